This is an optimization exercise on Yosys and OpenROAD, whose aim is small area, a short achievable clock period and few clock cycles, not a production implementation. Function was checked by simulation only, so behaviour that the tests miss may differ from the original. Runs are listed by start time; runs that overlapped did not see each other's results, and the first one shown may already differ from the original design. Not every run is shown, and edits may drop behaviour that the tests do not exercise.

==> design/flow/design.v <==
module dot_product_unit #(
   parameter int LENGTH    = 96,
   parameter int A_WIDTH   = 5,
   parameter int B_WIDTH   = 5,
   parameter int OUT_WIDTH = 16
) (
   input  logic [LENGTH*A_WIDTH-1:0] feature,
   input  logic [LENGTH*B_WIDTH-1:0] weight,
   output logic [OUT_WIDTH-1:0]      result
);
   localparam int RAW_W = A_WIDTH + B_WIDTH + $clog2(LENGTH);
   localparam int ACC_W = (RAW_W > OUT_WIDTH) ? RAW_W : OUT_WIDTH;
   logic [ACC_W-1:0] acc;
   always_comb begin
      acc = '0;
      for (int k = 0; k < LENGTH; k++) begin
         acc = acc + ACC_W'(feature[k*A_WIDTH +: A_WIDTH]) * ACC_W'(weight[k*B_WIDTH +: B_WIDTH]);
      end
   end
   assign result = acc[OUT_WIDTH-1:0];
endmodule
module transformation_block #(
   parameter int FEATURE_COLS      = 96,
   parameter int WEIGHT_ROWS       = 96,
   parameter int FEATURE_ROWS      = 6,
   parameter int WEIGHT_COLS       = 3,
   parameter int FEATURE_WIDTH     = 5,
   parameter int WEIGHT_WIDTH      = 5,
   parameter int DOT_PROD_WIDTH    = 16,
   parameter int ADDRESS_WIDTH     = 13,
   parameter int FEATURE_BASE_ADDR = 512
) (
   input  logic                                             clk,
   input  logic                                             reset,
   input  logic                                             start,
   input  logic [WEIGHT_ROWS*WEIGHT_WIDTH-1:0]              data_in,
   output logic [ADDRESS_WIDTH-1:0]                         read_address,
   output logic                                             enable_read,
   output logic [FEATURE_ROWS*WEIGHT_COLS*DOT_PROD_WIDTH-1:0] fm_row_out,
   output logic                                             done
);
   localparam logic [1:0] IDLE   = 2'd0;
   localparam logic [1:0] READ_W = 2'd1;
   localparam logic [1:0] READ_F = 2'd2;
   localparam logic [1:0] DONE   = 2'd3;
   localparam int ROW_W = (FEATURE_ROWS > 1) ? $clog2(FEATURE_ROWS) : 1;
   localparam int COL_W = (WEIGHT_COLS > 1) ? $clog2(WEIGHT_COLS) : 1;
   localparam logic [ROW_W-1:0] LAST_ROW = ROW_W'(FEATURE_ROWS - 1);
   localparam logic [COL_W-1:0] LAST_COL = COL_W'(WEIGHT_COLS - 1);
   localparam logic [ADDRESS_WIDTH-1:0] BASE_ADDR = ADDRESS_WIDTH'(FEATURE_BASE_ADDR);
   logic [1:0]                             state;
   logic [1:0]                             next_state;
   logic [ROW_W-1:0]                       row_idx;
   logic [COL_W-1:0]                       col_idx;
   logic [WEIGHT_ROWS*WEIGHT_WIDTH-1:0]    weight_buf;
   logic [FEATURE_COLS*FEATURE_WIDTH-1:0]  feature_vec;
   logic [DOT_PROD_WIDTH-1:0]              dot_result;
   always_comb begin
      for (int k = 0; k < FEATURE_COLS; k++) begin
         feature_vec[k*FEATURE_WIDTH +: FEATURE_WIDTH] =
            FEATURE_WIDTH'(data_in[k*WEIGHT_WIDTH +: WEIGHT_WIDTH]);
      end
   end
   dot_product_unit #(
      .LENGTH   (FEATURE_COLS),
      .A_WIDTH  (FEATURE_WIDTH),
      .B_WIDTH  (WEIGHT_WIDTH),
      .OUT_WIDTH(DOT_PROD_WIDTH)
   ) u_dot (
      .feature(feature_vec),
      .weight (weight_buf),
      .result (dot_result)
   );
   always_ff @(posedge clk or posedge reset) begin
      if (reset) begin
         state <= IDLE;
      end else begin
         state <= next_state;
      end
   end
   always_comb begin
      next_state   = state;
      enable_read  = 1'b0;
      read_address = '0;
      done         = 1'b0;
      case (state)
         IDLE: begin
            if (start) next_state = READ_W;
         end
         READ_W: begin
            enable_read  = 1'b1;
            read_address = ADDRESS_WIDTH'(col_idx);
            next_state   = READ_F;
         end
         READ_F: begin
            enable_read  = 1'b1;
            read_address = BASE_ADDR + ADDRESS_WIDTH'(row_idx);
            if (row_idx == LAST_ROW) begin
               next_state = (col_idx == LAST_COL) ? DONE : READ_W;
            end
         end
         DONE: begin
            done = 1'b1;
            if (!start) next_state = IDLE;
         end
         default: next_state = IDLE;
      endcase
   end
   always_ff @(posedge clk or posedge reset) begin
      if (reset) begin
         row_idx    <= '0;
         col_idx    <= '0;
         weight_buf <= '0;
         fm_row_out <= '0;
      end else begin
         case (state)
            IDLE: begin
               if (start) begin
                  row_idx <= '0;
                  col_idx <= '0;
               end
            end
            READ_W: begin
               weight_buf <= data_in;
               row_idx    <= '0;
            end
            READ_F: begin
               fm_row_out[(row_idx*WEIGHT_COLS + col_idx)*DOT_PROD_WIDTH +: DOT_PROD_WIDTH] <= dot_result;
               if (row_idx != LAST_ROW) begin
                  row_idx <= row_idx + 1'b1;
               end else if (col_idx != LAST_COL) begin
                  col_idx <= col_idx + 1'b1;
               end
            end
            default: ;
         endcase
      end
   end
endmodule
==> design/flow/run.sh <==
#!/bin/bash
# synth_recipe.tcl (not shown) runs the flow's synth.tcl, then flattens the netlist and writes it again
# the make line also repeats each setting of config.mk as NAME=value (left out here)
make -C /OpenROAD-flow-scripts/flow DESIGN_CONFIG=/design/flow/config.mk WORK_HOME=/design/flow/orfs CLKGATE_MAP_FILE= SYNTH_SCRIPT=/design/flow/synth_recipe.tcl finish
==> design/flow/config.mk <==
export PLATFORM = sky130hd
export DESIGN_NAME = transformation_block
export DESIGN_NICKNAME = transformation_block
export VERILOG_FILES = /design/flow/design.v
export SDC_FILE = /design/flow/constraint.sdc
export NUM_CORES = 4
export LEC_CHECK = 0
export CAP_MARGIN = 20
export CORE_MARGIN = 2
export CORE_UTILIZATION = 30
export SLEW_MARGIN = 20
==> design/flow/constraint.sdc <==
create_clock -name core_clock -period 15.0 [get_ports {clk}]
set_input_delay 3.0000 -clock core_clock [delete_from_list [all_inputs] [get_ports {clk}]]
set_output_delay 3.0000 -clock core_clock [all_outputs]
set_load 0.01 [all_outputs]
==> impl.org, run 1 <==
** Status
- Run status :: no timing/DRC/antenna violations

** Placed design
- Once detailed placement completed, the half-perimeter wirelength came to 312000 um.
- # port buffers :: between 700 and 800
- At the end of routability-driven placement, the weighted congestion stood at 0.878.
- At the placement stage, the worst setup path has a slack of around 0.21 ns.

** STA
- Setup violations remaining at the end of the flow were counted as 0.
- Final-layout worst hold slack :: about 0.48 ns
- Setup repair after global routing left no endpoint under its margin.
- Worst-case clock skew :: approximately 0.13 ns
- Max Clk Rate :: 71.9 MHz
- Number of failing hold endpoints at the final stage :: 0
- The final count of pins violating max slew is 0.
- Clock period minus worst slack :: about 14 ns
- Total negative slack for setup checks :: 0 ns
- Worst setup slack after layout :: 1.09 ns
- Of the available clock period, the critical path in the final layout requires 0.927.
- For the pin with the worst max-slew slack, the measured transition is 1.18 ns.
- Slew margin rel. :: 0.214

** Worst hold path
- Hold depth :: 2
- The startpoint identified for the worst hold timing path is fm_row_out[272].
- Worst hold-check path type :: reg2reg
- End of the worst hold path :: fm_row_out[272]

** Critical path
- For this run, the slowest stage of the critical path takes about 0.70 ns.
- The number of cells on the worst reg-to-reg path is 33.
- Among the stages of the critical path, the cell type that occurs most often is sky130_fd_sc_hd__fa_1.
- The startpoint identified for the worst register-to-register timing path is weight_buf[77].
- Tracing the worst setup path back leads to its startpoint at data_in[75].
- Critical path fanouts, max :: 18
- By startpoint and endpoint, the worst setup path is classified as in2reg.
- For this design, the slowest cell found on the critical path is sky130_fd_sc_hd__fa_1.
- The worst setup path is captured at a register.
- Data required time at the worst endpoint :: 15.68 ns
- The worst register-to-register path ends at fm_row_out[223].
- The cell family contributing the most delay on the critical path is adder cells.
- Data arrival at the endpoint of the critical path :: 14.58 ns
- Bufs and invs on worst path :: 7
- Launching element type of the critical path :: input pin
- Reg-to-reg setup timing slack :: 3.36 ns

** Drt
- First-pass iteration count of the detailed router :: 7
- Final routed wirelength across all metal layers :: 360000 um
- The detailed router finished its first iteration with roughly 4000 violations.
- DR WL/cell :: 19.4 um
- Across all layers, the routed design uses 84054 vias.
- In the routed design, unresolved DRC markers number 0.
- In this run the remaining antenna-violating nets after routing total 0.
- In the routed layout, each cell is associated on average with a via count of around 4.5.

** Finish
- Area growth syn-to-layout :: 15.9%
- Final Net Count :: ~17000
- In the final layout, the share of cells above drive strength 1 is 0.0694.
- For this run, the share of the core covered by cells in the final layout is 0.349.

** Synth
- Top-area cell type share of the netlist area :: 0.296
- Each instance of the synthesized netlist takes up on average 9.99 um2.
- Among all flip-flop cells after synthesis, the most frequent one is sky130_fd_sc_hd__dfrtp_1.
- The largest total area in the synthesized netlist belongs to sky130_fd_sc_hd__fa_1.
- Unique masters post-synth :: a little over 60
- The mapped netlist covers 121000 um2.
- Synthesis inferred 775 register bits.
- Synthesized netlist cell count :: 12140
- Post-synth EDFFs :: 0
- Top-count cell post-synth :: sky130_fd_sc_hd__inv_1
- For this run, asynchronously set or reset flops after synthesis account for 1.00.
- Synth warn :: 2
- Cell types occupying the most area after synthesis :: sky130_fd_sc_hd__fa_1 30%, sky130_fd_sc_hd__ha_1 19%, sky130_fd_sc_hd__dfrtp_1 16%
- Leading post-synthesis cells by instance count :: 2114 x sky130_fd_sc_hd__inv_1, 1840 x sky130_fd_sc_hd__ha_1, 1795 x sky130_fd_sc_hd__fa_1
- Share of synthesized area occupied by flip-flops and latches :: 0.160

** Clock network
- The root buffer cell chosen for the clock tree is sky130_fd_sc_hd__clkbuf_16.
- After clock tree synthesis, the clock-pin slew on the worst setup and hold paths is 0.06 ns.
- Max Root-Sink Buffers :: 4
- H-tree levels :: 3
- Clock latency on the worst-skew pair :: 0.91 ns
- TritonCTS built the clock tree.
- Clock tree synthesis found a total of 775 sinks.
- Post-CTS repair changed the size of 0 cells.
- The number of hold buffers added after CTS was 0.
- Post-CTS setup buffers :: 0
- Number of clock buffers inserted by TritonCTS :: 117

** Floorplan
- Top Ports :: about 790
- The die covers 409000 um2.
- The die is 640 um tall.
- After floorplanning, the core was sized to cover 403000 um2.
- Horizontal die dimension :: about 640 um
- Row cnt :: between 200 and 250
- For this configuration, the core starts out at a cell density of 0.301.

** Flow run
- The tool flagged a number of max-cap violations equal to 0.

** Global route
- Global-route wire length before repair :: 549000 um
- After global routing the overflow that remains totals 0.
- Entering global routing, the biggest net connects 169 pins.
- Number of global-route vias before repair :: approximately 88000
- The number of antenna violations at the first check in global routing was around 120.
- In the global route stage, overall resource usage came out at 0.178.
## routing by layer
layer | GRT usage | wire length, um | share of wire | vias up
li1 | - | - | - | 40093
met1 | 0.233 | 157000 | 0.44 | 42117
met2 | 0.298 | 173000 | 0.48 | 1356
met3 | 0.0293 | 18700 | 0.052 | 420
met4 | 0.0566 | 11500 | 0.032 | 68
met5 | 0 | 467 | 0.0013 | -
## worst max path at each step
stage	endpoint	slack (ns)	cells past startpoint
global route	fm_row_out[190]	0.66	35
global placement	fm_row_out[76]	0.26	36
floorplan	col_idx[0]	1.37	1
finish	fm_row_out[223]	1.09	34
detailed placement	fm_row_out[76]	0.21	36
CTS	fm_row_out[254]	1.15	34
## layout make-up
type | instances | area [um2]
Fill cell | 40905 | 262000
Multi-Input combinational cell | 9132 | 93400
Sequential cell | 775 | 19400
Timing Repair Buffer | 878 | 8680
Inverter | 2114 | 7940
Tap cell | 5405 | 6760
Clock buffer | 161 | 3360
Clock inverter | 48 | 751
Antenna cell | 52 | 130
## per-stage QoR
stage               std cells  area (um2)
detailed placement      18303      136000
global placement        18303      136000
floorplan               12148      121000
global route            18545      140000
CTS                     18512      140000
finish                  18565      140000
## registers in the layout (all words and copies together), names as in the netlist
name and flops:
col_idx 2, weight_buf 480, fm_row_out 288, state 2, row_idx 3
## worst register-to-register path: cells and delay by family, from the launching register on
kind                     cells  cell delay (ns)
AO/OA/AOI/OAI                6             1.15
adder cells (fa/ha/maj)     16             8.18
XOR/XNOR                     2             0.55
multiplexers                 1             0.32
AND/OR/NAND/NOR              2             0.33
buffers and inverters        6             0.52
flip-flops                   1             0.42
## cells in the final DEF (no fill, tap or decap), types with 119 or more instances in the layout
master / instances
sky130_fd_sc_hd__inv_1: 2113
sky130_fd_sc_hd__ha_1: 1839
sky130_fd_sc_hd__fa_1: 1795
sky130_fd_sc_hd__nand2_1: 1414
sky130_fd_sc_hd__and2_1: 1412
sky130_fd_sc_hd__clkdlybuf4s50_1: 776
sky130_fd_sc_hd__dfrtp_1: 775
sky130_fd_sc_hd__mux2_2: 571
sky130_fd_sc_hd__xnor2_1: 359
sky130_fd_sc_hd__nor2_1: 317
sky130_fd_sc_hd__a21oi_1: 281
sky130_fd_sc_hd__o21ai_0: 253
sky130_fd_sc_hd__xor2_1: 229
sky130_fd_sc_hd__a21o_1: 196
sky130_fd_sc_hd__clkbuf_16: 119
## logic make-up after synthesis
| logic type | Yosys count | synth area share |
|---|---|---|
| other | 1 | 0.0000309 |
| flip-flops | 775 | 0.160 |
| AND/OR/NAND/NOR | 3337 | 0.136 |
| AO/OA/AOI/OAI | 966 | 0.0495 |
| buffers and inverters | 2241 | 0.0704 |
| adder cells (fa/ha/maj) | 3635 | 0.486 |
| XOR/XNOR | 602 | 0.0437 |
| multiplexers | 583 | 0.0543 |
Testbench counts, summed over its fixed seeds: cycles 23,552.
Power of run 1 is not shown: default switching activity piles up to over one toggle a cycle in this logic, so the estimate is an artifact.
==> run 2: too many edits to list; what changed since run 1 <==
design/flow/design.v: 139 -> 14931 lines; modules unchanged: 0
  dot_product_unit: edited, 21 -> 14824 lines, shown in part
  transformation_block: edited, 118 -> 107 lines
==> module dot_product_unit, changes in run 2, first 88 of 14843 lines <==
@@ -1,21 +1,14824 @@
-module dot_product_unit #(
-   parameter int LENGTH    = 96,
-   parameter int A_WIDTH   = 5,
-   parameter int B_WIDTH   = 5,
-   parameter int OUT_WIDTH = 16
-) (
-   input  logic [LENGTH*A_WIDTH-1:0] feature,
-   input  logic [LENGTH*B_WIDTH-1:0] weight,
-   output logic [OUT_WIDTH-1:0]      result
+module dot_product_unit (
+   input  logic         clk,
+   input  logic [479:0] feature,
+   input  logic [479:0] weight,
+   output logic [15:0]  result
 );
-   localparam int RAW_W = A_WIDTH + B_WIDTH + $clog2(LENGTH);
-   localparam int ACC_W = (RAW_W > OUT_WIDTH) ? RAW_W : OUT_WIDTH;
-   logic [ACC_W-1:0] acc;
-   always_comb begin
-      acc = '0;
-      for (int k = 0; k < LENGTH; k++) begin
-         acc = acc + ACC_W'(feature[k*A_WIDTH +: A_WIDTH]) * ACC_W'(weight[k*B_WIDTH +: B_WIDTH]);
-      end
+   logic p1;
+   logic p2;
+   logic p3;
+   logic p4;
+   logic p5;
+   logic p6;
+   logic p7;
+   logic p8;
+   logic p9;
+   logic p10;
+   logic p11;
+   logic p12;
+   logic p13;
+   logic p14;
+   logic p15;
+   logic p16;
+   logic p17;
+   logic p18;
+   logic p19;
+   logic p20;
+   logic p21;
+   logic p22;
+   logic p23;
+   logic p24;
+   logic p25;
+   logic p26;
+   logic p27;
+   logic p28;
+   logic p29;
+   logic p30;
+   logic p31;
+   logic p32;
+   logic p33;
+   logic p34;
+   logic p35;
+   logic p36;
+   logic p37;
+   logic p38;
+   logic p39;
+   logic p40;
+   logic p41;
+   logic p42;
+   logic p43;
+   logic p44;
+   logic p45;
+   logic p46;
+   logic p47;
+   logic p48;
+   logic p49;
+   logic p50;
+   logic p51;
+   logic p52;
+   logic p53;
+   logic p54;
+   logic p55;
+   logic p56;
+   logic p57;
+   logic p58;
+   logic p59;
+   logic p60;
+   logic p61;
+   logic p62;
+   logic p63;
+   logic p64;
==> module transformation_block as of run 2 <==
module transformation_block (
   input  logic         clk,
   input  logic         reset,
   input  logic         start,
   input  logic [479:0] data_in,
   output logic [12:0]  read_address,
   output logic         enable_read,
   output logic [287:0] fm_row_out,
   output logic         done
);
   localparam int DOT_LAT = 2;    
   logic       busy;        
   logic       running;     
   logic [4:0] s;           
   logic       done_q;
   logic [4:0] s_next;
   logic       run_next;
   logic       last_write;
   logic       a_is_f;
   logic [2:0] a_idx;
   logic [1:0] col;         
   always_comb begin
      run_next = running;
      s_next   = s;
      if (running) begin
         if (s == 5'd20) begin
            run_next = 1'b0;
            s_next   = 5'd0;
         end else begin
            s_next = s + 5'd1;
         end
      end else if (!busy && start) begin
         run_next = 1'b1;
         s_next   = 5'd1;
      end
   end
   always_ff @(posedge clk or posedge reset) begin
      if (reset) begin
         busy    <= 1'b0;
         running <= 1'b0;
         s       <= 5'd0;
         done_q  <= 1'b0;
         a_is_f  <= 1'b0;
         a_idx   <= 3'd0;
         col     <= 2'd0;
      end else begin
         running <= run_next;
         s       <= s_next;
         if (!busy && start) busy <= 1'b1;
         if (last_write) begin
            done_q <= 1'b1;
         end else if (done_q && !start) begin
            done_q <= 1'b0;
            busy   <= 1'b0;
         end
         if (s_next == 5'd0 || s_next == 5'd7 || s_next == 5'd14) begin
            a_is_f <= 1'b0;
            a_idx  <= (s_next == 5'd0) ? 3'd0 : (s_next == 5'd7) ? 3'd1 : 3'd2;
         end else begin
            a_is_f <= 1'b1;
            a_idx  <= (s_next < 5'd7)  ? 3'(s_next - 5'd1) :
                      (s_next < 5'd14) ? 3'(s_next - 5'd8) : 3'(s_next - 5'd15);
         end
         if (!a_is_f) col <= a_idx[1:0];
      end
   end
   assign read_address = {3'b000, a_is_f, 6'b000000, a_idx};
   assign enable_read  = 1'b1;
   assign done         = done_q;
   logic [479:0] d_q;       
   logic [479:0] w_q;       
   logic [15:0]  dot;
   logic [5:0]   tag_d;
   logic [5:0]   tag_p [DOT_LAT];
   logic         d_is_w;
   always_ff @(posedge clk) begin
      d_q <= data_in;
      if (d_is_w) w_q <= d_q;
   end
   always_ff @(posedge clk or posedge reset) begin
      if (reset) begin
         d_is_w <= 1'b0;
         tag_d  <= '0;
         for (int p = 0; p < DOT_LAT; p++) tag_p[p] <= '0;
      end else begin
         d_is_w   <= !a_is_f;
         tag_d    <= {col, a_idx, a_is_f & running};
         tag_p[0] <= tag_d;
         for (int p = 1; p < DOT_LAT; p++) tag_p[p] <= tag_p[p-1];
      end
   end
   dot_product_unit u_dot (
      .clk    (clk),
      .feature(d_q),
      .weight (w_q),
      .result (dot)
   );
   logic [5:0] tag_w;
   assign tag_w      = tag_p[DOT_LAT-1];
   assign last_write = tag_w[0] && tag_w[3:1] == 3'd5 && tag_w[5:4] == 2'd2;
   always_ff @(posedge clk) begin
      for (int i = 0; i < 6; i++)
         for (int j = 0; j < 3; j++)
            if (tag_w[0] && tag_w[3:1] == 3'(i) && tag_w[5:4] == 2'(j))
               fm_row_out[(i*3+j)*16 +: 16] <= dot;
   end
endmodule
==> run 2 against run 1 <==
Effect of this change: sequential share of layout area rose by 18 points; register-to-register slack improved by 7.2 ns; highest routed layer unchanged; critical path depth shrank 33; clock skew is 0.071 ns lower; area after synthesis fell by 17%; first-iteration DRC count grew 94%.
==> impl.org, run 2 <==
** Status
- Run status: no timing/DRC/antenna violations (unchanged).

** Clock network
- Number of buffers added to fix hold violations after cts :: 0 (unchanged)
- The clock edge transition at the registers on the reported setup and hold paths came to 0.07 ns (was 0.06 ns).
- Clk sinks :: 1538 (was 775)
- The root buffer cell was sky130_fd_sc_hd__clkbuf_16 (unchanged).
- The number of gates resized after CTS came to 0 (unchanged).
- Max Root-Sink Buffers :: 4 (unchanged)
- H-tree levels :: 4 (was 3)
- The CTS tree was built (unchanged).
- The clock latency reported for the late side of the worst-skew pair is 0.92 ns (was 0.91 ns).
- The setup fix buffers added after clock tree synthesis is 0 (unchanged).
- Number of clock buffers inserted by TritonCTS :: 187 (was 117)

** STA
- The relative max-transition margin came to 0.291 (was 0.214).
- The setup clock skew after layout is 0.0594 ns (was 0.131 ns).
- The final setup TNS came to 0 ns (unchanged).
- The worst hold slack after final layout was 0.326 ns (was 0.476 ns).
- Number of failing hold endpoints at the final stage :: 0 (unchanged)
- The final worst-path cycle share came to 0.333 (was 0.927).
- The actual slew at the worst max-slew pin was 1.06 ns (was 1.18 ns).
- The final count of pins violating max slew is 0 (unchanged).
- The shortest clock period the worst path allows after layout is 5.00 ns (was 13.91 ns).
- The total setup violations reported at the end of the flow came to 0 (unchanged).
- Max Clk Rate :: 200 MHz (was 71.9 MHz)
- Setup repair after global routing missed its margin: no (unchanged).

** Floorplan
- The overall die width is 582 um (was 640 um).
- The initial standard-cell utilization of the core came to 0.301 (about the same).
- The placeable core area came to 333000 um2 (was 403000 um2).
- The area of the die is 338000 um2 (was 409000 um2).
- Vertical extent of the die :: 582 um (was 640 um)
- Top Ports :: 786 (unchanged)
- The row count is 212 (was 233).

** Drt
- The via density per instance is 4.80 (was 4.53).
- The total wirelength of the detailed-routed design is 410000 um (was 360000 um).
- The first-pass detailed-route iteration total is 6 (was 7).
- Number of design rule violations left after detail routing :: 0 (unchanged)
- The residual antenna-violating net count after detailed routing came to 0 (unchanged).
- DR WL/cell :: 31.5 um (was 19.4 um)
- Starting DRC count in detailed routing :: 7744 (was 3997)
- Via count :: 62559 (was 84054)

** Placed design
- The total instance count after detailed placement was 12659 (was 18303).
- Sum of net half-perimeters after detailed placement :: 360000 um (was 312000 um)
- Placer congestion estimate :: 1.04 (was 0.878)
- # port buffers :: 775 (was 776)

** Critical path
- The sort of element at the start of the critical path is a register (was input pin).
- Critical Path Sink :: read_address[9] (was fm_row_out[223])
- Critical Path Source :: a_is_f (was data_in[75])
- Cell family with most CP delay :: buffers and inverters (was adder cells)
- The capturing element type of the critical path was a primary output (was register).
- The worst setup slack for register-to-register paths was 10.53 ns (was 3.36 ns).
- The endpoint arrival time on the critical path was 2.00 ns (was 14.58 ns).
- The reg-to-reg endpoint is u_dot.r1_6765 (was fm_row_out[223]).
- The type of the setup path with the least slack is reg2out (was in2reg).
- The reg-to-reg critical path startpoint was d_q[190] (was weight_buf[77]).
- The count of buffer and inverter cells on the critical path came to 1 (was 7).
- Traced cell by cell, the critical path runs through clkdlybuf4s50_1.
- Total number of cells along the worst setup path :: 1 (was 34)
- The maximum net fanout on the critical path was 5 (was 18).
- The largest stage delay on the critical path came to 0.59 ns (was 0.70 ns).
- The worst path required time was 12.00 ns (was 15.68 ns).
- Cell with the largest stage delay on the worst path :: sky130_fd_sc_hd__clkdlybuf4s50_1 (was sky130_fd_sc_hd__fa_1)
- Worst Reg-to-Reg Cells :: 8 (was 33)

** Finish
- Final Net Count :: 11341 (was 17136)
- Area growth syn-to-layout :: 20.2% (was 15.9%)
- Final cell count without fillers :: 13022 (was 18565)
- The fraction of final layout cells with drive strength greater than 1 came to 0.0463 (was 0.0694).
- Top library cells by usage in the layout, fill and taps aside: 2402 x sky130_fd_sc_hd__nand2_1, 2376 x sky130_fd_sc_hd__fa_1, 980 x sky130_fd_sc_hd__inv_1 (was 2113 x sky130_fd_sc_hd__inv_1, 1839 x sky130_fd_sc_hd__ha_1, 1795 x sky130_fd_sc_hd__fa_1).
- Largest registers :: d_q: 480 flops, w_q: 480 flops, fm_row_out: 288 flops (was weight_buf: 480 flops, fm_row_out: 288 flops, row_idx: 3 flops)
- The commonest non-fill, non-tap cell in the layout was sky130_fd_sc_hd__nand2_1 (was sky130_fd_sc_hd__inv_1).

** Synth
- Post-synthesis instance area :: 100000 um2 (was 121000 um2)
- The register bit count reported by yosys was 1538 (was 775).
- Leading post-synthesis cells by instance count :: 2402 x sky130_fd_sc_hd__nand2_1, 2376 x sky130_fd_sc_hd__fa_1, 980 x sky130_fd_sc_hd__inv_1 (was 2114 x sky130_fd_sc_hd__inv_1, 1840 x sky130_fd_sc_hd__ha_1, 1795 x sky130_fd_sc_hd__fa_1)
- The largest area contributor in the netlist was sky130_fd_sc_hd__fa_1 (unchanged).
- The distinct cell type count after synthesis was 57 (was 62).
- Cell types occupying the most area after synthesis: sky130_fd_sc_hd__fa_1 47%, sky130_fd_sc_hd__edfxtp_1 23%, sky130_fd_sc_hd__dfxtp_1 15% (was sky130_fd_sc_hd__fa_1 30%, sky130_fd_sc_hd__ha_1 19%, sky130_fd_sc_hd__dfrtp_1 16%).
- The async set or reset register ratio after synthesis was 0.0215 (was 1.00).
- Synth warn :: 3 (was 2)
- Top-count cell post-synth :: sky130_fd_sc_hd__nand2_1 (was sky130_fd_sc_hd__inv_1)
- Avg Synthesized Cell Area :: 13.4 um2 (was 9.99 um2)
- Post-synth EDFFs :: 768 (was 0)
- Share of synthesized area occupied by flip-flops and latches :: 0.386 (was 0.160)
- Prevailing post-synth register cell :: sky130_fd_sc_hd__edfxtp_1 (was sky130_fd_sc_hd__dfrtp_1)
- The proportion of netlist area held by the largest area contributor was 0.475 (was 0.296).
- Synthesized netlist cell count :: 7468 (was 12140)

** Global route
- The number of antenna violations at the first check in global routing was 64 (was 117).
- Pin count of the biggest net entering global routing :: 164 (was 169)
- Global-route wire length before repair :: 560000 um (was 549000 um)
- Total global-route track usage :: 0.244 (was 0.178)
- Remaining Overflow, GRT :: 0 (unchanged)
- Number of global-route vias before repair :: 67449 (was 87775)

** Flow run
- Max-capacitance violation count :: 0 (unchanged)

** Worst hold path
- Worst hold-check path type :: reg2reg (unchanged)
==> run 2: area by class of cell <==
type	count	area (um2)
Clock buffer	238	5280
Fill cell	31954	212000
Timing Repair Buffer	811	8070
Multi-Input combinational cell	4944	57900
Antenna cell	16	40.0
Clock inverter	108	1320
Sequential cell	1538	38600
Inverter	980	3680
Tap cell	4387	5490
==> run 2: cells by family after synthesis <==
kind of cell,synth area share
AO/OA/AOI/OAI,0.00305
XOR/XNOR,0.00114
adder cells (fa/ha/maj),0.477
buffers and inverters,0.0378
flip-flops,0.386
multiplexers,0.000475
other,0.0000750
AND/OR/NAND/NOR,0.0942
==> run 2: worst min-delay path by stage <==
stage	cells past startpoint	endpoint	slack [ns]	start
after floorplan	0	u_dot.r2_7350	0.31	u_dot.r1_6759
after global placement	0	u_dot.r2_7350	0.31	u_dot.r1_6759
after detailed placement	0	u_dot.r2_7350	0.31	u_dot.r1_6759
after CTS	0	u_dot.r2_7350	0.33	u_dot.r1_6759
after global routing	0	u_dot.r2_7351	0.34	u_dot.r1_6760
final	0	u_dot.r2_7350	0.33	u_dot.r1_6759
==> run 2: layer usage <==
layer  wire length [um]  vias up  global-route usage
li1                   -    24539                   -
met5                268        -                   0
met4              24100       44               0.118
met2             183000     4104               0.373
met1             163000    33126               0.328
met3              39800      746              0.0543
==> run 2: metrics by stage <==
stage | util | setup WS, ns | cell area, um2
4_1_cts | 0.362 | 9.85 | 120000
6_report | 0.362 | 10.0 | 120000
3_5_place_dp | 0.342 | 9.38 | 114000
3_3_place_gp | 0.342 | 9.22 | 114000
2_1_floorplan | - | 4.12 | 100000
5_1_grt | 0.362 | 9.87 | 120000
==> run 2: worst reg2reg max path, delay by kind of cell (launching register included) <==
kind	cells	cell delay, ns
buffers and inverters	1	0.15
flip-flops	1	0.48
adder cells (fa/ha/maj)	6	3.57
AND/OR/NAND/NOR	1	0.14
Testbench counts for the RTL of run 2, summed over its fixed seeds: cycles 25,600.
Power of run 2 is left out for the same reason.
==> run 3: changes to the inputs <==
--- a/design/flow/design.v
+++ b/design/flow/design.v
@@ -6762,654 +6762,373 @@
    logic c6756;
    logic s6757;
    logic c6758;
-   logic s6980;
-   logic c6981;
-   logic s6982;
-   logic c6983;
-   logic s6984;
-   logic c6985;
-   logic s6986;
-   logic c6987;
-   logic s6988;
-   logic c6989;
-   logic s6990;
-   logic c6991;
-   logic s6992;
-   logic c6993;
-   logic s6994;
-   logic c6995;
-   logic s6996;
-   logic c6997;
-   logic s6998;
-   logic c6999;
-   logic s7000;
-   logic c7001;
-   logic s7002;
-   logic c7003;
-   logic s7004;
-   logic c7005;
-   logic s7006;
-   logic c7007;
-   logic s7008;
-   logic c7009;
-   logic s7010;
-   logic c7011;
-   logic s7012;
-   logic c7013;
-   logic s7014;
-   logic c7015;
-   logic s7016;
-   logic c7017;
-   logic s7018;
-   logic c7019;
-   logic s7020;
-   logic c7021;
-   logic s7022;
-   logic c7023;
-   logic s7024;
-   logic c7025;
-   logic s7026;
-   logic c7027;
-   logic s7028;
-   logic c7029;
-   logic s7030;
-   logic c7031;
-   logic s7032;
-   logic c7033;
-   logic s7034;
-   logic c7035;
-   logic s7036;
-   logic c7037;
-   logic s7038;
-   logic c7039;
-   logic s7040;
-   logic c7041;
-   logic s7042;
-   logic c7043;
-   logic s7044;
-   logic c7045;
-   logic s7046;
-   logic c7047;
-   logic s7048;
-   logic c7049;
-   logic s7050;
-   logic c7051;
-   logic s7052;
-   logic c7053;
-   logic s7054;
-   logic c7055;
-   logic s7056;
-   logic c7057;
-   logic s7058;
-   logic c7059;
-   logic s7060;
-   logic c7061;
-   logic s7062;
-   logic c7063;
-   logic s7064;
-   logic c7065;
-   logic s7066;
-   logic c7067;
-   logic s7068;
-   logic c7069;
-   logic s7070;
-   logic c7071;
-   logic s7072;
-   logic c7073;
-   logic s7074;
-   logic c7075;
-   logic s7076;
-   logic c7077;
-   logic s7078;
-   logic c7079;
-   logic s7080;
-   logic c7081;
-   logic s7082;
-   logic c7083;
-   logic s7084;
-   logic c7085;
-   logic s7086;
-   logic c7087;
-   logic s7088;
-   logic c7089;
-   logic s7090;
-   logic c7091;
-   logic s7092;
-   logic c7093;
-   logic s7094;
-   logic c7095;
-   logic s7096;
-   logic c7097;
-   logic s7098;
-   logic c7099;
-   logic s7100;
-   logic c7101;
-   logic s7102;
-   logic c7103;
-   logic s7104;
-   logic c7105;
-   logic s7106;
-   logic c7107;
-   logic s7108;
-   logic c7109;
-   logic s7110;
-   logic c7111;
-   logic s7112;
-   logic c7113;
-   logic s7114;
-   logic c7115;
-   logic s7116;
-   logic c7117;
-   logic s7118;
-   logic c7119;
-   logic s7120;
-   logic c7121;
-   logic s7122;
-   logic c7123;
-   logic s7124;
-   logic c7125;
-   logic s7126;
-   logic c7127;
-   logic s7128;
-   logic c7129;
-   logic s7130;
-   logic c7131;
-   logic s7132;
-   logic c7133;
-   logic s7134;
-   logic c7135;
-   logic s7136;
-   logic c7137;
-   logic s7138;
-   logic c7139;
-   logic s7140;
-   logic c7141;
-   logic s7142;
-   logic c7143;
-   logic s7144;
-   logic c7145;
-   logic s7146;
-   logic c7147;
-   logic s7148;
-   logic c7149;
-   logic s7150;
-   logic c7151;
-   logic s7152;
-   logic c7153;
-   logic s7154;
-   logic c7155;
-   logic s7156;
-   logic c7157;
-   logic s7158;
-   logic c7159;
-   logic s7160;
-   logic c7161;
-   logic s7162;
-   logic c7163;
-   logic s7164;
-   logic c7165;
-   logic s7166;
-   logic c7167;
-   logic s7168;
-   logic c7169;
-   logic s7170;
-   logic c7171;
-   logic s7172;
-   logic c7173;
-   logic s7174;
-   logic c7175;
-   logic s7176;
-   logic c7177;
-   logic s7178;
-   logic c7179;
-   logic s7180;
-   logic c7181;
-   logic s7182;
-   logic c7183;
-   logic s7184;
-   logic c7185;
-   logic s7186;
-   logic c7187;
-   logic s7188;
-   logic c7189;
-   logic s7190;
-   logic c7191;
-   logic s7192;
-   logic c7193;
-   logic s7194;
-   logic c7195;
-   logic s7196;
-   logic c7197;
-   logic s7198;
-   logic c7199;
-   logic s7200;
-   logic c7201;
-   logic s7202;
-   logic c7203;
-   logic s7204;
-   logic c7205;
-   logic s7206;
-   logic c7207;
-   logic s7208;
-   logic c7209;
-   logic s7210;
-   logic c7211;
-   logic s7212;
-   logic c7213;
-   logic s7214;
-   logic c7215;
-   logic s7216;
-   logic c7217;
-   logic s7218;
-   logic c7219;
-   logic s7220;
-   logic c7221;
-   logic s7222;
-   logic c7223;
-   logic s7224;
-   logic c7225;
-   logic s7226;
-   logic c7227;
-   logic s7228;
-   logic c7229;
-   logic s7230;
-   logic c7231;
-   logic s7232;
-   logic c7233;
-   logic s7234;
-   logic c7235;
-   logic s7236;
-   logic c7237;
-   logic s7238;
-   logic c7239;
-   logic s7240;
-   logic c7241;
-   logic s7242;
-   logic c7243;
-   logic s7244;
-   logic c7245;
-   logic s7246;
-   logic c7247;
-   logic s7248;
-   logic c7249;
-   logic s7250;
-   logic c7251;
-   logic s7252;
-   logic c7253;
-   logic s7254;
-   logic c7255;
-   logic s7256;
-   logic c7257;
-   logic s7258;
-   logic c7259;
-   logic s7260;
-   logic c7261;
-   logic s7262;
-   logic c7263;
-   logic s7264;
-   logic c7265;
-   logic s7266;
-   logic c7267;
-   logic s7268;
-   logic c7269;
-   logic s7270;
-   logic c7271;
-   logic s7272;
-   logic c7273;
-   logic s7274;
-   logic c7275;
-   logic s7276;
-   logic c7277;
-   logic s7278;
-   logic c7279;
-   logic s7280;
-   logic c7281;
-   logic s7282;
-   logic c7283;
-   logic s7284;
-   logic c7285;
-   logic s7286;
-   logic c7287;
-   logic s7288;
-   logic c7289;
-   logic s7290;
-   logic c7291;
-   logic s7292;
-   logic c7293;
-   logic s7294;
-   logic c7295;
-   logic s7296;
-   logic c7297;
-   logic s7298;
-   logic c7299;
-   logic s7300;
-   logic c7301;
-   logic s7302;
-   logic c7303;
-   logic s7304;
-   logic c7305;
-   logic s7306;
-   logic c7307;
-   logic s7308;
-   logic c7309;
-   logic s7310;
-   logic c7311;
-   logic s7312;
-   logic c7313;
-   logic s7314;
-   logic c7315;
-   logic s7316;
-   logic c7317;
-   logic s7318;
-   logic c7319;
-   logic s7320;
-   logic c7321;
-   logic s7322;
-   logic c7323;
-   logic s7324;
-   logic c7325;
-   logic s7326;
-   logic c7327;
-   logic s7328;
-   logic c7329;
-   logic s7330;
-   logic c7331;
-   logic s7332;
-   logic c7333;
-   logic s7334;
-   logic c7335;
-   logic s7336;
-   logic c7337;
-   logic s7338;
-   logic c7339;
-   logic s7340;
-   logic c7341;
-   logic s7342;
-   logic c7343;
-   logic s7344;
-   logic c7345;
-   logic s7346;
-   logic c7347;
-   logic s7348;
-   logic c7349;
-   logic s7386;
-   logic c7387;
-   logic s7388;
-   logic c7389;
-   logic s7390;
-   logic c7391;
-   logic s7392;
-   logic c7393;
-   logic s7394;
-   logic c7395;
-   logic s7396;
-   logic c7397;
-   logic s7398;
-   logic c7399;
-   logic s7400;
-   logic c7401;
-   logic s7402;
-   logic c7403;
-   logic s7404;
-   logic c7405;
-   logic r1_6759;
-   logic r1_6760;
-   logic r1_6761;
-   logic r1_6762;
-   logic r1_6763;
-   logic r1_6764;
-   logic r1_6765;
-   logic r1_6766;
-   logic r1_6767;
-   logic r1_6768;
-   logic r1_6769;
-   logic r1_6770;
-   logic r1_6771;
-   logic r1_6772;
-   logic r1_6773;
-   logic r1_6774;
-   logic r1_6775;
-   logic r1_6776;
-   logic r1_6777;
-   logic r1_6778;
-   logic r1_6779;
-   logic r1_6780;
-   logic r1_6781;
-   logic r1_6782;
-   logic r1_6783;
-   logic r1_6784;
-   logic r1_6785;
-   logic r1_6786;
-   logic r1_6787;
-   logic r1_6788;
-   logic r1_6789;
-   logic r1_6790;
-   logic r1_6791;
-   logic r1_6792;
-   logic r1_6793;
-   logic r1_6794;
-   logic r1_6795;
-   logic r1_6796;
-   logic r1_6797;
-   logic r1_6798;
-   logic r1_6799;
-   logic r1_6800;
-   logic r1_6801;
-   logic r1_6802;
-   logic r1_6803;
-   logic r1_6804;
-   logic r1_6805;
-   logic r1_6806;
-   logic r1_6807;
-   logic r1_6808;
-   logic r1_6809;
-   logic r1_6810;
-   logic r1_6811;
-   logic r1_6812;
-   logic r1_6813;
-   logic r1_6814;
-   logic r1_6815;
-   logic r1_6816;
-   logic r1_6817;
-   logic r1_6818;
-   logic r1_6819;
-   logic r1_6820;
-   logic r1_6821;
-   logic r1_6822;
-   logic r1_6823;
-   logic r1_6824;
-   logic r1_6825;
-   logic r1_6826;
-   logic r1_6827;
-   logic r1_6828;
-   logic r1_6829;
-   logic r1_6830;
-   logic r1_6831;
-   logic r1_6832;
-   logic r1_6833;
-   logic r1_6834;
-   logic r1_6835;
-   logic r1_6836;
-   logic r1_6837;
-   logic r1_6838;
-   logic r1_6839;
-   logic r1_6840;
-   logic r1_6841;
-   logic r1_6842;
-   logic r1_6843;
-   logic r1_6844;
-   logic r1_6845;
-   logic r1_6846;
-   logic r1_6847;
-   logic r1_6848;
-   logic r1_6849;
-   logic r1_6850;
-   logic r1_6851;
-   logic r1_6852;
-   logic r1_6853;
-   logic r1_6854;
-   logic r1_6855;
-   logic r1_6856;
-   logic r1_6857;
-   logic r1_6858;
-   logic r1_6859;
-   logic r1_6860;
-   logic r1_6861;
-   logic r1_6862;
-   logic r1_6863;
-   logic r1_6864;
-   logic r1_6865;
-   logic r1_6866;
-   logic r1_6867;
-   logic r1_6868;
-   logic r1_6869;
-   logic r1_6870;
-   logic r1_6871;
-   logic r1_6872;
-   logic r1_6873;
-   logic r1_6874;
-   logic r1_6875;
-   logic r1_6876;
-   logic r1_6877;
-   logic r1_6878;
-   logic r1_6879;
-   logic r1_6880;
-   logic r1_6881;
-   logic r1_6882;
-   logic r1_6883;
-   logic r1_6884;
-   logic r1_6885;
-   logic r1_6886;
-   logic r1_6887;
-   logic r1_6888;
-   logic r1_6889;
-   logic r1_6890;
-   logic r1_6891;
-   logic r1_6892;
-   logic r1_6893;
-   logic r1_6894;
-   logic r1_6895;
-   logic r1_6896;
-   logic r1_6897;
-   logic r1_6898;
-   logic r1_6899;
-   logic r1_6900;
-   logic r1_6901;
-   logic r1_6902;
-   logic r1_6903;
-   logic r1_6904;
-   logic r1_6905;
-   logic r1_6906;
-   logic r1_6907;
-   logic r1_6908;
-   logic r1_6909;
-   logic r1_6910;
-   logic r1_6911;
-   logic r1_6912;
-   logic r1_6913;
-   logic r1_6914;
-   logic r1_6915;
-   logic r1_6916;
-   logic r1_6917;
-   logic r1_6918;
-   logic r1_6919;
-   logic r1_6920;
-   logic r1_6921;
-   logic r1_6922;
-   logic r1_6923;
-   logic r1_6924;
-   logic r1_6925;
-   logic r1_6926;
-   logic r1_6927;
-   logic r1_6928;
-   logic r1_6929;
-   logic r1_6930;
-   logic r1_6931;
-   logic r1_6932;
-   logic r1_6933;
-   logic r1_6934;
-   logic r1_6935;
-   logic r1_6936;
-   logic r1_6937;
-   logic r1_6938;
-   logic r1_6939;
-   logic r1_6940;
-   logic r1_6941;
-   logic r1_6942;
-   logic r1_6943;
-   logic r1_6944;
-   logic r1_6945;
-   logic r1_6946;
-   logic r1_6947;
-   logic r1_6948;
-   logic r1_6949;
-   logic r1_6950;
-   logic r1_6951;
-   logic r1_6952;
-   logic r1_6953;
-   logic r1_6954;
-   logic r1_6955;
-   logic r1_6956;
-   logic r1_6957;
-   logic r1_6958;
-   logic r1_6959;
-   logic r1_6960;
-   logic r1_6961;
-   logic r1_6962;
-   logic r1_6963;
-   logic r1_6964;
-   logic r1_6965;
-   logic r1_6966;
-   logic r1_6967;
-   logic r1_6968;
-   logic r1_6969;
-   logic r1_6970;
-   logic r1_6971;
-   logic r1_6972;
-   logic r1_6973;
-   logic r1_6974;
-   logic r1_6975;
-   logic r1_6976;
-   logic r1_6977;
-   logic r1_6978;
-   logic r1_6979;
-   logic r2_7350;
-   logic r2_7351;
-   logic r2_7352;
-   logic r2_7353;
-   logic r2_7354;
-   logic r2_7355;
-   logic r2_7356;
-   logic r2_7357;
-   logic r2_7358;
-   logic r2_7359;
-   logic r2_7360;
-   logic r2_7361;
-   logic r2_7362;
-   logic r2_7363;
-   logic r2_7364;
-   logic r2_7365;
-   logic r2_7366;
-   logic r2_7367;
-   logic r2_7368;
-   logic r2_7369;
-   logic r2_7370;
-   logic r2_7371;
-   logic r2_7372;
-   logic r2_7373;
-   logic r2_7374;
-   logic r2_7375;
-   logic r2_7376;
-   logic r2_7377;
-   logic r2_7378;
-   logic r2_7379;
-   logic r2_7380;
-   logic r2_7381;
-   logic r2_7382;
-   logic r2_7383;
-   logic r2_7384;
-   logic r2_7385;
-   logic [15:0] row0, row1, row2;
+   logic s6759;
+   logic c6760;
+   logic s6761;
+   logic c6762;
+   logic s6763;
+   logic c6764;
+   logic s6765;
+   logic c6766;
+   logic s6767;
+   logic c6768;
+   logic s6769;
+   logic c6770;
+   logic s6771;
+   logic c6772;
+   logic s6773;
+   logic c6774;
+   logic s6775;
+   logic c6776;
+   logic s6777;
+   logic c6778;
+   logic s6779;
+   logic c6780;
+   logic s6781;
+   logic c6782;
+   logic s6783;
+   logic c6784;
+   logic s6785;
+   logic c6786;
+   logic s6787;
+   logic c6788;
+   logic s6789;
+   logic c6790;
+   logic s6791;
+   logic c6792;
+   logic s6793;
+   logic c6794;
+   logic s6795;
+   logic c6796;
+   logic s6797;
+   logic c6798;
+   logic s6799;
+   logic c6800;
+   logic s6801;
+   logic c6802;
+   logic s6803;
+   logic c6804;
+   logic s6805;
+   logic c6806;
+   logic s6807;
+   logic c6808;
+   logic s6809;
+   logic c6810;
+   logic s6811;
+   logic c6812;
+   logic s6813;
+   logic c6814;
+   logic s6815;
+   logic c6816;
+   logic s6817;
+   logic c6818;
+   logic s6819;
+   logic c6820;
+   logic s6821;
+   logic c6822;
+   logic s6823;
+   logic c6824;
+   logic s6825;
+   logic c6826;
+   logic s6827;
+   logic c6828;
+   logic s6829;
+   logic c6830;
+   logic s6831;
+   logic c6832;
+   logic s6833;
+   logic c6834;
+   logic s6835;
+   logic c6836;
+   logic s6837;
+   logic c6838;
+   logic s6839;
+   logic c6840;
+   logic s6841;
+   logic c6842;
+   logic s6843;
+   logic c6844;
+   logic s6845;
+   logic c6846;
+   logic s6847;
+   logic c6848;
+   logic s6849;
+   logic c6850;
+   logic s6851;
+   logic c6852;
+   logic s6853;
+   logic c6854;
+   logic s6855;
+   logic c6856;
+   logic s6857;
+   logic c6858;
+   logic s6859;
+   logic c6860;
+   logic s6861;
+   logic c6862;
+   logic s6863;
+   logic c6864;
+   logic s6865;
+   logic c6866;
+   logic s6867;
+   logic c6868;
+   logic s6869;
+   logic c6870;
+   logic s6871;
+   logic c6872;
+   logic s6873;
+   logic c6874;
+   logic s6875;
+   logic c6876;
+   logic s6877;
+   logic c6878;
+   logic s6879;
+   logic c6880;
+   logic s6881;
+   logic c6882;
+   logic s6883;
+   logic c6884;
+   logic s6885;
+   logic c6886;
+   logic s6887;
+   logic c6888;
+   logic s6889;
+   logic c6890;
+   logic s6891;
+   logic c6892;
+   logic s6893;
+   logic c6894;
+   logic s6895;
+   logic c6896;
+   logic s6897;
+   logic c6898;
+   logic s6899;
+   logic c6900;
+   logic s6901;
+   logic c6902;
+   logic s6903;
+   logic c6904;
+   logic s6905;
+   logic c6906;
+   logic s6907;
+   logic c6908;
+   logic s6909;
+   logic c6910;
+   logic s6911;
+   logic c6912;
+   logic s6913;
+   logic c6914;
+   logic s6915;
+   logic c6916;
+   logic s6917;
+   logic c6918;
+   logic s6919;
+   logic c6920;
+   logic s6921;
+   logic c6922;
+   logic s6923;
+   logic c6924;
+   logic s6925;
+   logic c6926;
+   logic s6927;
+   logic c6928;
+   logic s6929;
+   logic c6930;
+   logic s6931;
+   logic c6932;
+   logic s6933;
+   logic c6934;
+   logic s6935;
+   logic c6936;
+   logic s6937;
+   logic c6938;
+   logic s6939;
+   logic c6940;
+   logic s6941;
+   logic c6942;
+   logic s6943;
+   logic c6944;
+   logic s6945;
+   logic c6946;
+   logic s6947;
+   logic c6948;
+   logic s6949;
+   logic c6950;
+   logic s6951;
+   logic c6952;
+   logic s6953;
+   logic c6954;
+   logic s6955;
+   logic c6956;
+   logic s6957;
+   logic c6958;
+   logic s6959;
+   logic c6960;
+   logic s6961;
+   logic c6962;
+   logic s6963;
+   logic c6964;
+   logic s6965;
+   logic c6966;
+   logic s6967;
+   logic c6968;
+   logic s6969;
+   logic c6970;
+   logic s6971;
+   logic c6972;
+   logic s6973;
+   logic c6974;
+   logic s6975;
+   logic c6976;
+   logic s6977;
+   logic c6978;
+   logic s6979;
+   logic c6980;
+   logic s6981;
+   logic c6982;
+   logic s6983;
+   logic c6984;
+   logic s6985;
+   logic c6986;
+   logic s6987;
+   logic c6988;
+   logic s6989;
+   logic c6990;
+   logic s6991;
+   logic c6992;
+   logic s6993;
+   logic c6994;
+   logic s6995;
+   logic c6996;
+   logic s6997;
+   logic c6998;
+   logic s6999;
+   logic c7000;
+   logic s7001;
+   logic c7002;
+   logic s7003;
+   logic c7004;
+   logic s7005;
+   logic c7006;
+   logic s7007;
+   logic c7008;
+   logic s7009;
+   logic c7010;
+   logic s7011;
+   logic c7012;
+   logic s7013;
+   logic c7014;
+   logic s7015;
+   logic c7016;
+   logic s7017;
+   logic c7018;
+   logic s7019;
+   logic c7020;
+   logic s7021;
+   logic c7022;
+   logic s7023;
+   logic c7024;
+   logic s7025;
+   logic c7026;
+   logic s7027;
+   logic c7028;
+   logic s7029;
+   logic c7030;
+   logic s7031;
+   logic c7032;
+   logic s7033;
+   logic c7034;
+   logic s7035;
+   logic c7036;
+   logic s7037;
+   logic c7038;
+   logic s7039;
+   logic c7040;
+   logic s7041;
+   logic c7042;
+   logic s7043;
+   logic c7044;
+   logic s7045;
+   logic c7046;
+   logic s7047;
+   logic c7048;
+   logic r1_7049;
+   logic r1_7050;
+   logic r1_7051;
+   logic r1_7052;
+   logic r1_7053;
+   logic r1_7054;
+   logic r1_7055;
+   logic r1_7056;
+   logic r1_7057;
+   logic r1_7058;
+   logic r1_7059;
+   logic r1_7060;
+   logic r1_7061;
+   logic r1_7062;
+   logic r1_7063;
+   logic r1_7064;
+   logic r1_7065;
+   logic r1_7066;
+   logic r1_7067;
+   logic r1_7068;
+   logic r1_7069;
+   logic r1_7070;
+   logic r1_7071;
+   logic r1_7072;
+   logic r1_7073;
+   logic r1_7074;
+   logic r1_7075;
+   logic r1_7076;
+   logic r1_7077;
+   logic r1_7078;
+   logic r1_7079;
+   logic r1_7080;
+   logic r1_7081;
+   logic r1_7082;
+   logic r1_7083;
+   logic r1_7084;
+   logic r1_7085;
+   logic r1_7086;
+   logic r1_7087;
+   logic r1_7088;
+   logic r1_7089;
+   logic r1_7090;
+   logic r1_7091;
+   logic r1_7092;
+   logic r1_7093;
+   logic r1_7094;
+   logic r1_7095;
+   logic r1_7096;
+   logic r1_7097;
+   logic r1_7098;
+   logic r1_7099;
+   logic r1_7100;
+   logic r1_7101;
+   logic r1_7102;
+   logic r1_7103;
+   logic r1_7104;
+   logic r1_7105;
+   logic r1_7106;
+   logic r1_7107;
+   logic r1_7108;
+   logic r1_7109;
+   logic r1_7110;
+   logic r1_7111;
+   logic r1_7112;
+   logic r1_7113;
+   logic r1_7114;
+   logic r1_7115;
+   logic r1_7116;
+   logic r1_7117;
+   logic r1_7118;
+   logic r1_7119;
+   logic r1_7120;
+   logic r1_7121;
+   logic r1_7122;
+   logic r1_7123;
+   logic r1_7124;
+   logic [15:0] row0, row1, row2, row3, row4, row5, row6, row7, row8, row9, row10;
    assign p1 = (feature[0] & weight[0]);
    assign p2 = (feature[5] & weight[5]);
    assign p3 = (feature[10] & weight[10]);
@@ -14168,658 +13887,385 @@
    assign c6756 = (s6545 & s6547) | (s6233 & (s6545 ^ s6547));
    assign s6757 = (c6546 ^ c6548) ^ c6234;
    assign c6758 = (c6546 & c6548) | (c6234 & (c6546 ^ c6548));
-   assign s6980 = (r1_6762 ^ r1_6763) ^ r1_6764;
-   assign c6981 = (r1_6762 & r1_6763) | (r1_6764 & (r1_6762 ^ r1_6763));
-   assign s6982 = (r1_6767 ^ r1_6768) ^ r1_6769;
-   assign c6983 = (r1_6767 & r1_6768) | (r1_6769 & (r1_6767 ^ r1_6768));
-   assign s6984 = (r1_6770 ^ r1_6771) ^ r1_6772;
-   assign c6985 = (r1_6770 & r1_6771) | (r1_6772 & (r1_6770 ^ r1_6771));
-   assign s6986 = (r1_6773 ^ r1_6774) ^ r1_6775;
-   assign c6987 = (r1_6773 & r1_6774) | (r1_6775 & (r1_6773 ^ r1_6774));
-   assign s6988 = (r1_6778 ^ r1_6779) ^ r1_6780;
-   assign c6989 = (r1_6778 & r1_6779) | (r1_6780 & (r1_6778 ^ r1_6779));
-   assign s6990 = (r1_6781 ^ r1_6782) ^ r1_6783;
-   assign c6991 = (r1_6781 & r1_6782) | (r1_6783 & (r1_6781 ^ r1_6782));
-   assign s6992 = (r1_6784 ^ r1_6785) ^ r1_6786;
-   assign c6993 = (r1_6784 & r1_6785) | (r1_6786 & (r1_6784 ^ r1_6785));
-   assign s6994 = (r1_6787 ^ r1_6788) ^ r1_6789;
-   assign c6995 = (r1_6787 & r1_6788) | (r1_6789 & (r1_6787 ^ r1_6788));
-   assign s6996 = (r1_6790 ^ r1_6791) ^ r1_6792;
-   assign c6997 = (r1_6790 & r1_6791) | (r1_6792 & (r1_6790 ^ r1_6791));
-   assign s6998 = (r1_6795 ^ r1_6796) ^ r1_6797;
-   assign c6999 = (r1_6795 & r1_6796) | (r1_6797 & (r1_6795 ^ r1_6796));
-   assign s7000 = (r1_6798 ^ r1_6799) ^ r1_6800;
-   assign c7001 = (r1_6798 & r1_6799) | (r1_6800 & (r1_6798 ^ r1_6799));
-   assign s7002 = (r1_6801 ^ r1_6802) ^ r1_6803;
-   assign c7003 = (r1_6801 & r1_6802) | (r1_6803 & (r1_6801 ^ r1_6802));
-   assign s7004 = (r1_6804 ^ r1_6805) ^ r1_6806;
-   assign c7005 = (r1_6804 & r1_6805) | (r1_6806 & (r1_6804 ^ r1_6805));
-   assign s7006 = (r1_6807 ^ r1_6808) ^ r1_6809;
-   assign c7007 = (r1_6807 & r1_6808) | (r1_6809 & (r1_6807 ^ r1_6808));
-   assign s7008 = (r1_6810 ^ r1_6811) ^ r1_6812;
-   assign c7009 = (r1_6810 & r1_6811) | (r1_6812 & (r1_6810 ^ r1_6811));
-   assign s7010 = (r1_6813 ^ r1_6814) ^ r1_6815;
-   assign c7011 = (r1_6813 & r1_6814) | (r1_6815 & (r1_6813 ^ r1_6814));
-   assign s7012 = (r1_6816 ^ r1_6817) ^ r1_6818;
-   assign c7013 = (r1_6816 & r1_6817) | (r1_6818 & (r1_6816 ^ r1_6817));
-   assign s7014 = (r1_6819 ^ r1_6820) ^ r1_6821;
-   assign c7015 = (r1_6819 & r1_6820) | (r1_6821 & (r1_6819 ^ r1_6820));
-   assign s7016 = (r1_6822 ^ r1_6823) ^ r1_6824;
-   assign c7017 = (r1_6822 & r1_6823) | (r1_6824 & (r1_6822 ^ r1_6823));
-   assign s7018 = (r1_6825 ^ r1_6826) ^ r1_6827;
-   assign c7019 = (r1_6825 & r1_6826) | (r1_6827 & (r1_6825 ^ r1_6826));
-   assign s7020 = (r1_6828 ^ r1_6829) ^ r1_6830;
-   assign c7021 = (r1_6828 & r1_6829) | (r1_6830 & (r1_6828 ^ r1_6829));
-   assign s7022 = (r1_6831 ^ r1_6832) ^ r1_6833;
-   assign c7023 = (r1_6831 & r1_6832) | (r1_6833 & (r1_6831 ^ r1_6832));
-   assign s7024 = (r1_6834 ^ r1_6835) ^ r1_6836;
-   assign c7025 = (r1_6834 & r1_6835) | (r1_6836 & (r1_6834 ^ r1_6835));
-   assign s7026 = (r1_6837 ^ r1_6838) ^ r1_6839;
-   assign c7027 = (r1_6837 & r1_6838) | (r1_6839 & (r1_6837 ^ r1_6838));
-   assign s7028 = (r1_6840 ^ r1_6841) ^ r1_6842;
-   assign c7029 = (r1_6840 & r1_6841) | (r1_6842 & (r1_6840 ^ r1_6841));
-   assign s7030 = (r1_6843 ^ r1_6844) ^ r1_6845;
-   assign c7031 = (r1_6843 & r1_6844) | (r1_6845 & (r1_6843 ^ r1_6844));
-   assign s7032 = (r1_6846 ^ r1_6847) ^ r1_6848;
-   assign c7033 = (r1_6846 & r1_6847) | (r1_6848 & (r1_6846 ^ r1_6847));
-   assign s7034 = (r1_6849 ^ r1_6850) ^ r1_6851;
-   assign c7035 = (r1_6849 & r1_6850) | (r1_6851 & (r1_6849 ^ r1_6850));
-   assign s7036 = (r1_6854 ^ r1_6855) ^ r1_6856;
-   assign c7037 = (r1_6854 & r1_6855) | (r1_6856 & (r1_6854 ^ r1_6855));
-   assign s7038 = (r1_6857 ^ r1_6858) ^ r1_6859;
-   assign c7039 = (r1_6857 & r1_6858) | (r1_6859 & (r1_6857 ^ r1_6858));
-   assign s7040 = (r1_6860 ^ r1_6861) ^ r1_6862;
-   assign c7041 = (r1_6860 & r1_6861) | (r1_6862 & (r1_6860 ^ r1_6861));
-   assign s7042 = (r1_6863 ^ r1_6864) ^ r1_6865;
-   assign c7043 = (r1_6863 & r1_6864) | (r1_6865 & (r1_6863 ^ r1_6864));
-   assign s7044 = (r1_6866 ^ r1_6867) ^ r1_6868;
-   assign c7045 = (r1_6866 & r1_6867) | (r1_6868 & (r1_6866 ^ r1_6867));
-   assign s7046 = (r1_6869 ^ r1_6870) ^ r1_6871;
-   assign c7047 = (r1_6869 & r1_6870) | (r1_6871 & (r1_6869 ^ r1_6870));
-   assign s7048 = (r1_6872 ^ r1_6873) ^ r1_6874;
-   assign c7049 = (r1_6872 & r1_6873) | (r1_6874 & (r1_6872 ^ r1_6873));
-   assign s7050 = (r1_6875 ^ r1_6876) ^ r1_6877;
-   assign c7051 = (r1_6875 & r1_6876) | (r1_6877 & (r1_6875 ^ r1_6876));
-   assign s7052 = (r1_6878 ^ r1_6879) ^ r1_6880;
-   assign c7053 = (r1_6878 & r1_6879) | (r1_6880 & (r1_6878 ^ r1_6879));
-   assign s7054 = (r1_6881 ^ r1_6882) ^ r1_6883;
-   assign c7055 = (r1_6881 & r1_6882) | (r1_6883 & (r1_6881 ^ r1_6882));
-   assign s7056 = (r1_6884 ^ r1_6885) ^ r1_6886;
-   assign c7057 = (r1_6884 & r1_6885) | (r1_6886 & (r1_6884 ^ r1_6885));
-   assign s7058 = (r1_6889 ^ r1_6890) ^ r1_6891;
-   assign c7059 = (r1_6889 & r1_6890) | (r1_6891 & (r1_6889 ^ r1_6890));
-   assign s7060 = (r1_6892 ^ r1_6893) ^ r1_6894;
-   assign c7061 = (r1_6892 & r1_6893) | (r1_6894 & (r1_6892 ^ r1_6893));
-   assign s7062 = (r1_6895 ^ r1_6896) ^ r1_6897;
-   assign c7063 = (r1_6895 & r1_6896) | (r1_6897 & (r1_6895 ^ r1_6896));
-   assign s7064 = (r1_6898 ^ r1_6899) ^ r1_6900;
-   assign c7065 = (r1_6898 & r1_6899) | (r1_6900 & (r1_6898 ^ r1_6899));
-   assign s7066 = (r1_6901 ^ r1_6902) ^ r1_6903;
-   assign c7067 = (r1_6901 & r1_6902) | (r1_6903 & (r1_6901 ^ r1_6902));
-   assign s7068 = (r1_6904 ^ r1_6905) ^ r1_6906;
-   assign c7069 = (r1_6904 & r1_6905) | (r1_6906 & (r1_6904 ^ r1_6905));
-   assign s7070 = (r1_6907 ^ r1_6908) ^ r1_6909;
-   assign c7071 = (r1_6907 & r1_6908) | (r1_6909 & (r1_6907 ^ r1_6908));
-   assign s7072 = (r1_6910 ^ r1_6911) ^ r1_6912;
-   assign c7073 = (r1_6910 & r1_6911) | (r1_6912 & (r1_6910 ^ r1_6911));
-   assign s7074 = (r1_6913 ^ r1_6914) ^ r1_6915;
-   assign c7075 = (r1_6913 & r1_6914) | (r1_6915 & (r1_6913 ^ r1_6914));
-   assign s7076 = (r1_6916 ^ r1_6917) ^ r1_6918;
-   assign c7077 = (r1_6916 & r1_6917) | (r1_6918 & (r1_6916 ^ r1_6917));
-   assign s7078 = (r1_6921 ^ r1_6922) ^ r1_6923;
-   assign c7079 = (r1_6921 & r1_6922) | (r1_6923 & (r1_6921 ^ r1_6922));
-   assign s7080 = (r1_6924 ^ r1_6925) ^ r1_6926;
-   assign c7081 = (r1_6924 & r1_6925) | (r1_6926 & (r1_6924 ^ r1_6925));
-   assign s7082 = (r1_6927 ^ r1_6928) ^ r1_6929;
-   assign c7083 = (r1_6927 & r1_6928) | (r1_6929 & (r1_6927 ^ r1_6928));
-   assign s7084 = (r1_6930 ^ r1_6931) ^ r1_6932;
-   assign c7085 = (r1_6930 & r1_6931) | (r1_6932 & (r1_6930 ^ r1_6931));
-   assign s7086 = (r1_6933 ^ r1_6934) ^ r1_6935;
-   assign c7087 = (r1_6933 & r1_6934) | (r1_6935 & (r1_6933 ^ r1_6934));
-   assign s7088 = (r1_6936 ^ r1_6937) ^ r1_6938;
-   assign c7089 = (r1_6936 & r1_6937) | (r1_6938 & (r1_6936 ^ r1_6937));
-   assign s7090 = (r1_6939 ^ r1_6940) ^ r1_6941;
-   assign c7091 = (r1_6939 & r1_6940) | (r1_6941 & (r1_6939 ^ r1_6940));
-   assign s7092 = (r1_6942 ^ r1_6943) ^ r1_6944;
-   assign c7093 = (r1_6942 & r1_6943) | (r1_6944 & (r1_6942 ^ r1_6943));
-   assign s7094 = (r1_6945 ^ r1_6946) ^ r1_6947;
-   assign c7095 = (r1_6945 & r1_6946) | (r1_6947 & (r1_6945 ^ r1_6946));
-   assign s7096 = (r1_6948 ^ r1_6949) ^ r1_6950;
-   assign c7097 = (r1_6948 & r1_6949) | (r1_6950 & (r1_6948 ^ r1_6949));
-   assign s7098 = (r1_6951 ^ r1_6952) ^ r1_6953;
-   assign c7099 = (r1_6951 & r1_6952) | (r1_6953 & (r1_6951 ^ r1_6952));
-   assign s7100 = (r1_6954 ^ r1_6955) ^ r1_6956;
-   assign c7101 = (r1_6954 & r1_6955) | (r1_6956 & (r1_6954 ^ r1_6955));
-   assign s7102 = (r1_6957 ^ r1_6958) ^ r1_6959;
-   assign c7103 = (r1_6957 & r1_6958) | (r1_6959 & (r1_6957 ^ r1_6958));
-   assign s7104 = (r1_6960 ^ r1_6961) ^ r1_6962;
-   assign c7105 = (r1_6960 & r1_6961) | (r1_6962 & (r1_6960 ^ r1_6961));
-   assign s7106 = (r1_6965 ^ r1_6966) ^ r1_6967;
-   assign c7107 = (r1_6965 & r1_6966) | (r1_6967 & (r1_6965 ^ r1_6966));
-   assign s7108 = (r1_6968 ^ r1_6969) ^ r1_6970;
-   assign c7109 = (r1_6968 & r1_6969) | (r1_6970 & (r1_6968 ^ r1_6969));
-   assign s7110 = (r1_6971 ^ r1_6972) ^ r1_6973;
-   assign c7111 = (r1_6971 & r1_6972) | (r1_6973 & (r1_6971 ^ r1_6972));
-   assign s7112 = (r1_6975 ^ r1_6976) ^ r1_6977;
-   assign c7113 = (r1_6975 & r1_6976) | (r1_6977 & (r1_6975 ^ r1_6976));
-   assign s7114 = (s6980 ^ r1_6765) ^ r1_6766;
-   assign c7115 = (s6980 & r1_6765) | (r1_6766 & (s6980 ^ r1_6765));
-   assign s7116 = (c6981 ^ s6982) ^ s6984;
-   assign c7117 = (c6981 & s6982) | (s6984 & (c6981 ^ s6982));
-   assign s7118 = (s6986 ^ r1_6776) ^ r1_6777;
-   assign c7119 = (s6986 & r1_6776) | (r1_6777 & (s6986 ^ r1_6776));
-   assign s7120 = (c6983 ^ c6985) ^ c6987;
-   assign c7121 = (c6983 & c6985) | (c6987 & (c6983 ^ c6985));
-   assign s7122 = (s6988 ^ s6990) ^ s6992;
-   assign c7123 = (s6988 & s6990) | (s6992 & (s6988 ^ s6990));
-   assign s7124 = (s6994 ^ s6996) ^ r1_6793;
-   assign c7125 = (s6994 & s6996) | (r1_6793 & (s6994 ^ s6996));
-   assign s7126 = (c6989 ^ c6991) ^ c6993;
-   assign c7127 = (c6989 & c6991) | (c6993 & (c6989 ^ c6991));
-   assign s7128 = (c6995 ^ c6997) ^ s6998;
-   assign c7129 = (c6995 & c6997) | (s6998 & (c6995 ^ c6997));
-   assign s7130 = (s7000 ^ s7002) ^ s7004;
-   assign c7131 = (s7000 & s7002) | (s7004 & (s7000 ^ s7002));
-   assign s7132 = (s7006 ^ s7008) ^ s7010;
-   assign c7133 = (s7006 & s7008) | (s7010 & (s7006 ^ s7008));
-   assign s7134 = (c6999 ^ c7001) ^ c7003;
-   assign c7135 = (c6999 & c7001) | (c7003 & (c6999 ^ c7001));
-   assign s7136 = (c7005 ^ c7007) ^ c7009;
-   assign c7137 = (c7005 & c7007) | (c7009 & (c7005 ^ c7007));
-   assign s7138 = (c7011 ^ c7013) ^ c7015;
-   assign c7139 = (c7011 & c7013) | (c7015 & (c7011 ^ c7013));
-   assign s7140 = (s7016 ^ s7018) ^ s7020;
-   assign c7141 = (s7016 & s7018) | (s7020 & (s7016 ^ s7018));
-   assign s7142 = (s7022 ^ s7024) ^ s7026;
-   assign c7143 = (s7022 & s7024) | (s7026 & (s7022 ^ s7024));
-   assign s7144 = (s7028 ^ s7030) ^ s7032;
-   assign c7145 = (s7028 & s7030) | (s7032 & (s7028 ^ s7030));
-   assign s7146 = (s7034 ^ r1_6852) ^ r1_6853;
-   assign c7147 = (s7034 & r1_6852) | (r1_6853 & (s7034 ^ r1_6852));
-   assign s7148 = (c7017 ^ c7019) ^ c7021;
-   assign c7149 = (c7017 & c7019) | (c7021 & (c7017 ^ c7019));
-   assign s7150 = (c7023 ^ c7025) ^ c7027;
-   assign c7151 = (c7023 & c7025) | (c7027 & (c7023 ^ c7025));
-   assign s7152 = (c7029 ^ c7031) ^ c7033;
-   assign c7153 = (c7029 & c7031) | (c7033 & (c7029 ^ c7031));
-   assign s7154 = (c7035 ^ s7036) ^ s7038;
-   assign c7155 = (c7035 & s7036) | (s7038 & (c7035 ^ s7036));
-   assign s7156 = (s7040 ^ s7042) ^ s7044;
-   assign c7157 = (s7040 & s7042) | (s7044 & (s7040 ^ s7042));
-   assign s7158 = (s7046 ^ s7048) ^ s7050;
-   assign c7159 = (s7046 & s7048) | (s7050 & (s7046 ^ s7048));
-   assign s7160 = (s7052 ^ s7054) ^ s7056;
-   assign c7161 = (s7052 & s7054) | (s7056 & (s7052 ^ s7054));
-   assign s7162 = (c7037 ^ c7039) ^ c7041;
-   assign c7163 = (c7037 & c7039) | (c7041 & (c7037 ^ c7039));
-   assign s7164 = (c7043 ^ c7045) ^ c7047;
-   assign c7165 = (c7043 & c7045) | (c7047 & (c7043 ^ c7045));
-   assign s7166 = (c7049 ^ c7051) ^ c7053;
-   assign c7167 = (c7049 & c7051) | (c7053 & (c7049 ^ c7051));
-   assign s7168 = (c7055 ^ c7057) ^ s7058;
-   assign c7169 = (c7055 & c7057) | (s7058 & (c7055 ^ c7057));
-   assign s7170 = (s7060 ^ s7062) ^ s7064;
-   assign c7171 = (s7060 & s7062) | (s7064 & (s7060 ^ s7062));
-   assign s7172 = (s7066 ^ s7068) ^ s7070;
-   assign c7173 = (s7066 & s7068) | (s7070 & (s7066 ^ s7068));
-   assign s7174 = (s7072 ^ s7074) ^ s7076;
-   assign c7175 = (s7072 & s7074) | (s7076 & (s7072 ^ s7074));
-   assign s7176 = (c7059 ^ c7061) ^ c7063;
-   assign c7177 = (c7059 & c7061) | (c7063 & (c7059 ^ c7061));
-   assign s7178 = (c7065 ^ c7067) ^ c7069;
-   assign c7179 = (c7065 & c7067) | (c7069 & (c7065 ^ c7067));
-   assign s7180 = (c7071 ^ c7073) ^ c7075;
-   assign c7181 = (c7071 & c7073) | (c7075 & (c7071 ^ c7073));
-   assign s7182 = (c7077 ^ s7078) ^ s7080;
-   assign c7183 = (c7077 & s7078) | (s7080 & (c7077 ^ s7078));
-   assign s7184 = (s7082 ^ s7084) ^ s7086;
-   assign c7185 = (s7082 & s7084) | (s7086 & (s7082 ^ s7084));
-   assign s7186 = (s7088 ^ s7090) ^ s7092;
-   assign c7187 = (s7088 & s7090) | (s7092 & (s7088 ^ s7090));
-   assign s7188 = (c7079 ^ c7081) ^ c7083;
-   assign c7189 = (c7079 & c7081) | (c7083 & (c7079 ^ c7081));
-   assign s7190 = (c7085 ^ c7087) ^ c7089;
-   assign c7191 = (c7085 & c7087) | (c7089 & (c7085 ^ c7087));
-   assign s7192 = (c7091 ^ c7093) ^ c7095;
-   assign c7193 = (c7091 & c7093) | (c7095 & (c7091 ^ c7093));
-   assign s7194 = (s7096 ^ s7098) ^ s7100;
-   assign c7195 = (s7096 & s7098) | (s7100 & (s7096 ^ s7098));
-   assign s7196 = (s7102 ^ s7104) ^ r1_6963;
-   assign c7197 = (s7102 & s7104) | (r1_6963 & (s7102 ^ s7104));
-   assign s7198 = (c7097 ^ c7099) ^ c7101;
-   assign c7199 = (c7097 & c7099) | (c7101 & (c7097 ^ c7099));
-   assign s7200 = (c7103 ^ c7105) ^ s7106;
-   assign c7201 = (c7103 & c7105) | (s7106 & (c7103 ^ c7105));
-   assign s7202 = (s7108 ^ s7110) ^ r1_6974;
-   assign c7203 = (s7108 & s7110) | (r1_6974 & (s7108 ^ s7110));
-   assign s7204 = (c7107 ^ c7109) ^ c7111;
-   assign c7205 = (c7107 & c7109) | (c7111 & (c7107 ^ c7109));
-   assign s7206 = (c7115 ^ s7116) ^ s7118;
-   assign c7207 = (c7115 & s7116) | (s7118 & (c7115 ^ s7116));
-   assign s7208 = (c7117 ^ c7119) ^ s7120;
-   assign c7209 = (c7117 & c7119) | (s7120 & (c7117 ^ c7119));
-   assign s7210 = (s7122 ^ s7124) ^ r1_6794;
-   assign c7211 = (s7122 & s7124) | (r1_6794 & (s7122 ^ s7124));
-   assign s7212 = (c7121 ^ c7123) ^ c7125;
-   assign c7213 = (c7121 & c7123) | (c7125 & (c7121 ^ c7123));
-   assign s7214 = (s7126 ^ s7128) ^ s7130;
-   assign c7215 = (s7126 & s7128) | (s7130 & (s7126 ^ s7128));
-   assign s7216 = (s7132 ^ s7012) ^ s7014;
-   assign c7217 = (s7132 & s7012) | (s7014 & (s7132 ^ s7012));
-   assign s7218 = (c7127 ^ c7129) ^ c7131;
-   assign c7219 = (c7127 & c7129) | (c7131 & (c7127 ^ c7129));
-   assign s7220 = (c7133 ^ s7134) ^ s7136;
-   assign c7221 = (c7133 & s7134) | (s7136 & (c7133 ^ s7134));
-   assign s7222 = (s7138 ^ s7140) ^ s7142;
-   assign c7223 = (s7138 & s7140) | (s7142 & (s7138 ^ s7140));
-   assign s7224 = (c7135 ^ c7137) ^ c7139;
-   assign c7225 = (c7135 & c7137) | (c7139 & (c7135 ^ c7137));
-   assign s7226 = (c7141 ^ c7143) ^ c7145;
-   assign c7227 = (c7141 & c7143) | (c7145 & (c7141 ^ c7143));
-   assign s7228 = (c7147 ^ s7148) ^ s7150;
-   assign c7229 = (c7147 & s7148) | (s7150 & (c7147 ^ s7148));
-   assign s7230 = (s7152 ^ s7154) ^ s7156;
-   assign c7231 = (s7152 & s7154) | (s7156 & (s7152 ^ s7154));
-   assign s7232 = (s7158 ^ s7160) ^ r1_6887;
-   assign c7233 = (s7158 & s7160) | (r1_6887 & (s7158 ^ s7160));
-   assign s7234 = (c7149 ^ c7151) ^ c7153;
-   assign c7235 = (c7149 & c7151) | (c7153 & (c7149 ^ c7151));
-   assign s7236 = (c7155 ^ c7157) ^ c7159;
-   assign c7237 = (c7155 & c7157) | (c7159 & (c7155 ^ c7157));
-   assign s7238 = (c7161 ^ s7162) ^ s7164;
-   assign c7239 = (c7161 & s7162) | (s7164 & (c7161 ^ s7162));
-   assign s7240 = (s7166 ^ s7168) ^ s7170;
-   assign c7241 = (s7166 & s7168) | (s7170 & (s7166 ^ s7168));
-   assign s7242 = (s7172 ^ s7174) ^ r1_6919;
-   assign c7243 = (s7172 & s7174) | (r1_6919 & (s7172 ^ s7174));
-   assign s7244 = (c7163 ^ c7165) ^ c7167;
-   assign c7245 = (c7163 & c7165) | (c7167 & (c7163 ^ c7165));
-   assign s7246 = (c7169 ^ c7171) ^ c7173;
-   assign c7247 = (c7169 & c7171) | (c7173 & (c7169 ^ c7171));
-   assign s7248 = (c7175 ^ s7176) ^ s7178;
-   assign c7249 = (c7175 & s7176) | (s7178 & (c7175 ^ s7176));
-   assign s7250 = (s7180 ^ s7182) ^ s7184;
-   assign c7251 = (s7180 & s7182) | (s7184 & (s7180 ^ s7182));
-   assign s7252 = (c7177 ^ c7179) ^ c7181;
-   assign c7253 = (c7177 & c7179) | (c7181 & (c7177 ^ c7179));
-   assign s7254 = (c7183 ^ c7185) ^ c7187;
-   assign c7255 = (c7183 & c7185) | (c7187 & (c7183 ^ c7185));
-   assign s7256 = (s7188 ^ s7190) ^ s7192;
-   assign c7257 = (s7188 & s7190) | (s7192 & (s7188 ^ s7190));
-   assign s7258 = (s7194 ^ s7196) ^ r1_6964;
-   assign c7259 = (s7194 & s7196) | (r1_6964 & (s7194 ^ s7196));
-   assign s7260 = (c7189 ^ c7191) ^ c7193;
-   assign c7261 = (c7189 & c7191) | (c7193 & (c7189 ^ c7191));
-   assign s7262 = (c7195 ^ c7197) ^ s7198;
-   assign c7263 = (c7195 & c7197) | (s7198 & (c7195 ^ c7197));
-   assign s7264 = (c7199 ^ c7201) ^ c7203;
-   assign c7265 = (c7199 & c7201) | (c7203 & (c7199 ^ c7201));
-   assign s7266 = (s7204 ^ s7112) ^ r1_6978;
-   assign c7267 = (s7204 & s7112) | (r1_6978 & (s7204 ^ s7112));
-   assign s7268 = (c7205 ^ c7113) ^ r1_6979;
-   assign c7269 = (c7205 & c7113) | (r1_6979 & (c7205 ^ c7113));
-   assign s7270 = (c7207 ^ s7208) ^ s7210;
-   assign c7271 = (c7207 & s7208) | (s7210 & (c7207 ^ s7208));
-   assign s7272 = (c7209 ^ c7211) ^ s7212;
-   assign c7273 = (c7209 & c7211) | (s7212 & (c7209 ^ c7211));
-   assign s7274 = (c7213 ^ c7215) ^ c7217;
-   assign c7275 = (c7213 & c7215) | (c7217 & (c7213 ^ c7215));
-   assign s7276 = (s7218 ^ s7220) ^ s7222;
-   assign c7277 = (s7218 & s7220) | (s7222 & (s7218 ^ s7220));
-   assign s7278 = (c7219 ^ c7221) ^ c7223;
-   assign c7279 = (c7219 & c7221) | (c7223 & (c7219 ^ c7221));
-   assign s7280 = (s7224 ^ s7226) ^ s7228;
-   assign c7281 = (s7224 & s7226) | (s7228 & (s7224 ^ s7226));
-   assign s7282 = (s7230 ^ s7232) ^ r1_6888;
-   assign c7283 = (s7230 & s7232) | (r1_6888 & (s7230 ^ s7232));
-   assign s7284 = (c7225 ^ c7227) ^ c7229;
-   assign c7285 = (c7225 & c7227) | (c7229 & (c7225 ^ c7227));
-   assign s7286 = (c7231 ^ c7233) ^ s7234;
-   assign c7287 = (c7231 & c7233) | (s7234 & (c7231 ^ c7233));
-   assign s7288 = (s7236 ^ s7238) ^ s7240;
-   assign c7289 = (s7236 & s7238) | (s7240 & (s7236 ^ s7238));
-   assign s7290 = (c7235 ^ c7237) ^ c7239;
-   assign c7291 = (c7235 & c7237) | (c7239 & (c7235 ^ c7237));
-   assign s7292 = (c7241 ^ c7243) ^ s7244;
-   assign c7293 = (c7241 & c7243) | (s7244 & (c7241 ^ c7243));
-   assign s7294 = (s7246 ^ s7248) ^ s7250;
-   assign c7295 = (s7246 & s7248) | (s7250 & (s7246 ^ s7248));
-   assign s7296 = (c7245 ^ c7247) ^ c7249;
-   assign c7297 = (c7245 & c7247) | (c7249 & (c7245 ^ c7247));
-   assign s7298 = (c7251 ^ s7252) ^ s7254;
-   assign c7299 = (c7251 & s7252) | (s7254 & (c7251 ^ s7252));
-   assign s7300 = (c7253 ^ c7255) ^ c7257;
-   assign c7301 = (c7253 & c7255) | (c7257 & (c7253 ^ c7255));
-   assign s7302 = (c7259 ^ s7260) ^ s7262;
-   assign c7303 = (c7259 & s7260) | (s7262 & (c7259 ^ s7260));
-   assign s7304 = (c7261 ^ c7263) ^ s7264;
-   assign c7305 = (c7261 & c7263) | (s7264 & (c7261 ^ c7263));
-   assign s7306 = (c7265 ^ c7267) ^ s7268;
-   assign c7307 = (c7265 & c7267) | (s7268 & (c7265 ^ c7267));
-   assign s7308 = (c7271 ^ s7272) ^ s7214;
-   assign c7309 = (c7271 & s7272) | (s7214 & (c7271 ^ s7272));
-   assign s7310 = (c7273 ^ s7274) ^ s7276;
-   assign c7311 = (c7273 & s7274) | (s7276 & (c7273 ^ s7274));
-   assign s7312 = (c7275 ^ c7277) ^ s7278;
-   assign c7313 = (c7275 & c7277) | (s7278 & (c7275 ^ c7277));
-   assign s7314 = (c7279 ^ c7281) ^ c7283;
-   assign c7315 = (c7279 & c7281) | (c7283 & (c7279 ^ c7281));
-   assign s7316 = (s7284 ^ s7286) ^ s7288;
-   assign c7317 = (s7284 & s7286) | (s7288 & (s7284 ^ s7286));
-   assign s7318 = (c7285 ^ c7287) ^ c7289;
-   assign c7319 = (c7285 & c7287) | (c7289 & (c7285 ^ c7287));
-   assign s7320 = (s7290 ^ s7292) ^ s7294;
-   assign c7321 = (s7290 & s7292) | (s7294 & (s7290 ^ s7292));
-   assign s7322 = (c7291 ^ c7293) ^ c7295;
-   assign c7323 = (c7291 & c7293) | (c7295 & (c7291 ^ c7293));
-   assign s7324 = (s7296 ^ s7298) ^ s7256;
-   assign c7325 = (s7296 & s7298) | (s7256 & (s7296 ^ s7298));
-   assign s7326 = (c7297 ^ c7299) ^ s7300;
-   assign c7327 = (c7297 & c7299) | (s7300 & (c7297 ^ c7299));
-   assign s7328 = (s7302 ^ s7200) ^ s7202;
-   assign c7329 = (s7302 & s7200) | (s7202 & (s7302 ^ s7200));
-   assign s7330 = (c7301 ^ c7303) ^ s7304;
-   assign c7331 = (c7301 & c7303) | (s7304 & (c7301 ^ c7303));
-   assign s7332 = (c7309 ^ s7310) ^ s7144;
-   assign c7333 = (c7309 & s7310) | (s7144 & (c7309 ^ s7310));
-   assign s7334 = (c7311 ^ s7312) ^ s7280;
-   assign c7335 = (c7311 & s7312) | (s7280 & (c7311 ^ s7312));
-   assign s7336 = (c7313 ^ s7314) ^ s7316;
-   assign c7337 = (c7313 & s7314) | (s7316 & (c7313 ^ s7314));
-   assign s7338 = (c7315 ^ c7317) ^ s7318;
-   assign c7339 = (c7315 & c7317) | (s7318 & (c7315 ^ c7317));
-   assign s7340 = (s7320 ^ s7186) ^ s7094;
-   assign c7341 = (s7320 & s7186) | (s7094 & (s7320 ^ s7186));
-   assign s7342 = (c7319 ^ c7321) ^ s7322;
-   assign c7343 = (c7319 & c7321) | (s7322 & (c7319 ^ c7321));
-   assign s7344 = (c7323 ^ c7325) ^ s7326;
-   assign c7345 = (c7323 & c7325) | (s7326 & (c7323 ^ c7325));
-   assign s7346 = (c7327 ^ c7329) ^ s7330;
-   assign c7347 = (c7327 & c7329) | (s7330 & (c7327 ^ c7329));
-   assign s7348 = (c7331 ^ c7305) ^ s7306;
-   assign c7349 = (c7331 & c7305) | (s7306 & (c7331 ^ c7305));
-   assign s7386 = (r2_7360 ^ r2_7361) ^ r2_7362;
-   assign c7387 = (r2_7360 & r2_7361) | (r2_7362 & (r2_7360 ^ r2_7361));
-   assign s7388 = (r2_7363 ^ r2_7364) ^ r2_7365;
-   assign c7389 = (r2_7363 & r2_7364) | (r2_7365 & (r2_7363 ^ r2_7364));
-   assign s7390 = (r2_7367 ^ r2_7368) ^ r2_7369;
-   assign c7391 = (r2_7367 & r2_7368) | (r2_7369 & (r2_7367 ^ r2_7368));
-   assign s7392 = (r2_7370 ^ r2_7371) ^ r2_7372;
-   assign c7393 = (r2_7370 & r2_7371) | (r2_7372 & (r2_7370 ^ r2_7371));
-   assign s7394 = (r2_7375 ^ r2_7376) ^ r2_7377;
-   assign c7395 = (r2_7375 & r2_7376) | (r2_7377 & (r2_7375 ^ r2_7376));
-   assign s7396 = (r2_7378 ^ r2_7379) ^ r2_7380;
-   assign c7397 = (r2_7378 & r2_7379) | (r2_7380 & (r2_7378 ^ r2_7379));
-   assign s7398 = (r2_7383 ^ r2_7384) ^ r2_7385;
-   assign c7399 = (r2_7383 & r2_7384) | (r2_7385 & (r2_7383 ^ r2_7384));
-   assign s7400 = (c7387 ^ s7388) ^ r2_7366;
-   assign c7401 = (c7387 & s7388) | (r2_7366 & (c7387 ^ s7388));
-   assign s7402 = (c7391 ^ s7392) ^ r2_7373;
-   assign c7403 = (c7391 & s7392) | (r2_7373 & (c7391 ^ s7392));
-   assign s7404 = (c7397 ^ r2_7381) ^ r2_7382;
-   assign c7405 = (c7397 & r2_7381) | (r2_7382 & (c7397 ^ r2_7381));
-   assign row0 = {c7399, c7405, s7404, c7395, c7403, s7402, c7401, s7400, s7386, r2_7358, r2_7356, r2_7355, r2_7354, r2_7353, r2_7352, r2_7350};
-   assign row1 = {1'b0, s7398, 1'b0, s7396, c7393, r2_7374, c7389, 1'b0, 1'b0, r2_7359, r2_7357, 1'b0, 1'b0, 1'b0, 1'b0, r2_7351};
-   assign row2 = {1'b0, 1'b0, 1'b0, 1'b0, s7394, 1'b0, s7390, 1'b0, 1'b0, 1'b0, 1'b0, 1'b0, 1'b0, 1'b0, 1'b0, 1'b0};
-   assign result = row0 + row1 + row2;
+   assign s6759 = (c6550 ^ s6551) ^ s6553;
+   assign c6760 = (c6550 & s6551) | (s6553 & (c6550 ^ s6551));
+   assign s6761 = (c6552 ^ c6554) ^ c6556;
+   assign c6762 = (c6552 & c6554) | (c6556 & (c6552 ^ c6554));
+   assign s6763 = (s6557 ^ s6559) ^ s6561;
+   assign c6764 = (s6557 & s6559) | (s6561 & (s6557 ^ s6559));
+   assign s6765 = (s6563 ^ s6565) ^ s6567;
+   assign c6766 = (s6563 & s6565) | (s6567 & (s6563 ^ s6565));
+   assign s6767 = (c6558 ^ c6560) ^ c6562;
+   assign c6768 = (c6558 & c6560) | (c6562 & (c6558 ^ c6560));
+   assign s6769 = (c6564 ^ c6566) ^ c6568;
+   assign c6770 = (c6564 & c6566) | (c6568 & (c6564 ^ c6566));
+   assign s6771 = (s6569 ^ s6571) ^ s6573;
+   assign c6772 = (s6569 & s6571) | (s6573 & (s6569 ^ s6571));
+   assign s6773 = (s6575 ^ s6577) ^ s6579;
+   assign c6774 = (s6575 & s6577) | (s6579 & (s6575 ^ s6577));
+   assign s6775 = (s6581 ^ s6583) ^ s6585;
+   assign c6776 = (s6581 & s6583) | (s6585 & (s6581 ^ s6583));
+   assign s6777 = (c6570 ^ c6572) ^ c6574;
+   assign c6778 = (c6570 & c6572) | (c6574 & (c6570 ^ c6572));
+   assign s6779 = (c6576 ^ c6578) ^ c6580;
+   assign c6780 = (c6576 & c6578) | (c6580 & (c6576 ^ c6578));
+   assign s6781 = (c6582 ^ c6584) ^ c6586;
+   assign c6782 = (c6582 & c6584) | (c6586 & (c6582 ^ c6584));
+   assign s6783 = (c6588 ^ c6590) ^ s6591;
+   assign c6784 = (c6588 & c6590) | (s6591 & (c6588 ^ c6590));
+   assign s6785 = (s6593 ^ s6595) ^ s6597;
+   assign c6786 = (s6593 & s6595) | (s6597 & (s6593 ^ s6595));
+   assign s6787 = (s6599 ^ s6601) ^ s6603;
+   assign c6788 = (s6599 & s6601) | (s6603 & (s6599 ^ s6601));
+   assign s6789 = (s6605 ^ s6607) ^ s6609;
+   assign c6790 = (s6605 & s6607) | (s6609 & (s6605 ^ s6607));
+   assign s6791 = (s6611 ^ s6613) ^ s6615;
+   assign c6792 = (s6611 & s6613) | (s6615 & (s6611 ^ s6613));
+   assign s6793 = (s6617 ^ s6363) ^ s5999;
+   assign c6794 = (s6617 & s6363) | (s5999 & (s6617 ^ s6363));
+   assign s6795 = (c6592 ^ c6594) ^ c6596;
+   assign c6796 = (c6592 & c6594) | (c6596 & (c6592 ^ c6594));
+   assign s6797 = (c6598 ^ c6600) ^ c6602;
+   assign c6798 = (c6598 & c6600) | (c6602 & (c6598 ^ c6600));
+   assign s6799 = (c6604 ^ c6606) ^ c6608;
+   assign c6800 = (c6604 & c6606) | (c6608 & (c6604 ^ c6606));
+   assign s6801 = (c6610 ^ c6612) ^ c6614;
+   assign c6802 = (c6610 & c6612) | (c6614 & (c6610 ^ c6612));
+   assign s6803 = (c6616 ^ c6618) ^ s6619;
+   assign c6804 = (c6616 & c6618) | (s6619 & (c6616 ^ c6618));
+   assign s6805 = (s6621 ^ s6623) ^ s6625;
+   assign c6806 = (s6621 & s6623) | (s6625 & (s6621 ^ s6623));
+   assign s6807 = (s6627 ^ s6629) ^ s6631;
+   assign c6808 = (s6627 & s6629) | (s6631 & (s6627 ^ s6629));
+   assign s6809 = (s6633 ^ s6635) ^ s6637;
+   assign c6810 = (s6633 & s6635) | (s6637 & (s6633 ^ s6635));
+   assign s6811 = (s6639 ^ s6641) ^ s6643;
+   assign c6812 = (s6639 & s6641) | (s6643 & (s6639 ^ s6641));
+   assign s6813 = (s6645 ^ s6647) ^ s6649;
+   assign c6814 = (s6645 & s6647) | (s6649 & (s6645 ^ s6647));
+   assign s6815 = (c6620 ^ c6622) ^ c6624;
+   assign c6816 = (c6620 & c6622) | (c6624 & (c6620 ^ c6622));
+   assign s6817 = (c6626 ^ c6628) ^ c6630;
+   assign c6818 = (c6626 & c6628) | (c6630 & (c6626 ^ c6628));
+   assign s6819 = (c6632 ^ c6634) ^ c6636;
+   assign c6820 = (c6632 & c6634) | (c6636 & (c6632 ^ c6634));
+   assign s6821 = (c6638 ^ c6640) ^ c6642;
+   assign c6822 = (c6638 & c6640) | (c6642 & (c6638 ^ c6640));
+   assign s6823 = (c6644 ^ c6646) ^ c6648;
+   assign c6824 = (c6644 & c6646) | (c6648 & (c6644 ^ c6646));
+   assign s6825 = (c6650 ^ c6652) ^ s6653;
+   assign c6826 = (c6650 & c6652) | (s6653 & (c6650 ^ c6652));
+   assign s6827 = (s6655 ^ s6657) ^ s6659;
+   assign c6828 = (s6655 & s6657) | (s6659 & (s6655 ^ s6657));
+   assign s6829 = (s6661 ^ s6663) ^ s6665;
+   assign c6830 = (s6661 & s6663) | (s6665 & (s6661 ^ s6663));
+   assign s6831 = (s6667 ^ s6669) ^ s6671;
+   assign c6832 = (s6667 & s6669) | (s6671 & (s6667 ^ s6669));
+   assign s6833 = (s6673 ^ s6675) ^ s6677;
+   assign c6834 = (s6673 & s6675) | (s6677 & (s6673 ^ s6675));
+   assign s6835 = (s6679 ^ s6681) ^ s6683;
+   assign c6836 = (s6679 & s6681) | (s6683 & (s6679 ^ s6681));
+   assign s6837 = (c6654 ^ c6656) ^ c6658;
+   assign c6838 = (c6654 & c6656) | (c6658 & (c6654 ^ c6656));
+   assign s6839 = (c6660 ^ c6662) ^ c6664;
+   assign c6840 = (c6660 & c6662) | (c6664 & (c6660 ^ c6662));
+   assign s6841 = (c6666 ^ c6668) ^ c6670;
+   assign c6842 = (c6666 & c6668) | (c6670 & (c6666 ^ c6668));
+   assign s6843 = (c6672 ^ c6674) ^ c6676;
+   assign c6844 = (c6672 & c6674) | (c6676 & (c6672 ^ c6674));
+   assign s6845 = (c6678 ^ c6680) ^ c6682;
+   assign c6846 = (c6678 & c6680) | (c6682 & (c6678 ^ c6680));
+   assign s6847 = (c6684 ^ c6686) ^ s6687;
+   assign c6848 = (c6684 & c6686) | (s6687 & (c6684 ^ c6686));
+   assign s6849 = (s6689 ^ s6691) ^ s6693;
+   assign c6850 = (s6689 & s6691) | (s6693 & (s6689 ^ s6691));
+   assign s6851 = (s6695 ^ s6697) ^ s6699;
+   assign c6852 = (s6695 & s6697) | (s6699 & (s6695 ^ s6697));
+   assign s6853 = (s6701 ^ s6703) ^ s6705;
+   assign c6854 = (s6701 & s6703) | (s6705 & (s6701 ^ s6703));
+   assign s6855 = (s6707 ^ s6709) ^ s6711;
+   assign c6856 = (s6707 & s6709) | (s6711 & (s6707 ^ s6709));
+   assign s6857 = (c6688 ^ c6690) ^ c6692;
+   assign c6858 = (c6688 & c6690) | (c6692 & (c6688 ^ c6690));
+   assign s6859 = (c6694 ^ c6696) ^ c6698;
+   assign c6860 = (c6694 & c6696) | (c6698 & (c6694 ^ c6696));
+   assign s6861 = (c6700 ^ c6702) ^ c6704;
+   assign c6862 = (c6700 & c6702) | (c6704 & (c6700 ^ c6702));
+   assign s6863 = (c6706 ^ c6708) ^ c6710;
+   assign c6864 = (c6706 & c6708) | (c6710 & (c6706 ^ c6708));
+   assign s6865 = (c6712 ^ c6714) ^ c6716;
+   assign c6866 = (c6712 & c6714) | (c6716 & (c6712 ^ c6714));
+   assign s6867 = (s6717 ^ s6719) ^ s6721;
+   assign c6868 = (s6717 & s6719) | (s6721 & (s6717 ^ s6719));
+   assign s6869 = (s6723 ^ s6725) ^ s6727;
+   assign c6870 = (s6723 & s6725) | (s6727 & (s6723 ^ s6725));
+   assign s6871 = (s6729 ^ s6731) ^ s6733;
+   assign c6872 = (s6729 & s6731) | (s6733 & (s6729 ^ s6731));
+   assign s6873 = (s6735 ^ s6529) ^ s6531;
+   assign c6874 = (s6735 & s6529) | (s6531 & (s6735 ^ s6529));
+   assign s6875 = (c6718 ^ c6720) ^ c6722;
+   assign c6876 = (c6718 & c6720) | (c6722 & (c6718 ^ c6720));
+   assign s6877 = (c6724 ^ c6726) ^ c6728;
+   assign c6878 = (c6724 & c6726) | (c6728 & (c6724 ^ c6726));
+   assign s6879 = (c6730 ^ c6732) ^ c6734;
+   assign c6880 = (c6730 & c6732) | (c6734 & (c6730 ^ c6732));
+   assign s6881 = (c6736 ^ s6737) ^ s6739;
+   assign c6882 = (c6736 & s6737) | (s6739 & (c6736 ^ s6737));
+   assign s6883 = (s6741 ^ s6743) ^ s6745;
+   assign c6884 = (s6741 & s6743) | (s6745 & (s6741 ^ s6743));
+   assign s6885 = (c6738 ^ c6740) ^ c6742;
+   assign c6886 = (c6738 & c6740) | (c6742 & (c6738 ^ c6740));
+   assign s6887 = (c6744 ^ c6746) ^ c6748;
+   assign c6888 = (c6744 & c6746) | (c6748 & (c6744 ^ c6746));
+   assign s6889 = (c6750 ^ s6751) ^ s6753;
+   assign c6890 = (c6750 & s6751) | (s6753 & (c6750 ^ s6751));
+   assign s6891 = (c6752 ^ c6754) ^ c6756;
+   assign c6892 = (c6752 & c6754) | (c6756 & (c6752 ^ c6754));
+   assign s6893 = (s6759 ^ s6555) ^ s2783;
+   assign c6894 = (s6759 & s6555) | (s2783 & (s6759 ^ s6555));
+   assign s6895 = (c6760 ^ s6761) ^ s6763;
+   assign c6896 = (c6760 & s6761) | (s6763 & (c6760 ^ s6761));
+   assign s6897 = (s6765 ^ s6275) ^ s6277;
+   assign c6898 = (s6765 & s6275) | (s6277 & (s6765 ^ s6275));
+   assign s6899 = (c6762 ^ c6764) ^ c6766;
+   assign c6900 = (c6762 & c6764) | (c6766 & (c6762 ^ c6764));
+   assign s6901 = (s6767 ^ s6769) ^ s6771;
+   assign c6902 = (s6767 & s6769) | (s6771 & (s6767 ^ s6769));
+   assign s6903 = (s6773 ^ s6775) ^ s6587;
+   assign c6904 = (s6773 & s6775) | (s6587 & (s6773 ^ s6775));
+   assign s6905 = (c6768 ^ c6770) ^ c6772;
+   assign c6906 = (c6768 & c6770) | (c6772 & (c6768 ^ c6770));
+   assign s6907 = (c6774 ^ c6776) ^ s6777;
+   assign c6908 = (c6774 & c6776) | (s6777 & (c6774 ^ c6776));
+   assign s6909 = (s6779 ^ s6781) ^ s6783;
+   assign c6910 = (s6779 & s6781) | (s6783 & (s6779 ^ s6781));
+   assign s6911 = (s6785 ^ s6787) ^ s6789;
+   assign c6912 = (s6785 & s6787) | (s6789 & (s6785 ^ s6787));
+   assign s6913 = (c6778 ^ c6780) ^ c6782;
+   assign c6914 = (c6778 & c6780) | (c6782 & (c6778 ^ c6780));
+   assign s6915 = (c6784 ^ c6786) ^ c6788;
+   assign c6916 = (c6784 & c6786) | (c6788 & (c6784 ^ c6786));
+   assign s6917 = (c6790 ^ c6792) ^ c6794;
+   assign c6918 = (c6790 & c6792) | (c6794 & (c6790 ^ c6792));
+   assign s6919 = (s6795 ^ s6797) ^ s6799;
+   assign c6920 = (s6795 & s6797) | (s6799 & (s6795 ^ s6797));
+   assign s6921 = (s6801 ^ s6803) ^ s6805;
+   assign c6922 = (s6801 & s6803) | (s6805 & (s6801 ^ s6803));
+   assign s6923 = (s6807 ^ s6809) ^ s6811;
+   assign c6924 = (s6807 & s6809) | (s6811 & (s6807 ^ s6809));
+   assign s6925 = (s6813 ^ s6651) ^ s3807;
+   assign c6926 = (s6813 & s6651) | (s3807 & (s6813 ^ s6651));
+   assign s6927 = (c6796 ^ c6798) ^ c6800;
+   assign c6928 = (c6796 & c6798) | (c6800 & (c6796 ^ c6798));
+   assign s6929 = (c6802 ^ c6804) ^ c6806;
+   assign c6930 = (c6802 & c6804) | (c6806 & (c6802 ^ c6804));
+   assign s6931 = (c6808 ^ c6810) ^ c6812;
+   assign c6932 = (c6808 & c6810) | (c6812 & (c6808 ^ c6810));
+   assign s6933 = (c6814 ^ s6815) ^ s6817;
+   assign c6934 = (c6814 & s6815) | (s6817 & (c6814 ^ s6815));
+   assign s6935 = (s6819 ^ s6821) ^ s6823;
+   assign c6936 = (s6819 & s6821) | (s6823 & (s6819 ^ s6821));
+   assign s6937 = (s6825 ^ s6827) ^ s6829;
+   assign c6938 = (s6825 & s6827) | (s6829 & (s6825 ^ s6827));
+   assign s6939 = (s6831 ^ s6833) ^ s6835;
+   assign c6940 = (s6831 & s6833) | (s6835 & (s6831 ^ s6833));
+   assign s6941 = (c6816 ^ c6818) ^ c6820;
+   assign c6942 = (c6816 & c6818) | (c6820 & (c6816 ^ c6818));
+   assign s6943 = (c6822 ^ c6824) ^ c6826;
+   assign c6944 = (c6822 & c6824) | (c6826 & (c6822 ^ c6824));
+   assign s6945 = (c6828 ^ c6830) ^ c6832;
+   assign c6946 = (c6828 & c6830) | (c6832 & (c6828 ^ c6830));
+   assign s6947 = (c6834 ^ c6836) ^ s6837;
+   assign c6948 = (c6834 & c6836) | (s6837 & (c6834 ^ c6836));
+   assign s6949 = (s6839 ^ s6841) ^ s6843;
+   assign c6950 = (s6839 & s6841) | (s6843 & (s6839 ^ s6841));
+   assign s6951 = (s6845 ^ s6847) ^ s6849;
+   assign c6952 = (s6845 & s6847) | (s6849 & (s6845 ^ s6847));
+   assign s6953 = (s6851 ^ s6853) ^ s6855;
+   assign c6954 = (s6851 & s6853) | (s6855 & (s6851 ^ s6853));
+   assign s6955 = (c6838 ^ c6840) ^ c6842;
+   assign c6956 = (c6838 & c6840) | (c6842 & (c6838 ^ c6840));
+   assign s6957 = (c6844 ^ c6846) ^ c6848;
+   assign c6958 = (c6844 & c6846) | (c6848 & (c6844 ^ c6846));
+   assign s6959 = (c6850 ^ c6852) ^ c6854;
+   assign c6960 = (c6850 & c6852) | (c6854 & (c6850 ^ c6852));
+   assign s6961 = (c6856 ^ s6857) ^ s6859;
+   assign c6962 = (c6856 & s6857) | (s6859 & (c6856 ^ s6857));
+   assign s6963 = (s6861 ^ s6863) ^ s6865;
+   assign c6964 = (s6861 & s6863) | (s6865 & (s6861 ^ s6863));
+   assign s6965 = (s6867 ^ s6869) ^ s6871;
+   assign c6966 = (s6867 & s6869) | (s6871 & (s6867 ^ s6869));
+   assign s6967 = (c6858 ^ c6860) ^ c6862;
+   assign c6968 = (c6858 & c6860) | (c6862 & (c6858 ^ c6860));
+   assign s6969 = (c6864 ^ c6866) ^ c6868;
+   assign c6970 = (c6864 & c6866) | (c6868 & (c6864 ^ c6866));
+   assign s6971 = (c6870 ^ c6872) ^ c6874;
+   assign c6972 = (c6870 & c6872) | (c6874 & (c6870 ^ c6872));
+   assign s6973 = (s6875 ^ s6877) ^ s6879;
+   assign c6974 = (s6875 & s6877) | (s6879 & (s6875 ^ s6877));
+   assign s6975 = (s6881 ^ s6883) ^ s6747;
+   assign c6976 = (s6881 & s6883) | (s6747 & (s6881 ^ s6883));
+   assign s6977 = (c6876 ^ c6878) ^ c6880;
+   assign c6978 = (c6876 & c6878) | (c6880 & (c6876 ^ c6878));
+   assign s6979 = (c6882 ^ c6884) ^ s6885;
+   assign c6980 = (c6882 & c6884) | (s6885 & (c6882 ^ c6884));
+   assign s6981 = (s6887 ^ s6889) ^ s6755;
+   assign c6982 = (s6887 & s6889) | (s6755 & (s6887 ^ s6889));
+   assign s6983 = (c6886 ^ c6888) ^ c6890;
+   assign c6984 = (c6886 & c6888) | (c6890 & (c6886 ^ c6888));
+   assign s6985 = (c6894 ^ s6895) ^ s6897;
+   assign c6986 = (c6894 & s6895) | (s6897 & (c6894 ^ s6895));
+   assign s6987 = (c6896 ^ c6898) ^ s6899;
+   assign c6988 = (c6896 & c6898) | (s6899 & (c6896 ^ c6898));
+   assign s6989 = (s6901 ^ s6903) ^ s6589;
+   assign c6990 = (s6901 & s6903) | (s6589 & (s6901 ^ s6903));
+   assign s6991 = (c6900 ^ c6902) ^ c6904;
+   assign c6992 = (c6900 & c6902) | (c6904 & (c6900 ^ c6902));
+   assign s6993 = (s6905 ^ s6907) ^ s6909;
+   assign c6994 = (s6905 & s6907) | (s6909 & (s6905 ^ s6907));
+   assign s6995 = (s6911 ^ s6791) ^ s6793;
+   assign c6996 = (s6911 & s6791) | (s6793 & (s6911 ^ s6791));
+   assign s6997 = (c6906 ^ c6908) ^ c6910;
+   assign c6998 = (c6906 & c6908) | (c6910 & (c6906 ^ c6908));
+   assign s6999 = (c6912 ^ s6913) ^ s6915;
+   assign c7000 = (c6912 & s6913) | (s6915 & (c6912 ^ s6913));
+   assign s7001 = (s6917 ^ s6919) ^ s6921;
+   assign c7002 = (s6917 & s6919) | (s6921 & (s6917 ^ s6919));
+   assign s7003 = (c6914 ^ c6916) ^ c6918;
+   assign c7004 = (c6914 & c6916) | (c6918 & (c6914 ^ c6916));
+   assign s7005 = (c6920 ^ c6922) ^ c6924;
+   assign c7006 = (c6920 & c6922) | (c6924 & (c6920 ^ c6922));
+   assign s7007 = (c6926 ^ s6927) ^ s6929;
+   assign c7008 = (c6926 & s6927) | (s6929 & (c6926 ^ s6927));
+   assign s7009 = (s6931 ^ s6933) ^ s6935;
+   assign c7010 = (s6931 & s6933) | (s6935 & (s6931 ^ s6933));
+   assign s7011 = (s6937 ^ s6939) ^ s6685;
+   assign c7012 = (s6937 & s6939) | (s6685 & (s6937 ^ s6939));
+   assign s7013 = (c6928 ^ c6930) ^ c6932;
+   assign c7014 = (c6928 & c6930) | (c6932 & (c6928 ^ c6930));
+   assign s7015 = (c6934 ^ c6936) ^ c6938;
+   assign c7016 = (c6934 & c6936) | (c6938 & (c6934 ^ c6936));
+   assign s7017 = (c6940 ^ s6941) ^ s6943;
+   assign c7018 = (c6940 & s6941) | (s6943 & (c6940 ^ s6941));
+   assign s7019 = (s6945 ^ s6947) ^ s6949;
+   assign c7020 = (s6945 & s6947) | (s6949 & (s6945 ^ s6947));
+   assign s7021 = (s6951 ^ s6953) ^ s6713;
+   assign c7022 = (s6951 & s6953) | (s6713 & (s6951 ^ s6953));
+   assign s7023 = (c6942 ^ c6944) ^ c6946;
+   assign c7024 = (c6942 & c6944) | (c6946 & (c6942 ^ c6944));
+   assign s7025 = (c6948 ^ c6950) ^ c6952;
+   assign c7026 = (c6948 & c6950) | (c6952 & (c6948 ^ c6950));
+   assign s7027 = (c6954 ^ s6955) ^ s6957;
+   assign c7028 = (c6954 & s6955) | (s6957 & (c6954 ^ s6955));
+   assign s7029 = (s6959 ^ s6961) ^ s6963;
+   assign c7030 = (s6959 & s6961) | (s6963 & (s6959 ^ s6961));
+   assign s7031 = (c6956 ^ c6958) ^ c6960;
+   assign c7032 = (c6956 & c6958) | (c6960 & (c6956 ^ c6958));
+   assign s7033 = (c6962 ^ c6964) ^ c6966;
+   assign c7034 = (c6962 & c6964) | (c6966 & (c6962 ^ c6964));
+   assign s7035 = (s6967 ^ s6969) ^ s6971;
+   assign c7036 = (s6967 & s6969) | (s6971 & (s6967 ^ s6969));
+   assign s7037 = (s6973 ^ s6975) ^ s6749;
+   assign c7038 = (s6973 & s6975) | (s6749 & (s6973 ^ s6975));
+   assign s7039 = (c6968 ^ c6970) ^ c6972;
+   assign c7040 = (c6968 & c6970) | (c6972 & (c6968 ^ c6970));
+   assign s7041 = (c6974 ^ c6976) ^ s6977;
+   assign c7042 = (c6974 & c6976) | (s6977 & (c6974 ^ c6976));
+   assign s7043 = (c6978 ^ c6980) ^ c6982;
+   assign c7044 = (c6978 & c6980) | (c6982 & (c6978 ^ c6980));
+   assign s7045 = (s6983 ^ s6891) ^ s6757;
+   assign c7046 = (s6983 & s6891) | (s6757 & (s6983 ^ s6891));
+   assign s7047 = (c6984 ^ c6892) ^ c6758;
+   assign c7048 = (c6984 & c6892) | (c6758 & (c6984 ^ c6892));
+   assign row0 = {1'b0, r1_7124, r1_7121, r1_7117, r1_7109, r1_7101, r1_7090, r1_7079, r1_7070, r1_7062, r1_7057, r1_7054, r1_7053, r1_7052, r1_7051, r1_7049};
+   assign row1 = {1'b0, 1'b0, r1_7122, r1_7118, r1_7110, r1_7102, r1_7091, r1_7080, r1_7071, r1_7063, r1_7058, r1_7055, 1'b0, 1'b0, 1'b0, r1_7050};
+   assign row2 = {1'b0, 1'b0, r1_7123, r1_7119, r1_7111, r1_7103, r1_7092, r1_7081, r1_7072, r1_7064, r1_7059, r1_7056, 1'b0, 1'b0, 1'b0, 1'b0};
+   assign row3 = {1'b0, 1'b0, 1'b0, r1_7120, r1_7112, r1_7104, r1_7093, r1_7082, r1_7073, r1_7065, r1_7060, 1'b0, 1'b0, 1'b0, 1'b0, 1'b0};
+   assign row4 = {1'b0, 1'b0, 1'b0, 1'b0, r1_7113, r1_7105, r1_7094, r1_7083, r1_7074, r1_7066, r1_7061, 1'b0, 1'b0, 1'b0, 1'b0, 1'b0};
+   assign row5 = {1'b0, 1'b0, 1'b0, 1'b0, r1_7114, r1_7106, r1_7095, r1_7084, r1_7075, r1_7067, 1'b0, 1'b0, 1'b0, 1'b0, 1'b0, 1'b0};
+   assign row6 = {1'b0, 1'b0, 1'b0, 1'b0, r1_7115, r1_7107, r1_7096, r1_7085, r1_7076, r1_7068, 1'b0, 1'b0, 1'b0, 1'b0, 1'b0, 1'b0};
+   assign row7 = {1'b0, 1'b0, 1'b0, 1'b0, r1_7116, r1_7108, r1_7097, r1_7086, r1_7077, r1_7069, 1'b0, 1'b0, 1'b0, 1'b0, 1'b0, 1'b0};
+   assign row8 = {1'b0, 1'b0, 1'b0, 1'b0, 1'b0, 1'b0, r1_7098, r1_7087, r1_7078, 1'b0, 1'b0, 1'b0, 1'b0, 1'b0, 1'b0, 1'b0};
+   assign row9 = {1'b0, 1'b0, 1'b0, 1'b0, 1'b0, 1'b0, r1_7099, r1_7088, 1'b0, 1'b0, 1'b0, 1'b0, 1'b0, 1'b0, 1'b0, 1'b0};
+   assign row10 = {1'b0, 1'b0, 1'b0, 1'b0, 1'b0, 1'b0, r1_7100, r1_7089, 1'b0, 1'b0, 1'b0, 1'b0, 1'b0, 1'b0, 1'b0, 1'b0};
+   assign result = row0 + row1 + row2 + row3 + row4 + row5 + row6 + row7 + row8 + row9 + row10;
    always_ff @(posedge clk) begin
-      r1_6759 <= s5767;
-      r1_6760 <= s5067;
-      r1_6761 <= s6549;
-      r1_6762 <= c6550;
-      r1_6763 <= s6551;
-      r1_6764 <= s6553;
-      r1_6765 <= s6555;
-      r1_6766 <= s2783;
-      r1_6767 <= c6552;
-      r1_6768 <= c6554;
-      r1_6769 <= c6556;
-      r1_6770 <= s6557;
-      r1_6771 <= s6559;
-      r1_6772 <= s6561;
-      r1_6773 <= s6563;
-      r1_6774 <= s6565;
-      r1_6775 <= s6567;
-      r1_6776 <= s6275;
-      r1_6777 <= s6277;
-      r1_6778 <= c6558;
-      r1_6779 <= c6560;
-      r1_6780 <= c6562;
-      r1_6781 <= c6564;
-      r1_6782 <= c6566;
-      r1_6783 <= c6568;
-      r1_6784 <= s6569;
-      r1_6785 <= s6571;
-      r1_6786 <= s6573;
-      r1_6787 <= s6575;
-      r1_6788 <= s6577;
-      r1_6789 <= s6579;
-      r1_6790 <= s6581;
-      r1_6791 <= s6583;
-      r1_6792 <= s6585;
-      r1_6793 <= s6587;
-      r1_6794 <= s6589;
-      r1_6795 <= c6570;
-      r1_6796 <= c6572;
-      r1_6797 <= c6574;
-      r1_6798 <= c6576;
-      r1_6799 <= c6578;
-      r1_6800 <= c6580;
-      r1_6801 <= c6582;
-      r1_6802 <= c6584;
-      r1_6803 <= c6586;
-      r1_6804 <= c6588;
-      r1_6805 <= c6590;
-      r1_6806 <= s6591;
-      r1_6807 <= s6593;
-      r1_6808 <= s6595;
-      r1_6809 <= s6597;
-      r1_6810 <= s6599;
-      r1_6811 <= s6601;
-      r1_6812 <= s6603;
-      r1_6813 <= s6605;
-      r1_6814 <= s6607;
-      r1_6815 <= s6609;
-      r1_6816 <= s6611;
-      r1_6817 <= s6613;
-      r1_6818 <= s6615;
-      r1_6819 <= s6617;
-      r1_6820 <= s6363;
-      r1_6821 <= s5999;
-      r1_6822 <= c6592;
-      r1_6823 <= c6594;
-      r1_6824 <= c6596;
-      r1_6825 <= c6598;
-      r1_6826 <= c6600;
-      r1_6827 <= c6602;
-      r1_6828 <= c6604;
-      r1_6829 <= c6606;
-      r1_6830 <= c6608;
-      r1_6831 <= c6610;
-      r1_6832 <= c6612;
-      r1_6833 <= c6614;
-      r1_6834 <= c6616;
-      r1_6835 <= c6618;
-      r1_6836 <= s6619;
-      r1_6837 <= s6621;
-      r1_6838 <= s6623;
-      r1_6839 <= s6625;
-      r1_6840 <= s6627;
-      r1_6841 <= s6629;
-      r1_6842 <= s6631;
-      r1_6843 <= s6633;
-      r1_6844 <= s6635;
-      r1_6845 <= s6637;
-      r1_6846 <= s6639;
-      r1_6847 <= s6641;
-      r1_6848 <= s6643;
-      r1_6849 <= s6645;
-      r1_6850 <= s6647;
-      r1_6851 <= s6649;
-      r1_6852 <= s6651;
-      r1_6853 <= s3807;
-      r1_6854 <= c6620;
-      r1_6855 <= c6622;
-      r1_6856 <= c6624;
-      r1_6857 <= c6626;
-      r1_6858 <= c6628;
-      r1_6859 <= c6630;
-      r1_6860 <= c6632;
-      r1_6861 <= c6634;
-      r1_6862 <= c6636;
-      r1_6863 <= c6638;
-      r1_6864 <= c6640;
-      r1_6865 <= c6642;
-      r1_6866 <= c6644;
-      r1_6867 <= c6646;
-      r1_6868 <= c6648;
-      r1_6869 <= c6650;
-      r1_6870 <= c6652;
-      r1_6871 <= s6653;
-      r1_6872 <= s6655;
-      r1_6873 <= s6657;
-      r1_6874 <= s6659;
-      r1_6875 <= s6661;
-      r1_6876 <= s6663;
-      r1_6877 <= s6665;
-      r1_6878 <= s6667;
-      r1_6879 <= s6669;
-      r1_6880 <= s6671;
-      r1_6881 <= s6673;
-      r1_6882 <= s6675;
-      r1_6883 <= s6677;
-      r1_6884 <= s6679;
-      r1_6885 <= s6681;
-      r1_6886 <= s6683;
-      r1_6887 <= s6685;
-      r1_6888 <= s6467;
-      r1_6889 <= c6654;
-      r1_6890 <= c6656;
-      r1_6891 <= c6658;
-      r1_6892 <= c6660;
-      r1_6893 <= c6662;
-      r1_6894 <= c6664;
-      r1_6895 <= c6666;
-      r1_6896 <= c6668;
-      r1_6897 <= c6670;
-      r1_6898 <= c6672;
-      r1_6899 <= c6674;
-      r1_6900 <= c6676;
-      r1_6901 <= c6678;
-      r1_6902 <= c6680;
-      r1_6903 <= c6682;
-      r1_6904 <= c6684;
-      r1_6905 <= c6686;
-      r1_6906 <= s6687;
-      r1_6907 <= s6689;
-      r1_6908 <= s6691;
-      r1_6909 <= s6693;
-      r1_6910 <= s6695;
-      r1_6911 <= s6697;
-      r1_6912 <= s6699;
-      r1_6913 <= s6701;
-      r1_6914 <= s6703;
-      r1_6915 <= s6705;
-      r1_6916 <= s6707;
-      r1_6917 <= s6709;
-      r1_6918 <= s6711;
-      r1_6919 <= s6713;
-      r1_6920 <= s6715;
-      r1_6921 <= c6688;
-      r1_6922 <= c6690;
-      r1_6923 <= c6692;
-      r1_6924 <= c6694;
-      r1_6925 <= c6696;
-      r1_6926 <= c6698;
-      r1_6927 <= c6700;
-      r1_6928 <= c6702;
-      r1_6929 <= c6704;
-      r1_6930 <= c6706;
-      r1_6931 <= c6708;
-      r1_6932 <= c6710;
-      r1_6933 <= c6712;
-      r1_6934 <= c6714;
-      r1_6935 <= c6716;
-      r1_6936 <= s6717;
-      r1_6937 <= s6719;
-      r1_6938 <= s6721;
-      r1_6939 <= s6723;
-      r1_6940 <= s6725;
-      r1_6941 <= s6727;
-      r1_6942 <= s6729;
-      r1_6943 <= s6731;
-      r1_6944 <= s6733;
-      r1_6945 <= s6735;
-      r1_6946 <= s6529;
-      r1_6947 <= s6531;
-      r1_6948 <= c6718;
-      r1_6949 <= c6720;
-      r1_6950 <= c6722;
-      r1_6951 <= c6724;
-      r1_6952 <= c6726;
-      r1_6953 <= c6728;
-      r1_6954 <= c6730;
-      r1_6955 <= c6732;
-      r1_6956 <= c6734;
-      r1_6957 <= c6736;
-      r1_6958 <= s6737;
-      r1_6959 <= s6739;
-      r1_6960 <= s6741;
-      r1_6961 <= s6743;
-      r1_6962 <= s6745;
-      r1_6963 <= s6747;
-      r1_6964 <= s6749;
-      r1_6965 <= c6738;
-      r1_6966 <= c6740;
-      r1_6967 <= c6742;
-      r1_6968 <= c6744;
-      r1_6969 <= c6746;
-      r1_6970 <= c6748;
-      r1_6971 <= c6750;
-      r1_6972 <= s6751;
-      r1_6973 <= s6753;
-      r1_6974 <= s6755;
-      r1_6975 <= c6752;
-      r1_6976 <= c6754;
-      r1_6977 <= c6756;
-      r1_6978 <= s6757;
-      r1_6979 <= c6758;
-      r2_7350 <= r1_6759;
-      r2_7351 <= r1_6760;
-      r2_7352 <= r1_6761;
-      r2_7353 <= s7114;
-      r2_7354 <= s7206;
-      r2_7355 <= s7270;
-      r2_7356 <= s7308;
-      r2_7357 <= s7216;
-      r2_7358 <= s7332;
-      r2_7359 <= s7146;
-      r2_7360 <= c7333;
-      r2_7361 <= s7334;
-      r2_7362 <= s7282;
-      r2_7363 <= c7335;
-      r2_7364 <= s7336;
-      r2_7365 <= s7242;
-      r2_7366 <= r1_6920;
-      r2_7367 <= c7337;
-      r2_7368 <= s7338;
-      r2_7369 <= s7340;
-      r2_7370 <= c7339;
-      r2_7371 <= c7341;
-      r2_7372 <= s7342;
-      r2_7373 <= s7324;
-      r2_7374 <= s7258;
-      r2_7375 <= c7343;
-      r2_7376 <= s7344;
-      r2_7377 <= s7328;
-      r2_7378 <= c7345;
-      r2_7379 <= s7346;
-      r2_7380 <= s7266;
-      r2_7381 <= c7347;
-      r2_7382 <= s7348;
-      r2_7383 <= c7349;
-      r2_7384 <= c7307;
-      r2_7385 <= c7269;
+      r1_7049 <= s5767;
+      r1_7050 <= s5067;
+      r1_7051 <= s6549;
+      r1_7052 <= s6893;
+      r1_7053 <= s6985;
+      r1_7054 <= c6986;
+      r1_7055 <= s6987;
+      r1_7056 <= s6989;
+      r1_7057 <= c6988;
+      r1_7058 <= c6990;
+      r1_7059 <= s6991;
+      r1_7060 <= s6993;
+      r1_7061 <= s6995;
+      r1_7062 <= c6992;
+      r1_7063 <= c6994;
+      r1_7064 <= c6996;
+      r1_7065 <= s6997;
+      r1_7066 <= s6999;
+      r1_7067 <= s7001;
+      r1_7068 <= s6923;
+      r1_7069 <= s6925;
+      r1_7070 <= c6998;
+      r1_7071 <= c7000;
+      r1_7072 <= c7002;
+      r1_7073 <= s7003;
+      r1_7074 <= s7005;
+      r1_7075 <= s7007;
+      r1_7076 <= s7009;
+      r1_7077 <= s7011;
+      r1_7078 <= s6467;
+      r1_7079 <= c7004;
+      r1_7080 <= c7006;
+      r1_7081 <= c7008;
+      r1_7082 <= c7010;
+      r1_7083 <= c7012;
+      r1_7084 <= s7013;
+      r1_7085 <= s7015;
+      r1_7086 <= s7017;
+      r1_7087 <= s7019;
+      r1_7088 <= s7021;
+      r1_7089 <= s6715;
+      r1_7090 <= c7014;
+      r1_7091 <= c7016;
+      r1_7092 <= c7018;
+      r1_7093 <= c7020;
+      r1_7094 <= c7022;
+      r1_7095 <= s7023;
+      r1_7096 <= s7025;
+      r1_7097 <= s7027;
+      r1_7098 <= s7029;
+      r1_7099 <= s6965;
+      r1_7100 <= s6873;
+      r1_7101 <= c7024;
+      r1_7102 <= c7026;
+      r1_7103 <= c7028;
+      r1_7104 <= c7030;
+      r1_7105 <= s7031;
+      r1_7106 <= s7033;
+      r1_7107 <= s7035;
+      r1_7108 <= s7037;
+      r1_7109 <= c7032;
+      r1_7110 <= c7034;
+      r1_7111 <= c7036;
+      r1_7112 <= c7038;
+      r1_7113 <= s7039;
+      r1_7114 <= s7041;
+      r1_7115 <= s6979;
+      r1_7116 <= s6981;
+      r1_7117 <= c7040;
+      r1_7118 <= c7042;
+      r1_7119 <= s7043;
+      r1_7120 <= s7045;
+      r1_7121 <= c7044;
+      r1_7122 <= c7046;
+      r1_7123 <= s7047;
+      r1_7124 <= c7048;
    end
 endmodule
 module transformation_block (
@@ -14832,7 +14278,7 @@
    output logic [287:0] fm_row_out,
    output logic         done
 );
-   localparam int DOT_LAT = 2;    
+   localparam int DOT_LAT = 1;    
    logic       busy;        
    logic       running;     
    logic [4:0] s;           
==> run 3 against run 2 <==
Effect of this change: still clean; via count is 5.1% lower; area after synthesis down 6.1%; final area decreased by 6.3%; register-to-register slack lost 1.7 ns; critical path type is now reg2reg.
==> impl.org, run 3 <==
** Drt
- Met2 wirelength from detailed routing :: 184000 um (was 183000 um)
- The vias after detailed routing is 59368 (was 62559).
- The total routed wire length on the met1 layer was 162000 um (was 163000 um).
- Total length of routed met3 wires :: 35100 um (was 39800 um)
- Final ANT Viol Nets :: 0 (unchanged)
- The via density per instance came to 5.00 (was 4.80).
- The average wire per cell in the routed design was 34.2 um (was 31.5 um).
- Max layer used :: met5 (unchanged)
- Starting DRC count in detailed routing :: 7714 (was 7744)
- The total wirelength of the detailed-routed design is 406000 um (was 410000 um).
- First-pass iteration count of the detailed router :: 6 (unchanged)
- The post-route DRC violation count was 0 (unchanged).

** Synth
- Synthesized netlist cell count :: 6609 (was 7468)
- The distinct cell type count after synthesis was 54 (was 57).
- The most used flip-flop cell after synthesis is sky130_fd_sc_hd__edfxtp_1 (unchanged).
- Cell types occupying the most area after synthesis: sky130_fd_sc_hd__fa_1 51%, sky130_fd_sc_hd__edfxtp_1 25%, sky130_fd_sc_hd__dfxtp_1 12% (was sky130_fd_sc_hd__fa_1 47%, sky130_fd_sc_hd__edfxtp_1 23%, sky130_fd_sc_hd__dfxtp_1 15%).
- The proportion of netlist area held by the largest area contributor is 0.506 (was 0.475).
- Synth warn :: 3 (unchanged)
- The most used standard cell by instance count after synthesis is sky130_fd_sc_hd__fa_1 (was sky130_fd_sc_hd__nand2_1).
- The async set or reset register ratio after synthesis was 0.0200 (was 0.0215).
- Largest area contributor in the synthesized netlist :: sky130_fd_sc_hd__fa_1 (unchanged)
- The register bit count reported by yosys came to 1351 (was 1538).
- Post-synthesis instance area :: 94000 um2 (was 100000 um2)
- Leading post-synthesis cells by instance count: 2375 x sky130_fd_sc_hd__fa_1, 2368 x sky130_fd_sc_hd__nand2_1, 768 x sky130_fd_sc_hd__edfxtp_1 (was 2402 x sky130_fd_sc_hd__nand2_1, 2376 x sky130_fd_sc_hd__fa_1, 980 x sky130_fd_sc_hd__inv_1).
- Post-synth EDFFs :: 768 (unchanged)
- The portion of the post-synthesis area used by sequential elements came to 0.371 (was 0.386).
- The synthesized area per cell was 14.2 um2 (was 13.4 um2).

** Global route
- The final global-route overflow total came to 0 (unchanged).
- Number of global-route vias before repair :: 63823 (was 67449)
- Global-route wire length before repair :: 548000 um (was 560000 um)
- The maximum number of pins on one net before global-route repair was 144 (was 164).
- The number of antenna violations at the first check in global routing was 44 (was 64).
- The overall global routing resource usage came to 0.257 (was 0.244).

** STA
- The hold violation total from the final report is 0 (unchanged).
- The final count of pins violating max slew was 0 (unchanged).
- The actual slew at the worst max-slew pin is 1.17 ns (was 1.06 ns).
- Setup repair after global routing missed its margin: no (unchanged).
- Number of setup violations in the final report :: 0 (unchanged)
- The highest clock rate came to 163 MHz (was 200 MHz).
- The final setup TNS was 0 ns (unchanged).
- The setup clock skew after layout came to 0.0752 ns (was 0.0594 ns).
- Post-route clock period utilization :: 0.408 (was 0.333)
- Slew margin rel. :: 0.221 (was 0.291)
- Clock period minus worst slack :: 6.12 ns (was 5.00 ns)

** Critical path
- Critical path fanouts, max :: 6 (was 5)
- The endpoint arrival time on the critical path came to 6.86 ns (was 2.00 ns).
- Data required time at the worst endpoint :: 15.74 ns (was 12.00 ns)
- Type of destination of the critical path :: register (was primary output)
- The type of the setup path with the least slack is reg2reg (was reg2out).
- Launching element type of the critical path :: register (unchanged)
- The worst setup slack for register-to-register paths is 8.88 ns (was 10.53 ns).

** Finish
- Top library cells by usage in the layout, fill and taps aside: 2375 x sky130_fd_sc_hd__fa_1, 2368 x sky130_fd_sc_hd__nand2_1, 775 x sky130_fd_sc_hd__clkdlybuf4s50_1 (was 2402 x sky130_fd_sc_hd__nand2_1, 2376 x sky130_fd_sc_hd__fa_1, 980 x sky130_fd_sc_hd__inv_1).
- The fraction of final layout cells with drive strength greater than 1 came to 0.0433 (was 0.0463).
- The commonest non-fill, non-tap cell in the layout is sky130_fd_sc_hd__fa_1 (was sky130_fd_sc_hd__nand2_1).
- Final Net Count :: 10469 (was 11341)
- Largest registers :: d_q: 480 flops, w_q: 480 flops, fm_row_out: 288 flops (unchanged)
- The area growth from synthesis to final layout came to 20.0% (was 20.2%).
- Area used by multi-input combinational logic :: 58000 um2 (was 57900 um2)
- The sequential cell area in the final layout came to 34900 um2 (was 38600 um2).
- The number of filler cells placed in the layout came to 30049 (was 31954).

** Clock network
- Clock slew at the register clock pins of the worst setup and hold paths :: 0.07 ns (about the same)
- The CTS tree was built (unchanged).
- The count of H-tree levels built during CTS was 4 (unchanged).
- The setup fix buffers added after clock tree synthesis is 0 (unchanged).
- Number of buffers added to fix hold violations after cts :: 0 (unchanged)
- The maximum buffer depth of the clock tree came to 4 (unchanged).
- The root buffer cell is sky130_fd_sc_hd__clkbuf_16 (unchanged).
- The total number of clock tree sinks is 1351 (was 1538).
- Clock latency on the worst-skew pair :: 0.88 ns (was 0.92 ns)
- Number of clock buffers inserted by TritonCTS :: 166 (was 187)
- The number of gates resized after CTS is 0 (unchanged).

** Placed design
- Sum of net half-perimeters after detailed placement :: 358000 um (was 360000 um)
- The number of buffer cells added on primary ports came to 775 (unchanged).
- Placer congestion estimate :: 1.10 (was 1.04)

** Worst hold path
- The worst min-delay path category was reg2reg (unchanged).

** Flow run
- The total of max-cap violations was 0 (unchanged).

** Floorplan
- CORE AREA :: 312000 um2 (was 333000 um2)
- Area enclosed by the die boundary :: 318000 um2 (was 338000 um2)
- The initial standard-cell utilization of the core was 0.301 (about the same).
- The row count is 205 (was 212).
- The overall die width was 564 um (was 582 um).
- The height of the die came to 564 um (was 582 um).
- Top Ports :: 786 (unchanged)

** Status
- Run status :: no timing/DRC/antenna violations (unchanged)
-- run 3: cell types whose count changed after synthesis, moves of 3 or more --
cell                      change
sky130_fd_sc_hd__dfxtp_1    -181
sky130_fd_sc_hd__dfrtp_1      -6
sky130_fd_sc_hd__inv_1      -679
sky130_fd_sc_hd__nand3_1      -3
sky130_fd_sc_hd__a21oi_1      -4
sky130_fd_sc_hd__nand2_1     -34
sky130_fd_sc_hd__ha_1        +13
sky130_fd_sc_hd__buf_2        +3
sky130_fd_sc_hd__a31oi_1      +3
sky130_fd_sc_hd__and2_1      +40
-- run 3: final timing paths --
| check | startpoint | to | depth (start not counted) |
|---|---|---|---|
| setup / recovery | d_q[410] | u_dot.r1_7067 | 11 |
| hold reg to reg | tag_d[5] | tag_p[0][5] | 0 |
| max in group asynchronous | reset | d_is_w | 2 |
| hold / removal | tag_d[5] | tag_p[0][5] | 0 |
| min in group asynchronous | reset | tag_d[3] | 2 |
| setup reg to reg | d_q[410] | u_dot.r1_7067 | 11 |
-- run 3: metrics by stage --
step                      hold slack, ns  cells  setup WS (ns)   util  instance area, um2
final                              0.350  11864           8.88  0.362              113000
after global placement             0.337  11550           8.89  0.344              107000
after detailed placement           0.340  11550           8.93  0.344              107000
after floorplan                    0.331   6617           4.12      -               94100
after CTS                          0.353  11854           8.90  0.362              113000
after global routing               0.367  11855           8.72  0.362              113000
-- run 3: cell type report --
type                            count  area share
Sequential cell                  1351       0.309
Tap cell                         4140      0.0459
Multi-Input combinational cell   4947       0.514
Clock buffer                      206      0.0400
Inverter                          302      0.0101
Antenna cell                       10    0.000222
Timing Repair Buffer              810      0.0712
Clock inverter                     98     0.00894
-- run 3: cells by family after synthesis --
family,synth area share
fa+ha+maj,0.510
buf+inv,0.0134
xor+xnor,0.00112
other cells,0.0000799
simple gates,0.101
flops,0.371
compound gates,0.00306
mux,0.000359
-- run 3: per-layer routing --
| metal | track usage | vias up |
|---|---|---|
| met4 | 0.127 | 28 |
| met1 | 0.346 | 32213 |
| met5 | 0 | - |
| met2 | 0.398 | 3867 |
| met3 | 0.0481 | 701 |
| li1 | - | 22559 |
-- run 3: critical path, stage by stage, from the launching register on --
cell and delay (ns):
sky130_fd_sc_hd__dfxtp_1 0.72, sky130_fd_sc_hd__nand2_1 0.17, sky130_fd_sc_hd__fa_1 0.50, sky130_fd_sc_hd__fa_1 0.56, sky130_fd_sc_hd__fa_1 0.57, sky130_fd_sc_hd__fa_1 0.76, sky130_fd_sc_hd__fa_1 0.48, sky130_fd_sc_hd__fa_1 0.49
sky130_fd_sc_hd__fa_1 0.52, sky130_fd_sc_hd__fa_1 0.63, sky130_fd_sc_hd__inv_1 0.09, sky130_fd_sc_hd__fa_1 0.47
Testbench counts for the RTL of run 3, summed over its fixed seeds: cycles 24,576.
Power of run 3 is left out for the same reason.
==> run 4: too many edits to list; what changed since run 3 <==
design/flow/design.v: 14377 -> 15180 lines; modules unchanged: 0
  dot_product_unit: edited, 14270 -> 15076 lines, shown in part
  transformation_block: edited, 107 -> 104 lines
==> module dot_product_unit, changes in run 4, first 105 of 2809 lines <==
@@ -6552,332 +6552,6 @@
    logic c6546;
    logic s6547;
    logic c6548;
-   logic s6549;
-   logic c6550;
-   logic s6551;
-   logic c6552;
-   logic s6553;
-   logic c6554;
-   logic s6555;
-   logic c6556;
-   logic s6557;
-   logic c6558;
-   logic s6559;
-   logic c6560;
-   logic s6561;
-   logic c6562;
-   logic s6563;
-   logic c6564;
-   logic s6565;
-   logic c6566;
-   logic s6567;
-   logic c6568;
-   logic s6569;
-   logic c6570;
-   logic s6571;
-   logic c6572;
-   logic s6573;
-   logic c6574;
-   logic s6575;
-   logic c6576;
-   logic s6577;
-   logic c6578;
-   logic s6579;
-   logic c6580;
-   logic s6581;
-   logic c6582;
-   logic s6583;
-   logic c6584;
-   logic s6585;
-   logic c6586;
-   logic s6587;
-   logic c6588;
-   logic s6589;
-   logic c6590;
-   logic s6591;
-   logic c6592;
-   logic s6593;
-   logic c6594;
-   logic s6595;
-   logic c6596;
-   logic s6597;
-   logic c6598;
-   logic s6599;
-   logic c6600;
-   logic s6601;
-   logic c6602;
-   logic s6603;
-   logic c6604;
-   logic s6605;
-   logic c6606;
-   logic s6607;
-   logic c6608;
-   logic s6609;
-   logic c6610;
-   logic s6611;
-   logic c6612;
-   logic s6613;
-   logic c6614;
-   logic s6615;
-   logic c6616;
-   logic s6617;
-   logic c6618;
-   logic s6619;
-   logic c6620;
-   logic s6621;
-   logic c6622;
-   logic s6623;
-   logic c6624;
-   logic s6625;
-   logic c6626;
-   logic s6627;
-   logic c6628;
-   logic s6629;
-   logic c6630;
-   logic s6631;
-   logic c6632;
-   logic s6633;
-   logic c6634;
-   logic s6635;
-   logic c6636;
-   logic s6637;
-   logic c6638;
-   logic s6639;
-   logic c6640;
-   logic s6641;
-   logic c6642;
-   logic s6643;
-   logic c6644;
-   logic s6645;
-   logic c6646;
-   logic s6647;
-   logic c6648;
-   logic s6649;
==> module transformation_block as of run 4 <==
module transformation_block (
   input  logic         clk,
   input  logic         reset,
   input  logic         start,
   input  logic [479:0] data_in,
   output logic [12:0]  read_address,
   output logic         enable_read,
   output logic [287:0] fm_row_out,
   output logic         done
);
   localparam int DOT_LAT = 2;    
   logic       busy;        
   logic       running;     
   logic [4:0] s;           
   logic       done_q;
   logic       last_write;
   logic       a_is_f;
   logic [2:0] a_idx;
   logic [1:0] col;         
   logic [4:0] s_inc;
   logic       s_end;
   logic       inc_is_f;
   logic [2:0] inc_idx;
   always_comb begin
      s_inc = s + 5'd1;
      s_end = (s == 5'd20);
      case (s_inc)
         5'd7:    begin inc_is_f = 1'b0; inc_idx = 3'd1; end
         5'd14:   begin inc_is_f = 1'b0; inc_idx = 3'd2; end
         5'd21:   begin inc_is_f = 1'b0; inc_idx = 3'd0; end
         default: begin
            inc_is_f = 1'b1;
            inc_idx  = (s_inc < 5'd7)  ? 3'(s_inc - 5'd1) :
                       (s_inc < 5'd14) ? 3'(s_inc - 5'd8) : 3'(s_inc - 5'd15);
         end
      endcase
   end
   always_ff @(posedge clk or posedge reset) begin
      if (reset) begin
         busy    <= 1'b0;
         running <= 1'b0;
         s       <= 5'd0;
         done_q  <= 1'b0;
         a_is_f  <= 1'b0;
         a_idx   <= 3'd0;
         col     <= 2'd0;
      end else begin
         if (running) begin
            running <= !s_end;
            s       <= s_end ? 5'd0 : s_inc;
            a_is_f  <= inc_is_f;
            a_idx   <= inc_idx;
         end else begin
            running <= start && !busy;
            s       <= {4'd0, start && !busy};
            a_is_f  <= start && !busy;
            a_idx   <= 3'd0;
         end
         busy   <= busy ? !(done_q && !start) : start;
         done_q <= done_q ? start : last_write;
         if (!a_is_f) col <= a_idx[1:0];
      end
   end
   assign read_address = {3'b000, a_is_f, 6'b000000, a_idx};
   assign enable_read  = 1'b1;
   assign done         = done_q;
   logic [479:0] d_q;       
   logic [479:0] w_q;       
   logic [15:0]  dot;
   logic [5:0]   tag_d;
   logic [5:0]   tag_p [DOT_LAT];
   logic         d_is_w;
   always_ff @(posedge clk) begin
      d_q <= data_in;
      if (d_is_w) w_q <= d_q;
   end
   always_ff @(posedge clk or posedge reset) begin
      if (reset) begin
         d_is_w <= 1'b0;
         tag_d  <= '0;
         for (int p = 0; p < DOT_LAT; p++) tag_p[p] <= '0;
      end else begin
         d_is_w   <= !a_is_f;
         tag_d    <= {col, a_idx, a_is_f};
         tag_p[0] <= tag_d;
         for (int p = 1; p < DOT_LAT; p++) tag_p[p] <= tag_p[p-1];
      end
   end
   dot_product_unit u_dot (
      .clk    (clk),
      .feature(d_q),
      .weight (w_q),
      .result (dot)
   );
   logic [5:0] tag_w;
   assign tag_w      = tag_p[DOT_LAT-1];
   assign last_write = tag_w[0] && tag_w[3:1] == 3'd5 && tag_w[5:4] == 2'd2;
   always_ff @(posedge clk) begin
      for (int i = 0; i < 6; i++)
         for (int j = 0; j < 3; j++)
            if (tag_w[0] && tag_w[3:1] == 3'(i) && tag_w[5:4] == 2'(j))
               fm_row_out[(i*3+j)*16 +: 16] <= dot;
   end
endmodule
removed: design/flow/run.sh
==> design/flow/flow/run.sh (new file) <==
#!/bin/bash
# The standard layout, with the ports buffered by buf_2 cells instead of the
# buffer that buffer_ports picks by itself. Each tool's full output goes to
# the ORFS logs under orfs/logs; make's own output goes to make.log here.
set -euo pipefail
bash standard.sh "BUFFER_PORTS_ARGS=-buffer_cell sky130_fd_sc_hd__buf_2" finish > make.log 2>&1
==> design/flow/standard.sh (new file) <==
#!/bin/bash
# synth_recipe.tcl (not shown) runs the flow's synth.tcl, then flattens the netlist and writes it again
# the make line also repeats each setting of config.mk as NAME=value (left out here)
make -C /OpenROAD-flow-scripts/flow DESIGN_CONFIG=/design/flow/config.mk WORK_HOME=/design/flow/orfs CLKGATE_MAP_FILE= SYNTH_SCRIPT=/design/flow/synth_recipe.tcl "${@:-finish}"
==> run 4 against run 3 <==
Effect of this change: still clean; area after synthesis up 22%; setup slack better by 1.4 ns; synthesized cell count up 40%; final cell count up 31%; clock skew up 0.020 ns; first-iteration DRC count down 3.7%; via count up 16%; die area up 22%; critical path depth up 3; utilization down 1.4 points; flip-flop and latch count up 313; sequential share of layout area up 0.17 points; critical path type unchanged; critical endpoint is now fm_row_out[222]; largest cell class unchanged.
==> impl.org, run 4 <==
** Status
- Run status :: no timing/DRC/antenna violations (unchanged)

** Synth
- Synthesized netlist cell count :: 9253 (was 6609)
- The proportion of netlist area held by the largest area contributor came to 0.415 (was 0.506).
- Prevailing post-synth register cell :: sky130_fd_sc_hd__dfxtp_1 (was sky130_fd_sc_hd__edfxtp_1)
- The number of enable flip-flop cells after synthesis was 768 (unchanged).
- The distinct cell type count after synthesis is 46 (was 54).
- Share of synthesized cell area in full adder, half adder and majority cells :: 0.417 (was 0.510)
- Largest area contributor in the synthesized netlist :: sky130_fd_sc_hd__fa_1 (unchanged)
- Top-count cell post-synth :: sky130_fd_sc_hd__inv_1 (was sky130_fd_sc_hd__fa_1)
- Cell types occupying the most area after synthesis: sky130_fd_sc_hd__fa_1 41%, sky130_fd_sc_hd__edfxtp_1 20%, sky130_fd_sc_hd__dfxtp_1 15% (was sky130_fd_sc_hd__fa_1 51%, sky130_fd_sc_hd__edfxtp_1 25%, sky130_fd_sc_hd__dfxtp_1 12%).
- Multiplexer fraction of the synthesized cell area :: 0.000284 (was 0.000359)
- The netlist area before placement came to 115000 um2 (was 94000 um2).
- Simple-gate share of the synthesized area :: 0.132 (was 0.101)
- Leading post-synthesis cells by instance count: 2656 x sky130_fd_sc_hd__inv_1, 2376 x sky130_fd_sc_hd__fa_1, 2328 x sky130_fd_sc_hd__and2_1 (was 2375 x sky130_fd_sc_hd__fa_1, 2368 x sky130_fd_sc_hd__nand2_1, 768 x sky130_fd_sc_hd__edfxtp_1).
- The combinational family with the most area after synthesis was adder cells (unchanged).
- The async set or reset register ratio after synthesis is 0.0198 (was 0.0200).
- Avg Synthesized Cell Area :: 12.4 um2 (was 14.2 um2)
- Register bit count reported by yosys :: 1664 (was 1351)
- Share of the synthesized area in compound gates (AO/OA/AOI/OAI) :: 0.00197 (was 0.00306)
- Share of synthesized area occupied by flip-flops and latches :: 0.359 (was 0.371)
- The synthesized-area fraction occupied by xor and xnor cells came to 0.00184 (was 0.00112).
- The Yosys warning count came to 3 (unchanged).

** Clock network
- Clk sinks :: 1664 (was 1351)
- Max Root-Sink Buffers :: 4 (unchanged)
- Clock slew at the register clock pins of the worst setup and hold paths :: 0.06 ns (was 0.07 ns)
- Post-CTS resize count :: 0 (unchanged)
- The CTS tree is built (unchanged).
- The clock latency reported for the late side of the worst-skew pair was 0.96 ns (was 0.88 ns).
- The root buffer cell is sky130_fd_sc_hd__clkbuf_16 (unchanged).
- The total CTS buffers is 204 (was 166).
- The count of hold buffers inserted by post-cts repair is 0 (unchanged).
- The count of H-tree levels built during CTS is 4 (unchanged).
- The setup fix buffers added after clock tree synthesis is 0 (unchanged).

** STA
- Total negative slack for setup checks :: 0 ns (unchanged)
- Pins Over Slew Limit :: 0 (unchanged)
- The final worst-path cycle share was 0.312 (was 0.408).
- Clock period minus worst slack :: 4.68 ns (was 6.12 ns)
- The relative max-transition margin was 0.220 (was 0.221).
- The highest clock rate came to 214 MHz (was 163 MHz).
- Worst-Margin Slew :: 1.17 ns (about the same)
- Setup repair after global routing missed its margin :: no (unchanged)
- Number of setup violations in the final report :: 0 (unchanged)
- The hold violation total from the final report came to 0 (unchanged).
- Worst-case clock skew :: 0.0954 ns (was 0.0752 ns)

** Drt
- The total routed wire length on the met1 layer came to 173000 um (was 162000 um).
- Routed via count divided by cell count :: 4.46 (was 5.00)
- Max layer used :: met5 (unchanged)
- The residual antenna-violating net count after detailed routing came to 0 (unchanged).
- Starting DRC count in detailed routing :: 7431 (was 7714)
- Via count :: 69119 (was 59368)
- DR WL/cell :: 28.7 um (was 34.2 um)
- Met2 wirelength from detailed routing :: 201000 um (was 184000 um)
- The first-pass detailed-route iteration total came to 6 (unchanged).
- The post-route DRC violation count was 0 (unchanged).
- The met3 layer wire length in the routed design is 37800 um (was 35100 um).
- The total wirelength of the detailed-routed design is 445000 um (was 406000 um).

** Global route
- Total global-route track usage :: 0.230 (was 0.257)
- Number of global-route vias before repair :: 74062 (was 63823)
- Remaining Overflow, GRT :: 0 (unchanged)
- Pin count of the biggest net entering global routing :: 124 (was 144)
- Global-route wire length before repair :: 606000 um (was 548000 um)
- The number of antenna violations at the first check in global routing was 67 (was 44).

** Finish
- Most common library cell in the layout ignoring fill and taps :: sky130_fd_sc_hd__inv_1 (was sky130_fd_sc_hd__fa_1)
- Largest registers: d_q: 480 flops, w_q: 480 flops, fm_row_out: 288 flops (unchanged).
- Area growth syn-to-layout :: 15.4% (was 20.0%)
- Final Net Count :: 13145 (was 10469)
- The number of filler cells placed in the layout was 37917 (was 30049).
- The fraction of final layout cells with drive strength greater than 1 is 0.114 (was 0.0433).
- Top library cells by usage in the layout, fill and taps aside: 2656 x sky130_fd_sc_hd__inv_1, 2376 x sky130_fd_sc_hd__fa_1, 2328 x sky130_fd_sc_hd__and2_1 (was 2375 x sky130_fd_sc_hd__fa_1, 2368 x sky130_fd_sc_hd__nand2_1, 775 x sky130_fd_sc_hd__clkdlybuf4s50_1).

** Placed design
- The final weighted congestion in routability-driven placement is 1.09 (was 1.10).
- # port buffers :: 775 (unchanged)
- The post-DP HPWL is 388000 um (was 358000 um).

** Worst hold path
- Hold depth :: 0 (unchanged)
- The launch instance of the worst min-delay path is u_dot.r1_6549 (was tag_d[5]).
- Worst hold-check path type :: reg2reg (unchanged)
- The hold path endpoint is u_dot.r2_7413 (was tag_p[0][5]).

** Floorplan
- Row cnt :: 227 (was 205)
- Top Ports :: 786 (unchanged)
- Vertical extent of the die :: 622 um (was 564 um)
- The overall die width came to 622 um (was 564 um).
- The initial standard-cell utilization of the core was 0.301 (about the same).
- CORE AREA :: 381000 um2 (was 312000 um2)
- Area enclosed by the die boundary :: 387000 um2 (was 318000 um2)

** Critical path
- Start of the worst register-to-register path :: u_dot.r2_7443 (was d_q[410])
- Critical path fanouts, max :: 18 (was 6)
- The top cell family by delay on the critical path was adder cells (unchanged).
- Cells along the critical path: inv_1 > fa_1 > fa_1 > inv_1 > fa_1 > fa_1 > fa_1 > ha_1 > a21o_1 > a21oi_1 > o21ai_1 > a21oi_1 > xnor2_2 > buf_4 (was nand2_1 > fa_1 > fa_1 > fa_1 > fa_1 > fa_1 > fa_1 > fa_1 > fa_1 > inv_1 > fa_1).
- The worst setup slack for register-to-register paths came to 10.32 ns (was 8.88 ns).
- Total number of cells along the worst setup path :: 14 (was 11)
- Type of destination of the critical path :: register (unchanged)
- Endpoint of the worst-slack reg-to-reg timing path :: fm_row_out[222] (was u_dot.r1_7067)
- Cell with the largest stage delay on the worst path :: sky130_fd_sc_hd__fa_1 (unchanged)
- Most common cell on crit path :: sky130_fd_sc_hd__fa_1 (unchanged)
- Worst Reg-to-Reg Cells :: 14 (was 11)
- Kind of critical path :: reg2reg (unchanged)
- Data arrival at the endpoint of the critical path :: 5.35 ns (was 6.86 ns)
- Largest incremental delay on the critical path :: 0.52 ns (was 0.76 ns)
- The sort of element at the start of the critical path was a register (unchanged).
- The count of buffer and inverter cells on the critical path is 3 (was 1).
- The worst path required time was 15.67 ns (was 15.74 ns).

** Flow run
- The total of max-cap violations came to 0 (unchanged).
run 4: logic make-up after synthesis:
kind of cell	Yosys count
buffers and inverters	2670
AND/OR/NAND/NOR	2467
adder cells (fa/ha/maj)	2395
flip-flops	1664
AO/OA/AOI/OAI	33
XOR/XNOR	19
multiplexers	3
other	2
run 4: stage by stage:
step	std cells	setup slack, ns	hold slack (ns)	cell area, um2	utilization
after floorplan	9261	4.12	0.310	115000	-
after detailed placement	15099	10.28	0.315	125000	0.328
after global placement	15099	10.24	0.316	125000	0.328
after global routing	15481	10.09	0.328	132000	0.347
final	15499	10.32	0.331	132000	0.347
after CTS	15480	10.21	0.327	132000	0.347
run 4: layout make-up:
class | count | area [um2] | share of cell area
antenna | 19 | 47.5 | 0.000359
clock buffer | 268 | 5870 | 0.0443
clock inverter | 113 | 1220 | 0.00923
inverter | 2656 | 9970 | 0.0753
multi-input combinational | 4927 | 63700 | 0.481
sequential | 1664 | 41200 | 0.311
tap | 5038 | 6300 | 0.0476
timing repair buffer | 814 | 4180 | 0.0316
run 4: how the worst max path moves through the flow:
stage / startpoint / endpoint / slack, ns
2_1_floorplan: d_is_w / w_q[0] / 4.12
3_3_place_gp: u_dot.r2_7438 / fm_row_out[14] / 10.24
3_5_place_dp: u_dot.r2_7443 / fm_row_out[270] / 10.28
4_1_cts: u_dot.r2_7443 / fm_row_out[126] / 10.21
5_1_grt: u_dot.r2_7443 / fm_row_out[126] / 10.09
6_report: u_dot.r2_7443 / fm_row_out[222] / 10.32
run 4: metal layers:
layer	global-route usage	vias to the layer above
met5	0	-
met4	0.139	34
met3	0.0478	848
met2	0.360	3384
met1	0.293	36596
li1	-	28257
Testbench counts for the RTL of run 4, summed over its fixed seeds: cycles 25,600.
Power of run 4 is left out for the same reason.

re-timing with driven ports:
No port has a modelled driver above. Below, the same layouts with a new extraction and two added sets of constraints. Step 1 (the two cells are an assumption about what drives the block):
set clk [get_ports {clk}]
set_driving_cell -lib_cell sky130_fd_sc_hd__clkbuf_16 $clk
set_driving_cell -lib_cell sky130_fd_sc_hd__buf_2 [delete_from_list [all_inputs] $clk]
Step 2 adds t to the input delays and takes it off the output delays; t is the mean of the earliest and latest rising clock arrival at the registers after step 1. Input paths then give back, and output paths get back, about the clock's delay inside the block. Slacks: ideal / step 1 / step 2; pairs: ideal / step 1.
| run | shift t [ns] | slack for setup (ns) | hold WS [ns] | worst setup path after step 2 | worst register clock-pin slew, ns |
|---|---|---|---|---|---|
| run 1 | 0.952 | 1.091 / 1.138 / 0.186 | 0.476 / 0.476 / 0.476 | input to register | 0.07 / 0.07 |
| run 2 | 1.003 | 10.000 / 9.888 / 9.393 | 0.326 / 0.326 / 0.326 | input to register | 0.08 / 0.08 |
| run 3 | 0.955 | 8.879 / 8.879 / 8.879 | 0.350 / 0.350 / 0.350 | register to register | 0.08 / 0.08 |
| run 4 | 1.018 | 10.318 / 10.318 / 10.318 | 0.331 / 0.331 / 0.331 | register to register | 0.07 / 0.07 |
After both steps setup and hold are still met in every run listed. For run 1, which loses most, drivers alone change the setup slack by +0.047 ns; drivers and shift together by -0.905 ns.
